This is an optimization exercise on Yosys and OpenROAD, whose aim is small area, a short achievable clock period and few clock cycles per item, not a production implementation. Where RTL was checked, it was by simulation tests only, not by an equivalence proof against the original. Runs are listed by start time; runs that overlapped did not see each other's results, and the first one shown may already differ from the original design. The series may have gaps, and a smaller design here may also do less where the tests do not look. No functional check of the RTL was part of runs 2 to 5, 7 to 9, 11 to 14, 16, 20, 24 to 26, 28 and 29.

==> flow/design.v <==
package bst_pkg;
    localparam int TOKEN_WIDTH   = 8;
    localparam int PAYLOAD_WIDTH = 32;
    localparam int NODE_COUNT    = 16;
endpackage
`timescale 1ns/1ps
module bst_engine_top (
    input  logic              aclk,
    input  logic              aresetn,
    input  logic              req_valid,
    output logic              req_ready,
    input  logic [47:0]       req,
    output logic              cpl_valid,
    input  logic              cpl_ready,
    output logic [32:0]       cpl
);
    localparam int N  = bst_pkg::NODE_COUNT;
    localparam int TW = bst_pkg::TOKEN_WIDTH;
    localparam int PW = bst_pkg::PAYLOAD_WIDTH;
    logic [TW-1:0] tok [N];
    logic [PW-1:0] pay [N];
    logic [4:0]    wptr;     
    logic [4:0]    icnt;     
    logic          sk_v;
    logic [TW-1:0] sk_tok;
    logic          m_v;
    logic [N-1:0]  m_q;
    logic          c_v;
    logic [PW:0]   c_q;
    logic          fire, ins_fire, srch_fire, full, any;
    logic [TW-1:0] ctok;
    logic [N-1:0]  match;
    logic          m_adv, m_free, m_load;
    logic [PW-1:0] sel_pay;
    assign req_ready = !sk_v;
    assign cpl_valid = c_v;
    assign cpl       = c_q;
    assign fire      = req_valid && !sk_v;
    assign ins_fire  = fire && (req[47:40] == 8'd1);
    assign srch_fire = fire && (req[47:40] == 8'd2);
    assign full      = icnt[4];
    assign ctok = sk_v ? sk_tok : req[39:32];
    always_comb begin
        for (int i = 0; i < N; i++)
            match[i] = (wptr > 5'(i)) && (tok[i] == ctok);
    end
    assign any = |match;
    always_ff @(posedge aclk) begin
        for (int i = 0; i < N; i++) begin
            if (wptr == 5'(i)) begin
                tok[i] <= req[39:32];
                pay[i] <= req[31:0];
            end
        end
    end
    always_ff @(posedge aclk or negedge aresetn) begin
        if (!aresetn) begin
            wptr <= '0;
            icnt <= '0;
        end else if (ins_fire && !full) begin
            icnt <= icnt + 5'd1;
            if (!any) wptr <= wptr + 5'd1;
        end
    end
    assign m_adv  = m_v && (!c_v || cpl_ready);
    assign m_free = !m_v || m_adv;
    assign m_load = m_free && (sk_v || srch_fire);
    always_ff @(posedge aclk or negedge aresetn) begin
        if (!aresetn) begin
            sk_v <= 1'b0;
            m_v  <= 1'b0;
            c_v  <= 1'b0;
        end else begin
            sk_v <= sk_v ? !m_free : (srch_fire && !m_free);
            m_v  <= m_load || (m_v && !m_adv);
            c_v  <= m_adv || (c_v && !cpl_ready);
        end
    end
    always_ff @(posedge aclk) begin
        if (!sk_v) sk_tok <= req[39:32];
        if (m_load) m_q <= match;
    end
    always_comb begin
        sel_pay = '0;
        for (int i = 0; i < N; i++)
            sel_pay = sel_pay | (pay[i] & {PW{m_q[i]}});
    end
    always_ff @(posedge aclk) begin
        if (m_adv) c_q <= {sel_pay, ~|m_q};
    end
endmodule
==> flow/run.sh <==
#!/bin/bash
# synth_recipe.tcl (not shown) runs the flow's synth.tcl, then flattens the netlist and writes it again
# the make line also repeats each setting of config.mk as NAME=value (left out here)
make -C /OpenROAD-flow-scripts/flow DESIGN_CONFIG=/design/flow/config.mk WORK_HOME=/design/flow/orfs CLKGATE_MAP_FILE= SYNTH_SCRIPT=/design/flow/synth_recipe.tcl finish
==> flow/config.mk <==
export PLATFORM = sky130hd
export DESIGN_NAME = bst_engine_top
export DESIGN_NICKNAME = bst_engine_top
export VERILOG_FILES = /design/flow/design.v
export SDC_FILE = /design/flow/constraint.sdc
export NUM_CORES = 4
export LEC_CHECK = 0
export CAP_MARGIN = 20
export CORE_MARGIN = 2
export CORE_UTILIZATION = 40
export SLEW_MARGIN = 20
==> flow/constraint.sdc <==
create_clock -name core_clock -period 4.0 [get_ports {aclk}]
set_input_delay 0.8000 -clock core_clock [delete_from_list [all_inputs] [get_ports {aclk}]]
set_output_delay 0.8000 -clock core_clock [all_outputs]
set_load 0.01 [all_outputs]
==> results of run 1 <==
routing by layer:
layer,part of all wire,track usage
met4,0.027,0.06079
met3,0.080,0.03817
met1,0.42,0.2836
met2,0.48,0.3250
met5,0.00040,0
cells by family (layout without fill, tap and decap cells):
family	after synthesis	in the layout	synth area share
compound gates	273	273	0.08989
xor+xnor	134	134	0.04468
mux	11	11	0.008241
fa+ha+maj	6	6	0.002858
other cells	0	1	0
flops	710	710	0.8062
simple gates	140	140	0.03268
buf+inv	92	304	0.01548
stage by stage:
step	hold slack [ns]	cell area [um2]	std cells
finish	0.4825	30850	2434
global route	0.5195	30840	2433
CTS	0.4912	30840	2433
detailed placement	0.4783	28660	2302
global placement	0.4638	28620	2300
floorplan	0.4375	26270	1366
synth_stat cells (all sizes together), types with 6 or more instances:
master	number
a21oi	6
a221oi	128
a22o	128
buf	9
clkbuf	68
dfrtp	13
dfxtp	8
edfxtp	689
ha	6
inv	15
mux2i	9
nand2	10
nand3	10
nand4	43
nor2	16
nor3	9
nor4	23
xnor2	72
xor2	62
worst max path at each step:
| stage | cells past startpoint | endpoint | start | slack, ns |
|---|---|---|---|---|
| after floorplan | 4 | pay[3][0] | wptr[4] | 0.04 |
| after global placement | 10 | wptr[1] | req[33] | 0.36 |
| after detailed placement | 11 | wptr[1] | req[38] | 0.32 |
| after CTS | 11 | wptr[1] | sk_v | 0.94 |
| after global routing | 11 | wptr[1] | sk_v | 0.77 |
| final | 10 | wptr[1] | wptr[1] | 0.93 |
critical path, delay by kind of cell (launching register included):
| family | cells | cell delay [ns] |
|---|---|---|
| AND/OR/NAND/NOR | 5 | 1.23 |
| AO/OA/AOI/OAI | 2 | 0.52 |
| flip-flops | 1 | 0.49 |
| multiplexers | 1 | 0.30 |
| adder cells (fa/ha/maj) | 1 | 0.22 |
| buffers and inverters | 1 | 0.18 |
sequential cells by signal, summed over array words and instances, names as in the netlist:
name / flops
c_q: 33
sk_tok: 8
c_v: 1
sk_v: 1
m_q: 16
pay: 512
tok: 128
wptr: 5
m_v: 1
icnt: 5
area by class of cell:
type,count,area (um2)
fillers,5447,33850
flip-flops and latches,710,21180
multi-input cells,564,4780
clock buffers,88,1883
repair buffers,158,1579
well taps,855,1070
clock inverters,43,301.5
inverters,15,56.30
diodes,1,2.502
==> run_results.csv, run 1 <==
group,metric,value,unit
run_status,status,"finished clean",
finish,layout.cells.most_common,"edfxtp_1",
finish,post-route-util,0.4768,
critical_path,cp_max_fo,11,
run,maxCapViolCount,0,
critical_path,regToRegStartpoint,"wptr[1]",
clock_tree,cts_sinks,710,
synth,synth_seq_cells,710,
sta,rsz0062_at_grt,"no",
synth,synth_top_cell_by_area,"edfxtp_1",
global_routing,track_usage,0.2030,
clock_tree,postCtsHoldBufs,0,
global_routing,grt_pass1_vias,14280,
clock_tree,cts_inserted_buffers,72,
sta,drv_slew,0,
sta,slew_headroom,0.2530,
critical_path,worstSetupStartpointType,"register",
clock_tree,cts-root-buf,"clkbuf_16",
floorplanning,fp.dieH,260.3,um
critical_path,cp-end-kind,"register",
synth,synth_seq_area_share,0.8062,
route,num_vias,14130,
placement,dpl.hpwl,36.52,mm
synth,synth_ff_type,"edfxtp_1",
floorplanning,row_count,93,
route,detail_route.wl_per_cell,28.07,um
placement,globalplace.congestion,0.8751,
route,drc,0,
min_path,holdCritPathClass,"reg2reg",
synth,synth_edf_count,689,
clock_tree,htreeDepth,3,
sta,max_clock_freq,325.5,MHz
sta,fin_crit,3.072,ns
clock_tree,post_cts_resized,0,
sta,final-setup-viol-count,0,
min_path,worst_hold_path.num_cells,1,
floorplanning,coreArea,64700,um2
finish,area_growth,17.44,%
critical_path,r2r_cells,10,
route,vias_per_cell,5.806,
synth,synthTopCellsByArea,"edfxtp_1, a221oi_1, a22o_1",
critical_path,arrival,3.57,ns
route,dr.pass1.iters,7,
placement,preCtsSetupSlack,0.3240,ns
synth,synth_top_area_share,0.7877,
critical_path,worstPathRequired,4.49,ns
critical_path,worstPathCellList,"inv_1, ha_1, o21ba_2, a31oi_1, nor3_1, and4_1, or4_1, and4bb_1, nand2_2, mux2_4",
sta,fin_skew,0.01639,ns
critical_path,slowest_delay,0.49,ns
global_routing,grt_pass1_wl,98.51,mm
finish,nNetsFinal,1579,
min_path,min_to,"icnt[4]",
clock_tree,post_cts_buffers,0,
min_path,hp-start,"icnt[4]",
sta,tightest_slew,1.120,ns
clock_tree,clk-insertion-delay-late,0.62,ns
floorplanning,start_util,0.4060,
floorplanning,fp.dieW,260.3,um
clock_tree,cts_tree,"built",
synth,syn_nets,1424,
sta,fin_setup_tns,0,ns
synth,syn_area_per_cell,19.23,um2
sta,worst_slack,0.9282,ns
global_routing,grt_max_degree,41,
clock_tree,clk_pin_slew,0.06,ns
synth,async_flop_share,0.01831,
critical_path,reg2reg_slack,0.93,ns
global_routing,overflow,0,
placement,portBuffers,86,
synth,synthCells,1366,
floorplanning,die-area,67730,um2
critical_path,slowest_stage,"dfrtp_1",
route,drtIter0Drc,1539,
sta,period_share,0.7679,
sta,hold_violations,0,
finish,drive_above_1_share,0.1305,
finish,final_cell_mix,"edfxtp_1, a22o_1, a221oi_1, clkdlybuf4s50_1, clkbuf_16",
synth,syn-cell-area,26270,um2
route,wl,68.33,mm
floorplanning,pin_count,87,
clock_tree,clock_path_buffers,3,
critical_path,critPathKind,"reg2reg",
synth,yosysUniqueCellTypes,48,
critical_path,rr_endpoint,"wptr[1]",
synth,yosys_warnings,3,
global_routing,antenna_found_initial,2,
route,drtAntennaViolNets,0,
Testbench counts, summed over its fixed seeds: cycles 12,672, items 12,288.
Power of run 1 is not shown: the default activity estimate is doubtful for this run.
==> run 2, diff against run 1 <==
--- a/flow/design.v
+++ b/flow/design.v
@@ -23,14 +23,12 @@
     logic [4:0]    icnt;     
     logic          sk_v;
     logic [TW-1:0] sk_tok;
-    logic          m_v;
-    logic [N-1:0]  m_q;
     logic          c_v;
     logic [PW:0]   c_q;
     logic          fire, ins_fire, srch_fire, full, any;
     logic [TW-1:0] ctok;
     logic [N-1:0]  match;
-    logic          m_adv, m_free, m_load;
+    logic          c_free, c_load;
     logic [PW-1:0] sel_pay;
     assign req_ready = !sk_v;
     assign cpl_valid = c_v;
@@ -62,30 +60,24 @@
             if (!any) wptr <= wptr + 5'd1;
         end
     end
-    assign m_adv  = m_v && (!c_v || cpl_ready);
-    assign m_free = !m_v || m_adv;
-    assign m_load = m_free && (sk_v || srch_fire);
+    assign c_free = !c_v || cpl_ready;
+    assign c_load = c_free && (sk_v || srch_fire);
+    always_comb begin
+        sel_pay = '0;
+        for (int i = 0; i < N; i++)
+            sel_pay = sel_pay | (pay[i] & {PW{match[i]}});
+    end
     always_ff @(posedge aclk or negedge aresetn) begin
         if (!aresetn) begin
             sk_v <= 1'b0;
-            m_v  <= 1'b0;
             c_v  <= 1'b0;
         end else begin
-            sk_v <= sk_v ? !m_free : (srch_fire && !m_free);
-            m_v  <= m_load || (m_v && !m_adv);
-            c_v  <= m_adv || (c_v && !cpl_ready);
+            sk_v <= sk_v ? !c_free : (srch_fire && !c_free);
+            c_v  <= c_load || (c_v && !cpl_ready);
         end
     end
     always_ff @(posedge aclk) begin
         if (!sk_v) sk_tok <= req[39:32];
-        if (m_load) m_q <= match;
-    end
-    always_comb begin
-        sel_pay = '0;
-        for (int i = 0; i < N; i++)
-            sel_pay = sel_pay | (pay[i] & {PW{m_q[i]}});
-    end
-    always_ff @(posedge aclk) begin
-        if (m_adv) c_q <= {sel_pay, ~|m_q};
+        if (c_load) c_q <= {sel_pay, !any};
     end
 endmodule
==> run_results.csv, run 2 <==
group,metric,value,unit
run_status,status,"finished clean",
clock_tree,cts_tree,"built",
sta,final-setup-viol-count,0,
critical_path,cp_max_fo,16,
critical_path,r2r_cells,8,
synth,yosysUniqueCellTypes,54,
finish,final_cell_mix,"edfxtp_1, xor2_1, a22o_1, a221oi_1, clkdlybuf4s50_1",
finish,nNetsFinal,1553,
global_routing,antenna_found_initial,2,
finish,post-route-util,0.4763,
critical_path,critPathKind,"reg2reg",
route,drtIter0Drc,1428,
floorplanning,fp.dieH,258.2,um
synth,synthTopCellsByArea,"edfxtp_1, a221oi_1, a22o_1",
finish,area_growth,18.18,%
placement,portBuffers,86,
floorplanning,coreArea,64120,um2
finish,fillers,5208,
global_routing,grt_max_degree,41,
global_routing,busiest_layer,"met2",
clock_tree,cts-root-buf,"clkbuf_16",
finish,multi_input_area,4949,um2
finish,seq_area,20670,um2
global_routing,met1_usage,0.2781,
critical_path,rr_endpoint,"wptr[1]",
placement,globalplace.congestion,0.7430,
global_routing,overflow,0,
min_path,hp-start,"icnt[3]",
clock_tree,clock_path_buffers,3,
finish,largest_reg_flops,512,
global_routing,grt_pass1_vias,13810,
critical_path,cp-end-kind,"register",
sta,fin_skew,0.02142,ns
clock_tree,post_cts_buffers,0,
finish,layout.cells.most_common,"edfxtp_1",
critical_path,worstPathRequired,4.48,ns
synth,syn_nets,1392,
sta,hold_violations,0,
synth,syn-cell-area,25840,um2
critical_path,crit_path_start,"wptr[3]",
synth,synthCells,1334,
sta,rsz0062_at_grt,"no",
route,detail_route.wl_per_cell,28.54,um
synth,syn_area_per_cell,19.37,um2
critical_path,arrival,3.76,ns
synth,synth_seq_area_share,0.8000,
critical_path,slowest_stage,"dfrtp_1",
critical_path,worstSetupStartpointType,"register",
global_routing,grt_pass1_wl,97.97,mm
synth,synth_most_common_cell,"edfxtp_1",
route,drtAntennaViolNets,0,
floorplanning,start_util,0.4030,
clock_tree,post_cts_resized,0,
critical_path,regToRegStartpoint,"wptr[3]",
floorplanning,pin_count,87,
floorplanning,die-area,66640,um2
route,num_vias,13870,
route,dr.pass1.iters,5,
run,maxCapViolCount,0,
min_path,worst_hold_path.num_cells,1,
sta,tightest_slew,0.9481,ns
finish,top_regs,"pay: 512 flops, tok: 128 flops, c_q: 33 flops",
synth,synth_top_cell_by_area,"edfxtp_1",
min_path,min_to,"icnt[3]",
clock_tree,postCtsHoldBufs,0,
critical_path,critPathBufInv,0,
floorplanning,row_count,93,
synth,async_flop_share,0.01732,
sta,period_share,0.8192,
clock_tree,clk_pin_slew,0.06,ns
sta,max_clock_freq,305.2,MHz
global_routing,track_usage,0.2049,
critical_path,worstPathCellList,"nor3_1, o31ai_1, nand4_1, nor4_4, or4_4, nor4b_4, nand3_2, mux2_4",
sta,fin_crit,3.277,ns
route,wl,68.47,mm
placement,dpl.hpwl,34.06,mm
global_routing,grtUsageMet3,0.03789,
clock_tree,htreeDepth,3,
finish,largest_register,"pay",
critical_path,cp.depth,8,
route,vias_per_cell,5.780,
global_routing,use_met2,0.3361,
route,drc,0,
finish,diodes,0,
critical_path,crit_family,"simple AND/OR/NAND/NOR gates",
synth,yosys_warnings,3,
sta,slew_headroom,0.3679,
synth,synth_edf_count,673,
synth,synth_seq_cells,693,
synth,synth_top_area_share,0.7822,
min_path,holdCritPathClass,"reg2reg",
clock_tree,cts_sinks,693,
finish,drive_above_1_share,0.1380,
synth,synth_ff_type,"edfxtp_1",
clock_tree,cts_inserted_buffers,69,
clock_tree,clk-insertion-delay-late,0.61,ns
critical_path,slowest_delay,0.66,ns
sta,drv_slew,0,
sta,fin_setup_tns,0,ns
synth,netlist_top_cells_count,"edfxtp_1, a221oi_1, a22o_1, xor2_1, a22oi_1",
floorplanning,fp.dieW,258.2,um
critical_path,reg2reg_slack,0.72,ns
[run 2: cell families (layout without fill, tap and decap cells)]
kind of cell | after synthesis | count (layout) | synth area share
adder cells (fa/ha/maj) | 6 | 6 | 0.002905
AO/OA/AOI/OAI | 272 | 272 | 0.08906
multiplexers | 11 | 11 | 0.008377
buffers and inverters | 77 | 287 | 0.01579
flip-flops | 693 | 693 | 0.8000
AND/OR/NAND/NOR | 141 | 141 | 0.03845
XOR/XNOR | 134 | 134 | 0.04542
[run 2: layer usage]
layer / up-vias / part of all wire
met5: - / 0.00038
met4: 4 / 0.023
met3: 111 / 0.081
met2: 626 / 0.48
met1: 7261 / 0.41
li1: 5865 / -
[run 2: worst max-delay path by stage]
| stage | endpoint | slack (ns) |
|---|---|---|
| finish | wptr[1] | 0.72 |
| floorplan | pay[8][0] | -1.22 |
| CTS | wptr[1] | 0.80 |
| global placement | c_q[2] | 0.34 |
| detailed placement | c_q[2] | 0.35 |
| global route | wptr[1] | 0.65 |
[run 2: cell type report]
cell class	instances	share of cell area
clock buffer	84	0.06007
clock inverter	36	0.009178
inverter	13	0.001598
multi-input combinational	564	0.1621
sequential	693	0.6769
tap	855	0.03503
timing repair buffer	154	0.05515
[run 2: through the flow]
step / cell area, um2 / setup WS [ns] / instances / hold WS, ns
floorplan: 25870 / -1.225 / 1334 / 0.4454
global placement: 28420 / 0.3439 / 2279 / 0.4624
detailed placement: 28420 / 0.3461 / 2279 / 0.4744
CTS: 30540 / 0.7969 / 2399 / 0.4815
global route: 30540 / 0.6486 / 2399 / 0.5182
finish: 30540 / 0.7231 / 2399 / 0.4821
Power of run 2 is not shown: the default activity estimate is doubtful for this run.
==> run 3, diff against run 2 <==
--- a/flow/config.mk
+++ b/flow/config.mk
@@ -7,5 +7,8 @@
 export LEC_CHECK = 0
 export CAP_MARGIN = 20
 export CORE_MARGIN = 2
-export CORE_UTILIZATION = 40
+export CORE_UTILIZATION = 60
+export CTS_BUF_LIST = sky130_fd_sc_hd__clkbuf_8
+export CTS_CLUSTER_SIZE = 30
+export SETUP_SLACK_MARGIN = 1.6
 export SLEW_MARGIN = 20
==> run_results.csv, run 3 <==
group,metric,value,unit
clock_tree,clock_path_buffers,3,
critical_path,critPathBufInv,5,
global_routing,track_usage,0.3149,
clock_tree,clk-insertion-delay-late,0.70,ns
global_routing,grt_max_degree,41,
floorplanning,pin_count,87,
clock_tree,clk_pin_slew,0.06,ns
sta,tightest_slew,0.8972,ns
route,drc,0,
sta,fin_skew,0.03843,ns
sta,period_share,0.7511,
finish,layout.cells.most_common,"edfxtp_1",
sta,drv_slew,0,
clock_tree,cts_tree,"built",
placement,preCtsSetupSlack,0.2673,ns
route,num_vias,14580,
placement,dpl.hpwl,33.79,mm
sta,rsz0062_at_grt,"yes",
critical_path,critPathKind,"reg2reg",
global_routing,grt_pass1_vias,14310,
finish,largest_register,"pay",
floorplanning,coreArea,42790,um2
synth,synth_most_common_cell,"edfxtp_1",
global_routing,overflow,0,
sta,fin_setup_tns,0,ns
sta,hold_violations,0,
clock_tree,htreeDepth,3,
finish,largest_reg_flops,512,
synth,synth_seq_area_share,0.8000,
floorplanning,die-area,44740,um2
critical_path,worstSetupStartpointType,"register",
synth,yosysUniqueCellTypes,54,
finish,nNetsFinal,1655,
synth,synth_ff_type,"edfxtp_1",
route,wl,70.29,mm
route,detail_route.wl_per_cell,31.49,um
critical_path,cp_max_fo,13,
synth,synthCells,1334,
critical_path,critPathMostFrequentCell,"buf_4",
floorplanning,start_util,0.6038,
floorplanning,fp.dieH,211.5,um
placement,portBuffers,86,
synth,syn-cell-area,25840,um2
finish,final_cell_mix,"edfxtp_1, clkbuf_8, a22o_1, xor2_1, a221oi_1",
critical_path,slowest_delay,0.46,ns
synth,synth_top_area_share,0.7822,
clock_tree,cts_sinks,693,
run_status,status,"finished clean",
synth,async_flop_share,0.01732,
critical_path,reg2reg_slack,1.0,ns
synth,netlist_top_cells_count,"edfxtp_1, a221oi_1, a22o_1, xor2_1, a22oi_1",
floorplanning,fp.dieW,211.5,um
sta,max_clock_freq,332.9,MHz
sta,worst_slack,0.9956,ns
route,drtIter0Drc,1898,
route,vias_per_cell,6.532,
min_path,holdCritPathClass,"in2async",
sta,final-setup-viol-count,0,
sta,fin_crit,3.004,ns
finish,top_regs,"pay: 512 flops, tok: 128 flops, c_q: 33 flops",
route,dr.pass1.iters,5,
run,maxCapViolCount,0,
synth,yosys_warnings,3,
critical_path,worstPathRequired,4.55,ns
clock_tree,cts_inserted_buffers,104,
synth,synth_edf_count,673,
critical_path,arrival,3.56,ns
placement,globalplace.congestion,0.7790,
synth,synthTopCellsByArea,"edfxtp_1, a221oi_1, a22o_1",
finish,diodes,0,
sta,hold_ws,0.4771,ns
floorplanning,row_count,76,
clock_tree,cts-root-buf,"clkbuf_8",
synth,synth_top_cell_by_area,"edfxtp_1",
finish,area_growth,20.15,%
sta,slew_headroom,0.4018,
global_routing,grt_pass1_wl,98.15,mm
synth,syn_area_per_cell,19.37,um2
route,drtAntennaViolNets,0,
finish,fillers,2712,
synth,synth_seq_cells,693,
critical_path,slowest_stage,"dfrtp_2",
synth,syn_nets,1392,
critical_path,crit_family,"simple AND/OR/NAND/NOR gates",
finish,drive_above_1_share,0.2064,
global_routing,antenna_found_initial,3,
critical_path,cp-end-kind,"register",
critical_path,worstPathCellList,"buf_12, mux2i_4, buf_12, buf_4, xor2_1, nand4_1, nor4_4, buf_4, buf_4, or4_4, nor2_4, nand3_4, mux2_4",
==> run 3: repair_timing <==
item | in CTS | in global routing
hold buffers | 0 | 0
setup buffers | 29 | 21
setup endpoints to repair | 469 | 145
pin swaps | 10 | 2
cloned | 5 | 5
gates resized for setup | 56 | 30
==> run 3: metal layers <==
layer	part of all wire	wire length, um	track usage
met5	0.00018	13	0
met4	0.024	1678	0.09883
met3	0.10	7191	0.06142
met2	0.47	32710	0.4845
met1	0.41	28690	0.4621
==> run 3: cell families (layout without fill, tap and decap cells) <==
kind of cell	Yosys count	in the layout	synth area share
flip-flops	693	693	0.8000
AO/OA/AOI/OAI	272	272	0.08906
AND/OR/NAND/NOR	141	141	0.03845
XOR/XNOR	134	134	0.04542
buffers and inverters	77	429	0.01579
multiplexers	11	11	0.008377
adder cells (fa/ha/maj)	6	6	0.002905
==> run 3: area by class of cell <==
cell class	count	area [um2]	area share
sequential	693	20680	0.6661
multi-input combinational	564	5190	0.1672
timing repair buffer	221	2560	0.08247
clock buffer	110	1514	0.04877
tap	546	683.2	0.02201
clock inverter	85	362.8	0.01169
inverter	13	53.80	0.001733
==> run 3: metrics by stage <==
step           cell area, um2  instances    util
4_1_cts                 30620       2206  0.7157
3_3_place_gp            28180       1977  0.6587
6_report                31040       2232  0.7254
3_5_place_dp            28180       1977  0.6587
2_1_floorplan           26070       1334       -
5_1_grt                 31040       2232  0.7254
==> run 3: final timing paths <==
path	startpoint	to	cells past startpoint
hold / removal	aresetn	c_v	1
max in group asynchronous	aresetn	wptr[0]	1
hold reg to reg	icnt[3]	icnt[3]	1
setup / recovery	sk_v	wptr[1]	13
min in group core_clock	icnt[3]	icnt[3]	1
setup reg to reg	sk_v	wptr[1]	13
Power of run 3 is not shown: the default activity estimate is doubtful for this run.
==> run 4, diff against run 3 <==
--- a/flow/config.mk
+++ b/flow/config.mk
@@ -8,7 +8,5 @@
 export CAP_MARGIN = 20
 export CORE_MARGIN = 2
 export CORE_UTILIZATION = 60
-export CTS_BUF_LIST = sky130_fd_sc_hd__clkbuf_8
-export CTS_CLUSTER_SIZE = 30
-export SETUP_SLACK_MARGIN = 1.6
+export SETUP_SLACK_MARGIN = 2.0
 export SLEW_MARGIN = 20
==> run_results.csv, run 4 <==
group,metric,value,unit
synth,netlist_top_cells_count,"edfxtp_1, a221oi_1, a22o_1, xor2_1, a22oi_1",
synth,synth_seq_area_share,0.8000,
placement,globalplace.congestion,0.7774,
floorplanning,coreArea,42790,um2
finish,top_regs,"pay: 512 flops, tok: 128 flops, c_q: 33 flops",
synth,synthCells,1334,
run,maxCapViolCount,0,
global_routing,grt_pass1_vias,14100,
finish,seq_area,20680,um2
floorplanning,pin_count,87,
critical_path,worstSetupStartpointType,"primary input",
critical_path,worstPathRequired,4.46,ns
finish,layout.cells.most_common,"edfxtp_1",
critical_path,cp_max_fo,16,
sta,rsz0062_at_grt,"yes",
synth,synth_top_cell_by_area,"edfxtp_1",
route,wl,74.14,mm
sta,worst_slack,1.035,ns
sta,fin_setup_tns,0,ns
finish,largest_reg_flops,512,
route,num_vias,14830,
floorplanning,fp.dieW,211.5,um
route,drtIter0Drc,2188,
floorplanning,die-area,44740,um2
sta,hold_violations,0,
clock_tree,cts_inserted_buffers,70,
run_status,status,"finished clean",
synth,syn_area_per_cell,19.37,um2
finish,fillers,2487,
sta,slew_headroom,0.5797,
sta,fin_skew,0.02507,ns
synth,synth_top_area_share,0.7822,
sta,final-setup-viol-count,0,
synth,synth_ff_type,"edfxtp_1",
synth,synthTopCellsByArea,"edfxtp_1, a221oi_1, a22o_1",
finish,nNetsFinal,1664,
synth,synth_seq_cells,693,
critical_path,regToRegStartpoint,"sk_v",
global_routing,grt_max_degree,41,
route,drc,0,
clock_tree,clk_pin_slew,0.06,ns
floorplanning,start_util,0.6038,
clock_tree,cts-root-buf,"clkbuf_16",
global_routing,busiest_layer,"met2",
route,dr.pass1.iters,5,
sta,period_share,0.7413,
route,detail_route.wl_per_cell,33.56,um
clock_tree,clk-insertion-delay-late,0.61,ns
synth,syn_nets,1392,
finish,final_cell_mix,"edfxtp_1, buf_4, a22o_1, xor2_1, a221oi_1",
global_routing,track_usage,0.3281,
finish,drive_above_1_share,0.2323,
global_routing,antenna_found_initial,5,
global_routing,grt_pass1_wl,100.8,mm
global_routing,met1_usage,0.4694,
critical_path,crit_path_start,"req[38]",
clock_tree,htreeDepth,3,
finish,largest_register,"pay",
sta,drv_slew,0,
sta,max_clock_freq,337.2,MHz
clock_tree,clock_path_buffers,3,
sta,tightest_slew,0.6285,ns
synth,synth_most_common_cell,"edfxtp_1",
min_path,holdCritPathClass,"reg2reg",
synth,synth_edf_count,673,
placement,dpl.hpwl,33.55,mm
floorplanning,fp.dieH,211.5,um
route,drtAntennaViolNets,0,
synth,yosysUniqueCellTypes,54,
finish,area_growth,23.52,%
global_routing,overflow,0,
synth,yosys_warnings,3,
critical_path,critPathKind,"in2reg",
placement,preCtsSetupSlack,0.2099,ns
synth,async_flop_share,0.01732,
global_routing,use_met2,0.5017,
sta,fin_crit,2.965,ns
clock_tree,cts_sinks,693,
finish,multi_input_area,5181,um2
synth,syn-cell-area,25840,um2
route,vias_per_cell,6.712,
critical_path,arrival,3.43,ns
global_routing,grtUsageMet3,0.06957,
clock_tree,cts_tree,"built",
min_path,hp-start,"icnt[3]",
critical_path,cp-end-kind,"register",
floorplanning,row_count,76,
placement,portBuffers,86,
-- run 4: path summary, 6_finish.rpt --
kind / endpoint / slack (ns) / cells past startpoint
hold reg to reg: icnt[3] / 0.49 / 1
setup reg to reg: c_q[10] / 1.05 / 11
max in group asynchronous: wptr[2] / 2.95 / 1
setup / recovery: c_q[10] / 1.03 / 11
min in group asynchronous: wptr[4] / 0.59 / 1
hold / removal: icnt[3] / 0.49 / 1
-- run 4: what timing repair did --
action,in CTS,in global routing
gates resized for setup,236,35
setup endpoints to repair,724,287
hold buffers,0,0
pin swaps,16,7
setup buffers,50,33
gates cloned,10,12
-- run 4: critical path: stages --
cell and delay [ns]:
clkdlybuf4s50_1 0.48, mux2i_4 0.21, buf_12 0.21, xnor2_1 0.07, or4_1 0.53, nor4_4 0.32
buf_6 0.19, bufbuf_16 0.31, a22o_1 0.14, a221oi_1 0.05, nand4_1 0.09
-- run 4: layer usage --
layer	share of wire	vias to the layer above	wire, um
li1	-	6111	-
met1	0.39	7557	28790
met2	0.46	994	34190
met3	0.11	161	8445
met4	0.036	4	2689
met5	0.00036	-	27
-- run 4: cells by family (layout without fill, tap and decap cells) --
family,count (synthesis),in the layout,synth area share
mux,11,11,0.008377
buf+inv,77,403,0.01579
simple gates,141,143,0.03845
other cells,0,1,0
fa+ha+maj,6,6,0.002905
xor+xnor,134,134,0.04542
compound gates,272,272,0.08906
flops,693,693,0.8000
-- run 4: final cells by class --
type	count	share of cell area
Inverter	13	0.001999
Timing Repair Buffer	262	0.09464
Sequential cell	693	0.6480
Tap cell	546	0.02141
Clock buffer	86	0.05775
Antenna cell	1	0.00007841
Multi-Input combinational cell	566	0.1623
Clock inverter	42	0.01376
-- run 4: through the flow --
| step | instances | hold WS [ns] | area (um2) | utilization |
|---|---|---|---|---|
| after floorplan | 1334 | 0.4454 | 26120 | - |
| after global placement | 1975 | 0.4596 | 28110 | 0.6570 |
| after detailed placement | 1975 | 0.4786 | 28110 | 0.6570 |
| after CTS | 2163 | 0.4979 | 31310 | 0.7318 |
| after global routing | 2209 | 0.5374 | 31910 | 0.7458 |
| final | 2209 | 0.4934 | 31910 | 0.7458 |
Power of run 4 is not shown: the default activity estimate is doubtful for this run.
==> run 5, diff against run 4 <==
--- a/flow/design.v
+++ b/flow/design.v
@@ -78,6 +78,6 @@
     end
     always_ff @(posedge aclk) begin
         if (!sk_v) sk_tok <= req[39:32];
-        if (c_load) c_q <= {sel_pay, !any};
+        if (c_free) c_q <= {sel_pay, !any};
     end
 endmodule
--- a/flow/config.mk
+++ b/flow/config.mk
@@ -5,6 +5,7 @@
 export SDC_FILE = /design/flow/constraint.sdc
 export NUM_CORES = 4
 export LEC_CHECK = 0
+export ABC_CLOCK_PERIOD_IN_PS = 1500
 export CAP_MARGIN = 20
 export CORE_MARGIN = 2
 export CORE_UTILIZATION = 60
==> run_results.csv, run 5 <==
group,metric,value,unit
route,drtAntennaViolNets,0,
global_routing,overflow,0,
critical_path,cp_max_fo,5,
sta,fin_skew,0.02029,ns
clock_tree,htreeDepth,3,
critical_path,worstSetupStartpointType,"register",
synth,synth_top_cell_by_area,"edfxtp_1",
critical_path,r2r_cells,13,
global_routing,grt_max_degree,41,
synth,synth_seq_area_share,0.7998,
synth,synthTopCellsByArea,"edfxtp_1, a221oi_1, a22o_1",
floorplanning,fp.dieH,211.5,um
sta,drv_slew,0,
placement,dpl.hpwl,34.65,mm
floorplanning,fp.dieW,211.5,um
finish,multi_input_area,5443,um2
route,wl,74.56,mm
route,vias_per_cell,6.624,
finish,nNetsFinal,1737,
finish,fillers,2402,
critical_path,arrival,3.50,ns
synth,synth_edf_count,673,
sta,fin_crit,3.027,ns
clock_tree,clk-insertion-delay-late,0.60,ns
global_routing,track_usage,0.3297,
sta,hold_violations,0,
clock_tree,cts-root-buf,"clkbuf_16",
run_status,status,"finished clean",
finish,seq_area,20680,um2
global_routing,grt_pass1_wl,101.6,mm
finish,top_regs,"pay: 512 flops, tok: 128 flops, c_q: 33 flops",
synth,synth_most_common_cell,"edfxtp_1",
finish,final_cell_mix,"edfxtp_1, buf_4, a22o_1, xor2_1, clkbuf_16",
finish,largest_reg_flops,512,
synth,yosys_warnings,3,
critical_path,critPathKind,"reg2reg",
synth,yosysUniqueCellTypes,54,
finish,area_growth,27.05,%
synth,synth_top_area_share,0.7820,
min_path,min_to,"icnt[3]",
clock_tree,cts_inserted_buffers,69,
finish,layout.cells.most_common,"edfxtp_1",
critical_path,regToRegStartpoint,"sk_v",
floorplanning,coreArea,42790,um2
min_path,hp-start,"icnt[3]",
clock_tree,clk_pin_slew,0.06,ns
route,drc,0,
route,dr.pass1.iters,5,
global_routing,antenna_found_initial,3,
placement,globalplace.congestion,0.7888,
sta,rsz0062_at_grt,"yes",
critical_path,worstPathRequired,4.47,ns
synth,synth_seq_cells,693,
min_path,holdCritPathClass,"reg2reg",
critical_path,crit_path_start,"sk_v",
floorplanning,start_util,0.6039,
clock_tree,cts_sinks,693,
min_path,worst_hold_path.num_cells,1,
synth,synth_ff_type,"edfxtp_1",
clock_tree,clock_path_buffers,3,
sta,max_clock_freq,330.4,MHz
floorplanning,row_count,76,
floorplanning,die-area,44750,um2
route,num_vias,15100,
global_routing,grt_pass1_vias,14440,
critical_path,rr_endpoint,"wptr[1]",
sta,final-setup-viol-count,0,
finish,drive_above_1_share,0.2917,
synth,syn-cell-area,25840,um2
route,drtIter0Drc,1898,
clock_tree,cts_tree,"built",
clock_tree,postCtsHoldBufs,0,
sta,slew_headroom,0.5592,
finish,post-route-util,0.7673,
synth,synthCells,1336,
sta,tightest_slew,0.6591,ns
run,maxCapViolCount,0,
synth,syn_area_per_cell,19.34,um2
sta,fin_setup_tns,0,ns
critical_path,reg2reg_slack,0.97,ns
synth,netlist_top_cells_count,"edfxtp_1, a221oi_1, a22o_1, xor2_1, a22oi_1",
critical_path,cp-end-kind,"register",
floorplanning,pin_count,87,
synth,async_flop_share,0.01732,
route,detail_route.wl_per_cell,32.70,um
sta,period_share,0.7567,
finish,largest_register,"pay",
synth,syn_nets,1394,
placement,portBuffers,86,
[run 5: kinds of logic (layout without fill, tap and decap cells)]
group           Yosys count  after routing  share of synthesized area
compound gates          272            272                    0.08778
xor+xnor                132            132                    0.04503
fa+ha+maj                 6              6                   0.002905
buf+inv                  76            468                    0.01704
flops                   693            693                     0.7998
mux                      11             11                   0.008376
other cells               0              3                          0
simple gates            146            149                    0.03902
[run 5: per-stage QoR]
stage / area (um2) / cells / worst slack [ns] / hold WS (ns)
2_1_floorplan: 26120 / 1336 / 0.7581 / 0.4454
3_3_place_gp: 28240 / 1983 / 0.2303 / 0.4663
3_5_place_dp: 28240 / 1983 / 0.2594 / 0.4668
4_1_cts: 31980 / 2211 / 1.043 / 0.4787
5_1_grt: 32830 / 2279 / 0.9389 / 0.4972
6_report: 32830 / 2280 / 0.9734 / 0.4671
[run 5: worst max-delay path by stage]
stage	slack (ns)	cells after the start	end
after floorplan	0.76	10	wptr[1]
after global placement	0.23	11	c_q[26]
after detailed placement	0.26	11	c_q[8]
after CTS	1.04	12	c_q[25]
after global routing	0.94	13	wptr[1]
final	0.97	13	wptr[1]
[run 5: per-layer routing]
metal	vias to the layer above	routed length, um	share of wire	GRT usage
met5	-	11	0.00015	0
met4	2	2538	0.034	0.1136
met3	147	7693	0.10	0.07669
met2	920	34780	0.47	0.5090
met1	7778	29530	0.40	0.4691
li1	6255	-	-	-
[run 5: final cells by class]
type,instances,share of cell area
diodes,3,0.0002287
multi-input cells,570,0.1658
flip-flops and latches,693,0.6299
well taps,546,0.02081
repair buffers,331,0.1112
inverters,14,0.001829
clock buffers,92,0.05808
clock inverters,31,0.01223
[run 5: what timing repair did]
item	in CTS	in global routing
resized for setup	242	57
pin swaps	33	29
endpoints found under the setup margin	688	369
cloned	13	7
setup buffers	92	59
[run 5: worst max-delay path, stage by stage (launching register included)]
cell       delay [ns]
dfrtp_2          0.43
buf_6            0.14
buf_16           0.14
mux2i_4          0.19
buf_6            0.13
buf_6            0.13
xor2_1           0.14
nand4_1          0.23
a2111oi_4        0.07
buf_6            0.17
or4_4            0.50
nor2_4           0.22
nand3_4          0.11
mux2_4           0.30
Power of run 5 is not shown: the default activity estimate is doubtful for this run.
==> run 6, diff against run 5 <==
--- a/flow/design.v
+++ b/flow/design.v
@@ -23,12 +23,14 @@
     logic [4:0]    icnt;     
     logic          sk_v;
     logic [TW-1:0] sk_tok;
+    logic          m_v;
+    logic [N-1:0]  m_q;
     logic          c_v;
     logic [PW:0]   c_q;
     logic          fire, ins_fire, srch_fire, full, any;
     logic [TW-1:0] ctok;
     logic [N-1:0]  match;
-    logic          c_free, c_load;
+    logic          m_adv, m_free, m_load;
     logic [PW-1:0] sel_pay;
     assign req_ready = !sk_v;
     assign cpl_valid = c_v;
@@ -60,24 +62,30 @@
             if (!any) wptr <= wptr + 5'd1;
         end
     end
-    assign c_free = !c_v || cpl_ready;
-    assign c_load = c_free && (sk_v || srch_fire);
-    always_comb begin
-        sel_pay = '0;
-        for (int i = 0; i < N; i++)
-            sel_pay = sel_pay | (pay[i] & {PW{match[i]}});
-    end
+    assign m_adv  = m_v && (!c_v || cpl_ready);
+    assign m_free = !m_v || m_adv;
+    assign m_load = m_free && (sk_v || srch_fire);
     always_ff @(posedge aclk or negedge aresetn) begin
         if (!aresetn) begin
             sk_v <= 1'b0;
+            m_v  <= 1'b0;
             c_v  <= 1'b0;
         end else begin
-            sk_v <= sk_v ? !c_free : (srch_fire && !c_free);
-            c_v  <= c_load || (c_v && !cpl_ready);
+            sk_v <= sk_v ? !m_free : (srch_fire && !m_free);
+            m_v  <= m_load || (m_v && !m_adv);
+            c_v  <= m_adv || (c_v && !cpl_ready);
         end
     end
     always_ff @(posedge aclk) begin
         if (!sk_v) sk_tok <= req[39:32];
-        if (c_free) c_q <= {sel_pay, !any};
+        if (m_load) m_q <= match;
+    end
+    always_comb begin
+        sel_pay = '0;
+        for (int i = 0; i < N; i++)
+            sel_pay = sel_pay | (pay[i] & {PW{m_q[i]}});
+    end
+    always_ff @(posedge aclk) begin
+        if (m_adv) c_q <= {sel_pay, ~|m_q};
     end
 endmodule
==> run_results.csv, run 6 <==
group,metric,value,unit
critical_path,arrival,3.36,ns
finish,largest_register,"pay",
global_routing,track_usage,0.3114,
finish,top_regs,"pay: 512 flops, tok: 128 flops, c_q: 33 flops",
floorplanning,coreArea,43170,um2
route,drc,0,
sta,max_clock_freq,344.0,MHz
route,drtAntennaViolNets,0,
run,maxCapViolCount,0,
sta,slew_headroom,0.5077,
floorplanning,pin_count,87,
synth,synth_xor_xnor_area_share,0.04468,
synth,synth_compound_area_frac,0.08989,
global_routing,antenna_found_initial,2,
finish,postLayoutCellArea,31330,um2
synth,synthTopCellsByArea,"edfxtp_1, a221oi_1, a22o_1",
sta,fin_setup_tns,0,ns
placement,dp.cells,2024,
synth,syn-cell-area,26270,um2
sta,rsz0062_at_grt,"yes",
clock_tree,clock_path_buffers,3,
route,dr.pass1.iters,5,
global_routing,grt_max_degree,41,
synth,synth_seq_area_share,0.8062,
sta,fin_crit,2.907,ns
clock_tree,cts_tree,"built",
placement,dpl.hpwl,36.24,mm
finish,area_growth,19.26,%
floorplanning,fp.dieW,213.2,um
synth,synth_ff_type,"edfxtp_1",
global_routing,met1_usage,0.4329,
critical_path,cp_max_fo,8,
global_routing,busiest_layer,"met2",
synth,synthCells,1366,
sta,period_share,0.7267,
critical_path,cp-end-kind,"register",
critical_path,worstSetupStartpointType,"register",
clock_tree,cts_sinks,710,
sta,drv_slew,0,
finish,drive_above_1_share,0.2040,
floorplanning,row_count,76,
synth,syn_nets,1424,
synth,synth_most_common_cell,"edfxtp_1",
finish,nNetsFinal,1642,
global_routing,grtUsageMet3,0.05471,
clock_tree,cts-root-buf,"clkbuf_16",
synth,synth_comb_area_leader,"compound AO/OA/AOI/OAI gates",
route,vias_per_cell,6.560,
clock_tree,htreeDepth,3,
route,drtIter0Drc,1693,
global_routing,grt_pass1_vias,14120,
sta,tightest_slew,0.7384,ns
synth,synth_top_area_share,0.7877,
finish,final_cell_mix,"edfxtp_1, a22o_1, a221oi_1, buf_4, clkbuf_16",
synth,muxShareOfSynthArea,0.008241,
critical_path,critPathKind,"reg2reg",
sta,worst_slack,1.093,ns
critical_path,worstPathRequired,4.45,ns
finish,fillers,2745,
global_routing,grt_pass1_wl,98.51,mm
finish,largest_reg_flops,512,
synth,yosys.area_share.simple,0.03268,
route,num_vias,14560,
sta,fin_skew,0.01709,ns
placement,place_area,28360,um2
clock_tree,clk_pin_slew,0.06,ns
clock_tree,cts_inserted_buffers,69,
synth,netlist_top_cells_count,"edfxtp_1, a221oi_1, a22o_1",
floorplanning,fp.dieH,213.2,um
synth,async_flop_share,0.01831,
synth,yosys.area_share.adder,0.002858,
sta,hold_violations,0,
finish,layout.cells.most_common,"edfxtp_1",
route,detail_route.wl_per_cell,31.26,um
synth,syn_area_per_cell,19.23,um2
route,wl,69.40,mm
finish,fin_cells,2220,
synth,yosysUniqueCellTypes,48,
sta,final-setup-viol-count,0,
synth,synth_edf_count,689,
run_status,status,"finished clean",
critical_path,reg2reg_slack,1.09,ns
global_routing,overflow,0,
placement,portBuffers,86,
floorplanning,die-area,45470,um2
placement,preCtsSetupSlack,0.3653,ns
clock_tree,clk-insertion-delay-late,0.58,ns
synth,synth_top_cell_by_area,"edfxtp_1",
min_path,holdCritPathClass,"reg2reg",
synth,yosys_warnings,3,
synth,synth_seq_cells,710,
global_routing,use_met2,0.5094,
placement,globalplace.congestion,0.8519,
floorplanning,start_util,0.6084,
-- run 6: per-stage QoR --
step / utilization / hold slack [ns]
2_1_floorplan: - / 0.4454
3_3_place_gp: 0.6565 / 0.4619
3_5_place_dp: 0.6568 / 0.4705
4_1_cts: 0.7199 / 0.4877
5_1_grt: 0.7255 / 0.5160
6_report: 0.7256 / 0.4793
-- run 6: layer usage --
metal | wire length (um) | up-vias | part of all wire
met1 | 27690 | 7586 | 0.40
met2 | 33740 | 746 | 0.49
met3 | 5818 | 133 | 0.084
met5 | 16 | - | 0.00023
li1 | - | 6097 | -
met4 | 2136 | 2 | 0.031
-- run 6: cells by family after synthesis --
logic type / after synthesis
AO/OA/AOI/OAI: 273
AND/OR/NAND/NOR: 140
XOR/XNOR: 134
adder cells (fa/ha/maj): 6
multiplexers: 11
flip-flops: 710
buffers and inverters: 92
-- run 6: area by class of cell --
| type | instances | area (um2) | share of cell area |
|---|---|---|---|
| repair buffers | 224 | 2231 | 0.07122 |
| diodes | 3 | 7.507 | 0.0002397 |
| inverters | 15 | 58.81 | 0.001877 |
| well taps | 585 | 732.0 | 0.02337 |
| clock buffers | 88 | 1841 | 0.05876 |
| clock inverters | 31 | 188.9 | 0.006031 |
| multi-input cells | 564 | 5086 | 0.1624 |
| flip-flops and latches | 710 | 21180 | 0.6761 |
-- run 6: path summary, 6_finish.rpt --
| kind | start | endpoint | cells after the start |
|---|---|---|---|
| setup / recovery | sk_v | wptr[1] | 11 |
| min in group asynchronous | aresetn | wptr[3] | 1 |
| hold reg to reg | icnt[3] | icnt[3] | 1 |
| max in group asynchronous | aresetn | sk_v | 1 |
| hold / removal | icnt[3] | icnt[3] | 1 |
| setup reg to reg | sk_v | wptr[1] | 11 |
-- run 6: worst max-delay path, cell delays in order (launching register included) --
cell and delay (ns):
dfrtp_2 0.39, buf_12 0.18, mux2i_4 0.27, buf_4 0.17, buf_4 0.15, xor2_2 0.20, nand4_1 0.26, nor4_4 0.40
nor4_2 0.09, and4bb_2 0.27, nand2_2 0.08, mux2_4 0.30
-- run 6: what timing repair did --
item | CTS | global route
cloned | 2 | 0
pin swaps | 25 | 19
setup buffers | 59 | 13
resized for setup | 166 | 47
endpoints found under the setup margin | 687 | 419
hold buffers | 0 | 0
Testbench counts for the RTL of run 6, summed over its fixed seeds: cycles 12,672, items 12,288.
Power of run 6 is not shown: the default activity estimate is doubtful for this run.
==> run 7, diff against run 6 <==
==> flow/design.v (replaced) <==
package bst_pkg;
    localparam int TOKEN_WIDTH   = 8;
    localparam int PAYLOAD_WIDTH = 32;
    localparam int NODE_COUNT    = 16;
endpackage
`timescale 1ns/1ps
module bst_engine_top (
    input  logic              aclk,
    input  logic              aresetn,
    input  logic              req_valid,
    output logic              req_ready,
    input  logic [47:0]       req,
    output logic              cpl_valid,
    input  logic              cpl_ready,
    output logic [32:0]       cpl
);
    localparam int N  = bst_pkg::NODE_COUNT;
    localparam int TW = bst_pkg::TOKEN_WIDTH;
    localparam int PW = bst_pkg::PAYLOAD_WIDTH;
    logic [TW-1:0] tok [N];
    logic [PW-1:0] pay [N];
    logic [4:0]    wptr;
    logic          pend;     
    logic          pdup;     
    logic [4:0]    icnt;     
    logic [N-1:0]  mq0, mq1;
    logic          mq_wp, mq_rp;
    logic [1:0]    mq_cnt;
    logic          c_v;
    logic [PW:0]   c_q;
    logic          rdy;
    logic          fire, ins_fire, srch_fire, full, any, adv;
    logic [4:0]    weff;
    logic [N-1:0]  vld, match, head;
    logic          c_free, pop;
    logic [1:0]    cnt_nx;
    logic [PW-1:0] sel_pay;
    assign req_ready = rdy;
    assign cpl_valid = c_v;
    assign cpl       = c_q;
    assign fire      = req_valid && rdy;
    assign ins_fire  = fire && (req[47:40] == 8'd1);
    assign srch_fire = fire && (req[47:40] == 8'd2);
    assign full      = icnt[4];
    assign adv  = pend && !pdup;
    assign weff = wptr + {4'd0, adv};
    always_comb begin
        for (int i = 0; i < N; i++)
            vld[i] = (5'(i) < weff);
    end
    always_comb begin
        for (int i = 0; i < N; i++)
            match[i] = vld[i] && (tok[i] == req[39:32]);
    end
    assign any = |match;
    always_ff @(posedge aclk) begin
        for (int i = 0; i < N; i++) begin
            if (weff == 5'(i)) begin
                tok[i] <= req[39:32];
                pay[i] <= req[31:0];
            end
        end
    end
    always_ff @(posedge aclk or negedge aresetn) begin
        if (!aresetn) begin
            wptr <= '0;
            pend <= 1'b0;
            icnt <= '0;
        end else begin
            wptr <= weff;
            pend <= ins_fire && !full;
            if (ins_fire && !full) icnt <= icnt + 5'd1;
        end
    end
    always_ff @(posedge aclk) begin
        pdup <= any;
    end
    assign c_free = !c_v || cpl_ready;
    assign pop    = c_free && (mq_cnt != 2'd0);
    assign cnt_nx = mq_cnt + {1'b0, srch_fire} - {1'b0, pop};
    assign head   = mq_rp ? mq1 : mq0;
    always_ff @(posedge aclk) begin
        if (mq_cnt != 2'd2) begin
            if (!mq_wp) mq0 <= match;
            else        mq1 <= match;
        end
    end
    always_ff @(posedge aclk or negedge aresetn) begin
        if (!aresetn) begin
            mq_wp  <= 1'b0;
            mq_rp  <= 1'b0;
            mq_cnt <= 2'd0;
            c_v    <= 1'b0;
            rdy    <= 1'b1;
        end else begin
            if (srch_fire) mq_wp <= !mq_wp;
            if (pop)       mq_rp <= !mq_rp;
            mq_cnt <= cnt_nx;
            c_v    <= pop || (c_v && !cpl_ready);
            rdy    <= (cnt_nx != 2'd2);
        end
    end
    always_comb begin
        sel_pay = '0;
        for (int i = 0; i < N; i++)
            sel_pay = sel_pay | (pay[i] & {PW{head[i]}});
    end
    always_ff @(posedge aclk) begin
        if (c_free) c_q <= {sel_pay, ~|head};
    end
endmodule
==> run_results.csv, run 7 <==
group,metric,value,unit
finish,area_growth,42.32,%
run,maxCapViolCount,0,
clock_tree,clk_pin_slew,0.07,ns
route,drtIter0Drc,3577,
floorplanning,pin_count,87,
finish,layout.cells.most_common,"edfxtp_1",
floorplanning,start_util,0.6116,
floorplanning,die-area,46990,um2
clock_tree,cts-root-buf,"clkbuf_16",
route,detail_route.wl_per_cell,47.36,um
synth,synthTopCellsByArea,"edfxtp_1, a22o_1, a221oi_1",
finish,nNetsFinal,1954,
clock_tree,cts_sinks,723,
finish,postLayoutCellArea,38660,um2
sta,final-setup-viol-count,0,
clock_tree,clock_path_buffers,3,
sta,fin_crit,2.757,ns
sta,drv_slew,0,
sta,max_clock_freq,362.7,MHz
floorplanning,coreArea,44410,um2
finish,drive_above_1_share,0.4084,
finish,largest_register,"pay",
synth,async_flop_share,0.02351,
synth,syn_nets,1460,
synth,syn_area_per_cell,19.36,um2
clock_tree,htreeDepth,3,
critical_path,cp_max_fo,12,
synth,synth_most_common_cell,"edfxtp_1",
critical_path,critPathKind,"reg2reg",
synth,synth_ff_type,"edfxtp_1",
clock_tree,clk-insertion-delay-late,0.66,ns
global_routing,grt_pass1_wl,141.0,mm
sta,rsz0062_at_grt,"yes",
global_routing,grt_max_degree,41,
route,drc,0,
synth,netlist_top_cells_count,"edfxtp_1, a22o_1, a221oi_1",
floorplanning,row_count,77,
clock_tree,cts_tree,"built",
sta,hold_ws,0.5388,ns
sta,period_share,0.6893,
run_status,status,"finished clean",
placement,dpl.hpwl,33.97,mm
critical_path,arrival,3.21,ns
synth,yosys_warnings,3,
synth,synth_seq_cells,723,
sta,fin_skew,0.04632,ns
sta,tightest_slew,0.8236,ns
sta,hold_violations,0,
synth,syn-cell-area,27160,um2
sta,fin_setup_tns,0,ns
finish,fillers,1617,
critical_path,worstSetupStartpointType,"register",
synth,synth_seq_area_share,0.7958,
floorplanning,fp.dieW,216.8,um
route,wl,120.8,mm
placement,portBuffers,86,
finish,final_cell_mix,"edfxtp_1, a22o_1, a221oi_2",
global_routing,antenna_found_initial,6,
route,drtAntennaViolNets,0,
min_path,holdCritPathClass,"reg2reg",
placement,globalplace.congestion,0.8106,
finish,largest_reg_flops,512,
route,dr.pass1.iters,7,
finish,fin_cells,2550,
sta,slew_headroom,0.4492,
synth,synth_top_cell_by_area,"edfxtp_1",
global_routing,grt_pass1_vias,17720,
route,num_vias,20000,
clock_tree,postCtsHoldBufs,0,
placement,dp.cells,2058,
finish,top_regs,"pay: 512 flops, tok: 128 flops, c_q: 33 flops",
placement,place_area,29030,um2
synth,synth_edf_count,705,
clock_tree,cts_inserted_buffers,72,
critical_path,cp-end-kind,"register",
synth,yosysUniqueCellTypes,57,
critical_path,worstPathRequired,4.46,ns
global_routing,track_usage,0.4458,
route,vias_per_cell,7.844,
synth,synth_top_area_share,0.7794,
synth,synthCells,1403,
floorplanning,fp.dieH,216.8,um
global_routing,overflow,0,
[run 7: cell count changes after synthesis, moves of 7 or more]
cell and change:
a221oi_1 -23, a221oi_2 +24, dfxtp_1 -7, buf_2 +23
buf_6 +14, mux2_4 +8, clkbuf_1 -47, mux2_2 +7
nand4_1 +9, buf_4 +7, inv_1 -10, mux2i_4 -8
edfxtp_1 +16
[run 7: through the flow]
stage / worst slack (ns) / util
after global placement: 0.6232 / 0.6537
final: 1.243 / 0.8704
after detailed placement: 0.6324 / 0.6537
after global routing: 1.214 / 0.8703
after CTS: 1.638 / 0.8309
after floorplan: 0.9945 / -
[run 7: path summary, 6_finish.rpt]
check,start,end,slack [ns],cells after the start
max in group asynchronous,aresetn,mq_rp,2.74,1
setup / recovery,wptr[2],pdup,1.24,8
hold / removal,icnt[3],icnt[3],0.54,1
setup reg to reg,wptr[2],pdup,1.24,8
hold reg to reg,icnt[3],icnt[3],0.54,1
min in group asynchronous,aresetn,mq_wp,0.66,1
[run 7: layout make-up]
| class | count | area (um2) | share of cell area |
|---|---|---|---|
| sequential | 723 | 21630 | 0.5595 |
| multi-input combinational | 639 | 7300 | 0.1888 |
| timing repair buffer | 456 | 6721 | 0.1739 |
| clock buffer | 83 | 1864 | 0.04822 |
| tap | 592 | 740.7 | 0.01916 |
| clock inverter | 48 | 367.9 | 0.009515 |
| inverter | 5 | 27.53 | 0.0007120 |
| antenna | 4 | 10.01 | 0.0002589 |
[run 7: what timing repair did]
action                                  CTS  global route
endpoints found under the setup margin  747           721
pin swaps                                88            75
gates resized for setup                 530           142
gates cloned                             95            26
setup buffers                           189            47
[run 7: worst max-delay path: stages (launching register included)]
cell and delay [ns]:
dfrtp_1 0.62, nor2_1 0.57, nand2_2 0.13, and2_4 0.21, buf_6 0.13, buf_4 0.15, and3_4 0.17, nor4_1 0.38
nand4_1 0.25
[run 7: logic make-up after synthesis]
| logic type | after synthesis | synth area share |
|---|---|---|
| compound gates | 288 | 0.09705 |
| xor+xnor | 140 | 0.04542 |
| fa+ha+maj | 5 | 0.002303 |
| buf+inv | 78 | 0.01833 |
| flops | 723 | 0.7958 |
| mux | 18 | 0.008660 |
| simple gates | 151 | 0.03243 |
[run 7: per-layer routing]
metal / wire length, um / up-vias / GRT usage / share of wire
li1: - / 6918 / - / -
met1: 36630 / 9771 / 0.5572 / 0.30
met2: 50290 / 2462 / 0.6528 / 0.42
met3: 21080 / 850 / 0.1638 / 0.17
met4: 12680 / 2 / 0.3107 / 0.11
met5: 80 / - / 0 / 0.00066
Power of run 7 is not shown: the default activity estimate is doubtful for this run.
==> run 8, diff against run 7 <==
==> flow/design.v (replaced) <==
package bst_pkg;
    localparam int TOKEN_WIDTH   = 8;
    localparam int PAYLOAD_WIDTH = 32;
    localparam int NODE_COUNT    = 16;
endpackage
`timescale 1ns/1ps
module bst_engine_top (
    input  logic              aclk,
    input  logic              aresetn,
    input  logic              req_valid,
    output logic              req_ready,
    input  logic [47:0]       req,
    output logic              cpl_valid,
    input  logic              cpl_ready,
    output logic [32:0]       cpl
);
    localparam int N  = bst_pkg::NODE_COUNT;
    localparam int TW = bst_pkg::TOKEN_WIDTH;
    localparam int PW = bst_pkg::PAYLOAD_WIDTH;
    logic [TW-1:0] tok [N];
    logic [PW-1:0] pay [N];
    logic [N-1:0]  used;     
    logic          pend;     
    logic          pdup;     
    logic [4:0]    icnt;     
    logic [N-1:0]  mq0, mq1;     
    logic [1:0]    mq_cnt;
    logic          c_v;
    logic [PW:0]   c_q;
    logic          rdy;
    logic          fire, ins_fire, srch_fire, full, any, adv;
    logic [N-1:0]  vld, wsel, match;
    logic          c_free, pop;
    logic [1:0]    cnt_nx;
    logic [PW-1:0] sel_pay;
    assign req_ready = rdy;
    assign cpl_valid = c_v;
    assign cpl       = c_q;
    assign fire      = req_valid && rdy;
    assign ins_fire  = fire && (req[47:40] == 8'd1);
    assign srch_fire = fire && (req[47:40] == 8'd2);
    assign full      = icnt[4];
    assign adv = pend && !pdup;
    always_comb begin
        vld[0]  = used[0] || adv;
        wsel[0] = !vld[0];
        for (int i = 1; i < N; i++) begin
            vld[i]  = used[i] || (adv && used[i-1]);
            wsel[i] = vld[i-1] && !vld[i];
        end
    end
    always_comb begin
        for (int i = 0; i < N; i++)
            match[i] = vld[i] && (tok[i] == req[39:32]);
    end
    assign any = |match;
    always_ff @(posedge aclk) begin
        for (int i = 0; i < N; i++) begin
            if (wsel[i]) begin
                tok[i] <= req[39:32];
                pay[i] <= req[31:0];
            end
        end
    end
    always_ff @(posedge aclk or negedge aresetn) begin
        if (!aresetn) begin
            used <= '0;
            pend <= 1'b0;
            icnt <= '0;
        end else begin
            used <= vld;
            pend <= ins_fire && !full;
            if (ins_fire && !full) icnt <= icnt + 5'd1;
        end
    end
    always_ff @(posedge aclk) begin
        pdup <= any;
    end
    assign c_free = !c_v || cpl_ready;
    assign pop    = c_free && (mq_cnt != 2'd0);
    assign cnt_nx = mq_cnt + {1'b0, srch_fire} - {1'b0, pop};
    always_ff @(posedge aclk) begin
        if (mq_cnt == 2'd0 || pop) mq0 <= mq_cnt[1] ? mq1 : match;
        if (mq_cnt == 2'd1)        mq1 <= match;
    end
    always_ff @(posedge aclk or negedge aresetn) begin
        if (!aresetn) begin
            mq_cnt <= 2'd0;
            c_v    <= 1'b0;
            rdy    <= 1'b1;
        end else begin
            mq_cnt <= cnt_nx;
            c_v    <= pop || (c_v && !cpl_ready);
            rdy    <= (cnt_nx != 2'd2);
        end
    end
    always_comb begin
        sel_pay = '0;
        for (int i = 0; i < N; i++)
            sel_pay = sel_pay | (pay[i] & {PW{mq0[i]}});
    end
    always_ff @(posedge aclk) begin
        if (c_free) c_q <= {sel_pay, ~|mq0};
    end
endmodule
==> flow/flow/run.sh (new file) <==
#!/bin/bash
# The standard layout, with faster port buffers.
set -euo pipefail
bash standard.sh "BUFFER_PORTS_ARGS=-buffer_cell sky130_fd_sc_hd__buf_4" finish > standard.log 2>&1
==> flow/standard.sh (new file) <==
#!/bin/bash
# synth_recipe.tcl (not shown) runs the flow's synth.tcl, then flattens the netlist and writes it again
# the make line also repeats each setting of config.mk as NAME=value (left out here)
make -C /OpenROAD-flow-scripts/flow DESIGN_CONFIG=/design/flow/config.mk WORK_HOME=/design/flow/orfs CLKGATE_MAP_FILE= SYNTH_SCRIPT=/design/flow/synth_recipe.tcl "${@:-finish}"
--- a/flow/config.mk
+++ b/flow/config.mk
@@ -9,5 +9,5 @@
 export CAP_MARGIN = 20
 export CORE_MARGIN = 2
 export CORE_UTILIZATION = 60
-export SETUP_SLACK_MARGIN = 2.0
+export SETUP_SLACK_MARGIN = 1.8
 export SLEW_MARGIN = 20
removed: flow/run.sh
==> run_results.csv, run 8 <==
group,metric,value,unit
placement,portBuffers,86,
critical_path,crit_path_start,"pend",
floorplanning,fp.dieH,215.0,um
critical_path,regToRegStartpoint,"pend",
placement,dpl.hpwl,32.01,mm
critical_path,worstSetupStartpointType,"register",
synth,yosysUniqueCellTypes,34,
synth,netlist_top_cells_count,"edfxtp_1, a221oi_1, a22o_1",
critical_path,reg2reg_slack,1.78,ns
clock_tree,cts_sinks,732,
critical_path,crit_family,"buffers and inverters",
clock_tree,cts-root-buf,"clkbuf_16",
clock_tree,cts_inserted_buffers,73,
critical_path,arrival,2.48,ns
finish,largest_register,"pay",
critical_path,critPathBufInv,3,
min_path,holdCritPathClass,"in2async",
sta,drv_slew,0,
clock_tree,htreeDepth,3,
floorplanning,coreArea,44030,um2
floorplanning,start_util,0.6066,
sta,tightest_slew,0.7674,ns
critical_path,endpoint,"pay[4][16]",
route,drtIter0Drc,1423,
floorplanning,pin_count,87,
global_routing,track_usage,0.2809,
synth,syn_area_per_cell,19.37,um2
synth,synth_most_common_cell,"edfxtp_1",
finish,largest_reg_flops,512,
critical_path,slowest_delay,0.53,ns
global_routing,overflow,0,
route,detail_route.wl_per_cell,29.53,um
synth,synth_top_cell_by_area,"edfxtp_1",
floorplanning,row_count,77,
sta,fin_skew,0.02945,ns
critical_path,cp-end-kind,"register",
synth,async_flop_share,0.03552,
synth,synth_seq_area_share,0.8179,
sta,hold_violations,0,
finish,diodes,0,
sta,max_clock_freq,449.6,MHz
finish,area_growth,15.67,%
finish,drive_above_1_share,0.1923,
finish,nNetsFinal,1578,
global_routing,grt_pass1_wl,92.85,mm
synth,synth_top_area_share,0.7927,
run,maxCapViolCount,0,
finish,final_cell_mix,"edfxtp_1, buf_4, a22o_1, a221oi_1, xnor2_1",
sta,fin_crit,2.224,ns
finish,layout.cells.most_common,"edfxtp_1",
global_routing,grt_pass1_vias,13720,
synth,synth_ff_type,"edfxtp_1",
route,drc,0,
synth,synth_seq_cells,732,
run_status,status,"finished clean",
synth,synth_edf_count,705,
finish,fillers,2836,
sta,final-setup-viol-count,0,
sta,period_share,0.5560,
route,dr.pass1.iters,5,
route,drtAntennaViolNets,0,
critical_path,worstPathRequired,4.25,ns
critical_path,critPathKind,"reg2reg",
critical_path,cp_max_fo,29,
placement,globalplace.congestion,0.7684,
clock_tree,clk_pin_slew,0.06,ns
sta,slew_headroom,0.4884,
finish,top_regs,"pay: 512 flops, tok: 128 flops, c_q: 33 flops",
floorplanning,die-area,46210,um2
global_routing,grt_max_degree,41,
synth,synthCells,1379,
critical_path,rr_endpoint,"pay[4][16]",
sta,fin_setup_tns,0,ns
critical_path,cp.depth,6,
synth,yosys_warnings,3,
synth,synthTopCellsByArea,"edfxtp_1, a221oi_1, a22o_1",
global_routing,antenna_found_initial,1,
route,num_vias,13870,
critical_path,slowest_stage,"a21oi_2",
route,wl,64.02,mm
route,vias_per_cell,6.399,
floorplanning,fp.dieW,215.0,um
critical_path,worstPathCellList,"nor2b_1, buf_4, a21oi_2, inv_1, nor2_4, buf_12",
clock_tree,clock_path_buffers,3,
clock_tree,cts_tree,"built",
synth,syn-cell-area,26710,um2
synth,syn_nets,1434,
sta,rsz0062_at_grt,"yes",
critical_path,r2r_cells,6,
clock_tree,clk-insertion-delay-late,0.60,ns
[run 8: cell types whose count changed after synthesis, moves of 11 or more]
cell      change
nand4_1      +11
buf_6        -17
xnor2_1      +52
a221oi_2     -24
a221oi_1     +23
xor2_1       -59
inv_1        +12
nor4_1       -13
clkbuf_1     +42
[run 8: what timing repair did]
action / 4_1_cts / 5_1_grt
pin swaps: 6 / 2
endpoints found under the setup margin: 407 / 266
setup buffers: 14 / 9
hold buffers: 0 / 0
gates resized for setup: 16 / 7
cloned: 2 / 0
[run 8: worst reg2reg max path, delay by kind of cell (launching register included)]
family	cells	cell delay (ns)
buffers and inverters	3	0.69
AOI/OAI and AO/OA	1	0.54
DFF	1	0.36
and+or+nand+nor	2	0.28
[run 8: how the worst min path moves through the flow]
stage          startpoint        end  slack (ns)
6_report          aresetn        c_v        0.12
3_3_place_gp      icnt[4]    icnt[4]        0.47
3_5_place_dp      icnt[4]    icnt[4]        0.47
4_1_cts           aresetn  mq_cnt[0]        0.11
5_1_grt           aresetn        c_v        0.13
2_1_floorplan     icnt[4]    icnt[4]        0.44
[run 8: routing by layer]
metal	track usage	wire length (um)	vias to the layer above
li1	-	-	5973
met1	0.4131	27210	7253
met2	0.4442	30700	555
met3	0.04770	4745	90
met4	0.07655	1351	2
met5	0	8	-
[run 8: area by class of cell]
type                            count  area, um2  share of cell area
Clock inverter                     40      347.8             0.01126
Timing Repair Buffer              150       1315             0.04257
Inverter                           17      63.81            0.002066
Tap cell                          592      740.7             0.02398
Multi-Input combinational cell    549       4654              0.1507
Clock buffer                       88       1926             0.06234
Sequential cell                   732      21840              0.7071
[run 8: cells by family after synthesis]
kind of cell             count (synthesis)  synth area share
flip-flops                             732            0.8179
AO/OA/AOI/OAI                          273           0.08743
XOR/XNOR                               133           0.04390
AND/OR/NAND/NOR                        121           0.02671
buffers and inverters                  100           0.01551
multiplexers                            17          0.007168
adder cells (fa/ha/maj)                  3          0.001406
[run 8: stage by stage]
step / instances / hold WS, ns / area, um2 / worst slack, ns / utilization
after global routing: 2168 / 0.1277 / 30890 / 1.681 / 0.7016
after CTS: 2159 / 0.1072 / 30790 / 1.657 / 0.6992
after detailed placement: 2015 / 0.4689 / 28320 / 1.179 / 0.6432
after global placement: 2014 / 0.4745 / 28300 / 1.275 / 0.6429
after floorplan: 1379 / 0.4375 / 26860 / 1.458 / -
final: 2168 / 0.1204 / 30890 / 1.776 / 0.7016
Power of run 8 is not shown: the default activity estimate is doubtful for this run.
==> run 9, diff against run 8 <==
==> flow/run.sh (new file) <==
#!/bin/bash
# synth_recipe.tcl (not shown) runs the flow's synth.tcl, then flattens the netlist and writes it again
# the make line also repeats each setting of config.mk as NAME=value (left out here)
make -C /OpenROAD-flow-scripts/flow DESIGN_CONFIG=/design/flow/config.mk WORK_HOME=/design/flow/orfs CLKGATE_MAP_FILE= SYNTH_SCRIPT=/design/flow/synth_recipe.tcl finish
removed: flow/flow/run.sh
removed: flow/standard.sh
==> run_results.csv, run 9 <==
group,metric,value,unit
run_status,status,"finished clean",
floorplanning,die-area,46210,um2
synth,yosys_warnings,3,
synth,async_flop_share,0.03552,
sta,fin_crit,2.186,ns
synth,synth_xor_xnor_area_share,0.04390,
min_path,holdCritPathClass,"reg2reg",
global_routing,track_usage,0.2808,
synth,syn_nets,1434,
critical_path,slowest_stage,"edfxtp_1",
global_routing,busiest_layer,"met2",
synth,synth_ff_type,"edfxtp_1",
floorplanning,pin_count,87,
synth,muxShareOfSynthArea,0.007168,
critical_path,critPathKind,"reg2reg",
finish,seq_area,21840,um2
finish,fillers,2799,
finish,final_cell_mix,"edfxtp_1, a22o_1, a221oi_1, xnor2_1, clkbuf_16",
sta,tightest_slew,0.8929,ns
critical_path,worstSetupStartpointType,"register",
synth,synth_top_area_share,0.7927,
floorplanning,row_count,77,
clock_tree,htreeDepth,3,
route,detail_route.wl_per_cell,29.38,um
synth,synthTopCellsByArea,"edfxtp_1, a221oi_1, a22o_1",
finish,drive_above_1_share,0.1458,
finish,largest_reg_flops,512,
sta,rsz0062_at_grt,"yes",
critical_path,cp-end-kind,"register",
synth,synthCells,1379,
critical_path,arrival,2.46,ns
route,drc,0,
clock_tree,cts_sinks,732,
sta,slew_headroom,0.4048,
critical_path,slowest_delay,0.71,ns
floorplanning,fp.dieH,215.0,um
synth,netlist_top_cells_count,"edfxtp_1, a221oi_1, a22o_1",
route,drtAntennaViolNets,0,
synth,synth_comb_area_leader,"compound AO/OA/AOI/OAI gates",
global_routing,grt_pass1_wl,93.18,mm
floorplanning,fp.dieW,215.0,um
finish,multi_input_area,4695,um2
sta,drv_slew,0,
critical_path,worstPathCellList,"buf_4, a22o_1, a221oi_1, nand4_1",
synth,yosysUniqueCellTypes,34,
finish,nNetsFinal,1590,
critical_path,cp_max_fo,22,
clock_tree,clk_pin_slew,0.06,ns
synth,synth_edf_count,705,
global_routing,grt_pass1_vias,14060,
synth,syn_area_per_cell,19.37,um2
clock_tree,clock_path_buffers,3,
placement,portBuffers,86,
global_routing,antenna_found_initial,2,
critical_path,worstPathRequired,4.28,ns
synth,synth_top_cell_by_area,"edfxtp_1",
synth,synth_most_common_cell,"edfxtp_1",
clock_tree,cts_tree,"built",
sta,fin_setup_tns,0,ns
critical_path,crit_family,"flip-flops",
finish,top_regs,"pay: 512 flops, tok: 128 flops, c_q: 33 flops",
route,dr.pass1.iters,7,
synth,yosys.area_share.adder,0.001406,
global_routing,grt_max_degree,41,
sta,period_share,0.5464,
global_routing,use_met2,0.4427,
sta,max_clock_freq,457.5,MHz
synth,synth_seq_area_share,0.8179,
finish,layout.cells.most_common,"edfxtp_1",
clock_tree,cts-root-buf,"clkbuf_16",
clock_tree,cts_inserted_buffers,74,
critical_path,critPathBufInv,1,
route,vias_per_cell,6.450,
placement,globalplace.congestion,0.7542,
synth,yosys.area_share.simple,0.02671,
sta,hold_violations,0,
global_routing,met1_usage,0.4158,
route,wl,64.20,mm
sta,fin_skew,0.01815,ns
global_routing,grtUsageMet3,0.04841,
floorplanning,start_util,0.6066,
finish,largest_register,"pay",
synth,synth_compound_area_frac,0.08743,
synth,synth_seq_cells,732,
sta,final-setup-viol-count,0,
run,maxCapViolCount,0,
clock_tree,clk-insertion-delay-late,0.60,ns
route,num_vias,14090,
placement,dpl.hpwl,32.43,mm
synth,syn-cell-area,26710,um2
route,drtIter0Drc,1664,
global_routing,overflow,0,
floorplanning,coreArea,44030,um2
finish,area_growth,16.84,%
## run 9: cell counts after synthesis
No cell type changed its count.
## run 9: path summary, 6_finish.rpt
check                            to  slack [ns]     from  depth (start not counted)
max                         c_q[11]        1.81   mq0[4]                          4
min                         icnt[4]        0.48  icnt[4]                          1
max reg2reg                 c_q[11]        1.81   mq0[4]                          4
min reg2reg                 icnt[4]        0.48  icnt[4]                          1
max in group asynchronous       rdy        3.08  aresetn                          2
min in group asynchronous  used[10]        0.60  aresetn                          2
## run 9: per-layer routing
| layer | wire length [um] | vias up |
|---|---|---|
| li1 | - | 6019 |
| met1 | 26630 | 7316 |
| met2 | 31150 | 672 |
| met3 | 5301 | 86 |
| met4 | 1117 | 0 |
| met5 | 0 | - |
## run 9: kinds of logic (layout without fill, tap and decap cells)
family / after synthesis / after routing
multiplexers: 17 / 17
buffers and inverters: 100 / 312
AO/OA/AOI/OAI: 273 / 273
XOR/XNOR: 133 / 133
AND/OR/NAND/NOR: 121 / 121
other: 0 / 2
adder cells (fa/ha/maj): 3 / 3
flip-flops: 732 / 732
## run 9: cell type report
cell class              instances  share of cell area
repair buffers                163             0.05173
multi-input cells             547              0.1504
diodes                          2           0.0001604
inverters                      17            0.002045
well taps                     592             0.02374
flip-flops and latches        732              0.7000
clock inverters                26            0.005293
clock buffers                 106             0.06660
## run 9: metrics by stage
step	hold WS, ns	setup slack [ns]	std cells	area, um2	utilization
after floorplan	0.4375	1.458	1379	26860	-
after global routing	0.5053	1.749	2185	31200	0.7087
after detailed placement	0.4712	0.8913	2028	28660	0.6509
final	0.4751	1.814	2185	31200	0.7087
after global placement	0.4637	0.9581	2028	28660	0.6509
after CTS	0.4819	1.628	2170	30990	0.7039
## run 9: repair_timing
| action | in CTS | in global routing |
|---|---|---|
| resized for setup | 59 | 24 |
| pin swaps | 10 | 10 |
| endpoints found under the setup margin | 539 | 309 |
| hold endpoints to repair | 0 | 0 |
| hold buffers | 0 | 0 |
| cloned | 0 | 1 |
| setup buffers | 10 | 11 |
Power of run 9 is not shown: the default activity estimate is doubtful for this run.
==> run 10, diff against run 9 <==
==> flow/design.v (replaced) <==
package bst_pkg;
    localparam int TOKEN_WIDTH   = 8;
    localparam int PAYLOAD_WIDTH = 32;
    localparam int NODE_COUNT    = 16;
endpackage
`timescale 1ns/1ps
module bst_engine_top (
    input  logic              aclk,
    input  logic              aresetn,
    input  logic              req_valid,
    output logic              req_ready,
    input  logic [47:0]       req,
    output logic              cpl_valid,
    input  logic              cpl_ready,
    output logic [32:0]       cpl
);
    localparam int N  = bst_pkg::NODE_COUNT;
    localparam int TW = bst_pkg::TOKEN_WIDTH;
    localparam int PW = bst_pkg::PAYLOAD_WIDTH;
    logic [TW-1:0] tok [N];
    logic [PW-1:0] pay [N];
    logic [N-1:0]  dead;     
    logic [N-1:0]  used;     
    logic [N-1:0]  mq0, mq1;     
    logic [1:0]    mq_cnt;
    logic          c_v;
    logic [PW:0]   c_q;
    logic          n_rdy;
    logic          fire, ins_fire, srch_fire, any;
    logic [N-1:0]  wsel, match;
    logic          c_free, pop;
    logic [PW-1:0] sel_pay;
    assign req_ready = !n_rdy;
    assign cpl_valid = c_v;
    assign cpl       = c_q;
    assign fire      = req_valid && !n_rdy;
    assign ins_fire  = fire && (req[47:40] == 8'd1);
    assign srch_fire = fire && (req[47:40] == 8'd2);
    always_comb begin
        for (int i = 0; i < N; i++)
            match[i] = used[i] && !dead[i] && (tok[i] == req[39:32]);
    end
    assign any = |match;
    always_comb begin
        wsel[0] = !used[0];
        for (int i = 1; i < N; i++)
            wsel[i] = used[i-1] && !used[i];
    end
    always_ff @(posedge aclk) begin
        for (int i = 0; i < N; i++) begin
            if (wsel[i]) begin
                tok[i]  <= req[39:32];
                pay[i]  <= req[31:0];
                dead[i] <= any;
            end
        end
    end
    always_ff @(posedge aclk or negedge aresetn) begin
        if (!aresetn) begin
            used <= '0;
        end else if (ins_fire) begin
            used <= {used[N-2:0], 1'b1};
        end
    end
    assign c_free = !c_v || cpl_ready;
    assign pop    = c_free && (mq_cnt != 2'd0);
    always_ff @(posedge aclk) begin
        if (mq_cnt == 2'd0 || pop) mq0 <= mq_cnt[1] ? mq1 : match;
        if (mq_cnt == 2'd1)        mq1 <= match;
    end
    always_ff @(posedge aclk or negedge aresetn) begin
        if (!aresetn) begin
            mq_cnt <= 2'd0;
            c_v    <= 1'b0;
            n_rdy  <= 1'b0;
        end else begin
            case (mq_cnt)
                2'd0:    mq_cnt <= srch_fire ? 2'd1 : 2'd0;
                2'd1:    mq_cnt <= (srch_fire == pop) ? 2'd1 : (srch_fire ? 2'd2 : 2'd0);
                default: mq_cnt <= pop ? 2'd1 : 2'd2;
            endcase
            n_rdy  <= (mq_cnt[1] && !pop) || (mq_cnt == 2'd1 && srch_fire && !pop);
            c_v    <= pop || (c_v && !cpl_ready);
        end
    end
    always_comb begin
        sel_pay = '0;
        for (int i = 0; i < N; i++)
            sel_pay = sel_pay | (pay[i] & {PW{mq0[i]}});
    end
    always_ff @(posedge aclk) begin
        if (c_free) c_q <= {sel_pay, ~|mq0};
    end
endmodule
==> flow/flow/run.sh (new file) <==
#!/bin/bash
# The standard layout, with faster port buffers.
set -euo pipefail
bash standard.sh "BUFFER_PORTS_ARGS=-buffer_cell sky130_fd_sc_hd__buf_4" finish > standard.log 2>&1
==> flow/standard.sh (new file) <==
#!/bin/bash
# synth_recipe.tcl (not shown) runs the flow's synth.tcl, then flattens the netlist and writes it again
# the make line also repeats each setting of config.mk as NAME=value (left out here)
make -C /OpenROAD-flow-scripts/flow DESIGN_CONFIG=/design/flow/config.mk WORK_HOME=/design/flow/orfs CLKGATE_MAP_FILE= SYNTH_SCRIPT=/design/flow/synth_recipe.tcl "${@:-finish}"
--- a/flow/config.mk
+++ b/flow/config.mk
@@ -9,5 +9,5 @@
 export CAP_MARGIN = 20
 export CORE_MARGIN = 2
 export CORE_UTILIZATION = 60
-export SETUP_SLACK_MARGIN = 1.8
+export SETUP_SLACK_MARGIN = 1.9
 export SLEW_MARGIN = 20
removed: flow/run.sh
==> run_results.csv, run 10 <==
group,metric,value,unit
run_status,status,"finished clean",
route,drtIter0Drc,1626,
sta,fin_crit,2.087,ns
synth,synth_seq_area_share,0.8154,
clock_tree,postCtsHoldBufs,0,
synth,synth_most_common_cell,"edfxtp_1",
synth,yosys.area_share.adder,0.0004606,
global_routing,grt_pass1_vias,14280,
finish,area_growth,16.12,%
clock_tree,clock_path_buffers,3,
critical_path,critPathKind,"in2reg",
synth,syn_area_per_cell,19.53,um2
finish,largest_reg_flops,512,
global_routing,grt_pass1_wl,97.39,mm
synth,synth_top_cell_by_area,"edfxtp_1",
route,detail_route.wl_per_cell,30.64,um
synth,yosys.area_share.simple,0.03210,
placement,portBuffers,86,
route,dr.pass1.iters,6,
finish,nNetsFinal,1611,
synth,syn-cell-area,27160,um2
clock_tree,cts_inserted_buffers,73,
floorplanning,pin_count,87,
route,vias_per_cell,6.553,
clock_tree,cts-root-buf,"clkbuf_16",
clock_tree,cts_sinks,741,
run,maxCapViolCount,0,
synth,synth_xor_xnor_area_share,0.04127,
clock_tree,cts_tree,"built",
synth,synthCells,1391,
sta,tightest_slew,1.132,ns
sta,slew_headroom,0.2417,
clock_tree,clk-insertion-delay-late,0.60,ns
global_routing,grt_max_degree,44,
route,drc,0,
synth,synthTopCellsByArea,"edfxtp_1, a22o_1, a221oi_1",
placement,dpl.hpwl,34.92,mm
route,wl,67.66,mm
global_routing,antenna_found_initial,3,
synth,muxShareOfSynthArea,0.009120,
sta,hold_violations,0,
clock_tree,htreeDepth,3,
sta,final-setup-viol-count,0,
floorplanning,row_count,77,
sta,fin_setup_tns,0,ns
placement,globalplace.congestion,0.7747,
critical_path,worstSetupStartpointType,"primary input",
route,num_vias,14470,
synth,synth_comb_area_leader,"compound AO/OA/AOI/OAI gates",
clock_tree,clk_pin_slew,0.06,ns
critical_path,r2r_cells,2,
critical_path,cp_max_fo,32,
synth,async_flop_share,0.02699,
sta,rsz0062_at_grt,"yes",
finish,drive_above_1_share,0.1918,
sta,drv_slew,0,
finish,top_regs,"pay: 512 flops, tok: 128 flops, c_q: 33 flops",
sta,max_clock_freq,479.1,MHz
finish,layout.cells.most_common,"edfxtp_1",
min_path,holdCritPathClass,"in2async",
synth,synth_compound_area_frac,0.08535,
synth,synth_seq_cells,741,
placement,place_area,28730,um2
finish,largest_register,"pay",
floorplanning,start_util,0.6116,
global_routing,met1_usage,0.4166,
sta,fin_skew,0.01826,ns
synth,synth_top_area_share,0.7970,
global_routing,use_met2,0.4720,
finish,postLayoutCellArea,31540,um2
synth,syn_nets,1444,
floorplanning,die-area,46990,um2
floorplanning,fp.dieH,216.8,um
critical_path,cp-end-kind,"register",
critical_path,arrival,2.54,ns
finish,diodes,0,
synth,synth_edf_count,721,
synth,netlist_top_cells_count,"edfxtp_1, a22o_1, a221oi_1",
global_routing,busiest_layer,"met2",
global_routing,grtUsageMet3,0.05269,
synth,synth_ff_type,"edfxtp_1",
floorplanning,fp.dieW,216.8,um
global_routing,overflow,0,
synth,yosysUniqueCellTypes,33,
synth,yosys_warnings,3,
global_routing,track_usage,0.2933,
floorplanning,coreArea,44410,um2
finish,final_cell_mix,"edfxtp_1, buf_4, a22o_1, a221oi_1, xor2_1",
critical_path,worstPathRequired,4.45,ns
sta,period_share,0.5218,
route,drtAntennaViolNets,0,
## run 10: cell count changes after synthesis, sizes merged, moves of 8 or more
cell,previous run,this run
nand3,0,9
xor2,9,104
nor2,19,5
nand4,64,42
nor4b,0,8
nor4,11,23
a21oi,14,1
nor2b,3,17
edfxtp,705,721
o21ai,1,11
xnor2,124,24
## run 10: logic make-up after synthesis
kind of cell             after synthesis
flip-flops                           741
AO/OA/AOI/OAI                        270
AND/OR/NAND/NOR                      135
XOR/XNOR                             128
buffers and inverters                 94
multiplexers                          22
adder cells (fa/ha/maj)                1
## run 10: final cells by class
cell class	count	area, um2
tap	592	740.7
inverter	11	48.80
clock inverter	31	240.2
timing repair buffer	172	1459
sequential	741	22150
clock buffer	102	2031
fill	2780	12870
multi-input combinational	559	4872
## run 10: path summary, 6_finish.rpt
check | startpoint | endpoint | slack [ns]
min reg2reg | mq1[9] | mq0[9] | 0.54
max | req[37] | dead[6] | 1.91
min | aresetn | mq_cnt[1] | 0.08
max in group asynchronous | aresetn | used[11] | 3.71
max reg2reg | used[2] | pay[3][25] | 1.93
min in group core_clock | req[18] | pay[5][18] | 0.50
## run 10: critical path: stages
cell	delay (ns)
buf_8	0.16
xor2_1	0.19
nor4_1	0.63
nand3_1	0.26
nand4_1	0.16
nor2_1	0.06
nand3_2	0.10
buf_4	0.15
## run 10: per-stage QoR
step	utilization	cells	hold slack, ns	setup slack [ns]
detailed placement	0.6468	2036	0.5197	0.9255
global placement	0.6468	2036	0.5234	0.9185
floorplan	-	1391	0.4988	1.771
finish	0.7102	2208	0.07929	1.913
CTS	0.7049	2196	0.06548	1.874
global route	0.7102	2208	0.08756	1.861
## run 10: metal layers
layer	wire, um	up-vias
li1	-	6102
met1	27200	7523
met2	33030	727
met3	5769	112
met4	1635	4
met5	29	-
## run 10: repair_timing
| action | 4_1_cts | 5_1_grt |
|---|---|---|
| endpoints found under the setup margin | 156 | 121 |
| gates cloned | 2 | 1 |
| resized for setup | 12 | 22 |
| endpoints found under the hold margin | 0 | 0 |
| setup buffers | 25 | 11 |
| pin swaps | 2 | 7 |
Testbench counts for the RTL of run 10, summed over its fixed seeds: cycles 12,672, items 12,288.
Power of run 10 is not shown: the default activity estimate is doubtful for this run.
==> run 11, diff against run 10 <==
==> flow/design.v (replaced) <==
package bst_pkg;
    localparam int TOKEN_WIDTH   = 8;
    localparam int PAYLOAD_WIDTH = 32;
    localparam int NODE_COUNT    = 16;
endpackage
`timescale 1ns/1ps
module bst_engine_top (
    input  logic              aclk,
    input  logic              aresetn,
    input  logic              req_valid,
    output logic              req_ready,
    input  logic [47:0]       req,
    output logic              cpl_valid,
    input  logic              cpl_ready,
    output logic [32:0]       cpl
);
    localparam int N  = bst_pkg::NODE_COUNT;
    localparam int TW = bst_pkg::TOKEN_WIDTH;
    localparam int PW = bst_pkg::PAYLOAD_WIDTH;
    logic [TW-1:0] tok [N];
    logic [PW-1:0] pay [N];
    logic [N-1:0]  dead;     
    logic [N-1:0]  used;     
    logic [TW-1:0] t_tok;
    logic          t_srch;   
    logic          t_ins;    
    logic [N-1:0]  mq0, mq1;     
    logic [1:0]    mq_cnt;
    logic          c_v;
    logic [PW:0]   c_q;
    logic          n_rdy;
    logic          fire, ins_fire, srch_fire, any;
    logic [N-1:0]  wsel, newest, match;
    logic          c_free, pop, push, t_hold, cnt_two;
    logic [PW-1:0] sel_pay;
    assign req_ready = !n_rdy;
    assign cpl_valid = c_v;
    assign cpl       = c_q;
    assign fire      = req_valid && !n_rdy;
    assign ins_fire  = fire && (req[47:40] == 8'd1);
    assign srch_fire = fire && (req[47:40] == 8'd2);
    always_comb begin
        for (int i = 0; i < N; i++) begin
            wsel[i]   = ((i == 0) ? 1'b1 : used[i-1]) && !used[i];
            newest[i] = used[i] && ((i == N-1) ? 1'b1 : !used[i+1]);
        end
    end
    always_ff @(posedge aclk) begin
        for (int i = 0; i < N; i++) begin
            if (wsel[i]) begin
                tok[i] <= req[39:32];
                pay[i] <= req[31:0];
            end
        end
    end
    always_ff @(posedge aclk or negedge aresetn) begin
        if (!aresetn) begin
            used <= '0;
        end else if (ins_fire) begin
            used <= {used[N-2:0], 1'b1};
        end
    end
    always_comb begin
        for (int i = 0; i < N; i++)
            match[i] = used[i] && !dead[i] && !(t_ins && newest[i]) &&
                       (tok[i] == t_tok);
    end
    assign any = |match;
    always_ff @(posedge aclk) begin
        for (int i = 0; i < N; i++) begin
            if (t_ins && newest[i]) dead[i] <= any;
        end
    end
    assign c_free  = !c_v || cpl_ready;
    assign pop     = c_free && (mq_cnt != 2'd0);
    assign t_hold  = t_srch && mq_cnt[1] && !pop;
    assign push    = t_srch && !t_hold;
    assign cnt_two = (mq_cnt[1] && (push == pop)) ||
                     (mq_cnt == 2'd1 && push && !pop);
    always_ff @(posedge aclk) begin
        if (!t_hold) t_tok <= req[39:32];
    end
    always_ff @(posedge aclk) begin
        if (mq_cnt == 2'd0 || pop)            mq0 <= mq_cnt[1] ? mq1 : match;
        if (mq_cnt == 2'd1 || mq_cnt[1] && pop) mq1 <= match;
    end
    always_ff @(posedge aclk or negedge aresetn) begin
        if (!aresetn) begin
            t_srch <= 1'b0;
            t_ins  <= 1'b0;
            mq_cnt <= 2'd0;
            c_v    <= 1'b0;
            n_rdy  <= 1'b0;
        end else begin
            if (!t_hold) begin
                t_srch <= srch_fire;
                t_ins  <= ins_fire && !used[N-1];
            end
            case (mq_cnt)
                2'd0:    mq_cnt <= push ? 2'd1 : 2'd0;
                2'd1:    mq_cnt <= (push == pop) ? 2'd1 : (push ? 2'd2 : 2'd0);
                default: mq_cnt <= (push == pop) ? 2'd2 : 2'd1;
            endcase
            n_rdy  <= cnt_two && (t_hold || srch_fire);
            c_v    <= pop || (c_v && !cpl_ready);
        end
    end
    always_comb begin
        sel_pay = '0;
        for (int i = 0; i < N; i++)
            sel_pay = sel_pay | (pay[i] & {PW{mq0[i]}});
    end
    always_ff @(posedge aclk) begin
        if (c_free) c_q <= {sel_pay, ~|mq0};
    end
endmodule
--- a/flow/config.mk
+++ b/flow/config.mk
@@ -9,5 +9,5 @@
 export CAP_MARGIN = 20
 export CORE_MARGIN = 2
 export CORE_UTILIZATION = 60
-export SETUP_SLACK_MARGIN = 1.9
+export SETUP_SLACK_MARGIN = 2.0
 export SLEW_MARGIN = 20
==> run_results.csv, run 11 <==
group,metric,value,unit
sta,period_share,0.5374,
sta,slew_headroom,0.3188,
finish,layout.cells.most_common,"edfxtp_1",
placement,globalplace.congestion,0.8599,
sta,drv_slew,0,
synth,synth_seq_area_share,0.8088,
synth,synth_seq_cells,751,
clock_tree,clock_path_buffers,3,
global_routing,grt_pass1_vias,14720,
route,wl_met1,28.42,mm
clock_tree,cts-root-buf,"clkbuf_16",
sta,fin_crit,2.149,ns
synth,synth_top_area_share,0.7890,
route,met3_length,5.836,mm
synth,netlist_top_cells_count,"edfxtp_1, a22o_1, a221oi_1",
finish,nNetsFinal,1664,
floorplanning,row_count,78,
clock_tree,cts_tree,"built",
sta,max_clock_freq,465.2,MHz
clock_tree,cts_sinks,751,
floorplanning,start_util,0.6101,
sta,tightest_slew,1.020,ns
sta,worst_slack,1.851,ns
clock_tree,htreeDepth,3,
finish,largest_register,"pay",
clock_tree,clk_pin_slew,0.06,ns
placement,preCtsSetupSlack,0.9261,ns
clock_tree,cts_inserted_buffers,75,
finish,diodes,0,
synth,synth_edf_count,729,
critical_path,regToRegStartpoint,"t_tok[0]",
route,drtAntennaViolNets,0,
placement,dp.cells,2077,
critical_path,cp-end-kind,"register",
floorplanning,pin_count,87,
run,maxCapViolCount,0,
sta,final-setup-viol-count,0,
synth,synth_ff_type,"edfxtp_1",
placement,portBuffers,86,
clock_tree,clk-insertion-delay-late,0.61,ns
route,detail_route.wl_per_cell,31.74,um
synth,synthTopCellsByArea,"edfxtp_1, a22o_1, a221oi_1",
synth,yosys_warnings,3,
synth,synthCells,1428,
floorplanning,die-area,47980,um2
floorplanning,coreArea,45480,um2
sta,hold_violations,0,
min_path,holdCritPathClass,"in2async",
sta,fin_skew,0.01988,ns
floorplanning,fp.dieW,219.0,um
route,num_vias,14950,
route,top_layer_used,"met5",
finish,drive_above_1_share,0.2192,
critical_path,r2r_cells,7,
critical_path,cp_max_fo,8,
critical_path,reg2reg_slack,1.85,ns
critical_path,critPathKind,"reg2reg",
sta,fin_setup_tns,0,ns
route,wl,71.89,mm
route,dr.pass1.iters,5,
synth,async_flop_share,0.02929,
global_routing,antenna_found_initial,1,
critical_path,worstPathRequired,4.46,ns
synth,yosysUniqueCellTypes,39,
route,drtIter0Drc,1607,
synth,synth_most_common_cell,"edfxtp_1",
finish,fillers,2849,
finish,top_regs,"pay: 512 flops, tok: 128 flops, c_q: 33 flops",
critical_path,arrival,2.61,ns
synth,syn_area_per_cell,19.43,um2
floorplanning,fp.dieH,219.0,um
global_routing,grt_pass1_wl,102.1,mm
synth,syn-cell-area,27750,um2
route,route.met2.wl,35.60,mm
finish,fin_cells,2265,
finish,multi_input_area,5149,um2
run_status,status,"finished clean",
global_routing,overflow,0,
placement,dpl.hpwl,36.99,mm
finish,largest_reg_flops,512,
finish,final_cell_mix,"edfxtp_1, buf_4, a22o_1, a221oi_1, xnor2_1",
critical_path,worstSetupStartpointType,"register",
synth,syn_nets,1481,
sta,hold_ws,0.07990,ns
finish,area_growth,16.46,%
sta,rsz0062_at_grt,"yes",
route,vias_per_cell,6.602,
global_routing,track_usage,0.3048,
global_routing,grt_max_degree,42,
synth,synth_top_cell_by_area,"edfxtp_1",
finish,seq_area,22450,um2
critical_path,rr_endpoint,"dead[3]",
route,drc,0,
==> run 11: cell types whose count changed in the layout (fill, tap and decap cells not counted), moves of 8 or more <==
cell / delta
and2_1: +12
buf_6: +9
clkinv_2: +9
edfxtp_1: +8
mux2_1: -14
mux2_2: +24
nand2b_1: +15
nand4_1: +13
o21ai_1: -8
xnor2_1: +94
xor2_1: -99
==> run 11: worst max-delay path by stage <==
stage          cells after the start  slack (ns)        to     start
2_1_floorplan                      5        1.59   dead[0]   used[2]
3_3_place_gp                       6        0.91   dead[9]  t_tok[5]
3_5_place_dp                       6        0.93  dead[13]  t_tok[5]
4_1_cts                            1        1.95    cpl[9]    c_q[9]
5_1_grt                            8        1.79   dead[1]  t_tok[4]
6_report                           7        1.85   dead[3]  t_tok[0]
==> run 11: repair_timing <==
| action | 4_1_cts | 5_1_grt |
|---|---|---|
| hold buffers | 0 | 0 |
| pin swaps | 5 | 7 |
| setup buffers | 43 | 11 |
| endpoints found under the setup margin | 132 | 79 |
| gates cloned | 1 | 2 |
| gates resized for setup | 19 | 20 |
==> run 11: kinds of logic (layout without fill, tap and decap cells) <==
logic type,count (synthesis),count (layout),share of synthesized area
buffers and inverters,90,326,0.01596
adder cells (fa/ha/maj),1,1,0.0004509
multiplexers,31,31,0.01339
AND/OR/NAND/NOR,162,163,0.03806
XOR/XNOR,125,125,0.03946
flip-flops,751,751,0.8088
AO/OA/AOI/OAI,268,268,0.08383
==> run 11: area by class of cell <==
cell class,instances,area share
clock inverters,35,0.007280
multi-input cells,588,0.1593
clock buffers,96,0.06316
repair inverters,1,0.0001549
repair buffers,188,0.05123
flip-flops and latches,751,0.6947
inverters,6,0.0009293
well taps,600,0.02323
==> run 11: layer usage <==
| layer | track usage | vias up |
|---|---|---|
| li1 | - | 6269 |
| met2 | 0.5093 | 767 |
| met3 | 0.04629 | 130 |
| met1 | 0.4249 | 7786 |
| met5 | 0 | - |
| met4 | 0.08288 | 2 |
==> run 11: worst max-delay path, stage by stage (launching register included) <==
cell	delay [ns]
edfxtp_1	0.40
buf_4	0.20
xnor2_1	0.36
nand4_1	0.21
nor4_4	0.37
nor4_4	0.10
nand4_1	0.20
buf_6	0.17
==> run 11: stage by stage <==
stage                       util  cell area, um2
final                     0.7105           32310
after global routing      0.7105           32310
after CTS                 0.7056           32090
after detailed placement  0.6443           29300
after global placement    0.6439           29290
after floorplan                -           27880
Power of run 11 is not shown: the default activity estimate is doubtful for this run.
==> run 12, diff against run 11 <==
--- a/flow/config.mk
+++ b/flow/config.mk
@@ -5,9 +5,11 @@
 export SDC_FILE = /design/flow/constraint.sdc
 export NUM_CORES = 4
 export LEC_CHECK = 0
-export ABC_CLOCK_PERIOD_IN_PS = 1500
+export ABC_CLOCK_PERIOD_IN_PS = 1000
 export CAP_MARGIN = 20
 export CORE_MARGIN = 2
 export CORE_UTILIZATION = 60
+export CTS_CLUSTER_DIAMETER = 150
+export CTS_CLUSTER_SIZE = 25
 export SETUP_SLACK_MARGIN = 2.0
 export SLEW_MARGIN = 20
==> run_results.csv, run 12 <==
group,metric,value,unit
run_status,status,"finished clean",
floorplanning,die-area,47980,um2
finish,top_regs,"pay: 512 flops, tok: 128 flops, c_q: 33 flops",
finish,fillers,2977,
critical_path,cp-end-kind,"output pin",
floorplanning,pin_count,87,
route,top_layer_used,"met5",
clock_tree,htreeDepth,2,
route,met3_length,5.705,mm
finish,area_growth,11.97,%
clock_tree,cts_tree,"built",
sta,period_share,0.5143,
sta,drv_slew,0,
critical_path,crit_family,"flip-flops",
clock_tree,cts-root-buf,"clkbuf_16",
synth,synth_top_area_share,0.7890,
finish,nNetsFinal,1625,
synth,yosysUniqueCellTypes,39,
route,wl_met1,27.84,mm
clock_tree,clk_pin_slew,0.10,ns
synth,synth_ff_type,"edfxtp_1",
sta,fin_crit,2.057,ns
global_routing,antenna_found_initial,1,
global_routing,grt_pass1_vias,14360,
sta,hold_violations,0,
finish,drive_above_1_share,0.1954,
synth,async_flop_share,0.02929,
route,vias_per_cell,6.683,
placement,globalplace.congestion,0.8599,
floorplanning,fp.dieH,219.0,um
synth,synth_seq_cells,751,
critical_path,worstPathCellList,"buf_6",
route,drc,0,
synth,syn-cell-area,27750,um2
global_routing,grt_pass1_wl,100.1,mm
global_routing,grt_max_degree,42,
critical_path,slowest_stage,"edfxtp_1",
global_routing,overflow,0,
clock_tree,cts_sinks,751,
critical_path,reg2reg_slack,1.96,ns
synth,syn_area_per_cell,19.43,um2
finish,final_cell_mix,"edfxtp_1, buf_4, a22o_1, a221oi_1, xnor2_1",
synth,synth_top_cell_by_area,"edfxtp_1",
synth,synthCells,1428,
run,maxCapViolCount,0,
min_path,holdCritPathClass,"in2async",
critical_path,slowest_delay,0.50,ns
synth,syn_nets,1481,
clock_tree,clock_path_buffers,3,
clock_tree,cts_inserted_buffers,36,
synth,synth_edf_count,729,
critical_path,arrival,1.26,ns
floorplanning,row_count,78,
synth,yosys_warnings,3,
synth,synth_seq_area_share,0.8088,
floorplanning,coreArea,45480,um2
sta,max_clock_freq,486.1,MHz
finish,largest_reg_flops,512,
placement,dpl.hpwl,36.99,mm
route,drtAntennaViolNets,0,
critical_path,critPathKind,"reg2out",
route,wl,70.88,mm
sta,rsz0062_at_grt,"yes",
finish,diodes,0,
route,num_vias,14580,
placement,portBuffers,86,
route,route.met2.wl,35.16,mm
sta,final-setup-viol-count,0,
route,dr.pass1.iters,5,
synth,netlist_top_cells_count,"edfxtp_1, a22o_1, a221oi_1",
critical_path,worstSetupStartpointType,"register",
finish,largest_register,"pay",
critical_path,cp_max_fo,1,
finish,layout.cells.most_common,"edfxtp_1",
sta,slew_headroom,0.3176,
floorplanning,start_util,0.6101,
clock_tree,clk-insertion-delay-late,0.58,ns
critical_path,worstPathRequired,3.20,ns
critical_path,critPathBufInv,1,
clock_tree,postCtsHoldBufs,0,
synth,synthTopCellsByArea,"edfxtp_1, a22o_1, a221oi_1",
sta,fin_setup_tns,0,ns
sta,fin_skew,0.01954,ns
global_routing,track_usage,0.3002,
floorplanning,fp.dieW,219.0,um
synth,synth_most_common_cell,"edfxtp_1",
route,detail_route.wl_per_cell,32.50,um
route,drtIter0Drc,1614,
sta,tightest_slew,1.021,ns
[run 12: through the flow]
stage,instances,util,area [um2],hold slack (ns),worst slack [ns]
final,2181,0.6831,31070,0.08903,1.943
after global placement,2076,0.6439,29290,0.5321,0.9105
after global routing,2181,0.6831,31070,0.08423,1.843
after floorplan,1428,-,27880,0.5044,1.588
after detailed placement,2077,0.6443,29300,0.5302,0.9261
after CTS,2174,0.6790,30880,0.06831,1.917
[run 12: per-layer routing]
layer | track usage | vias up
met4 | 0.09572 | 2
met3 | 0.04172 | 111
li1 | - | 6135
met1 | 0.4206 | 7627
met5 | 0 | -
met2 | 0.4956 | 701
[run 12: worst paths after layout]
kind | start | to | cells after the start
min in group core_clock | req[13] | pay[15][13] | 1
max reg2reg | t_tok[4] | dead[15] | 8
min | aresetn | used[11] | 1
max in group asynchronous | aresetn | t_ins | 1
min reg2reg | mq1[0] | mq0[0] | 1
max | c_q[9] | cpl[9] | 1
[run 12: area by class of cell]
type | count | area, um2 | area share
sequential | 751 | 22450 | 0.7225
multi-input combinational | 588 | 5169 | 0.1664
inverter | 6 | 30.03 | 0.0009666
tap | 600 | 750.7 | 0.02416
timing repair buffer | 188 | 1667 | 0.05364
clock buffer | 44 | 952.2 | 0.03065
clock inverter | 3 | 47.55 | 0.001530
timing repair inverter | 1 | 5.005 | 0.0001611
[run 12: cells by family (layout without fill, tap and decap cells)]
family | after synthesis | count (layout) | synth area share
buf+inv | 90 | 242 | 0.01596
flops | 751 | 751 | 0.8088
fa+ha+maj | 1 | 1 | 0.0004509
simple gates | 162 | 163 | 0.03806
compound gates | 268 | 268 | 0.08383
mux | 31 | 31 | 0.01339
xor+xnor | 125 | 125 | 0.03946
[run 12: repair_timing]
item | CTS | global route
pin swaps | 8 | 8
gates resized for setup | 27 | 17
gates cloned | 2 | 1
setup buffers | 48 | 6
endpoints found under the setup margin | 136 | 102
Power of run 12 is not shown: the default activity estimate is doubtful for this run.
==> run 13, diff against run 12 <==
==> flow/design.v (replaced) <==
package bst_pkg;
    localparam int TOKEN_WIDTH   = 8;
    localparam int PAYLOAD_WIDTH = 32;
    localparam int NODE_COUNT    = 16;
endpackage
`timescale 1ns/1ps
module bst_engine_top (
    input  logic              aclk,
    input  logic              aresetn,
    input  logic              req_valid,
    output logic              req_ready,
    input  logic [47:0]       req,
    output logic              cpl_valid,
    input  logic              cpl_ready,
    output logic [32:0]       cpl
);
    localparam int N  = bst_pkg::NODE_COUNT;
    localparam int TW = bst_pkg::TOKEN_WIDTH;
    localparam int PW = bst_pkg::PAYLOAD_WIDTH;
    logic [TW-1:0] tok [N];
    logic [PW-1:0] pay [N];
    logic [N-1:0]  dead;     
    logic [N-1:0]  used;     
    logic          p_ins;    
    logic          p_dup;    
    logic [N-1:0]  mq0, mq1;     
    logic [1:0]    mq_cnt;
    logic [N-1:0]  cm;           
    logic          c_v;
    logic [PW:0]   c_q;
    logic          n_rdy;
    logic          fire, ins_fire, srch_fire, any;
    logic [N-1:0]  wsel, newest, live, match, cm_nx;
    logic          c_free, pop;
    logic [PW-1:0] sel_pay;
    assign req_ready = !n_rdy;
    assign cpl_valid = c_v;
    assign cpl       = c_q;
    assign fire      = req_valid && !n_rdy;
    assign ins_fire  = fire && (req[47:40] == 8'd1);
    assign srch_fire = fire && (req[47:40] == 8'd2);
    always_comb begin
        for (int i = 0; i < N; i++) begin
            wsel[i]   = ((i == 0) ? 1'b1 : used[i-1]) && !used[i];
            newest[i] = used[i] && ((i == N-1) ? 1'b1 : !used[i+1]);
            live[i]   = used[i] && ((p_ins && newest[i]) ? !p_dup : !dead[i]);
        end
    end
    always_comb begin
        for (int i = 0; i < N; i++)
            match[i] = live[i] && (tok[i] == req[39:32]);
    end
    assign any = |match;
    always_ff @(posedge aclk) begin
        for (int i = 0; i < N; i++) begin
            if (wsel[i]) begin
                tok[i] <= req[39:32];
                pay[i] <= req[31:0];
            end
            if (p_ins && newest[i]) dead[i] <= p_dup;
        end
    end
    always_ff @(posedge aclk) begin
        p_dup <= any;
    end
    always_ff @(posedge aclk or negedge aresetn) begin
        if (!aresetn) begin
            used  <= '0;
            p_ins <= 1'b0;
        end else begin
            if (ins_fire) used <= {used[N-2:0], 1'b1};
            p_ins <= ins_fire && !used[N-1];
        end
    end
    assign c_free = !c_v || cpl_ready;
    assign pop    = c_free && (mq_cnt != 2'd0);
    always_ff @(posedge aclk) begin
        if (mq_cnt == 2'd0 || pop) mq0 <= mq_cnt[1] ? mq1 : match;
        if (mq_cnt == 2'd1)        mq1 <= match;
    end
    always_ff @(posedge aclk or negedge aresetn) begin
        if (!aresetn) begin
            mq_cnt <= 2'd0;
            c_v    <= 1'b0;
            n_rdy  <= 1'b0;
        end else begin
            case (mq_cnt)
                2'd0:    mq_cnt <= srch_fire ? 2'd1 : 2'd0;
                2'd1:    mq_cnt <= (srch_fire == pop) ? 2'd1 : (srch_fire ? 2'd2 : 2'd0);
                default: mq_cnt <= pop ? 2'd1 : 2'd2;
            endcase
            n_rdy  <= (mq_cnt[1] && !pop) || (mq_cnt == 2'd1 && srch_fire && !pop);
            c_v    <= pop || (c_v && !cpl_ready);
        end
    end
    assign cm_nx = pop ? mq0 : cm;
    always_comb begin
        sel_pay = '0;
        for (int i = 0; i < N; i++)
            sel_pay = sel_pay | (pay[i] & {PW{cm_nx[i]}});
    end
    always_ff @(posedge aclk) begin
        cm  <= cm_nx;
        c_q <= {sel_pay, ~|cm_nx};
    end
endmodule
==> run_results.csv, run 13 <==
group,metric,value,unit
sta,max_clock_freq,404.0,MHz
synth,synthCells,1774,
placement,globalplace.congestion,0.8080,
synth,synth_seq_cells,759,
floorplanning,die-area,51430,um2
run,maxCapViolCount,0,
synth,synth_seq_area_share,0.7451,
critical_path,worstSetupStartpointType,"register",
clock_tree,cts-root-buf,"clkbuf_16",
global_routing,antenna_found_initial,7,
sta,tightest_slew,1.046,ns
synth,synth_top_cell_by_area,"edfxtp_1",
finish,layout.cells.most_common,"edfxtp_1",
critical_path,reg2reg_slack,1.52,ns
clock_tree,clock_path_buffers,3,
run_status,status,"finished clean",
global_routing,track_usage,0.3820,
finish,drive_above_1_share,0.3218,
route,vias_per_cell,6.950,
synth,synth_top_area_share,0.6938,
clock_tree,postCtsHoldBufs,0,
global_routing,grt_max_degree,43,
sta,drv_slew,0,
floorplanning,fp.dieH,226.8,um
sta,fin_skew,0.02374,ns
synth,syn_nets,1827,
route,drtIter0Drc,2530,
synth,syn_area_per_cell,16.79,um2
min_path,holdCritPathClass,"in2async",
clock_tree,clk_pin_slew,0.11,ns
sta,fin_crit,2.475,ns
finish,largest_register,"pay",
synth,async_flop_share,0.02767,
clock_tree,htreeDepth,2,
synth,synthTopCellsByArea,"edfxtp_1, a21boi_0, a2111oi_0",
floorplanning,row_count,81,
route,detail_route.wl_per_cell,36.02,um
sta,period_share,0.6188,
clock_tree,cts_sinks,759,
route,wl,99.64,mm
finish,largest_reg_flops,512,
critical_path,rr_endpoint,"c_q[13]",
global_routing,grt_pass1_vias,18340,
sta,slew_headroom,0.3021,
critical_path,worstPathRequired,4.46,ns
synth,yosysUniqueCellTypes,40,
finish,area_growth,25.67,%
global_routing,overflow,0,
finish,nNetsFinal,2126,
critical_path,r2r_cells,7,
clock_tree,cts_inserted_buffers,36,
sta,fin_setup_tns,0,ns
route,dr.pass1.iters,7,
global_routing,grt_pass1_wl,135.3,mm
floorplanning,coreArea,48950,um2
synth,syn-cell-area,29780,um2
finish,final_cell_mix,"edfxtp_1, a21boi_0, buf_4, xnor2_1, a21boi_1",
synth,synth_most_common_cell,"edfxtp_1",
route,drc,0,
synth,synth_ff_type,"edfxtp_1",
placement,dp.cells,2493,
sta,final-setup-viol-count,0,
placement,dpl.hpwl,47.06,mm
critical_path,regToRegStartpoint,"mq_cnt[0]",
synth,yosys_warnings,3,
finish,top_regs,"pay: 512 flops, tok: 128 flops, c_q: 33 flops",
floorplanning,pin_count,87,
route,num_vias,19220,
finish,fin_cells,2766,
placement,portBuffers,86,
finish,fillers,2749,
sta,rsz0062_at_grt,"yes",
clock_tree,clk-insertion-delay-late,0.61,ns
critical_path,cp-end-kind,"register",
synth,netlist_top_cells_count,"edfxtp_1, a21boi_0, a2111oi_0, xnor2_1",
sta,hold_violations,0,
critical_path,arrival,2.94,ns
clock_tree,cts_tree,"built",
route,drtAntennaViolNets,0,
critical_path,critPathKind,"reg2reg",
synth,synth_edf_count,688,
critical_path,cp_max_fo,17,
floorplanning,start_util,0.6083,
floorplanning,fp.dieW,226.8,um
run 13: routing by layer:
metal	GRT usage	vias to the layer above	wire length, um	part of all wire
met4	0.1904	10	5414	0.054
met3	0.1031	353	12700	0.13
met1	0.5348	9755	37530	0.38
met2	0.5566	1454	43930	0.44
li1	-	7651	-	-
met5	0	-	65	0.00065
run 13: how the worst max path moves through the flow:
stage | startpoint | to | slack (ns) | depth (start not counted)
floorplan | used[0] | dead[0] | 1.80 | 3
global placement | cpl_ready | c_q[21] | 0.68 | 7
detailed placement | cpl_ready | c_q[21] | 0.60 | 7
CTS | mq_cnt[0] | c_q[21] | 1.87 | 6
global route | mq_cnt[0] | c_q[13] | 1.52 | 7
finish | mq_cnt[0] | c_q[13] | 1.52 | 7
run 13: what timing repair did:
item,4_1_cts,5_1_grt
pin swaps,94,59
gates resized for setup,362,109
setup buffers,124,44
hold endpoints to repair,0,0
setup endpoints to repair,259,84
cloned,35,3
run 13: final cells by class:
cell class	instances	area, um2	area share
Clock inverter	3	33.78	0.0009028
Timing Repair Buffer	340	3706	0.09904
Antenna cell	1	2.502	0.00006687
Tap cell	664	830.8	0.02220
Clock buffer	63	1023	0.02735
Inverter	2	7.507	0.0002006
Multi-Input combinational cell	934	9617	0.2570
Sequential cell	759	22200	0.5933
run 13: kinds of logic after synthesis:
logic type / count (synthesis) / synth area share
AO/OA/AOI/OAI: 530 / 0.1391
XOR/XNOR: 128 / 0.03765
adder cells (fa/ha/maj): 1 / 0.0004201
buffers and inverters: 108 / 0.01773
flip-flops: 759 / 0.7451
multiplexers: 49 / 0.01853
AND/OR/NAND/NOR: 199 / 0.04147
run 13: critical path, stage by stage, from the launching register on:
cell and delay (ns):
dfrtp_2 0.48, buf_12 0.15, or2_4 0.31, nand3_2 0.20, buf_12 0.22, a21boi_0 0.21, a2111oi_2 0.54, nand4_1 0.20
run 13: stage by stage:
step	cell area, um2	util	hold WS (ns)	worst slack [ns]
after floorplan	30790	-	0.4512	1.804
after global placement	32070	0.6552	0.4640	0.6790
after detailed placement	32070	0.6552	0.4721	0.6033
after CTS	36430	0.7442	0.07194	1.871
after global routing	37420	0.7644	0.08153	1.521
final	37420	0.7645	0.07203	1.525
Power of run 13 is not shown: the default activity estimate is doubtful for this run.
==> run 14, diff against run 13 <==
--- a/flow/config.mk
+++ b/flow/config.mk
@@ -5,7 +5,7 @@
 export SDC_FILE = /design/flow/constraint.sdc
 export NUM_CORES = 4
 export LEC_CHECK = 0
-export ABC_CLOCK_PERIOD_IN_PS = 1000
+export ABC_CLOCK_PERIOD_IN_PS = 1500
 export CAP_MARGIN = 20
 export CORE_MARGIN = 2
 export CORE_UTILIZATION = 60
==> run_results.csv, run 14 <==
group,metric,value,unit
critical_path,arrival,2.94,ns
sta,hold_violations,0,
critical_path,critPathKind,"reg2reg",
global_routing,overflow,0,
finish,top_regs,"pay: 512 flops, tok: 128 flops, c_q: 33 flops",
synth,synthTopCellsByArea,"edfxtp_1, a21boi_0, a2111oi_0",
synth,synthCells,1774,
synth,synth_top_cell_by_area,"edfxtp_1",
synth,syn_nets,1827,
synth,synth_top_area_share,0.6938,
clock_tree,clock_path_buffers,3,
sta,fin_skew,0.02374,ns
route,num_vias,19220,
finish,largest_reg_flops,512,
synth,synth_seq_area_share,0.7451,
clock_tree,cts-root-buf,"clkbuf_16",
finish,layout.cells.most_common,"edfxtp_1",
min_path,holdCritPathClass,"in2async",
finish,nNetsFinal,2126,
clock_tree,cts_tree,"built",
clock_tree,postCtsHoldBufs,0,
floorplanning,pin_count,87,
route,dr.pass1.iters,7,
global_routing,grt_pass1_wl,135.3,mm
floorplanning,fp.dieW,226.8,um
global_routing,track_usage,0.3820,
route,wl,99.64,mm
finish,drive_above_1_share,0.3218,
critical_path,cp-end-kind,"register",
synth,yosys.area_share.adder,0.0004202,
sta,final-setup-viol-count,0,
sta,fin_setup_tns,0,ns
sta,max_clock_freq,404.0,MHz
synth,yosys.area_share.simple,0.04147,
synth,synth_comb_area_leader,"compound AO/OA/AOI/OAI gates",
route,detail_route.wl_per_cell,36.02,um
sta,fin_crit,2.475,ns
route,drtAntennaViolNets,0,
placement,portBuffers,86,
synth,synth_most_common_cell,"edfxtp_1",
finish,area_growth,25.67,%
critical_path,reg2reg_slack,1.52,ns
critical_path,r2r_cells,7,
critical_path,rr_endpoint,"c_q[13]",
synth,synth_edf_count,688,
finish,largest_register,"pay",
critical_path,regToRegStartpoint,"mq_cnt[0]",
floorplanning,start_util,0.6083,
sta,slew_headroom,0.3021,
global_routing,grt_max_degree,43,
synth,netlist_top_cells_count,"edfxtp_1, a21boi_0, a2111oi_0, xnor2_1",
floorplanning,die-area,51430,um2
finish,final_cell_mix,"edfxtp_1, a21boi_0, buf_4, xnor2_1, a21boi_1",
floorplanning,row_count,81,
route,drtIter0Drc,2530,
placement,globalplace.congestion,0.8080,
synth,syn-cell-area,29780,um2
synth,syn_area_per_cell,16.79,um2
floorplanning,fp.dieH,226.8,um
synth,async_flop_share,0.02767,
synth,yosys_warnings,3,
sta,rsz0062_at_grt,"yes",
clock_tree,cts_sinks,759,
critical_path,cp_max_fo,17,
sta,drv_slew,0,
clock_tree,cts_inserted_buffers,36,
synth,synth_seq_cells,759,
route,drc,0,
clock_tree,clk-insertion-delay-late,0.61,ns
run_status,status,"finished clean",
sta,tightest_slew,1.046,ns
route,vias_per_cell,6.950,
sta,period_share,0.6188,
synth,muxShareOfSynthArea,0.01853,
global_routing,antenna_found_initial,7,
clock_tree,htreeDepth,2,
synth,yosysUniqueCellTypes,40,
critical_path,worstPathRequired,4.46,ns
run,maxCapViolCount,0,
clock_tree,clk_pin_slew,0.11,ns
critical_path,worstSetupStartpointType,"register",
global_routing,grt_pass1_vias,18340,
placement,dpl.hpwl,47.06,mm
finish,post-route-util,0.7645,
floorplanning,coreArea,48950,um2
synth,synth_xor_xnor_area_share,0.03765,
synth,synth_compound_area_frac,0.1391,
synth,synth_ff_type,"edfxtp_1",
## run 14: cell counts in the layout (fill, tap and decap cells not counted)
No cell type changed its count.
## run 14: cell families (layout without fill, tap and decap cells)
kind of cell,count (synthesis),after routing
other,0,1
flip-flops,759,759
AO/OA/AOI/OAI,530,532
multiplexers,49,54
buffers and inverters,108,408
adder cells (fa/ha/maj),1,1
XOR/XNOR,128,128
AND/OR/NAND/NOR,199,219
## run 14: final cells by class
class / count / area (um2)
Clock inverter: 3 / 33.78
Timing Repair Buffer: 340 / 3706
Clock buffer: 63 / 1023
Antenna cell: 1 / 2.502
Fill cell: 2749 / 11530
Tap cell: 664 / 830.8
Multi-Input combinational cell: 934 / 9617
Sequential cell: 759 / 22200
Inverter: 2 / 7.507
## run 14: metal layers
layer	share of wire	up-vias	GRT usage
li1	-	7651	-
met1	0.38	9755	0.5348
met4	0.054	10	0.1904
met3	0.13	353	0.1031
met2	0.44	1454	0.5566
met5	0.00065	-	0
## run 14: critical path: stages, from the launching register on
cell and delay, ns:
dfrtp_2 0.48, buf_12 0.15, or2_4 0.31, nand3_2 0.20
buf_12 0.22, a21boi_0 0.21, a2111oi_2 0.54, nand4_1 0.20
## run 14: worst max path at each step
stage                     startpoint  endpoint  slack (ns)  cells past startpoint
final                      mq_cnt[0]   c_q[13]        1.52                      7
after detailed placement   cpl_ready   c_q[21]        0.60                      7
after global placement     cpl_ready   c_q[21]        0.68                      7
after global routing       mq_cnt[0]   c_q[13]        1.52                      7
after CTS                  mq_cnt[0]   c_q[21]        1.87                      6
after floorplan              used[0]   dead[0]        1.80                      3
## run 14: repair_timing
| item | in CTS | in global routing |
|---|---|---|
| endpoints found under the setup margin | 259 | 84 |
| setup buffers | 124 | 44 |
| cloned | 35 | 3 |
| pin swaps | 94 | 59 |
| gates resized for setup | 362 | 109 |
## run 14: through the flow
stage                     cell area (um2)  instances  setup WS, ns  hold WS (ns)
after CTS                           36430       2718         1.871       0.07194
after global placement              32070       2493        0.6790        0.4640
final                               37420       2766         1.525       0.07203
after detailed placement            32070       2493        0.6033        0.4721
after floorplan                     30790       1774         1.804        0.4512
after global routing                37420       2765         1.521       0.08153
Power of run 14 is not shown: the default activity estimate is doubtful for this run.
==> run 15, diff against run 14 <==
==> flow/design.v: back to that of run 10 <==
--- a/flow/config.mk
+++ b/flow/config.mk
@@ -11,5 +11,5 @@
 export CORE_UTILIZATION = 60
 export CTS_CLUSTER_DIAMETER = 150
 export CTS_CLUSTER_SIZE = 25
-export SETUP_SLACK_MARGIN = 2.0
+export SETUP_SLACK_MARGIN = 1.9
 export SLEW_MARGIN = 20
==> run_results.csv, run 15 <==
group,metric,value,unit
run_status,status,"finished clean",
floorplanning,die-area,46990,um2
sta,fin_setup_tns,0,ns
placement,place_area,28730,um2
finish,layout.cells.most_common,"edfxtp_1",
route,drc,0,
placement,dp.cells,2036,
critical_path,critPathKind,"in2reg",
route,drtAntennaViolNets,0,
finish,fillers,2903,
finish,seq_area,22150,um2
sta,fin_crit,2.088,ns
synth,synth_top_cell_by_area,"edfxtp_1",
synth,syn_nets,1444,
synth,synth_most_common_cell,"edfxtp_1",
route,num_vias,14070,
critical_path,arrival,2.51,ns
sta,hold_violations,0,
finish,diodes,0,
synth,yosysUniqueCellTypes,33,
synth,synth_top_area_share,0.7970,
synth,synth_seq_area_share,0.8154,
global_routing,overflow,0,
placement,dpl.hpwl,34.92,mm
synth,synth_seq_cells,741,
global_routing,antenna_found_initial,3,
route,wl,66.58,mm
finish,fin_cells,2118,
finish,postLayoutCellArea,30200,um2
synth,synthCells,1391,
critical_path,cp_max_fo,32,
clock_tree,cts_tree,"built",
sta,final-setup-viol-count,0,
finish,post-route-util,0.6799,
floorplanning,start_util,0.6116,
clock_tree,clk_pin_slew,0.09,ns
synth,synthTopCellsByArea,"edfxtp_1, a22o_1, a221oi_1",
critical_path,cp-end-kind,"register",
global_routing,grt_pass1_wl,95.15,mm
placement,globalplace.congestion,0.7747,
sta,max_clock_freq,478.8,MHz
clock_tree,clock_path_buffers,3,
floorplanning,pin_count,87,
synth,synth_ff_type,"edfxtp_1",
finish,drive_above_1_share,0.1664,
finish,largest_register,"pay",
floorplanning,row_count,77,
clock_tree,htreeDepth,2,
clock_tree,cts_sinks,741,
sta,tightest_slew,1.017,ns
critical_path,worstSetupStartpointType,"primary input",
sta,fin_skew,0.02133,ns
clock_tree,clk-insertion-delay-late,0.58,ns
global_routing,track_usage,0.2857,
run,maxCapViolCount,0,
critical_path,worstPathRequired,4.43,ns
synth,synth_edf_count,721,
synth,syn-cell-area,27160,um2
route,vias_per_cell,6.642,
route,drtIter0Drc,1584,
route,detail_route.wl_per_cell,31.44,um
route,dr.pass1.iters,5,
synth,async_flop_share,0.02699,
synth,syn_area_per_cell,19.53,um2
floorplanning,fp.dieW,216.8,um
synth,netlist_top_cells_count,"edfxtp_1, a22o_1, a221oi_1",
global_routing,grt_max_degree,44,
global_routing,grt_pass1_vias,13840,
placement,portBuffers,86,
finish,nNetsFinal,1573,
finish,multi_input_area,4853,um2
clock_tree,cts-root-buf,"clkbuf_16",
sta,drv_slew,0,
clock_tree,cts_inserted_buffers,35,
floorplanning,coreArea,44410,um2
finish,final_cell_mix,"edfxtp_1, buf_4, a22o_1, a221oi_1, xor2_1",
min_path,holdCritPathClass,"in2async",
finish,area_growth,11.16,%
floorplanning,fp.dieH,216.8,um
synth,yosys_warnings,3,
sta,slew_headroom,0.3204,
finish,largest_reg_flops,512,
sta,rsz0062_at_grt,"yes",
sta,period_share,0.5221,
finish,top_regs,"pay: 512 flops, tok: 128 flops, c_q: 33 flops",
-- run 15: changes by cell type in the layout (fill, tap and decap cells not counted), moves of 30 or more --
cell / change
buf_12: -52
xor2_1: +104
a221oi_1: +128
a2111oi_4: -62
dfxtp_1: -46
mux2_2: -45
a21boi_0: -304
edfxtp_1: +33
a21boi_1: -67
a22o_1: +128
buf_4: -74
buf_6: -30
a2111oi_2: -56
xnor2_1: -104
-- run 15: logic make-up after synthesis --
| kind of cell | count (synthesis) | share of synthesized area |
|---|---|---|
| AOI/OAI and AO/OA | 270 | 0.08535 |
| xor gates and xnor gates | 128 | 0.04127 |
| adders and majority gates | 1 | 0.0004605 |
| buffers and inverters | 94 | 0.01626 |
| DFF | 741 | 0.8154 |
| muxes | 22 | 0.009120 |
| and+or+nand+nor | 135 | 0.03210 |
-- run 15: path summary, 6_finish.rpt --
check | from | endpoint | slack (ns) | depth (start not counted)
worst max-delay path | req[38] | dead[6] | 1.91 | 8
worst min-delay path | aresetn | mq_cnt[1] | 0.09 | 1
worst max register to register | used[11] | pay[12][10] | 1.97 | 2
worst min register to register | mq1[9] | mq0[9] | 0.55 | 1
max in group asynchronous | aresetn | used[6] | 3.68 | 1
min in group core_clock | req[11] | pay[7][11] | 0.52 | 1
-- run 15: timing repair --
| action | CTS | global route |
|---|---|---|
| hold buffers | 0 | 0 |
| cloned | 2 | 1 |
| resized for setup | 14 | 17 |
| setup buffers | 23 | 13 |
| setup endpoints to repair | 158 | 121 |
| pin swaps | 3 | 6 |
-- run 15: layout make-up --
type | instances | share of cell area
Sequential cell | 741 | 0.7336
Multi-Input combinational cell | 559 | 0.1607
Timing Repair Buffer | 172 | 0.04790
Clock buffer | 42 | 0.03128
Tap cell | 592 | 0.02453
Inverter | 11 | 0.001616
Clock inverter | 1 | 0.0003729
-- run 15: metrics by stage --
step / setup slack (ns) / hold slack [ns]
finish: 1.912 / 0.09231
detailed placement: 0.9255 / 0.5197
floorplan: 1.771 / 0.4988
global route: 1.851 / 0.09706
global placement: 0.9185 / 0.5234
CTS: 1.855 / 0.07618
-- run 15: critical path: stages --
cell and delay, ns:
buf_8 0.17, xor2_1 0.19, nor4_1 0.27, nand4_1 0.27, nor4b_4 0.40, nor4_1 0.12, nand3_2 0.11, buf_4 0.15
-- run 15: routing by layer --
layer	routed length [um]	global-route usage
met2	32230	0.4605
met4	2036	0.08950
met5	27	0
met3	5261	0.05465
met1	27020	0.4021
Testbench counts for the RTL of run 15, summed over its fixed seeds: cycles 12,672, items 12,288.
Power of run 15 is not shown: the default activity estimate is doubtful for this run.
==> run 16, diff against run 15 <==
--- a/flow/design.v
+++ b/flow/design.v
@@ -21,14 +21,18 @@
     logic [PW-1:0] pay [N];
     logic [N-1:0]  dead;     
     logic [N-1:0]  used;     
-    logic [N-1:0]  mq0, mq1;     
+    logic          p_ins;    
+    logic          p_dup;    
+    logic [4:0]    mq0, mq1;     
     logic [1:0]    mq_cnt;
     logic          c_v;
     logic [PW:0]   c_q;
     logic          n_rdy;
     logic          fire, ins_fire, srch_fire, any;
-    logic [N-1:0]  wsel, match;
+    logic [N-1:0]  wsel, newest, live, match;
     logic          c_free, pop;
+    logic [4:0]    menc;
+    logic [N-1:0]  head;
     logic [PW-1:0] sel_pay;
     assign req_ready = !n_rdy;
     assign cpl_valid = c_v;
@@ -37,36 +41,48 @@
     assign ins_fire  = fire && (req[47:40] == 8'd1);
     assign srch_fire = fire && (req[47:40] == 8'd2);
     always_comb begin
+        for (int i = 0; i < N; i++) begin
+            wsel[i]   = ((i == 0) ? 1'b1 : used[i-1]) && !used[i];
+            newest[i] = used[i] && ((i == N-1) ? 1'b1 : !used[i+1]);
+            live[i]   = used[i] && ((p_ins && newest[i]) ? !p_dup : !dead[i]);
+        end
+    end
+    always_comb begin
         for (int i = 0; i < N; i++)
-            match[i] = used[i] && !dead[i] && (tok[i] == req[39:32]);
+            match[i] = live[i] && (tok[i] == req[39:32]);
     end
     assign any = |match;
     always_comb begin
-        wsel[0] = !used[0];
-        for (int i = 1; i < N; i++)
-            wsel[i] = used[i-1] && !used[i];
+        menc = {any, 4'd0};
+        for (int i = 0; i < N; i++)
+            if (match[i]) menc[3:0] = menc[3:0] | 4'(i);
     end
     always_ff @(posedge aclk) begin
         for (int i = 0; i < N; i++) begin
             if (wsel[i]) begin
-                tok[i]  <= req[39:32];
-                pay[i]  <= req[31:0];
-                dead[i] <= any;
+                tok[i] <= req[39:32];
+                pay[i] <= req[31:0];
             end
+            if (p_ins && newest[i]) dead[i] <= p_dup;
         end
+    end
+    always_ff @(posedge aclk) begin
+        p_dup <= any;
     end
     always_ff @(posedge aclk or negedge aresetn) begin
         if (!aresetn) begin
-            used <= '0;
-        end else if (ins_fire) begin
-            used <= {used[N-2:0], 1'b1};
+            used  <= '0;
+            p_ins <= 1'b0;
+        end else begin
+            if (ins_fire) used <= {used[N-2:0], 1'b1};
+            p_ins <= ins_fire && !used[N-1];
         end
     end
     assign c_free = !c_v || cpl_ready;
     assign pop    = c_free && (mq_cnt != 2'd0);
     always_ff @(posedge aclk) begin
-        if (mq_cnt == 2'd0 || pop) mq0 <= mq_cnt[1] ? mq1 : match;
-        if (mq_cnt == 2'd1)        mq1 <= match;
+        if (mq_cnt == 2'd0 || pop) mq0 <= mq_cnt[1] ? mq1 : menc;
+        if (mq_cnt == 2'd1)        mq1 <= menc;
     end
     always_ff @(posedge aclk or negedge aresetn) begin
         if (!aresetn) begin
@@ -85,10 +101,12 @@
     end
     always_comb begin
         sel_pay = '0;
-        for (int i = 0; i < N; i++)
-            sel_pay = sel_pay | (pay[i] & {PW{mq0[i]}});
+        for (int i = 0; i < N; i++) begin
+            head[i] = mq0[4] && (mq0[3:0] == 4'(i));
+            sel_pay = sel_pay | (pay[i] & {PW{head[i]}});
+        end
     end
     always_ff @(posedge aclk) begin
-        if (c_free) c_q <= {sel_pay, ~|mq0};
+        if (c_free) c_q <= {sel_pay, !mq0[4]};
     end
 endmodule
--- a/flow/config.mk
+++ b/flow/config.mk
@@ -11,5 +11,5 @@
 export CORE_UTILIZATION = 60
 export CTS_CLUSTER_DIAMETER = 150
 export CTS_CLUSTER_SIZE = 25
-export SETUP_SLACK_MARGIN = 1.9
+export SETUP_SLACK_MARGIN = 2.0
 export SLEW_MARGIN = 20
==> run_results.csv, run 16 <==
group,metric,value,unit
run_status,status,"finished clean",
clock_tree,cts_inserted_buffers,34,
placement,portBuffers,86,
finish,largest_reg_flops,512,
floorplanning,start_util,0.6098,
sta,period_share,0.5853,
clock_tree,clk_pin_slew,0.10,ns
synth,synthCells,1537,
synth,synth_edf_count,699,
global_routing,track_usage,0.3164,
finish,post-route-util,0.7285,
sta,slew_headroom,0.3344,
critical_path,crit_family,"simple AND/OR/NAND/NOR gates",
synth,synth_seq_cells,721,
clock_tree,htreeDepth,2,
critical_path,crit_path_start,"mq0[4]",
synth,synth_top_area_share,0.7750,
clock_tree,cts-root-buf,"clkbuf_16",
sta,hold_violations,0,
sta,drv_slew,0,
min_path,holdCritPathClass,"in2async",
finish,postLayoutCellArea,32350,um2
run,maxCapViolCount,0,
critical_path,slowest_delay,0.53,ns
finish,drive_above_1_share,0.2813,
floorplanning,fp.dieW,216.5,um
critical_path,cp_max_fo,6,
synth,synth_seq_area_share,0.7951,
placement,place_area,28810,um2
clock_tree,cts_sinks,721,
sta,max_clock_freq,427.1,MHz
finish,layout.cells.most_common,"edfxtp_1",
critical_path,worstSetupStartpointType,"register",
synth,synth_top_cell_by_area,"edfxtp_1",
finish,diodes,0,
route,drc,0,
floorplanning,coreArea,44410,um2
synth,synth_most_common_cell,"edfxtp_1",
sta,final-setup-viol-count,0,
critical_path,worstPathRequired,4.32,ns
synth,syn_nets,1590,
critical_path,arrival,2.66,ns
synth,synthTopCellsByArea,"edfxtp_1, a22oi_1, xnor2_1",
finish,largest_register,"pay",
sta,rsz0062_at_grt,"yes",
finish,area_growth,19.45,%
placement,dpl.hpwl,37.00,mm
synth,synth_ff_type,"edfxtp_1",
synth,netlist_top_cells_count,"edfxtp_1, a22oi_1, nand2_1",
placement,dp.cells,2196,
sta,fin_setup_tns,0,ns
floorplanning,row_count,77,
finish,nNetsFinal,1815,
route,drtIter0Drc,1890,
global_routing,grt_pass1_wl,104.2,mm
global_routing,grt_pass1_vias,14870,
global_routing,antenna_found_initial,1,
synth,async_flop_share,0.02913,
route,drtAntennaViolNets,0,
route,vias_per_cell,6.513,
critical_path,slowest_stage,"edfxtp_1",
synth,yosys_warnings,3,
synth,syn-cell-area,27080,um2
global_routing,grt_max_degree,43,
clock_tree,clock_path_buffers,3,
sta,fin_crit,2.341,ns
floorplanning,fp.dieH,216.5,um
finish,final_cell_mix,"edfxtp_1, buf_4, a22oi_1, nand2_1, a22oi_2",
critical_path,regToRegStartpoint,"mq0[4]",
synth,yosysUniqueCellTypes,59,
clock_tree,cts_tree,"built",
finish,top_regs,"pay: 512 flops, tok: 128 flops, c_q: 33 flops",
clock_tree,postCtsHoldBufs,0,
global_routing,overflow,0,
floorplanning,die-area,46860,um2
sta,fin_skew,0.02788,ns
critical_path,cp-end-kind,"register",
sta,tightest_slew,0.9880,ns
route,wl,74.27,mm
placement,globalplace.congestion,0.8588,
route,dr.pass1.iters,5,
synth,syn_area_per_cell,17.62,um2
critical_path,worstPathCellList,"nand3b_1, buf_6, nor2_4, buf_12, buf_4, a22oi_2, nand2_1, or4_4",
critical_path,critPathKind,"reg2reg",
clock_tree,clk-insertion-delay-late,0.60,ns
critical_path,critPathBufInv,3,
finish,fin_cells,2366,
route,detail_route.wl_per_cell,31.39,um
route,num_vias,15410,
floorplanning,pin_count,87,
## run 16: changes by cell type in the layout (fill, tap and decap cells not counted), moves of 26 or more
cell	delta
buf_6	+29
xnor2_1	+54
a22oi_2	+91
nand2_1	+108
a22o_1	-125
a221oi_1	-124
a22oi_1	+150
xor2_1	-54
buf_12	+26
## run 16: stage by stage
step	setup slack [ns]	hold slack [ns]
6_report	1.659	0.06538
5_1_grt	1.628	0.07077
4_1_cts	1.709	0.05640
3_5_place_dp	1.063	0.5376
3_3_place_gp	1.121	0.5389
2_1_floorplan	1.556	0.4862
## run 16: layout make-up
class,instances,area [um2]
sequential,721,21550
fill,2745,12060
multi-input combinational,745,6221
timing repair buffer,250,2849
clock buffer,46,917.1
tap,592,740.7
inverter,10,41.29
clock inverter,2,38.79
## run 16: metal layers
| metal | routed length [um] | vias to the layer above | global-route usage | share of wire |
|---|---|---|---|---|
| met5 | 16 | - | 0 | 0.00022 |
| met4 | 2613 | 2 | 0.1137 | 0.035 |
| met3 | 6264 | 145 | 0.05712 | 0.084 |
| met2 | 35770 | 813 | 0.5079 | 0.48 |
| met1 | 29600 | 7932 | 0.4420 | 0.40 |
| li1 | - | 6518 | - | - |
## run 16: cells by family after synthesis
logic type	synth area share
xor gates and xnor gates	0.04139
AOI/OAI and AO/OA	0.07747
buffers and inverters	0.01645
adders and majority gates	0.0004619
DFF	0.7951
and+or+nand+nor	0.05858
muxes	0.01053
## run 16: final timing paths
path / cells after the start / endpoint / slack, ns
worst max register to register: 8 / c_q[32] / 1.66
max in group asynchronous: 1 / p_ins / 3.69
worst max-delay path: 8 / c_q[32] / 1.66
worst min register to register: 1 / mq0[3] / 0.56
worst min-delay path: 1 / used[12] / 0.07
min in group core_clock: 1 / pay[5][7] / 0.50
## run 16: what timing repair did
action / 4_1_cts / 5_1_grt
pin swaps: 58 / 55
setup buffers: 83 / 14
setup endpoints to repair: 244 / 71
resized for setup: 188 / 84
cloned: 22 / 3
Power of run 16 is not shown: the default activity estimate is doubtful for this run.
==> run 17, diff against run 16 <==
--- a/flow/design.v
+++ b/flow/design.v
@@ -23,7 +23,7 @@
     logic [N-1:0]  used;     
     logic          p_ins;    
     logic          p_dup;    
-    logic [4:0]    mq0, mq1;     
+    logic [N-1:0]  mq0, mq1;     
     logic [1:0]    mq_cnt;
     logic          c_v;
     logic [PW:0]   c_q;
@@ -31,8 +31,6 @@
     logic          fire, ins_fire, srch_fire, any;
     logic [N-1:0]  wsel, newest, live, match;
     logic          c_free, pop;
-    logic [4:0]    menc;
-    logic [N-1:0]  head;
     logic [PW-1:0] sel_pay;
     assign req_ready = !n_rdy;
     assign cpl_valid = c_v;
@@ -52,11 +50,6 @@
             match[i] = live[i] && (tok[i] == req[39:32]);
     end
     assign any = |match;
-    always_comb begin
-        menc = {any, 4'd0};
-        for (int i = 0; i < N; i++)
-            if (match[i]) menc[3:0] = menc[3:0] | 4'(i);
-    end
     always_ff @(posedge aclk) begin
         for (int i = 0; i < N; i++) begin
             if (wsel[i]) begin
@@ -81,8 +74,8 @@
     assign c_free = !c_v || cpl_ready;
     assign pop    = c_free && (mq_cnt != 2'd0);
     always_ff @(posedge aclk) begin
-        if (mq_cnt == 2'd0 || pop) mq0 <= mq_cnt[1] ? mq1 : menc;
-        if (mq_cnt == 2'd1)        mq1 <= menc;
+        if (mq_cnt == 2'd0 || pop) mq0 <= mq_cnt[1] ? mq1 : match;
+        if (mq_cnt == 2'd1)        mq1 <= match;
     end
     always_ff @(posedge aclk or negedge aresetn) begin
         if (!aresetn) begin
@@ -101,12 +94,10 @@
     end
     always_comb begin
         sel_pay = '0;
-        for (int i = 0; i < N; i++) begin
-            head[i] = mq0[4] && (mq0[3:0] == 4'(i));
-            sel_pay = sel_pay | (pay[i] & {PW{head[i]}});
-        end
+        for (int i = 0; i < N; i++)
+            sel_pay = sel_pay | (pay[i] & {PW{mq0[i]}});
     end
     always_ff @(posedge aclk) begin
-        if (c_free) c_q <= {sel_pay, !mq0[4]};
+        if (c_free) c_q <= {sel_pay, ~|mq0};
     end
 endmodule
--- a/flow/config.mk
+++ b/flow/config.mk
@@ -6,10 +6,10 @@
 export NUM_CORES = 4
 export LEC_CHECK = 0
 export ABC_CLOCK_PERIOD_IN_PS = 1500
-export CAP_MARGIN = 20
+export CAP_MARGIN = 10
 export CORE_MARGIN = 2
-export CORE_UTILIZATION = 60
+export CORE_UTILIZATION = 70
 export CTS_CLUSTER_DIAMETER = 150
 export CTS_CLUSTER_SIZE = 25
-export SETUP_SLACK_MARGIN = 2.0
-export SLEW_MARGIN = 20
+export SETUP_SLACK_MARGIN = 2.1
+export SLEW_MARGIN = 10
==> run_results.csv, run 17 <==
group,metric,value,unit
run_status,status,"finished clean",
floorplanning,fp.dieW,203.2,um
synth,yosys_warnings,3,
clock_tree,clock_path_buffers,3,
floorplanning,coreArea,38920,um2
floorplanning,die-area,41280,um2
finish,diodes,0,
finish,post-route-util,0.7926,
synth,synth_edf_count,721,
clock_tree,clk-insertion-delay-late,0.59,ns
synth,syn_nets,1487,
critical_path,worstPathRequired,3.20,ns
placement,globalplace.congestion,0.7633,
synth,syn-cell-area,27770,um2
critical_path,worstPathCellList,"buf_6",
synth,yosysUniqueCellTypes,33,
sta,fin_skew,0.02745,ns
clock_tree,cts_tree,"built",
clock_tree,htreeDepth,2,
sta,max_clock_freq,495.1,MHz
critical_path,worstSetupStartpointType,"register",
critical_path,arrival,1.22,ns
floorplanning,start_util,0.7136,
clock_tree,cts-root-buf,"clkbuf_16",
global_routing,overflow,0,
global_routing,track_usage,0.3239,
clock_tree,clk_pin_slew,0.10,ns
placement,dp.cells,1997,
synth,synth_seq_area_share,0.7992,
sta,period_share,0.5049,
critical_path,critPathBufInv,1,
sta,slew_headroom,0.3146,
clock_tree,cts_sinks,743,
finish,area_growth,11.06,%
floorplanning,pin_count,87,
critical_path,critPathKind,"reg2out",
finish,layout.cells.most_common,"edfxtp_1",
finish,largest_register,"pay",
route,vias_per_cell,7.052,
finish,fin_cells,2076,
route,num_vias,14640,
synth,synth_ff_type,"edfxtp_1",
critical_path,slowest_delay,0.47,ns
critical_path,cp-end-kind,"output pin",
sta,tightest_slew,1.023,ns
critical_path,slowest_stage,"edfxtp_1",
route,drtIter0Drc,1890,
synth,syn_area_per_cell,19.37,um2
global_routing,antenna_found_initial,2,
critical_path,reg2reg_slack,2.10,ns
synth,synth_top_cell_by_area,"edfxtp_1",
synth,synth_most_common_cell,"edfxtp_1",
floorplanning,row_count,72,
sta,fin_setup_tns,0,ns
critical_path,cp_max_fo,1,
finish,seq_area,22210,um2
sta,hold_violations,0,
finish,fillers,2027,
synth,synth_seq_cells,743,
min_path,holdCritPathClass,"in2async",
route,drc,0,
synth,netlist_top_cells_count,"edfxtp_1, a22o_1, a221oi_1, xnor2_1, clkbuf_1",
sta,drv_slew,0,
clock_tree,cts_inserted_buffers,35,
route,drtAntennaViolNets,0,
sta,final-setup-viol-count,0,
finish,multi_input_area,5620,um2
global_routing,grt_pass1_wl,94.93,mm
synth,synthTopCellsByArea,"edfxtp_1, a22o_1, a221oi_1",
global_routing,grt_max_degree,43,
clock_tree,postCtsHoldBufs,0,
finish,final_cell_mix,"edfxtp_1, a22o_1, a221oi_1, buf_4, xnor2_1",
sta,rsz0062_at_grt,"yes",
placement,portBuffers,86,
finish,drive_above_1_share,0.2105,
synth,synthCells,1434,
sta,fin_crit,2.020,ns
global_routing,grt_pass1_vias,14460,
run,maxCapViolCount,0,
synth,synth_top_area_share,0.7796,
placement,dpl.hpwl,34.05,mm
route,wl,65.73,mm
route,detail_route.wl_per_cell,31.66,um
finish,nNetsFinal,1604,
finish,top_regs,"pay: 512 flops, tok: 128 flops, c_q: 33 flops",
synth,async_flop_share,0.02826,
finish,largest_reg_flops,512,
route,dr.pass1.iters,5,
critical_path,crit_family,"flip-flops",
floorplanning,fp.dieH,203.2,um
run 17: area by class of cell:
type	instances	area share
flip-flops and latches	743	0.7199
multi-input cells	606	0.1822
repair buffers	162	0.04547
clock buffers	41	0.02982
well taps	518	0.02101
clock inverters	3	0.001095
inverters	3	0.0004868
run 17: path summary, 6_finish.rpt:
path                         start  depth (start not counted)         end
max                         c_q[1]                          1      cpl[1]
max in group asynchronous  aresetn                          1       p_ins
min                        aresetn                          1    used[10]
max reg2reg                used[4]                          1   tok[5][1]
min in group core_clock    req[17]                          1  pay[2][17]
min reg2reg                mq1[13]                          1     mq0[13]
run 17: logic make-up (layout without fill, tap and decap cells):
group / after synthesis / in the layout / share of synthesized area
buffers and inverters: 89 / 209 / 0.01523
flip-flops: 743 / 743 / 0.7992
AO/OA/AOI/OAI: 260 / 260 / 0.08159
adder cells (fa/ha/maj): 1 / 1 / 0.0004504
XOR/XNOR: 128 / 128 / 0.04037
AND/OR/NAND/NOR: 165 / 169 / 0.04289
multiplexers: 48 / 48 / 0.02027
run 17: what timing repair did:
item	in CTS	in global routing
setup buffers	26	5
gates cloned	3	1
pin swaps	1	0
setup endpoints to repair	325	180
resized for setup	33	20
run 17: metal layers:
layer	routed length [um]	track usage	up-vias	share of wire
li1	-	-	6085	-
met1	24460	0.4593	7472	0.37
met2	32210	0.5256	946	0.49
met3	7051	0.05353	134	0.11
met4	1985	0.1090	2	0.030
met5	16	0	-	0.00024
run 17: per-stage QoR:
stage | instance area [um2] | hold slack (ns) | setup slack (ns)
6_report | 30840 | 0.09252 | 1.980
3_5_place_dp | 29410 | 0.5324 | 1.522
4_1_cts | 30720 | 0.08360 | 1.957
3_3_place_gp | 29410 | 0.5268 | 1.558
2_1_floorplan | 28290 | 0.5044 | 1.804
5_1_grt | 30840 | 0.1031 | 1.969
Testbench counts for the RTL of run 17, summed over its fixed seeds: cycles 12,672, items 12,288.
Power of run 17 is not shown: the default activity estimate is doubtful for this run.
==> run 18, diff against run 17 <==
--- a/flow/config.mk
+++ b/flow/config.mk
@@ -6,10 +6,10 @@
 export NUM_CORES = 4
 export LEC_CHECK = 0
 export ABC_CLOCK_PERIOD_IN_PS = 1500
-export CAP_MARGIN = 10
+export CAP_MARGIN = 20
 export CORE_MARGIN = 2
-export CORE_UTILIZATION = 70
+export CORE_UTILIZATION = 60
 export CTS_CLUSTER_DIAMETER = 150
 export CTS_CLUSTER_SIZE = 25
-export SETUP_SLACK_MARGIN = 2.1
-export SLEW_MARGIN = 10
+export SETUP_SLACK_MARGIN = 2.0
+export SLEW_MARGIN = 20
==> run_results.csv, run 18 <==
group,metric,value,unit
sta,fin_crit,2.000,ns
synth,synth_seq_area_share,0.7992,
placement,portBuffers,86,
route,drtAntennaViolNets,0,
placement,dpl.hpwl,35.18,mm
sta,slew_headroom,0.3129,
finish,nNetsFinal,1591,
critical_path,critPathBufInv,1,
route,dr.pass1.iters,5,
synth,synth_compound_area_frac,0.08159,
finish,area_growth,9.722,%
synth,yosys.area_share.adder,0.0004505,
route,vias_per_cell,6.679,
clock_tree,clock_path_buffers,3,
synth,synthCells,1434,
synth,netlist_top_cells_count,"edfxtp_1, a22o_1, a221oi_1, xnor2_1, clkbuf_1",
run,maxCapViolCount,0,
route,detail_route.wl_per_cell,31.94,um
synth,synth_top_cell_by_area,"edfxtp_1",
critical_path,critPathKind,"reg2out",
global_routing,grt_pass1_wl,98.57,mm
synth,synthTopCellsByArea,"edfxtp_1, a22o_1, a221oi_1",
sta,drv_slew,0,
floorplanning,pin_count,87,
critical_path,cp_max_fo,1,
finish,largest_reg_flops,512,
floorplanning,coreArea,45580,um2
sta,tightest_slew,1.026,ns
critical_path,worstSetupStartpointType,"register",
synth,yosysUniqueCellTypes,33,
route,num_vias,14330,
synth,syn_area_per_cell,19.37,um2
finish,largest_register,"pay",
clock_tree,cts-root-buf,"clkbuf_16",
sta,fin_setup_tns,0,ns
finish,top_regs,"pay: 512 flops, tok: 128 flops, c_q: 33 flops",
global_routing,overflow,0,
critical_path,slowest_stage,"edfxtp_1",
floorplanning,start_util,0.6094,
clock_tree,htreeDepth,2,
floorplanning,fp.dieH,219.1,um
global_routing,antenna_found_initial,3,
sta,rsz0062_at_grt,"yes",
synth,synth_xor_xnor_area_share,0.04037,
route,drtIter0Drc,1849,
clock_tree,cts_tree,"built",
critical_path,slowest_delay,0.46,ns
synth,synth_seq_cells,743,
sta,max_clock_freq,499.9,MHz
clock_tree,cts_inserted_buffers,35,
placement,globalplace.congestion,0.7857,
sta,fin_skew,0.01773,ns
synth,synth_top_area_share,0.7796,
synth,syn-cell-area,27770,um2
global_routing,track_usage,0.2919,
sta,hold_violations,0,
min_path,holdCritPathClass,"in2async",
clock_tree,cts_sinks,743,
finish,post-route-util,0.6686,
critical_path,worstPathRequired,3.20,ns
critical_path,arrival,1.20,ns
clock_tree,clk_pin_slew,0.09,ns
run_status,status,"finished clean",
synth,muxShareOfSynthArea,0.02027,
sta,hold_ws,0.09055,ns
sta,period_share,0.5001,
global_routing,grt_max_degree,43,
synth,yosys.area_share.simple,0.04289,
global_routing,grt_pass1_vias,14270,
synth,synth_most_common_cell,"edfxtp_1",
finish,multi_input_area,5291,um2
synth,syn_nets,1487,
route,wl,68.51,mm
critical_path,cp-end-kind,"output pin",
synth,yosys_warnings,3,
finish,drive_above_1_share,0.1775,
sta,final-setup-viol-count,0,
finish,final_cell_mix,"edfxtp_1, buf_4, a22o_1, a221oi_1, xnor2_1",
synth,synth_comb_area_leader,"compound AO/OA/AOI/OAI gates",
floorplanning,fp.dieW,219.1,um
floorplanning,row_count,78,
critical_path,worstPathCellList,"buf_6",
finish,layout.cells.most_common,"edfxtp_1",
clock_tree,clk-insertion-delay-late,0.57,ns
synth,synth_ff_type,"edfxtp_1",
finish,fillers,3011,
finish,seq_area,22200,um2
route,drc,0,
floorplanning,die-area,48020,um2
critical_path,crit_family,"flip-flops",
clock_tree,postCtsHoldBufs,0,
synth,synth_edf_count,721,
synth,async_flop_share,0.02826,
[run 18: cell count changes in the layout (fill, tap and decap cells not counted), sizes merged]
cell,change
buf,-12
clkbuf,+1
clkinv,-1
clkinvlp,+1
diode,+1
inv,-1
nor2,-1
nor2b,-1
[run 18: final timing paths]
path	slack, ns	cells after the start	to	startpoint
max reg2reg	2.07	2	pay[13][17]	used[13]
min	0.09	1	used[14]	aresetn
max in group asynchronous	3.67	1	p_ins	aresetn
min reg2reg	0.56	1	mq0[15]	mq1[15]
max	2.00	1	cpl[14]	c_q[14]
min in group core_clock	0.51	1	pay[8][19]	req[19]
[run 18: per-stage QoR]
stage                     cell area, um2  std cells  worst slack (ns)
final                              30470       2145             2.000
after global routing               30470       2144             1.968
after CTS                          30450       2142             1.971
after detailed placement           29270       2078             1.409
after global placement             29250       2077             1.489
after floorplan                    27910       1434             1.804
[run 18: logic make-up after synthesis]
family	Yosys count
AO/OA/AOI/OAI	260
XOR/XNOR	128
adder cells (fa/ha/maj)	1
buffers and inverters	89
flip-flops	743
multiplexers	48
AND/OR/NAND/NOR	165
[run 18: cell type report]
cell class,count,area share
timing repair buffer,150,0.04110
multi-input combinational,604,0.1736
clock inverter,1,0.0002874
timing repair inverter,1,0.0001642
antenna,1,0.00008212
inverter,3,0.0004927
tap,600,0.02464
clock buffer,42,0.03100
sequential,743,0.7286
[run 18: what timing repair did]
item	in CTS	in global routing
cloned	3	0
gates resized for setup	8	3
setup endpoints to repair	188	39
pin swaps	0	0
endpoints found under the hold margin	0	0
setup buffers	18	2
[run 18: metal layers]
metal / vias to the layer above / wire length (um) / track usage
met1: 7551 / 27580 / 0.4087
met4: 4 / 1505 / 0.07613
met5: - / 24 / 0
li1: 6050 / - / -
met2: 630 / 34150 / 0.4878
met3: 92 / 5245 / 0.04283
Power of run 18 is not shown: the default activity estimate is doubtful for this run.
==> run 19, diff against run 18 <==
--- a/flow/config.mk
+++ b/flow/config.mk
@@ -11,5 +11,6 @@
 export CORE_UTILIZATION = 60
 export CTS_CLUSTER_DIAMETER = 150
 export CTS_CLUSTER_SIZE = 25
+export GPL_TIMING_DRIVEN = 1
 export SETUP_SLACK_MARGIN = 2.0
 export SLEW_MARGIN = 20
==> run_results.csv, run 19 <==
group,metric,value,unit
synth,synth_top_area_share,0.7796,
synth,syn-cell-area,27770,um2
sta,slew_headroom,0.3129,
run,maxCapViolCount,0,
clock_tree,cts_sinks,743,
placement,dp.cells,2078,
global_routing,grt_pass1_vias,14270,
synth,synthCells,1434,
critical_path,worstPathCellList,"buf_6",
synth,synth_seq_area_share,0.7992,
route,wl,68.51,mm
synth,synth_edf_count,721,
critical_path,cp.depth,1,
route,vias_per_cell,6.679,
sta,final-setup-viol-count,0,
route,dr.pass1.iters,5,
sta,period_share,0.5001,
critical_path,worstPathRequired,3.20,ns
finish,layout.cells.most_common,"edfxtp_1",
synth,syn_area_per_cell,19.37,um2
route,drtAntennaViolNets,0,
synth,async_flop_share,0.02826,
sta,fin_skew,0.01773,ns
finish,multi_input_area,5291,um2
finish,nNetsFinal,1591,
critical_path,crit_path_start,"c_q[14]",
critical_path,critPathBufInv,1,
critical_path,cp-end-kind,"output pin",
clock_tree,clk_pin_slew,0.09,ns
global_routing,antenna_found_initial,3,
finish,fin_cells,2145,
route,drtIter0Drc,1849,
critical_path,cp_max_fo,1,
route,num_vias,14330,
clock_tree,htreeDepth,2,
clock_tree,cts-root-buf,"clkbuf_16",
critical_path,reg2reg_slack,2.07,ns
clock_tree,cts_tree,"built",
finish,top_regs,"pay: 512 flops, tok: 128 flops, c_q: 33 flops",
finish,largest_register,"pay",
finish,post-route-util,0.6686,
finish,final_cell_mix,"edfxtp_1, buf_4, a22o_1, a221oi_1, xnor2_1",
run_status,status,"finished clean",
synth,syn_nets,1487,
synth,synth_ff_type,"edfxtp_1",
global_routing,track_usage,0.2919,
route,drc,0,
floorplanning,coreArea,45580,um2
route,detail_route.wl_per_cell,31.94,um
min_path,holdCritPathClass,"in2async",
synth,synth_most_common_cell,"edfxtp_1",
clock_tree,clk-insertion-delay-late,0.57,ns
critical_path,arrival,1.20,ns
floorplanning,fp.dieH,219.1,um
synth,synth_top_cell_by_area,"edfxtp_1",
clock_tree,clock_path_buffers,3,
floorplanning,die-area,48020,um2
synth,yosys_warnings,3,
global_routing,overflow,0,
floorplanning,fp.dieW,219.1,um
floorplanning,row_count,78,
critical_path,endpoint,"cpl[14]",
placement,dpl.hpwl,35.18,mm
critical_path,r2r_cells,2,
critical_path,regToRegStartpoint,"used[13]",
sta,hold_violations,0,
critical_path,worstSetupStartpointType,"register",
synth,synth_seq_cells,743,
floorplanning,pin_count,87,
finish,area_growth,9.722,%
sta,max_clock_freq,499.9,MHz
global_routing,grt_pass1_wl,98.57,mm
global_routing,grt_max_degree,43,
synth,netlist_top_cells_count,"edfxtp_1, a22o_1, a221oi_1, xnor2_1, clkbuf_1",
sta,fin_setup_tns,0,ns
critical_path,slowest_delay,0.46,ns
sta,fin_crit,2.000,ns
floorplanning,start_util,0.6094,
synth,yosysUniqueCellTypes,33,
sta,rsz0062_at_grt,"yes",
sta,drv_slew,0,
critical_path,slowest_stage,"edfxtp_1",
finish,largest_reg_flops,512,
critical_path,critPathKind,"reg2out",
critical_path,crit_family,"flip-flops",
clock_tree,cts_inserted_buffers,35,
finish,drive_above_1_share,0.1775,
synth,synthTopCellsByArea,"edfxtp_1, a22o_1, a221oi_1",
critical_path,rr_endpoint,"pay[13][17]",
finish,seq_area,22200,um2
finish,fillers,3011,
placement,portBuffers,86,
sta,tightest_slew,1.026,ns
placement,globalplace.congestion,0.7857,
==> run 19: cell counts after synthesis <==
No cell type changed its count.
==> run 19: logic make-up after synthesis <==
group,Yosys count,synth area share
AO/OA/AOI/OAI,260,0.08159
XOR/XNOR,128,0.04037
adder cells (fa/ha/maj),1,0.0004504
buffers and inverters,89,0.01523
flip-flops,743,0.7992
multiplexers,48,0.02027
AND/OR/NAND/NOR,165,0.04289
==> run 19: repair_timing <==
item / CTS / global route
cloned: 3 / 0
setup buffers: 18 / 2
resized for setup: 8 / 3
endpoints found under the setup margin: 188 / 39
hold buffers: 0 / 0
==> run 19: cell type report <==
type	count	share of cell area
diodes	1	0.00008212
clock buffers	42	0.03100
clock inverters	1	0.0002874
inverters	3	0.0004927
multi-input cells	604	0.1736
flip-flops and latches	743	0.7286
well taps	600	0.02464
repair buffers	150	0.04110
repair inverters	1	0.0001642
==> run 19: layer usage <==
layer / wire (um) / vias up / share of wire / track usage
li1: - / 6050 / - / -
met5: 24 / - / 0.00035 / 0
met1: 27580 / 7551 / 0.40 / 0.4087
met3: 5245 / 92 / 0.077 / 0.04283
met4: 1505 / 4 / 0.022 / 0.07613
met2: 34150 / 630 / 0.50 / 0.4878
==> run 19: worst min-delay path by stage <==
stage,endpoint,slack (ns),cells past startpoint
6_report,used[14],0.09,1
3_3_place_gp,mq0[1],0.53,1
4_1_cts,used[14],0.08,1
3_5_place_dp,mq0[12],0.53,1
5_1_grt,used[12],0.10,1
2_1_floorplan,c_v,0.50,0
==> run 19: metrics by stage <==
stage	cell area [um2]	worst slack, ns	hold slack (ns)
3_5_place_dp	29270	1.409	0.5340
4_1_cts	30450	1.971	0.08142
6_report	30470	2.000	0.09055
5_1_grt	30470	1.968	0.1016
2_1_floorplan	27910	1.804	0.5044
3_3_place_gp	29250	1.489	0.5313
Power of run 19 is not shown: the default activity estimate is doubtful for this run.
==> run 20, diff against run 19 <==
--- a/flow/design.v
+++ b/flow/design.v
@@ -26,7 +26,7 @@
     logic [N-1:0]  mq0, mq1;     
     logic [1:0]    mq_cnt;
     logic          c_v;
-    logic [PW:0]   c_q;
+    logic [PW:0]   c_q, c_h;    
     logic          n_rdy;
     logic          fire, ins_fire, srch_fire, any;
     logic [N-1:0]  wsel, newest, live, match;
@@ -98,6 +98,7 @@
             sel_pay = sel_pay | (pay[i] & {PW{mq0[i]}});
     end
     always_ff @(posedge aclk) begin
-        if (c_free) c_q <= {sel_pay, ~|mq0};
+        c_q <= c_free ? {sel_pay, ~|mq0} : c_h;
+        c_h <= c_free ? {sel_pay, ~|mq0} : c_q;
     end
 endmodule
--- a/flow/config.mk
+++ b/flow/config.mk
@@ -11,6 +11,5 @@
 export CORE_UTILIZATION = 60
 export CTS_CLUSTER_DIAMETER = 150
 export CTS_CLUSTER_SIZE = 25
-export GPL_TIMING_DRIVEN = 1
 export SETUP_SLACK_MARGIN = 2.0
 export SLEW_MARGIN = 20
==> run_results.csv, run 20 <==
group,metric,value,unit
critical_path,crit_family,"compound AO/OA/AOI/OAI gates",
sta,fin_skew,0.01942,ns
sta,max_clock_freq,507.5,MHz
sta,fin_crit,1.970,ns
synth,synth_seq_area_share,0.7868,
placement,portBuffers,86,
synth,syn-cell-area,28630,um2
route,wl,72.48,mm
synth,syn_area_per_cell,17.47,um2
finish,largest_reg_flops,512,
synth,synthTopCellsByArea,"edfxtp_1, a22oi_1, dfxtp_1",
global_routing,overflow,0,
floorplanning,coreArea,47450,um2
synth,synth_edf_count,688,
clock_tree,clock_path_buffers,3,
sta,period_share,0.4926,
finish,postLayoutCellArea,31730,um2
floorplanning,die-area,49480,um2
critical_path,worstSetupStartpointType,"register",
synth,synthCells,1639,
critical_path,worstPathRequired,4.46,ns
synth,async_flop_share,0.02706,
route,vias_per_cell,6.623,
global_routing,track_usage,0.2949,
finish,drive_above_1_share,0.1781,
finish,top_regs,"pay: 512 flops, tok: 128 flops",
critical_path,slowest_delay,0.55,ns
clock_tree,htreeDepth,2,
route,drtIter0Drc,2106,
synth,yosysUniqueCellTypes,40,
finish,layout.cells.most_common,"edfxtp_1",
sta,tightest_slew,1.032,ns
synth,synth_top_cell_by_area,"edfxtp_1",
sta,worst_slack,2.030,ns
sta,fin_setup_tns,0,ns
floorplanning,fp.dieW,222.5,um
finish,final_cell_mix,"edfxtp_1, a22oi_1, buf_4, nor2_1, xnor2_1",
route,detail_route.wl_per_cell,30.26,um
critical_path,cp_max_fo,30,
floorplanning,start_util,0.6035,
min_path,holdCritPathClass,"in2async",
sta,rsz0062_at_grt,"yes",
route,drc,0,
floorplanning,fp.dieH,222.5,um
clock_tree,postCtsHoldBufs,0,
synth,synth_top_area_share,0.7216,
route,dr.pass1.iters,7,
placement,place_area,30110,um2
global_routing,grt_pass1_wl,105.1,mm
run_status,status,"finished clean",
clock_tree,cts_tree,"built",
synth,netlist_top_cells_count,"edfxtp_1, a22oi_1, nor2_1",
synth,synth_seq_cells,776,
synth,synth_ff_type,"edfxtp_1",
sta,slew_headroom,0.3112,
critical_path,critPathKind,"reg2reg",
critical_path,slowest_stage,"edfxtp_1",
finish,nNetsFinal,1804,
clock_tree,cts_sinks,776,
clock_tree,clk-insertion-delay-late,0.59,ns
synth,syn_nets,1692,
synth,yosys_warnings,3,
critical_path,arrival,2.43,ns
floorplanning,pin_count,87,
placement,globalplace.congestion,0.7974,
critical_path,worstPathCellList,"buf_8, a222oi_1, nand3_1, a2111oi_1, nor2_1",
route,num_vias,15860,
placement,dpl.hpwl,38.19,mm
floorplanning,row_count,80,
clock_tree,cts_inserted_buffers,37,
finish,post-route-util,0.6688,
global_routing,grt_pass1_vias,15210,
clock_tree,clk_pin_slew,0.10,ns
route,drtAntennaViolNets,0,
clock_tree,cts-root-buf,"clkbuf_16",
finish,largest_register,"pay",
critical_path,cp-end-kind,"register",
run,maxCapViolCount,0,
placement,preCtsSetupSlack,1.489,ns
sta,drv_slew,0,
global_routing,antenna_found_initial,1,
global_routing,grt_max_degree,43,
synth,synth_most_common_cell,"edfxtp_1",
critical_path,critPathBufInv,1,
sta,final-setup-viol-count,0,
finish,diodes,0,
sta,hold_violations,0,
finish,area_growth,10.83,%
-- run 20: worst register-to-register path: stages, from the launching register on --
cell       delay (ns)
edfxtp_1         0.55
buf_8            0.29
a222oi_1         0.43
nand3_1          0.12
a2111oi_1        0.37
nor2_1           0.09
-- run 20: metrics by stage --
step	hold WS [ns]	instances
floorplan	0.4035	1639
global placement	0.4119	2293
detailed placement	0.4140	2293
CTS	0.1138	2384
global route	0.1255	2395
finish	0.1187	2395
-- run 20: final cells by class --
| cell class | instances | area (um2) |
|---|---|---|
| Clock buffer | 66 | 1077 |
| Clock inverter | 2 | 38.79 |
| Fill cell | 3261 | 15710 |
| Inverter | 2 | 7.507 |
| Multi-Input combinational cell | 769 | 5979 |
| Sequential cell | 776 | 22530 |
| Tap cell | 615 | 769.5 |
| Timing Repair Buffer | 165 | 1326 |
-- run 20: cells by family after synthesis --
group	count (synthesis)	share of synthesized area
mux	48	0.01901
xor+xnor	128	0.03915
fa+ha+maj	1	0.0004369
flops	776	0.7868
buf+inv	97	0.01556
compound gates	263	0.07551
simple gates	326	0.06358
-- run 20: repair_timing --
action,4_1_cts,5_1_grt
setup endpoints to repair,192,93
setup buffers,20,11
pin swaps,2,9
gates resized for setup,31,27
gates cloned,3,0
-- run 20: layer usage --
| layer | vias up | track usage | share of wire | wire length, um |
|---|---|---|---|---|
| met5 | - | 0 | 0.00012 | 9 |
| li1 | 6669 | - | - | - |
| met2 | 820 | 0.4589 | 0.46 | 33670 |
| met4 | 2 | 0.07924 | 0.023 | 1635 |
| met1 | 8262 | 0.4415 | 0.43 | 31040 |
| met3 | 110 | 0.04695 | 0.085 | 6128 |
-- run 20: final timing paths --
kind | from | endpoint | slack [ns] | depth (start not counted)
max in group asynchronous | aresetn | mq_cnt[1] | 3.56 | 1
hold reg to reg | c_h[0] | c_q[0] | 0.44 | 1
setup / recovery | mq0[9] | c_h[24] | 2.03 | 5
setup reg to reg | mq0[9] | c_h[24] | 2.03 | 5
hold / removal | aresetn | used[12] | 0.12 | 1
min in group core_clock | c_h[0] | c_q[0] | 0.44 | 1
Power of run 20 is not shown: the default activity estimate is doubtful for this run.
==> run 21, diff against run 20 <==
--- a/flow/design.v
+++ b/flow/design.v
@@ -26,7 +26,7 @@
     logic [N-1:0]  mq0, mq1;     
     logic [1:0]    mq_cnt;
     logic          c_v;
-    logic [PW:0]   c_q, c_h;    
+    logic [PW:0]   c_q;
     logic          n_rdy;
     logic          fire, ins_fire, srch_fire, any;
     logic [N-1:0]  wsel, newest, live, match;
@@ -98,7 +98,6 @@
             sel_pay = sel_pay | (pay[i] & {PW{mq0[i]}});
     end
     always_ff @(posedge aclk) begin
-        c_q <= c_free ? {sel_pay, ~|mq0} : c_h;
-        c_h <= c_free ? {sel_pay, ~|mq0} : c_q;
+        if (c_free) c_q <= {sel_pay, ~|mq0};
     end
 endmodule
==> flow/flow/run.sh (replaced) <==
#!/bin/bash
# The standard layout with faster port buffers; after placement each
# register that feeds an output port's buffer is moved next to it.
set -euo pipefail
B="BUFFER_PORTS_ARGS=-buffer_cell sky130_fd_sc_hd__buf_4"
bash standard.sh "$B" place > standard_place.log 2>&1
openroad -no_init -exit flow/move_out_regs.tcl > move_out_regs.log 2>&1
bash standard.sh "$B" finish > standard.log 2>&1
==> flow/flow/move_out_regs.tcl (new file) <==
# Move each register that drives an output port's buffer onto that
# buffer's spot, legalise, and save the placement back.
set db_file orfs/results/sky130hd/bst_engine_top/base/3_place.odb
read_db $db_file
set block [ord::get_db_block]
set moved 0
foreach bt [$block getBTerms] {
  if {[$bt getIoType] != "OUTPUT"} continue
  set net [$bt getNet]
  if {$net == "NULL"} continue
  set buf ""
  foreach it [$net getITerms] { if {[$it isOutputSignal]} { set buf [$it getInst] } }
  if {$buf == ""} continue
  set drv ""
  foreach it [$buf getITerms] {
    if {[$it isInputSignal] && [$it getNet] != "NULL"} {
      foreach it2 [[$it getNet] getITerms] { if {[$it2 isOutputSignal]} { set drv [$it2 getInst] } }
    }
  }
  if {$drv == ""} continue
  if {![[$drv getMaster] isSequential]} continue
  set bb [$buf getBBox]
  $drv setLocation [$bb xMin] [$bb yMin]
  $drv setPlacementStatus PLACED
  incr moved
}
puts "moved $moved output registers"
detailed_placement
check_placement -verbose
write_db $db_file
==> run_results.csv, run 21 <==
group,metric,value,unit
sta,period_share,0.5176,
route,wl_met1,28.06,mm
finish,final_cell_mix,"edfxtp_1, buf_4, a22o_1, a221oi_1, xnor2_1",
finish,top_regs,"pay: 512 flops, tok: 128 flops, c_q: 33 flops",
synth,synthTopCellsByArea,"edfxtp_1, a22o_1, a221oi_1",
synth,synth_edf_count,721,
placement,portBuffers,86,
synth,yosysUniqueCellTypes,33,
critical_path,worstPathCellList,"nor2b_4, buf_12",
critical_path,slowest_stage,"nor2b_4",
synth,synthCells,1434,
route,detail_route.wl_per_cell,32.23,um
clock_tree,clk-insertion-delay-late,0.60,ns
route,dr.pass1.iters,5,
floorplanning,coreArea,45580,um2
global_routing,grt_pass1_wl,98.95,mm
floorplanning,start_util,0.6094,
sta,slew_headroom,0.3228,
finish,postLayoutCellArea,30470,um2
sta,fin_skew,0.03190,ns
clock_tree,htreeDepth,2,
synth,synth_seq_area_share,0.7992,
synth,synth_comb_area_leader,"compound AO/OA/AOI/OAI gates",
finish,area_growth,9.695,%
route,met3_length,5.002,mm
clock_tree,cts-root-buf,"clkbuf_16",
sta,fin_setup_tns,0,ns
synth,synth_compound_area_frac,0.08159,
route,num_vias,14390,
clock_tree,cts_sinks,743,
floorplanning,row_count,78,
critical_path,cp_max_fo,21,
sta,hold_violations,0,
route,drtAntennaViolNets,0,
clock_tree,clk_pin_slew,0.09,ns
clock_tree,cts_tree,"built",
critical_path,worstSetupStartpointType,"register",
placement,dpl.hpwl,35.18,mm
synth,yosys.area_share.adder,0.0004505,
critical_path,arrival,2.34,ns
run,maxCapViolCount,0,
clock_tree,cts_inserted_buffers,35,
sta,max_clock_freq,483.0,MHz
clock_tree,clock_path_buffers,3,
synth,synth_seq_cells,743,
floorplanning,fp.dieH,219.1,um
placement,place_area,29270,um2
synth,synth_ff_type,"edfxtp_1",
sta,fin_crit,2.070,ns
finish,largest_reg_flops,512,
floorplanning,pin_count,87,
synth,yosys_warnings,3,
finish,layout.cells.most_common,"edfxtp_1",
finish,drive_above_1_share,0.1753,
critical_path,reg2reg_slack,1.93,ns
synth,muxShareOfSynthArea,0.02027,
sta,drv_slew,0,
sta,final-setup-viol-count,0,
route,vias_per_cell,6.694,
run_status,status,"finished clean",
critical_path,critPathKind,"reg2reg",
global_routing,antenna_found_initial,3,
floorplanning,die-area,48020,um2
critical_path,worstPathRequired,4.27,ns
sta,tightest_slew,1.014,ns
global_routing,grt_pass1_vias,14270,
min_path,holdCritPathClass,"in2async",
synth,syn-cell-area,27770,um2
synth,synth_top_cell_by_area,"edfxtp_1",
synth,syn_nets,1487,
global_routing,track_usage,0.2946,
finish,nNetsFinal,1587,
synth,synth_xor_xnor_area_share,0.04037,
global_routing,grt_max_degree,43,
synth,synth_most_common_cell,"edfxtp_1",
route,wl,69.27,mm
sta,rsz0062_at_grt,"yes",
global_routing,overflow,0,
synth,async_flop_share,0.02826,
route,drtIter0Drc,1854,
critical_path,cp-end-kind,"register",
floorplanning,fp.dieW,219.1,um
synth,syn_area_per_cell,19.37,um2
synth,synth_top_area_share,0.7796,
route,top_layer_used,"met5",
critical_path,slowest_delay,0.89,ns
synth,netlist_top_cells_count,"edfxtp_1, a22o_1, a221oi_1, xnor2_1, clkbuf_1",
placement,globalplace.congestion,0.7857,
finish,largest_register,"pay",
clock_tree,postCtsHoldBufs,0,
synth,yosys.area_share.simple,0.04289,
route,route.met2.wl,34.17,mm
route,drc,0,
-- run 21: kinds of logic (layout without fill, tap and decap cells) --
logic type | Yosys count | in the layout
mux | 48 | 48
flops | 743 | 743
compound gates | 260 | 260
xor+xnor | 128 | 128
other cells | 0 | 3
buf+inv | 89 | 200
simple gates | 165 | 166
fa+ha+maj | 1 | 1
-- run 21: final cells by class --
type,count,area (um2)
Antenna cell,3,7.507
Clock buffer,46,938.4
Clock inverter,3,33.78
Fill cell,3000,15110
Inverter,3,15.01
Multi-Input combinational cell,603,5288
Sequential cell,743,22200
Tap cell,600,750.7
Timing Repair Buffer,147,1225
Timing Repair inverter,1,5.005
-- run 21: timing repair --
| item | 4_1_cts | 5_1_grt |
|---|---|---|
| pin swaps | 0 | 1 |
| resized for setup | 9 | 4 |
| setup endpoints to repair | 188 | 63 |
| cloned | 2 | 0 |
| setup buffers | 14 | 3 |
-- run 21: per-layer routing --
| metal | up-vias | track usage |
|---|---|---|
| met3 | 105 | 0.04920 |
| met5 | - | 0 |
| met2 | 627 | 0.4855 |
| li1 | 6047 | - |
| met4 | 2 | 0.09302 |
| met1 | 7605 | 0.4074 |
-- run 21: final timing paths --
| check | to | cells after the start | startpoint |
|---|---|---|---|
| setup / recovery | pay[11][1] | 2 | used[10] |
| max in group asynchronous | p_ins | 1 | aresetn |
| min in group core_clock | pay[11][19] | 1 | req[19] |
| hold reg to reg | mq0[12] | 1 | mq1[12] |
| setup reg to reg | pay[11][1] | 2 | used[10] |
| hold / removal | used[13] | 1 | aresetn |
-- run 21: metrics by stage --
stage / cells / hold WS [ns] / utilization / setup WS [ns]
finish: 2149 / 0.09699 / 0.6685 / 1.930
global route: 2146 / 0.09815 / 0.6683 / 1.895
CTS: 2143 / 0.08038 / 0.6674 / 1.919
detailed placement: 2078 / 0.5340 / 0.6423 / 1.409
global placement: 2077 / 0.5313 / 0.6419 / 1.489
floorplan: 1434 / 0.5044 / - / 1.804
-- run 21: critical path: cells and delay by family (launching register included) --
| kind | cells | cell delay, ns |
|---|---|---|
| AND/OR/NAND/NOR | 1 | 0.89 |
| buffers and inverters | 1 | 0.31 |
| flip-flops | 1 | 0.55 |
Testbench counts for the RTL of run 21, summed over its fixed seeds: cycles 12,672, items 12,288.
Power of run 21 is not shown: the default activity estimate is doubtful for this run.
==> run 22, diff against run 21 <==
==> flow/flow/run.sh (replaced) <==
#!/bin/bash
# The standard layout, with faster port buffers.
set -euo pipefail
bash standard.sh "BUFFER_PORTS_ARGS=-buffer_cell sky130_fd_sc_hd__buf_4" finish > standard.log 2>&1
--- a/flow/config.mk
+++ b/flow/config.mk
@@ -8,7 +8,7 @@
 export ABC_CLOCK_PERIOD_IN_PS = 1500
 export CAP_MARGIN = 20
 export CORE_MARGIN = 2
-export CORE_UTILIZATION = 60
+export CORE_UTILIZATION = 70
 export CTS_CLUSTER_DIAMETER = 150
 export CTS_CLUSTER_SIZE = 25
 export SETUP_SLACK_MARGIN = 2.0
removed: flow/flow/move_out_regs.tcl
==> run_results.csv, run 22 <==
group,metric,value,unit
run_status,status,"finished clean",
global_routing,grt_pass1_wl,96.72,mm
route,detail_route.wl_per_cell,31.47,um
finish,fillers,2099,
clock_tree,cts_inserted_buffers,35,
sta,tightest_slew,1.187,ns
floorplanning,fp.dieH,203.2,um
clock_tree,cts_sinks,743,
sta,slew_headroom,0.2054,
min_path,holdCritPathClass,"in2async",
sta,fin_skew,0.01869,ns
clock_tree,cts_tree,"built",
floorplanning,coreArea,38920,um2
floorplanning,die-area,41280,um2
synth,syn_area_per_cell,19.37,um2
clock_tree,clk_pin_slew,0.10,ns
critical_path,cp-end-kind,"register",
route,num_vias,14870,
synth,synth_most_common_cell,"edfxtp_1",
run,maxCapViolCount,0,
finish,largest_reg_flops,512,
critical_path,rr_endpoint,"pay[9][17]",
global_routing,overflow,0,
critical_path,worstSetupStartpointType,"register",
critical_path,worstPathRequired,4.26,ns
route,wl,66.53,mm
critical_path,cp_max_fo,21,
sta,final-setup-viol-count,0,
sta,fin_crit,2.027,ns
route,drtIter0Drc,2010,
placement,dpl.hpwl,35.81,mm
synth,netlist_top_cells_count,"edfxtp_1, a22o_1, a221oi_1, xnor2_1, clkbuf_1",
clock_tree,cts-root-buf,"clkbuf_16",
placement,portBuffers,86,
synth,synth_ff_type,"edfxtp_1",
synth,synth_edf_count,721,
placement,globalplace.congestion,0.8007,
route,drtAntennaViolNets,0,
finish,final_cell_mix,"edfxtp_1, buf_4, a22o_1, a221oi_1, xnor2_1",
finish,largest_register,"pay",
critical_path,crit_path_start,"used[8]",
synth,syn_nets,1487,
clock_tree,clk-insertion-delay-late,0.57,ns
clock_tree,htreeDepth,2,
synth,syn-cell-area,27770,um2
global_routing,grt_max_degree,43,
synth,synth_top_cell_by_area,"edfxtp_1",
global_routing,antenna_found_initial,2,
sta,max_clock_freq,493.4,MHz
finish,layout.cells.most_common,"edfxtp_1",
sta,drv_slew,0,
synth,yosys_warnings,3,
placement,dp.cells,2003,
finish,fin_cells,2114,
finish,drive_above_1_share,0.1962,
floorplanning,row_count,72,
synth,synthCells,1434,
critical_path,r2r_cells,2,
clock_tree,clock_path_buffers,3,
finish,nNetsFinal,1629,
route,vias_per_cell,7.035,
global_routing,grt_pass1_vias,14530,
floorplanning,pin_count,87,
critical_path,reg2reg_slack,1.97,ns
critical_path,critPathKind,"reg2reg",
critical_path,arrival,2.29,ns
finish,top_regs,"pay: 512 flops, tok: 128 flops, c_q: 33 flops",
synth,yosysUniqueCellTypes,33,
route,dr.pass1.iters,5,
synth,synthTopCellsByArea,"edfxtp_1, a22o_1, a221oi_1",
synth,synth_seq_cells,743,
sta,rsz0062_at_grt,"yes",
floorplanning,fp.dieW,203.2,um
sta,hold_violations,0,
critical_path,regToRegStartpoint,"used[8]",
synth,async_flop_share,0.02826,
route,drc,0,
synth,synth_seq_area_share,0.7992,
floorplanning,start_util,0.7136,
sta,fin_setup_tns,0,ns
global_routing,track_usage,0.3303,
synth,synth_top_area_share,0.7796,
sta,period_share,0.5067,
finish,area_growth,10.84,%
## run 22: worst max path at each step
stage / to / cells past startpoint
finish: pay[9][17] / 2
global route: pay[9][5] / 2
CTS: pay[15][1] / 2
detailed placement: p_dup / 6
global placement: mq0[4] / 5
floorplan: dead[0] / 3
## run 22: final cells by class
class | count | area (um2) | area share
inverter | 3 | 15.01 | 0.0004877
sequential | 743 | 22200 | 0.7211
timing repair buffer | 187 | 1584 | 0.05146
antenna | 1 | 2.502 | 0.00008129
tap | 518 | 648.1 | 0.02105
clock buffer | 55 | 993.5 | 0.03227
multi-input combinational | 606 | 5333 | 0.1732
clock inverter | 1 | 8.758 | 0.0002845
## run 22: per-stage QoR
stage / util / worst slack [ns] / hold slack, ns / instance area, um2
2_1_floorplan: - / 1.804 / 0.5044 / 27910
3_3_place_gp: 0.7507 / 1.651 / 0.5280 / 29220
3_5_place_dp: 0.7511 / 1.541 / 0.5340 / 29230
4_1_cts: 0.7843 / 1.917 / 0.09627 / 30520
5_1_grt: 0.7910 / 1.954 / 0.1231 / 30780
6_report: 0.7910 / 1.973 / 0.1067 / 30780
## run 22: logic make-up after synthesis
group | after synthesis | synth area share
AO/OA/AOI/OAI | 260 | 0.08159
XOR/XNOR | 128 | 0.04037
adder cells (fa/ha/maj) | 1 | 0.0004504
buffers and inverters | 89 | 0.01523
flip-flops | 743 | 0.7992
multiplexers | 48 | 0.02027
AND/OR/NAND/NOR | 165 | 0.04289
## run 22: metal layers
metal | wire length, um | GRT usage | up-vias
li1 | - | - | 6145
met1 | 25550 | 0.4851 | 7636
met2 | 31940 | 0.5160 | 955
met3 | 7053 | 0.05912 | 133
met4 | 1978 | 0.1082 | 2
met5 | 8 | 0 | -
## run 22: timing repair
item                                    CTS  global route
gates resized for setup                   6             6
setup buffers                            28            22
gates cloned                              4             0
hold buffers                              0             0
endpoints found under the setup margin  166           185
## run 22: worst max-delay path: stages (launching register included)
cell	delay (ns)
dfrtp_1	0.50
nor2b_4	0.88
buf_12	0.30
Power of run 22 is not shown: the default activity estimate is doubtful for this run.
==> run 23, diff against run 22 <==
--- a/flow/config.mk
+++ b/flow/config.mk
@@ -8,8 +8,8 @@
 export ABC_CLOCK_PERIOD_IN_PS = 1500
 export CAP_MARGIN = 20
 export CORE_MARGIN = 2
-export CORE_UTILIZATION = 70
-export CTS_CLUSTER_DIAMETER = 150
-export CTS_CLUSTER_SIZE = 25
+export CORE_UTILIZATION = 60
+export CTS_CLUSTER_DIAMETER = 100
+export CTS_CLUSTER_SIZE = 30
 export SETUP_SLACK_MARGIN = 2.0
 export SLEW_MARGIN = 20
==> run_results.csv, run 23 <==
group,metric,value,unit
global_routing,grt_max_degree,43,
sta,fin_skew,0.01243,ns
min_path,holdCritPathClass,"in2async",
synth,synthCells,1434,
route,dr.pass1.iters,5,
sta,final-setup-viol-count,0,
floorplanning,pin_count,87,
sta,max_clock_freq,489.6,MHz
floorplanning,die-area,48020,um2
finish,fillers,3025,
sta,fin_setup_tns,0,ns
sta,rsz0062_at_grt,"yes",
finish,top_regs,"pay: 512 flops, tok: 128 flops, c_q: 33 flops",
synth,synth_most_common_cell,"edfxtp_1",
global_routing,grt_pass1_vias,14140,
global_routing,track_usage,0.2892,
finish,largest_register,"pay",
synth,syn_nets,1487,
synth,yosys_warnings,3,
route,num_vias,14320,
sta,slew_headroom,0.2898,
sta,fin_crit,2.043,ns
global_routing,overflow,0,
route,drc,0,
synth,netlist_top_cells_count,"edfxtp_1, a22o_1, a221oi_1, xnor2_1, clkbuf_1",
finish,seq_area,22200,um2
critical_path,crit_family,"flip-flops",
sta,hold_violations,0,
critical_path,arrival,1.24,ns
synth,syn-cell-area,27770,um2
synth,synth_edf_count,721,
floorplanning,fp.dieH,219.1,um
run,maxCapViolCount,0,
route,detail_route.wl_per_cell,31.92,um
run_status,status,"finished clean",
clock_tree,clock_path_buffers,3,
critical_path,worstSetupStartpointType,"register",
critical_path,worstPathRequired,3.20,ns
route,met3_length,5.166,mm
finish,area_growth,9.380,%
critical_path,cp-end-kind,"output pin",
placement,portBuffers,86,
critical_path,worstPathCellList,"buf_6",
placement,globalplace.congestion,0.7857,
finish,nNetsFinal,1582,
global_routing,grt_pass1_wl,98.12,mm
finish,final_cell_mix,"edfxtp_1, a22o_1, a221oi_1, xnor2_1, buf_4",
synth,synth_top_cell_by_area,"edfxtp_1",
critical_path,cp_max_fo,1,
floorplanning,start_util,0.6094,
clock_tree,cts_inserted_buffers,28,
finish,multi_input_area,5291,um2
sta,tightest_slew,1.061,ns
clock_tree,cts-root-buf,"clkbuf_16",
clock_tree,postCtsHoldBufs,0,
route,route.met2.wl,33.49,mm
critical_path,critPathBufInv,1,
clock_tree,htreeDepth,1,
critical_path,slowest_stage,"edfxtp_1",
route,drtIter0Drc,1902,
critical_path,slowest_delay,0.47,ns
synth,synthTopCellsByArea,"edfxtp_1, a22o_1, a221oi_1",
global_routing,antenna_found_initial,3,
sta,period_share,0.5106,
route,vias_per_cell,6.683,
clock_tree,clk_pin_slew,0.11,ns
clock_tree,cts_sinks,743,
synth,synth_seq_cells,743,
synth,synth_top_area_share,0.7796,
route,drtAntennaViolNets,0,
route,wl_met1,27.76,mm
clock_tree,cts_tree,"built",
synth,syn_area_per_cell,19.37,um2
synth,async_flop_share,0.02826,
synth,yosysUniqueCellTypes,33,
route,wl,68.38,mm
synth,synth_seq_area_share,0.7992,
finish,largest_reg_flops,512,
finish,layout.cells.most_common,"edfxtp_1",
floorplanning,coreArea,45580,um2
synth,synth_ff_type,"edfxtp_1",
critical_path,critPathKind,"reg2out",
critical_path,crit_path_start,"c_q[11]",
finish,drive_above_1_share,0.1728,
route,top_layer_used,"met5",
sta,drv_slew,0,
floorplanning,row_count,78,
clock_tree,clk-insertion-delay-late,0.62,ns
critical_path,regToRegStartpoint,"used[12]",
placement,dpl.hpwl,35.18,mm
floorplanning,fp.dieW,219.1,um
run 23: cell count changes in the layout (fill, tap and decap cells not counted), moves of 2 or more:
cell	change
buf_12	-2
buf_6	+14
clkbuf_16	-8
clkinvlp_2	+2
clkbuf_1	-9
nor4_4	-2
buf_4	-50
nor2b_2	-2
diode_2	+2
run 23: cell type report:
| class | count | area share |
|---|---|---|
| Antenna cell | 3 | 0.0002471 |
| Clock buffer | 38 | 0.02500 |
| Clock inverter | 2 | 0.001153 |
| Inverter | 3 | 0.0004943 |
| Multi-Input combinational cell | 604 | 0.1742 |
| Sequential cell | 743 | 0.7309 |
| Tap cell | 600 | 0.02471 |
| Timing Repair Buffer | 148 | 0.04316 |
| Timing Repair inverter | 1 | 0.0001648 |
run 23: logic make-up (layout without fill, tap and decap cells):
group / after synthesis / count (layout) / synth area share
compound gates: 260 / 260 / 0.08159
buf+inv: 89 / 192 / 0.01523
other cells: 0 / 3 / 0
mux: 48 / 48 / 0.02027
xor+xnor: 128 / 128 / 0.04037
simple gates: 165 / 167 / 0.04289
flops: 743 / 743 / 0.7992
fa+ha+maj: 1 / 1 / 0.0004504
run 23: layer usage:
| layer | vias up | global-route usage |
|---|---|---|
| li1 | 6036 | - |
| met1 | 7546 | 0.4090 |
| met2 | 626 | 0.4799 |
| met3 | 103 | 0.04116 |
| met4 | 4 | 0.07523 |
| met5 | - | 0 |
run 23: final timing paths:
check                              endpoint  depth (start not counted)  slack (ns)
worst min register to register       mq0[4]                          1        0.55
min in group core_clock          pay[11][7]                          1        0.47
worst min-delay path                  p_ins                          1        0.04
worst max register to register  pay[13][11]                          2        2.06
max in group asynchronous         mq_cnt[1]                          1        3.72
worst max-delay path                cpl[11]                          1        1.96
run 23: per-stage QoR:
stage          cells  setup WS, ns    util  area (um2)  hold WS, ns
3_5_place_dp    2078         1.409  0.6423       29270       0.5340
2_1_floorplan   1434         1.804       -       27910       0.5044
4_1_cts         2137         1.930  0.6651       30310      0.02272
5_1_grt         2139         1.907  0.6664       30370      0.04414
6_report        2142         1.957  0.6665       30380      0.03909
3_3_place_gp    2077         1.489  0.6419       29250       0.5313
run 23: repair_timing:
action	4_1_cts	5_1_grt
endpoints found under the setup margin	194	47
setup buffers	16	2
gates cloned	3	0
gates resized for setup	12	13
Power of run 23 is not shown: the default activity estimate is doubtful for this run.
==> run 24, diff against run 23 <==
--- a/flow/design.v
+++ b/flow/design.v
@@ -23,19 +23,16 @@
     logic [N-1:0]  used;     
     logic          p_ins;    
     logic          p_dup;    
-    logic [N-1:0]  mq0, mq1;     
-    logic [1:0]    mq_cnt;
     logic          c_v;
     logic [PW:0]   c_q;
-    logic          n_rdy;
-    logic          fire, ins_fire, srch_fire, any;
+    logic          c_free, fire, ins_fire, srch_fire, any;
     logic [N-1:0]  wsel, newest, live, match;
-    logic          c_free, pop;
     logic [PW-1:0] sel_pay;
-    assign req_ready = !n_rdy;
+    assign c_free    = !c_v || cpl_ready;
+    assign req_ready = c_free;
     assign cpl_valid = c_v;
     assign cpl       = c_q;
-    assign fire      = req_valid && !n_rdy;
+    assign fire      = req_valid && c_free;
     assign ins_fire  = fire && (req[47:40] == 8'd1);
     assign srch_fire = fire && (req[47:40] == 8'd2);
     always_comb begin
@@ -66,38 +63,19 @@
         if (!aresetn) begin
             used  <= '0;
             p_ins <= 1'b0;
+            c_v   <= 1'b0;
         end else begin
             if (ins_fire) used <= {used[N-2:0], 1'b1};
             p_ins <= ins_fire && !used[N-1];
-        end
-    end
-    assign c_free = !c_v || cpl_ready;
-    assign pop    = c_free && (mq_cnt != 2'd0);
-    always_ff @(posedge aclk) begin
-        if (mq_cnt == 2'd0 || pop) mq0 <= mq_cnt[1] ? mq1 : match;
-        if (mq_cnt == 2'd1)        mq1 <= match;
-    end
-    always_ff @(posedge aclk or negedge aresetn) begin
-        if (!aresetn) begin
-            mq_cnt <= 2'd0;
-            c_v    <= 1'b0;
-            n_rdy  <= 1'b0;
-        end else begin
-            case (mq_cnt)
-                2'd0:    mq_cnt <= srch_fire ? 2'd1 : 2'd0;
-                2'd1:    mq_cnt <= (srch_fire == pop) ? 2'd1 : (srch_fire ? 2'd2 : 2'd0);
-                default: mq_cnt <= pop ? 2'd1 : 2'd2;
-            endcase
-            n_rdy  <= (mq_cnt[1] && !pop) || (mq_cnt == 2'd1 && srch_fire && !pop);
-            c_v    <= pop || (c_v && !cpl_ready);
+            c_v   <= srch_fire || (c_v && !cpl_ready);
         end
     end
     always_comb begin
         sel_pay = '0;
         for (int i = 0; i < N; i++)
-            sel_pay = sel_pay | (pay[i] & {PW{mq0[i]}});
+            sel_pay = sel_pay | (pay[i] & {PW{match[i]}});
     end
     always_ff @(posedge aclk) begin
-        if (c_free) c_q <= {sel_pay, ~|mq0};
+        if (c_free) c_q <= {sel_pay, !any};
     end
 endmodule
--- a/flow/config.mk
+++ b/flow/config.mk
@@ -9,7 +9,7 @@
 export CAP_MARGIN = 20
 export CORE_MARGIN = 2
 export CORE_UTILIZATION = 60
-export CTS_CLUSTER_DIAMETER = 100
-export CTS_CLUSTER_SIZE = 30
-export SETUP_SLACK_MARGIN = 2.0
+export CTS_CLUSTER_DIAMETER = 150
+export CTS_CLUSTER_SIZE = 25
+export SETUP_SLACK_MARGIN = 2.2
 export SLEW_MARGIN = 20
==> run_results.csv, run 24 <==
group,metric,value,unit
clock_tree,clock_path_buffers,3,
clock_tree,clk_pin_slew,0.10,ns
route,dr.pass1.iters,5,
floorplanning,pin_count,87,
clock_tree,htreeDepth,2,
critical_path,rr_endpoint,"c_q[20]",
clock_tree,cts_tree,"built",
clock_tree,cts_sinks,708,
synth,syn_nets,1451,
route,num_vias,15200,
route,drtAntennaViolNets,0,
placement,dpl.hpwl,34.04,mm
sta,hold_violations,0,
run,maxCapViolCount,0,
critical_path,reg2reg_slack,1.57,ns
finish,layout.cells.most_common,"edfxtp_1",
synth,yosysUniqueCellTypes,51,
global_routing,track_usage,0.3346,
global_routing,grt_pass1_vias,14460,
critical_path,regToRegStartpoint,"p_ins",
run_status,status,"finished clean",
clock_tree,clk-insertion-delay-late,0.60,ns
route,vias_per_cell,6.789,
sta,tightest_slew,0.8776,ns
floorplanning,coreArea,44220,um2
floorplanning,start_util,0.6069,
route,drtIter0Drc,2191,
route,wl,79.08,mm
sta,fin_setup_tns,0,ns
critical_path,r2r_cells,9,
synth,netlist_top_cells_count,"edfxtp_1, a22o_1, xnor2_1",
floorplanning,die-area,46440,um2
synth,async_flop_share,0.02542,
synth,synthTopCellsByArea,"edfxtp_1, a22o_1, xnor2_1",
floorplanning,fp.dieW,215.5,um
sta,fin_crit,2.435,ns
synth,synth_top_area_share,0.7709,
clock_tree,cts_inserted_buffers,34,
finish,largest_reg_flops,512,
synth,syn-cell-area,26840,um2
synth,synthCells,1399,
min_path,holdCritPathClass,"in2async",
route,detail_route.wl_per_cell,35.32,um
finish,drive_above_1_share,0.3078,
route,drc,0,
finish,area_growth,21.21,%
sta,final-setup-viol-count,0,
critical_path,cp_max_fo,9,
floorplanning,fp.dieH,215.5,um
sta,slew_headroom,0.4123,
critical_path,worstPathRequired,4.34,ns
synth,synth_ff_type,"edfxtp_1",
critical_path,critPathKind,"reg2reg",
synth,yosys_warnings,3,
finish,nNetsFinal,1678,
sta,max_clock_freq,410.7,MHz
sta,drv_slew,0,
floorplanning,row_count,77,
clock_tree,postCtsHoldBufs,0,
synth,synth_edf_count,689,
finish,top_regs,"pay: 512 flops, tok: 128 flops, c_q: 33 flops",
placement,portBuffers,86,
synth,synth_most_common_cell,"edfxtp_1",
synth,synth_top_cell_by_area,"edfxtp_1",
critical_path,arrival,2.77,ns
critical_path,cp-end-kind,"register",
global_routing,antenna_found_initial,5,
finish,final_cell_mix,"edfxtp_1, buf_4, a22o_1, xnor2_1, a221oi_2",
global_routing,grt_pass1_wl,107.8,mm
clock_tree,cts-root-buf,"clkbuf_16",
sta,rsz0062_at_grt,"yes",
global_routing,grt_max_degree,43,
placement,globalplace.congestion,0.7542,
synth,synth_seq_area_share,0.7884,
sta,period_share,0.6087,
synth,synth_seq_cells,708,
finish,largest_register,"pay",
global_routing,overflow,0,
critical_path,worstSetupStartpointType,"register",
sta,fin_skew,0.03599,ns
synth,syn_area_per_cell,19.18,um2
-- run 24: logic make-up after synthesis --
group	after synthesis	share of synthesized area
buf+inv	94	0.02550
flops	708	0.7884
simple gates	178	0.04462
mux	19	0.008485
compound gates	272	0.09091
xor+xnor	128	0.04205
-- run 24: worst max path at each step --
stage | from | to | cells past startpoint
detailed placement | req[34] | c_q[10] | 8
global placement | req[34] | c_q[0] | 8
floorplan | used[6] | c_q[1] | 8
CTS | p_ins | c_q[24] | 11
global route | p_ins | c_q[20] | 9
finish | p_ins | c_q[20] | 9
-- run 24: routing by layer --
| layer | vias up | GRT usage | part of all wire |
|---|---|---|---|
| met1 | 7978 | 0.4836 | 0.40 |
| met4 | 0 | 0.1011 | 0.031 |
| li1 | 6214 | - | - |
| met3 | 119 | 0.07188 | 0.10 |
| met2 | 890 | 0.5200 | 0.47 |
| met5 | - | 0 | 0 |
-- run 24: through the flow --
| step | instance area, um2 | hold slack, ns | worst slack [ns] | cells | util |
|---|---|---|---|---|---|
| 2_1_floorplan | 27340 | 0.5044 | 1.521 | 1399 | - |
| 3_3_place_gp | 28620 | 0.5384 | 0.7085 | 2055 | 0.6471 |
| 3_5_place_dp | 28620 | 0.5488 | 0.6511 | 2055 | 0.6471 |
| 4_1_cts | 31610 | 0.08238 | 1.640 | 2199 | 0.7147 |
| 5_1_grt | 32520 | 0.1062 | 1.529 | 2236 | 0.7355 |
| 6_report | 32530 | 0.09624 | 1.565 | 2239 | 0.7356 |
-- run 24: worst max-delay path: stages, from the launching register on --
cell and delay (ns):
dfrtp_2 0.44, buf_12 0.12, buf_6 0.10, nand2_4 0.09, o2111a_1 0.28, and3_4 0.24, buf_4 0.22, a22oi_1 0.25
nand2_1 0.09, or3_1 0.35
-- run 24: what timing repair did --
| action | 4_1_cts | 5_1_grt |
|---|---|---|
| hold endpoints to repair | 0 | 0 |
| setup endpoints to repair | 337 | 98 |
| setup buffers | 64 | 29 |
| resized for setup | 195 | 83 |
| cloned | 26 | 8 |
| pin swaps | 54 | 39 |
-- run 24: cell type report --
type | count | area (um2)
multi-input combinational | 601 | 6193
clock buffer | 50 | 910.9
timing repair buffer | 261 | 3369
antenna | 3 | 7.507
sequential | 708 | 21170
fill | 2600 | 11690
timing repair inverter | 1 | 7.507
clock inverter | 4 | 53.80
inverter | 19 | 75.07
tap | 592 | 740.7
Power of run 24 is not shown: the default activity estimate is doubtful for this run.
==> run 25, diff against run 24 <==
--- a/flow/config.mk
+++ b/flow/config.mk
@@ -11,5 +11,5 @@
 export CORE_UTILIZATION = 60
 export CTS_CLUSTER_DIAMETER = 150
 export CTS_CLUSTER_SIZE = 25
-export SETUP_SLACK_MARGIN = 2.2
+export SETUP_SLACK_MARGIN = 2.0
 export SLEW_MARGIN = 20
==> run_results.csv, run 25 <==
group,metric,value,unit
run_status,status,"finished clean",
global_routing,grt_max_degree,43,
sta,fin_crit,2.401,ns
sta,fin_skew,0.03261,ns
finish,layout.cells.most_common,"edfxtp_1",
global_routing,track_usage,0.3178,
finish,largest_register,"pay",
finish,area_growth,19.83,%
route,vias_per_cell,6.735,
critical_path,worstPathRequired,4.33,ns
finish,fillers,2662,
synth,synth_top_area_share,0.7709,
route,drtAntennaViolNets,0,
global_routing,overflow,0,
critical_path,rr_endpoint,"c_q[20]",
global_routing,grt_pass1_vias,14160,
finish,drive_above_1_share,0.3004,
finish,largest_reg_flops,512,
sta,period_share,0.6002,
synth,synth_seq_cells,708,
run,maxCapViolCount,0,
route,dr.pass1.iters,5,
synth,synth_seq_area_share,0.7884,
synth,syn_area_per_cell,19.18,um2
sta,final-setup-viol-count,0,
critical_path,regToRegStartpoint,"p_ins",
synth,synthCells,1399,
critical_path,arrival,2.73,ns
synth,netlist_top_cells_count,"edfxtp_1, a22o_1, xnor2_1",
synth,synth_top_cell_by_area,"edfxtp_1",
floorplanning,fp.dieW,215.5,um
sta,drv_slew,0,
floorplanning,pin_count,87,
placement,portBuffers,86,
min_path,holdCritPathClass,"in2async",
route,num_vias,14970,
route,drtIter0Drc,1911,
synth,synth_edf_count,689,
critical_path,cp_max_fo,15,
finish,final_cell_mix,"edfxtp_1, buf_4, a22o_1, xnor2_1, a221oi_2",
clock_tree,cts_sinks,708,
sta,slew_headroom,0.2866,
placement,globalplace.congestion,0.7561,
critical_path,r2r_cells,10,
floorplanning,fp.dieH,215.5,um
synth,async_flop_share,0.02542,
clock_tree,htreeDepth,2,
synth,yosys_warnings,3,
synth,synth_most_common_cell,"edfxtp_1",
sta,rsz0062_at_grt,"yes",
finish,nNetsFinal,1668,
clock_tree,clock_path_buffers,3,
clock_tree,postCtsHoldBufs,0,
clock_tree,cts_inserted_buffers,34,
sta,max_clock_freq,416.6,MHz
global_routing,grt_pass1_wl,103.1,mm
route,drc,0,
critical_path,cp-end-kind,"register",
critical_path,reg2reg_slack,1.60,ns
synth,syn-cell-area,26840,um2
synth,synth_ff_type,"edfxtp_1",
global_routing,antenna_found_initial,3,
route,detail_route.wl_per_cell,34.23,um
floorplanning,row_count,77,
sta,tightest_slew,1.065,ns
synth,yosysUniqueCellTypes,51,
placement,dpl.hpwl,34.21,mm
critical_path,critPathKind,"reg2reg",
clock_tree,clk-insertion-delay-late,0.60,ns
clock_tree,clk_pin_slew,0.10,ns
critical_path,worstSetupStartpointType,"register",
route,wl,76.09,mm
floorplanning,die-area,46440,um2
synth,syn_nets,1451,
sta,hold_violations,0,
finish,top_regs,"pay: 512 flops, tok: 128 flops, c_q: 33 flops",
floorplanning,start_util,0.6069,
synth,synthTopCellsByArea,"edfxtp_1, a22o_1, xnor2_1",
clock_tree,cts_tree,"built",
clock_tree,cts-root-buf,"clkbuf_16",
floorplanning,coreArea,44220,um2
sta,fin_setup_tns,0,ns
run 25: area by class of cell:
cell class | count | area [um2] | area share
flip-flops and latches | 708 | 21170 | 0.6583
multi-input cells | 600 | 6125 | 0.1904
repair buffers | 253 | 3097 | 0.09629
clock buffers | 46 | 917.1 | 0.02852
well taps | 592 | 740.7 | 0.02303
inverters | 19 | 73.82 | 0.002295
clock inverters | 2 | 28.78 | 0.0008948
diodes | 3 | 7.507 | 0.0002334
run 25: how the worst max path moves through the flow:
| stage | from | endpoint | slack, ns | depth (start not counted) |
|---|---|---|---|---|
| 6_report | p_ins | c_q[20] | 1.60 | 10 |
| 4_1_cts | p_ins | c_q[18] | 1.64 | 9 |
| 3_3_place_gp | req[32] | c_q[0] | 0.63 | 8 |
| 5_1_grt | p_ins | c_q[8] | 1.52 | 10 |
| 3_5_place_dp | req[32] | c_q[0] | 0.72 | 8 |
| 2_1_floorplan | used[6] | c_q[1] | 1.52 | 8 |
run 25: routing by layer:
layer | track usage | wire, um | vias to the layer above
met4 | 0.09517 | 2595 | 0
met1 | 0.4599 | 30770 | 7838
li1 | - | - | 6169
met3 | 0.06822 | 7611 | 147
met5 | 0 | 0 | -
met2 | 0.4939 | 35110 | 819
run 25: kinds of logic after synthesis:
family | Yosys count | share of synthesized area
flops | 708 | 0.7884
buf+inv | 94 | 0.02550
simple gates | 178 | 0.04462
xor+xnor | 128 | 0.04205
mux | 19 | 0.008485
compound gates | 272 | 0.09091
run 25: per-stage QoR:
stage	util	cell area [um2]	worst slack, ns	hold WS, ns	cells
final	0.7273	32160	1.599	0.09498	2223
after floorplan	-	27330	1.521	0.5044	1399
after detailed placement	0.6468	28600	0.7223	0.5358	2057
after CTS	0.7004	30970	1.637	0.08057	2167
after global routing	0.7272	32160	1.524	0.09334	2221
after global placement	0.6468	28600	0.6344	0.5337	2057
run 25: repair_timing:
item / in CTS / in global routing
setup buffers: 47 / 41
cloned: 15 / 12
endpoints found under the setup margin: 291 / 185
pin swaps: 27 / 48
resized for setup: 121 / 83
run 25: worst max-delay path, cell delays in order, from the launching register on:
cell and delay [ns]:
dfrtp_4 0.46, buf_6 0.14, buf_6 0.11, nand4b_1 0.15
o2111ai_4 0.20, nor3_4 0.09, buf_12 0.15, clkbuf_16 0.21
a22oi_1 0.22, nand2_1 0.08, or3_1 0.35
Power of run 25 is not shown: the default activity estimate is doubtful for this run.
==> run 26, diff against run 25 <==
--- a/flow/design.v
+++ b/flow/design.v
@@ -23,16 +23,20 @@
     logic [N-1:0]  used;     
     logic          p_ins;    
     logic          p_dup;    
+    logic          m_v;
+    logic [N-1:0]  m_q;
     logic          c_v;
     logic [PW:0]   c_q;
-    logic          c_free, fire, ins_fire, srch_fire, any;
+    logic          fire, ins_fire, srch_fire, any;
     logic [N-1:0]  wsel, newest, live, match;
+    logic          c_free, m_free;
     logic [PW-1:0] sel_pay;
     assign c_free    = !c_v || cpl_ready;
-    assign req_ready = c_free;
+    assign m_free    = !m_v || c_free;
+    assign req_ready = m_free;
     assign cpl_valid = c_v;
     assign cpl       = c_q;
-    assign fire      = req_valid && c_free;
+    assign fire      = req_valid && m_free;
     assign ins_fire  = fire && (req[47:40] == 8'd1);
     assign srch_fire = fire && (req[47:40] == 8'd2);
     always_comb begin
@@ -63,19 +67,29 @@
         if (!aresetn) begin
             used  <= '0;
             p_ins <= 1'b0;
-            c_v   <= 1'b0;
         end else begin
             if (ins_fire) used <= {used[N-2:0], 1'b1};
             p_ins <= ins_fire && !used[N-1];
-            c_v   <= srch_fire || (c_v && !cpl_ready);
+        end
+    end
+    always_ff @(posedge aclk) begin
+        if (m_free) m_q <= match;
+    end
+    always_ff @(posedge aclk or negedge aresetn) begin
+        if (!aresetn) begin
+            m_v <= 1'b0;
+            c_v <= 1'b0;
+        end else begin
+            m_v <= srch_fire || (m_v && !c_free);
+            c_v <= (m_v && c_free) || (c_v && !cpl_ready);
         end
     end
     always_comb begin
         sel_pay = '0;
         for (int i = 0; i < N; i++)
-            sel_pay = sel_pay | (pay[i] & {PW{match[i]}});
+            sel_pay = sel_pay | (pay[i] & {PW{m_q[i]}});
     end
     always_ff @(posedge aclk) begin
-        if (c_free) c_q <= {sel_pay, !any};
+        if (c_free) c_q <= {sel_pay, ~|m_q};
     end
 endmodule
==> run_results.csv, run 26 <==
group,metric,value,unit
run_status,status,"finished clean",
synth,synth_top_cell_by_area,"edfxtp_1",
route,wl,64.04,mm
clock_tree,htreeDepth,2,
finish,largest_reg_flops,512,
global_routing,grt_pass1_vias,13420,
clock_tree,clk_pin_slew,0.10,ns
sta,final-setup-viol-count,0,
route,detail_route.wl_per_cell,30.08,um
finish,diodes,0,
critical_path,regToRegStartpoint,"p_ins",
synth,netlist_top_cells_count,"edfxtp_1, a221oi_1, a22o_1, xnor2_1, clkbuf_1",
sta,fin_setup_tns,0,ns
finish,multi_input_area,4877,um2
critical_path,slowest_stage,"nand3b_1",
route,drtIter0Drc,1581,
finish,fillers,3016,
critical_path,cp_max_fo,2,
sta,period_share,0.5387,
synth,async_flop_share,0.02621,
synth,synthCells,1391,
synth,synth_most_common_cell,"edfxtp_1",
critical_path,crit_family,"buffers and inverters",
synth,synthTopCellsByArea,"edfxtp_1, a221oi_1, a22o_1",
clock_tree,cts_tree,"built",
critical_path,critPathKind,"in2out",
global_routing,track_usage,0.2791,
finish,area_growth,11.38,%
run,maxCapViolCount,0,
synth,syn-cell-area,26730,um2
floorplanning,pin_count,87,
global_routing,overflow,0,
critical_path,critPathBufInv,3,
finish,largest_register,"pay",
finish,nNetsFinal,1577,
critical_path,critPathMostFrequentCell,"buf_6",
global_routing,grt_pass1_wl,92.46,mm
floorplanning,die-area,46250,um2
route,num_vias,13930,
route,drc,0,
sta,tightest_slew,0.9025,ns
finish,seq_area,21670,um2
placement,dpl.hpwl,34.23,mm
critical_path,arrival,1.35,ns
sta,drv_slew,0,
min_path,holdCritPathClass,"in2async",
critical_path,cp-end-kind,"output pin",
critical_path,r2r_cells,6,
floorplanning,row_count,77,
placement,globalplace.congestion,0.7647,
finish,final_cell_mix,"edfxtp_1, buf_4, a22o_1, a221oi_1, xnor2_1",
synth,synth_seq_area_share,0.8106,
sta,fin_crit,2.155,ns
synth,syn_area_per_cell,19.21,um2
clock_tree,cts_sinks,725,
critical_path,reg2reg_slack,2.04,ns
clock_tree,clk-insertion-delay-late,0.58,ns
floorplanning,fp.dieW,215.1,um
floorplanning,start_util,0.6057,
sta,fin_skew,0.01953,ns
synth,yosys_warnings,3,
synth,yosysUniqueCellTypes,29,
critical_path,crit_path_start,"cpl_ready",
critical_path,slowest_delay,0.19,ns
synth,synth_edf_count,705,
sta,hold_violations,0,
placement,portBuffers,86,
clock_tree,postCtsHoldBufs,0,
finish,top_regs,"pay: 512 flops, tok: 128 flops, c_q: 33 flops",
critical_path,worstPathRequired,3.20,ns
clock_tree,cts_inserted_buffers,34,
route,dr.pass1.iters,7,
synth,synth_seq_cells,725,
synth,synth_top_area_share,0.7921,
sta,slew_headroom,0.3956,
clock_tree,cts-root-buf,"clkbuf_16",
synth,syn_nets,1443,
floorplanning,fp.dieH,215.1,um
sta,rsz0062_at_grt,"yes",
finish,layout.cells.most_common,"edfxtp_1",
clock_tree,clock_path_buffers,3,
global_routing,grt_max_degree,43,
sta,max_clock_freq,464.1,MHz
critical_path,rr_endpoint,"p_dup",
critical_path,worstPathCellList,"buf_6, nand3b_1, buf_12, buf_6",
global_routing,antenna_found_initial,2,
synth,synth_ff_type,"edfxtp_1",
floorplanning,coreArea,44120,um2
critical_path,worstSetupStartpointType,"primary input",
route,vias_per_cell,6.543,
finish,drive_above_1_share,0.1770,
route,drtAntennaViolNets,0,
[run 26: layout make-up]
type	instances	share of cell area
Clock buffer	48	0.03249
Inverter	3	0.0003783
Multi-Input combinational cell	584	0.1638
Sequential cell	725	0.7280
Tap cell	592	0.02488
Timing Repair Buffer	177	0.05044
[run 26: how the worst max path moves through the flow]
| stage | cells past startpoint | to | slack [ns] |
|---|---|---|---|
| finish | 4 | req_ready | 1.85 |
| CTS | 3 | req_ready | 1.86 |
| detailed placement | 5 | used[10] | 1.26 |
| global placement | 5 | used[9] | 1.28 |
| floorplan | 5 | used[10] | 1.48 |
| global route | 3 | req_ready | 1.83 |
[run 26: timing repair]
action | in CTS | in global routing
resized for setup | 22 | 2
endpoints found under the setup margin | 359 | 58
gates cloned | 5 | 0
pin swaps | 1 | 0
setup buffers | 37 | 5
[run 26: metrics by stage]
step           worst slack (ns)  instances  hold slack, ns    util  area (um2)
4_1_cts                   1.855       2123         0.05155  0.6729       29690
5_1_grt                   1.827       2129         0.07702  0.6746       29770
3_3_place_gp              1.284       2032          0.4567  0.6399       28230
6_report                  1.845       2129         0.07026  0.6746       29770
3_5_place_dp              1.258       2033          0.4553  0.6403       28250
2_1_floorplan             1.478       1391          0.4348       -       26850
[run 26: routing by layer]
layer | routed length (um) | global-route usage | vias up
met3 | 5276 | 0.04558 | 103
met4 | 1758 | 0.09057 | 4
met2 | 29610 | 0.4271 | 660
li1 | - | - | 5953
met1 | 27370 | 0.4185 | 7209
met5 | 27 | 0 | -
[run 26: cells by family (layout without fill, tap and decap cells)]
family	after synthesis	in the layout	synth area share
xor+xnor	128	128	0.04195
mux	29	29	0.01301
flops	725	725	0.8106
buf+inv	87	228	0.01390
compound gates	260	260	0.08483
simple gates	162	167	0.03567
Power of run 26 is not shown: the default activity estimate is doubtful for this run.
==> run 27, diff against run 26 <==
--- a/flow/design.v
+++ b/flow/design.v
@@ -23,20 +23,19 @@
     logic [N-1:0]  used;     
     logic          p_ins;    
     logic          p_dup;    
-    logic          m_v;
-    logic [N-1:0]  m_q;
+    logic [N-1:0]  mq0, mq1;     
+    logic [1:0]    mq_cnt;
     logic          c_v;
     logic [PW:0]   c_q;
+    logic          n_rdy;
     logic          fire, ins_fire, srch_fire, any;
     logic [N-1:0]  wsel, newest, live, match;
-    logic          c_free, m_free;
+    logic          c_free, pop;
     logic [PW-1:0] sel_pay;
-    assign c_free    = !c_v || cpl_ready;
-    assign m_free    = !m_v || c_free;
-    assign req_ready = m_free;
+    assign req_ready = !n_rdy;
     assign cpl_valid = c_v;
     assign cpl       = c_q;
-    assign fire      = req_valid && m_free;
+    assign fire      = req_valid && !n_rdy;
     assign ins_fire  = fire && (req[47:40] == 8'd1);
     assign srch_fire = fire && (req[47:40] == 8'd2);
     always_comb begin
@@ -72,24 +71,33 @@
             p_ins <= ins_fire && !used[N-1];
         end
     end
+    assign c_free = !c_v || cpl_ready;
+    assign pop    = c_free && (mq_cnt != 2'd0);
     always_ff @(posedge aclk) begin
-        if (m_free) m_q <= match;
+        if (mq_cnt == 2'd0 || pop) mq0 <= mq_cnt[1] ? mq1 : match;
+        if (mq_cnt == 2'd1)        mq1 <= match;
     end
     always_ff @(posedge aclk or negedge aresetn) begin
         if (!aresetn) begin
-            m_v <= 1'b0;
-            c_v <= 1'b0;
+            mq_cnt <= 2'd0;
+            c_v    <= 1'b0;
+            n_rdy  <= 1'b0;
         end else begin
-            m_v <= srch_fire || (m_v && !c_free);
-            c_v <= (m_v && c_free) || (c_v && !cpl_ready);
+            case (mq_cnt)
+                2'd0:    mq_cnt <= srch_fire ? 2'd1 : 2'd0;
+                2'd1:    mq_cnt <= (srch_fire == pop) ? 2'd1 : (srch_fire ? 2'd2 : 2'd0);
+                default: mq_cnt <= pop ? 2'd1 : 2'd2;
+            endcase
+            n_rdy  <= (mq_cnt[1] && !pop) || (mq_cnt == 2'd1 && srch_fire && !pop);
+            c_v    <= pop || (c_v && !cpl_ready);
         end
     end
     always_comb begin
         sel_pay = '0;
         for (int i = 0; i < N; i++)
-            sel_pay = sel_pay | (pay[i] & {PW{m_q[i]}});
+            sel_pay = sel_pay | (pay[i] & {PW{mq0[i]}});
     end
     always_ff @(posedge aclk) begin
-        if (c_free) c_q <= {sel_pay, ~|m_q};
+        if (c_free) c_q <= {sel_pay, ~|mq0};
     end
 endmodule
--- a/flow/config.mk
+++ b/flow/config.mk
@@ -11,5 +11,5 @@
 export CORE_UTILIZATION = 60
 export CTS_CLUSTER_DIAMETER = 150
 export CTS_CLUSTER_SIZE = 25
-export SETUP_SLACK_MARGIN = 2.0
+export SETUP_SLACK_MARGIN = 1.9
 export SLEW_MARGIN = 20
==> run_results.csv, run 27 <==
group,metric,value,unit
run_status,status,"finished clean",
synth,yosys_warnings,3,
global_routing,grt_max_degree,43,
sta,fin_crit,2.061,ns
finish,largest_register,"pay",
critical_path,worstSetupStartpointType,"register",
synth,synth_top_cell_by_area,"edfxtp_1",
placement,globalplace.congestion,0.7590,
sta,final-setup-viol-count,0,
global_routing,grt_pass1_vias,13810,
global_routing,antenna_found_initial,1,
critical_path,slowest_delay,0.50,ns
finish,top_regs,"pay: 512 flops, tok: 128 flops, c_q: 33 flops",
clock_tree,cts_inserted_buffers,35,
route,dr.pass1.iters,5,
run,maxCapViolCount,0,
synth,synth_edf_count,721,
floorplanning,coreArea,45580,um2
floorplanning,row_count,78,
route,drc,0,
floorplanning,die-area,48020,um2
clock_tree,cts-root-buf,"clkbuf_16",
critical_path,critPathKind,"reg2out",
clock_tree,clk_pin_slew,0.10,ns
sta,hold_violations,0,
synth,syn_nets,1487,
critical_path,cp-end-kind,"output pin",
floorplanning,pin_count,87,
finish,largest_reg_flops,512,
sta,max_clock_freq,485.1,MHz
finish,drive_above_1_share,0.1770,
critical_path,slowest_stage,"edfxtp_1",
route,drtIter0Drc,1700,
route,detail_route.wl_per_cell,31.14,um
placement,dpl.hpwl,34.68,mm
floorplanning,fp.dieW,219.1,um
synth,syn_area_per_cell,19.37,um2
global_routing,overflow,0,
synth,synth_seq_cells,743,
finish,nNetsFinal,1594,
finish,final_cell_mix,"edfxtp_1, buf_4, a22o_1, a221oi_1, xnor2_1",
sta,slew_headroom,0.2401,
critical_path,arrival,1.26,ns
sta,fin_setup_tns,0,ns
synth,yosysUniqueCellTypes,33,
route,vias_per_cell,6.639,
route,wl,67.11,mm
synth,synth_top_area_share,0.7796,
placement,portBuffers,86,
sta,drv_slew,0,
synth,syn-cell-area,27770,um2
sta,fin_skew,0.01495,ns
synth,synth_seq_area_share,0.7992,
synth,async_flop_share,0.02826,
route,drtAntennaViolNets,0,
route,num_vias,14310,
synth,synthTopCellsByArea,"edfxtp_1, a22o_1, a221oi_1",
clock_tree,htreeDepth,2,
min_path,holdCritPathClass,"in2async",
global_routing,track_usage,0.2823,
clock_tree,clock_path_buffers,3,
critical_path,crit_path_start,"c_q[5]",
synth,netlist_top_cells_count,"edfxtp_1, a22o_1, a221oi_1, xnor2_1, clkbuf_1",
clock_tree,postCtsHoldBufs,0,
floorplanning,start_util,0.6094,
critical_path,worstPathCellList,"buf_6",
critical_path,critPathBufInv,1,
clock_tree,cts_sinks,743,
critical_path,worstPathRequired,3.20,ns
sta,period_share,0.5154,
critical_path,regToRegStartpoint,"used[1]",
critical_path,cp_max_fo,1,
synth,synthCells,1434,
clock_tree,cts_tree,"built",
floorplanning,fp.dieH,219.1,um
clock_tree,clk-insertion-delay-late,0.58,ns
synth,synth_ff_type,"edfxtp_1",
finish,layout.cells.most_common,"edfxtp_1",
sta,tightest_slew,1.137,ns
global_routing,grt_pass1_wl,95.38,mm
finish,fillers,3017,
sta,rsz0062_at_grt,"yes",
synth,synth_most_common_cell,"edfxtp_1",
critical_path,crit_family,"flip-flops",
finish,area_growth,9.753,%
-- run 27: final timing paths --
check / to / slack, ns / cells after the start
max: cpl[5] / 1.94 / 1
min: p_ins / 0.10 / 1
max reg2reg: pay[1][7] / 1.98 / 2
min reg2reg: mq0[6] / 0.55 / 1
max in group asynchronous: used[0] / 3.63 / 1
min in group core_clock: pay[6][17] / 0.51 / 1
-- run 27: cell families after synthesis --
kind of cell,synth area share
xor gates and xnor gates,0.04037
buffers and inverters,0.01523
muxes,0.02027
adders and majority gates,0.0004504
AOI/OAI and AO/OA,0.08159
DFF,0.7992
and+or+nand+nor,0.04289
-- run 27: repair_timing --
action | CTS | global route
endpoints found under the setup margin | 56 | 51
setup buffers | 12 | 7
gates cloned | 3 | 1
gates resized for setup | 1 | 2
-- run 27: per-layer routing --
metal	track usage	part of all wire
met1	0.4036	0.41
met3	0.03950	0.078
met5	0	0
met4	0.07252	0.021
met2	0.4650	0.49
-- run 27: final cells by class --
type / count / area (um2) / area share
sequential: 743 / 22200 / 0.7282
timing repair inverter: 1 / 5.005 / 0.0001642
inverter: 3 / 15.01 / 0.0004926
antenna: 1 / 2.502 / 0.00008210
clock inverter: 1 / 8.758 / 0.0002873
multi-input combinational: 605 / 5300 / 0.1739
timing repair buffer: 152 / 1231 / 0.04039
tap: 600 / 750.7 / 0.02463
clock buffer: 49 / 970.9 / 0.03185
-- run 27: per-stage QoR --
step	worst slack, ns	hold WS (ns)	instances	area [um2]	util
CTS	1.906	0.08337	2146	30410	0.6672
floorplan	1.364	0.5044	1434	27820	-
global placement	1.393	0.5287	2080	29280	0.6424
detailed placement	1.342	0.5342	2081	29300	0.6430
finish	1.939	0.1014	2155	30480	0.6688
global route	1.896	0.1071	2154	30480	0.6688
Testbench counts for the RTL of run 27, summed over its fixed seeds: cycles 12,672, items 12,288.
Power of run 27 is not shown: the default activity estimate is doubtful for this run.
==> run 28, diff against run 27 <==
--- a/flow/design.v
+++ b/flow/design.v
@@ -20,16 +20,16 @@
     logic [TW-1:0] tok [N];
     logic [PW-1:0] pay [N];
     logic [N-1:0]  dead;     
-    logic [N-1:0]  used;     
+    logic [N:0]    nxt;      
     logic          p_ins;    
     logic          p_dup;    
     logic [N-1:0]  mq0, mq1;     
     logic [1:0]    mq_cnt;
     logic          c_v;
-    logic [PW:0]   c_q;
+    logic [PW:0]   c_q, c_h;    
     logic          n_rdy;
     logic          fire, ins_fire, srch_fire, any;
-    logic [N-1:0]  wsel, newest, live, match;
+    logic [N-1:0]  used, newest, live, match;
     logic          c_free, pop;
     logic [PW-1:0] sel_pay;
     assign req_ready = !n_rdy;
@@ -39,9 +39,11 @@
     assign ins_fire  = fire && (req[47:40] == 8'd1);
     assign srch_fire = fire && (req[47:40] == 8'd2);
     always_comb begin
+        used[N-1] = nxt[N];
+        for (int i = N-2; i >= 0; i--)
+            used[i] = used[i+1] || nxt[i+1];
         for (int i = 0; i < N; i++) begin
-            wsel[i]   = ((i == 0) ? 1'b1 : used[i-1]) && !used[i];
-            newest[i] = used[i] && ((i == N-1) ? 1'b1 : !used[i+1]);
+            newest[i] = nxt[i+1];
             live[i]   = used[i] && ((p_ins && newest[i]) ? !p_dup : !dead[i]);
         end
     end
@@ -52,7 +54,7 @@
     assign any = |match;
     always_ff @(posedge aclk) begin
         for (int i = 0; i < N; i++) begin
-            if (wsel[i]) begin
+            if (nxt[i]) begin
                 tok[i] <= req[39:32];
                 pay[i] <= req[31:0];
             end
@@ -64,11 +66,11 @@
     end
     always_ff @(posedge aclk or negedge aresetn) begin
         if (!aresetn) begin
-            used  <= '0;
+            nxt   <= (N+1)'(1);
             p_ins <= 1'b0;
         end else begin
-            if (ins_fire) used <= {used[N-2:0], 1'b1};
-            p_ins <= ins_fire && !used[N-1];
+            if (ins_fire && !nxt[N]) nxt <= {nxt[N-1:0], 1'b0};
+            p_ins <= ins_fire && !nxt[N];
         end
     end
     assign c_free = !c_v || cpl_ready;
@@ -98,6 +100,7 @@
             sel_pay = sel_pay | (pay[i] & {PW{mq0[i]}});
     end
     always_ff @(posedge aclk) begin
-        if (c_free) c_q <= {sel_pay, ~|mq0};
+        c_q <= c_free ? {sel_pay, ~|mq0} : c_h;
+        if (pop) c_h <= {sel_pay, ~|mq0};
     end
 endmodule
--- a/flow/config.mk
+++ b/flow/config.mk
@@ -11,5 +11,5 @@
 export CORE_UTILIZATION = 60
 export CTS_CLUSTER_DIAMETER = 150
 export CTS_CLUSTER_SIZE = 25
-export SETUP_SLACK_MARGIN = 1.9
+export SETUP_SLACK_MARGIN = 2.15
 export SLEW_MARGIN = 20
==> run_results.csv, run 28 <==
group,metric,value,unit
sta,hold_violations,0,
clock_tree,cts_tree,"built",
finish,final_cell_mix,"edfxtp_1, buf_4, a22oi_1, xor2_1, buf_6",
sta,max_clock_freq,477.2,MHz
critical_path,slowest_stage,"dfrtp_4",
critical_path,slowest_delay,0.53,ns
sta,slew_headroom,0.3840,
floorplanning,start_util,0.6102,
critical_path,worstPathCellList,"nor4_4, buf_4, nand4_4, or3_4, and4_4, mux2_2",
finish,seq_area,22960,um2
sta,drv_slew,0,
route,dr.pass1.iters,18,
clock_tree,cts_sinks,777,
critical_path,worstPathRequired,4.35,ns
synth,synthTopCellsByArea,"edfxtp_1, a22oi_1, xor2_1",
synth,synth_edf_count,721,
finish,largest_register,"pay",
synth,netlist_top_cells_count,"edfxtp_1, a22oi_1, xor2_1",
min_path,holdCritPathClass,"in2async",
synth,async_flop_share,0.02831,
clock_tree,cts-root-buf,"clkbuf_16",
finish,nNetsFinal,1813,
sta,tightest_slew,0.9239,ns
global_routing,track_usage,0.2975,
route,wl,73.40,mm
route,num_vias,15630,
floorplanning,coreArea,46650,um2
finish,diodes,0,
synth,yosysUniqueCellTypes,46,
critical_path,worstSetupStartpointType,"register",
critical_path,arrival,2.45,ns
route,drc,0,
placement,dpl.hpwl,37.46,mm
global_routing,overflow,0,
finish,area_growth,17.11,%
sta,final-setup-viol-count,0,
route,vias_per_cell,6.525,
sta,rsz0062_at_grt,"yes",
synth,syn_nets,1606,
sta,hold_ws,0.08235,ns
synth,synth_top_cell_by_area,"edfxtp_1",
global_routing,grt_pass1_vias,15410,
synth,synth_seq_cells,777,
synth,synth_most_common_cell,"edfxtp_1",
clock_tree,clk_pin_slew,0.10,ns
finish,top_regs,"pay: 512 flops, tok: 128 flops",
finish,layout.cells.most_common,"edfxtp_1",
sta,fin_skew,0.03057,ns
floorplanning,fp.dieW,221.8,um
clock_tree,clk-insertion-delay-late,0.59,ns
critical_path,critPathKind,"reg2reg",
global_routing,grt_max_degree,43,
synth,synthCells,1553,
route,drtIter0Drc,1863,
run,maxCapViolCount,0,
clock_tree,htreeDepth,2,
clock_tree,clock_path_buffers,3,
finish,largest_reg_flops,512,
placement,portBuffers,86,
synth,syn_area_per_cell,18.33,um2
synth,synth_ff_type,"edfxtp_1",
floorplanning,row_count,79,
route,drtAntennaViolNets,0,
finish,fillers,2959,
sta,fin_crit,2.096,ns
sta,period_share,0.5239,
run_status,status,"finished clean",
synth,synth_seq_area_share,0.8038,
critical_path,regToRegStartpoint,"nxt[13]",
sta,fin_setup_tns,0,ns
critical_path,cp-end-kind,"register",
critical_path,crit_path_start,"nxt[13]",
synth,yosys_warnings,3,
finish,multi_input_area,5816,um2
floorplanning,fp.dieH,221.8,um
route,detail_route.wl_per_cell,30.64,um
clock_tree,cts_inserted_buffers,37,
floorplanning,pin_count,87,
finish,drive_above_1_share,0.2644,
global_routing,antenna_found_initial,0,
critical_path,cp_max_fo,4,
global_routing,grt_pass1_wl,104.9,mm
placement,globalplace.congestion,0.7535,
synth,synth_top_area_share,0.7605,
floorplanning,die-area,49210,um2
synth,syn-cell-area,28470,um2
-- run 28: cells by family (layout without fill, tap and decap cells) --
kind of cell	count (synthesis)	in the layout	share of synthesized area
and+or+nand+nor	213	213	0.04272
adders and majority gates	1	1	0.0004394
AOI/OAI and AO/OA	285	285	0.07990
buffers and inverters	96	332	0.01336
xor gates and xnor gates	128	128	0.03938
muxes	53	53	0.02039
DFF	777	777	0.8038
-- run 28: path summary, 6_finish.rpt --
path / end / slack (ns) / cells after the start
max in group asynchronous: nxt[0] / 3.64 / 1
setup / recovery: mq0[2] / 1.90 / 6
hold / removal: nxt[13] / 0.08 / 1
min in group core_clock: c_q[0] / 0.44 / 2
setup reg to reg: mq0[2] / 1.90 / 6
hold reg to reg: c_q[0] / 0.44 / 2
-- run 28: worst max-delay path, delay by kind of cell (launching register included) --
kind	cells	cell delay [ns]
AND/OR/NAND/NOR	4	0.89
flip-flops	1	0.53
multiplexers	1	0.25
buffers and inverters	1	0.18
-- run 28: cell type report --
| cell class | count | area share |
|---|---|---|
| multi-input cells | 680 | 0.1744 |
| flip-flops and latches | 777 | 0.6886 |
| inverters | 16 | 0.001801 |
| clock buffers | 66 | 0.03231 |
| clock inverters | 2 | 0.001163 |
| well taps | 607 | 0.02278 |
| repair buffers | 248 | 0.07889 |
-- run 28: timing repair --
item / 4_1_cts / 5_1_grt
resized for setup: 153 / 99
setup buffers: 86 / 23
gates cloned: 1 / 3
setup endpoints to repair: 202 / 117
pin swaps: 41 / 65
hold buffers: 0 / 0
-- run 28: stage by stage --
step                utilization  worst slack [ns]  std cells  area, um2
detailed placement       0.6447             1.337       2215      30080
global route             0.7146             1.843       2396      33340
global placement         0.6447             1.373       2215      30080
finish                   0.7146             1.904       2396      33340
CTS                      0.6998             1.924       2370      32650
floorplan                     -             1.775       1553      28790
-- run 28: layer usage --
metal | vias to the layer above | GRT usage | wire length [um] | share of wire
met5 | - | 0 | 0 | 0
met4 | 0 | 0.08435 | 2160 | 0.029
met3 | 104 | 0.04784 | 6010 | 0.082
met2 | 723 | 0.4844 | 35710 | 0.49
met1 | 8132 | 0.4234 | 29530 | 0.40
li1 | 6675 | - | - | -
Power of run 28 is not shown: the default activity estimate is doubtful for this run.
==> run 29, diff against run 28 <==
--- a/flow/config.mk
+++ b/flow/config.mk
@@ -11,5 +11,5 @@
 export CORE_UTILIZATION = 60
 export CTS_CLUSTER_DIAMETER = 150
 export CTS_CLUSTER_SIZE = 25
-export SETUP_SLACK_MARGIN = 2.15
+export SETUP_SLACK_MARGIN = 2.0
 export SLEW_MARGIN = 20
==> run_results.csv, run 29 <==
group,metric,value,unit
critical_path,regToRegStartpoint,"nxt[14]",
floorplanning,row_count,79,
global_routing,grt_pass1_wl,101.6,mm
critical_path,cp-end-kind,"register",
clock_tree,clk-insertion-delay-late,0.59,ns
sta,fin_skew,0.03546,ns
route,drtAntennaViolNets,0,
route,dr.pass1.iters,17,
placement,portBuffers,86,
sta,final-setup-viol-count,0,
floorplanning,die-area,49210,um2
sta,drv_slew,0,
finish,layout.cells.most_common,"edfxtp_1",
critical_path,crit_family,"simple AND/OR/NAND/NOR gates",
sta,fin_setup_tns,0,ns
sta,rsz0062_at_grt,"yes",
synth,synth_seq_area_share,0.8038,
sta,hold_violations,0,
synth,synth_ff_type,"edfxtp_1",
synth,synthTopCellsByArea,"edfxtp_1, a22oi_1, xor2_1",
min_path,holdCritPathClass,"in2async",
route,vias_per_cell,6.557,
synth,synth_edf_count,721,
sta,slew_headroom,0.2628,
clock_tree,cts_sinks,777,
clock_tree,clk_pin_slew,0.10,ns
floorplanning,fp.dieW,221.8,um
route,num_vias,15360,
floorplanning,coreArea,46650,um2
finish,nNetsFinal,1764,
critical_path,rr_endpoint,"mq0[2]",
sta,fin_crit,2.209,ns
critical_path,slowest_stage,"dfrtp_2",
finish,largest_register,"pay",
global_routing,track_usage,0.2878,
global_routing,antenna_found_initial,4,
critical_path,critPathKind,"reg2reg",
critical_path,worstPathRequired,4.34,ns
clock_tree,cts-root-buf,"clkbuf_16",
finish,drive_above_1_share,0.1971,
floorplanning,start_util,0.6102,
synth,syn_nets,1606,
synth,synth_most_common_cell,"edfxtp_1",
critical_path,worstSetupStartpointType,"register",
clock_tree,htreeDepth,2,
finish,largest_reg_flops,512,
sta,period_share,0.5523,
run,maxCapViolCount,0,
clock_tree,postCtsHoldBufs,0,
critical_path,slowest_delay,0.44,ns
finish,top_regs,"pay: 512 flops, tok: 128 flops",
sta,max_clock_freq,452.6,MHz
critical_path,reg2reg_slack,1.79,ns
route,drtIter0Drc,1842,
synth,syn_area_per_cell,18.33,um2
synth,synthCells,1553,
floorplanning,fp.dieH,221.8,um
finish,final_cell_mix,"edfxtp_1, buf_4, a22oi_1, xor2_1, a22o_1",
synth,synth_top_area_share,0.7605,
route,drc,0,
placement,preCtsSetupSlack,1.227,ns
floorplanning,pin_count,87,
sta,worst_slack,1.791,ns
synth,yosysUniqueCellTypes,46,
global_routing,overflow,0,
placement,globalplace.congestion,0.7607,
synth,yosys_warnings,3,
clock_tree,cts_inserted_buffers,37,
global_routing,grt_max_degree,45,
route,wl,70.82,mm
clock_tree,clock_path_buffers,3,
synth,async_flop_share,0.02831,
critical_path,critPathBufInv,1,
synth,netlist_top_cells_count,"edfxtp_1, a22oi_1, xor2_1",
run_status,status,"finished clean",
critical_path,r2r_cells,6,
critical_path,cp_max_fo,4,
synth,synth_top_cell_by_area,"edfxtp_1",
finish,area_growth,12.78,%
global_routing,grt_pass1_vias,14900,
sta,tightest_slew,1.106,ns
route,detail_route.wl_per_cell,30.22,um
synth,syn-cell-area,28470,um2
critical_path,arrival,2.55,ns
finish,post-route-util,0.6882,
placement,dpl.hpwl,37.06,mm
synth,synth_seq_cells,777,
critical_path,worstPathCellList,"buf_12, nor4_4, nand4_2, or3_4, and4_4, mux2_2",
clock_tree,cts_tree,"built",
run 29: cell types whose count changed in the layout (fill, tap and decap cells not counted), moves of 9 or more:
cell	delta
buf_6	-64
buf_4	+31
a221oi_1	+30
a221oi_2	-30
dfxtp_1	+29
dfxtp_2	-29
buf_12	-9
run 29: through the flow:
stage	instance area [um2]	instances	hold WS (ns)
global route	32110	2343	0.08341
global placement	30000	2212	0.4190
finish	32110	2343	0.08540
CTS	31700	2325	0.07259
detailed placement	30000	2212	0.4397
floorplan	28640	1553	0.4081
run 29: worst reg2reg max path, delay by kind of cell (launching register included):
| family | cells | cell delay, ns |
|---|---|---|
| buffers and inverters | 1 | 0.14 |
| muxes | 1 | 0.26 |
| and+or+nand+nor | 4 | 1.13 |
| DFF | 1 | 0.44 |
run 29: worst max-delay path by stage:
stage	start	end	slack, ns	cells after the start
2_1_floorplan	nxt[13]	mq0[2]	1.77	5
3_3_place_gp	nxt[12]	mq0[1]	1.25	5
3_5_place_dp	nxt[12]	mq0[0]	1.23	5
4_1_cts	nxt[15]	mq0[0]	1.75	5
5_1_grt	nxt[14]	mq0[0]	1.74	6
6_report	nxt[14]	mq0[2]	1.79	6
run 29: final cells by class:
class,count,area [um2]
diodes,1,2.502
clock buffers,62,1020
clock inverters,1,30.03
fillers,3078,14550
inverters,16,60.06
multi-input cells,680,5508
flip-flops and latches,777,22920
well taps,607,759.5
repair buffers,199,1803
run 29: kinds of logic (layout without fill, tap and decap cells):
family | Yosys count | after routing | share of synthesized area
simple gates | 213 | 213 | 0.04272
other cells | 0 | 1 | 0
buf+inv | 96 | 278 | 0.01336
mux | 53 | 53 | 0.02039
fa+ha+maj | 1 | 1 | 0.0004394
xor+xnor | 128 | 128 | 0.03938
compound gates | 285 | 285 | 0.07990
flops | 777 | 777 | 0.8038
run 29: metal layers:
layer	wire [um]	vias to the layer above	part of all wire	track usage
li1	-	6544	-	-
met1	27950	7971	0.39	0.4065
met2	34790	744	0.49	0.4714
met3	6420	100	0.091	0.05076
met4	1626	4	0.023	0.07541
met5	23	-	0.00032	0
run 29: timing repair:
action                     4_1_cts  5_1_grt
gates resized for setup         37       52
setup endpoints to repair      121       58
pin swaps                       10       23
gates cloned                     0        2
setup buffers                   50       15
Power of run 29 is not shown: the default activity estimate is doubtful for this run.

separate check: timing with driven ports:
In the flow no input, the clock included, has a driving cell. The finished layouts below were timed again as built, in two steps. Step 1: set_driving_cell puts a clkbuf_16 on aclk and a buf_2 on each other input, an assumption about the parent block. Step 2 times the ports against the registers' clock, not the clock port: input delays grow and output delays shrink by t, the midpoint of the rising clock arrivals with the driver on. a / b / c = ideal / step 1 / step 2; a / b = the first two.
run | t (ns) | setup WS [ns] | latest minus earliest clock arrival (ns)
run 1 | 0.662 | 0.928 / 0.928 / 0.344 | 0.020 / 0.020
run 2 | 0.663 | 0.723 / 0.723 / 0.355 | 0.027 / 0.027
run 3 | 0.735 | 0.996 / 0.996 / 0.384 | 0.040 / 0.040
run 4 | 0.655 | 1.035 / 1.046 / 0.416 | 0.030 / 0.030
run 5 | 0.647 | 0.973 / 0.973 / 0.401 | 0.022 / 0.023
run 6 | 0.625 | 1.093 / 1.093 / 0.515 | 0.022 / 0.021
run 7 | 0.693 | 1.243 / 1.243 / 0.767 | 0.050 / 0.050
run 8 | 0.645 | 1.776 / 1.776 / 1.200 | 0.032 / 0.033
run 9 | 0.645 | 1.814 / 1.789 / 1.227 | 0.018 / 0.018
run 10 | 0.661 | 1.913 / 1.901 / 1.280 | 0.020 / 0.020
run 11 | 0.655 | 1.851 / 1.851 / 1.767 | 0.025 / 0.025
run 12 | 0.634 | 1.943 / 1.886 / 1.775 | 0.030 / 0.030
run 13 | 0.665 | 1.525 / 1.525 / 1.129 | 0.030 / 0.030
run 14 | 0.665 | 1.525 / 1.525 / 1.129 | 0.030 / 0.030
run 15 | 0.627 | 1.912 / 1.909 / 1.303 | 0.021 / 0.021
run 16 | 0.643 | 1.659 / 1.659 / 1.119 | 0.029 / 0.028
run 17 | 0.635 | 1.980 / 1.923 / 1.643 | 0.036 / 0.035
run 18 | 0.626 | 2.000 / 1.942 / 1.587 | 0.022 / 0.022
run 19 | 0.626 | 2.000 / 1.942 / 1.587 | 0.022 / 0.022
run 20 | 0.639 | 2.030 / 1.975 / 1.535 | 0.026 / 0.026
run 21 | 0.637 | 1.930 / 1.930 / 1.565 | 0.036 / 0.035
run 22 | 0.625 | 1.973 / 1.943 / 1.597 | 0.024 / 0.024
run 23 | 0.675 | 1.957 / 1.901 / 1.581 | 0.013 / 0.013
run 24 | 0.639 | 1.565 / 1.565 / 1.059 | 0.036 / 0.036
run 25 | 0.639 | 1.599 / 1.599 / 1.023 | 0.034 / 0.033
run 26 | 0.631 | 1.845 / 1.806 / 1.545 | 0.022 / 0.021
run 27 | 0.635 | 1.939 / 1.881 / 1.585 | 0.019 / 0.019
run 28 | 0.641 | 1.904 / 1.904 / 1.520 | 0.049 / 0.049
run 29 | 0.627 | 1.791 / 1.791 / 1.368 | 0.039 / 0.039
After both steps every run listed still meets setup and hold. For run 10, which loses most, drivers alone change the setup slack by -0.012 ns; drivers and shift together by -0.633 ns.
